This design comes from an exercise in tuning for small area on the open sky130 flow, not from production work.
At most, simulation tests tie the RTL to the original design; equivalence was not proved.
Runs are listed by start time; runs that overlapped did not see each other's results, and the first one shown may already differ from the original design.
Some runs may be left out. An edit can pass the tests and still lose a function that they never use.
Function not checked in runs 4, 5 and 8: the RTL went through the layout flow alone.

`flow/config.mk`:
```
export PLATFORM = sky130hd
export DESIGN_NAME = grahzm_core
export DESIGN_NICKNAME = grahzm_core
export VERILOG_FILES = /design/flow/design.v
export SDC_FILE = /design/flow/constraint.sdc
export NUM_CORES = 4
export LEC_CHECK = 0
export CAP_MARGIN = 20
export CORE_MARGIN = 2
export CORE_UTILIZATION = 40
export SLEW_MARGIN = 20
```
`flow/constraint.sdc`:
```
create_clock -name core_clock -period 5.5 [get_ports {clk}]
set_input_delay 1.1000 -clock core_clock [delete_from_list [all_inputs] [get_ports {clk}]]
set_output_delay 1.1000 -clock core_clock [all_outputs]
set_load 0.01 [all_outputs]
```
`flow/design.v`:
```
module grahzm_core #(
   parameter int WIDTH = 8,
   parameter int RAM_DEPTH = 256,
   parameter int PC_WIDTH = 8
) (
   input  logic                clk,
   input  logic                rst,
   output logic [PC_WIDTH-1:0] prog_addr,
   input  logic [7:0]          prog_data,
   input  logic [WIDTH-1:0]    in_data,
   input  logic                in_valid,
   output logic                in_ready,
   output logic [WIDTH-1:0]    out_data,
   output logic                out_valid,
   input  logic                out_ready,
   output logic                stall
);
   localparam int AW = RAM_DEPTH > 1 ? $clog2(RAM_DEPTH) : 1;
   logic [PC_WIDTH-1:0] pc_q, pc_d;
   logic [WIDTH-1:0] r0_q, r1_q, r2_q, r3_q, r4_q, r5_q;
   logic [WIDTH-1:0] r0_d, r1_d, r2_d, r3_d, r4_d, r5_d;
   logic [WIDTH-1:0] out_data_q, out_data_d;
   logic out_valid_q, out_valid_d;
   logic [WIDTH-1:0] ram [RAM_DEPTH];
   logic [1:0] cls;
   logic [2:0] src, dst, op;
   logic is_copy, need_in, need_out, blocked, go, ram_we, zero, neg, base, taken;
   logic [WIDTH-1:0] src_val, reg_val, alu;
   logic [AW-1:0] ram_addr;
   assign cls = prog_data[7:6];
   assign src = prog_data[5:3];
   assign dst = prog_data[2:0];
   assign op = prog_data[2:0];
   assign ram_addr = r4_q[AW-1:0];
   always_comb begin
      case (src)
         3'd0: reg_val = r0_q;
         3'd1: reg_val = r1_q;
         3'd2: reg_val = r2_q;
         3'd3: reg_val = r3_q;
         3'd4: reg_val = r4_q;
         default: reg_val = r5_q;
      endcase
   end
   always_comb begin
      is_copy = cls == 2'b10;
      need_in = is_copy && src == 3'd7;
      need_out = is_copy && dst == 3'd7;
      blocked = (need_in && !in_valid) || (need_out && out_valid_q && !out_ready);
      go = !rst && !blocked;
      ram_we = go && is_copy && dst == 3'd6;
      src_val = src == 3'd7 ? in_data : src == 3'd6 ? ram[ram_addr] : reg_val;
   end
   always_comb begin
      alu = '0;
      case (op)
         3'd0: alu = r1_q | r2_q;
         3'd1: alu = ~(r1_q & r2_q);
         3'd2: alu = ~(r1_q | r2_q);
         3'd3: alu = r1_q & r2_q;
         3'd4: alu = r1_q + r2_q;
         3'd5: alu = r1_q - r2_q;
         3'd6: alu = r1_q ^ r2_q;
         default: alu = r1_q << 1;
      endcase
   end
   always_comb begin
      zero = r3_q == '0;
      neg = r3_q[WIDTH-1];
      base = op[1:0] == 2'd0 ? 1'b0 : op[1:0] == 2'd1 ? zero : op[1:0] == 2'd2 ? neg : zero | neg;
      taken = base ^ op[2];
   end
   always_comb begin
      pc_d = pc_q;
      r0_d = r0_q;
      r1_d = r1_q;
      r2_d = r2_q;
      r3_d = r3_q;
      r4_d = r4_q;
      r5_d = r5_q;
      out_data_d = out_data_q;
      out_valid_d = out_valid_q && !out_ready;
      if (go) begin
         pc_d = (cls == 2'b11 && taken) ? PC_WIDTH'(r0_q) : pc_q + 1'b1;
         if (cls == 2'b00) r0_d = WIDTH'(prog_data[5:0]);
         if (cls == 2'b01) r3_d = alu;
         if (is_copy) begin
            case (dst)
               3'd0: r0_d = src_val;
               3'd1: r1_d = src_val;
               3'd2: r2_d = src_val;
               3'd3: r3_d = src_val;
               3'd4: r4_d = src_val;
               3'd5: r5_d = src_val;
               default: ;
            endcase
         end
         if (need_out) begin
            out_data_d = src_val;
            out_valid_d = 1'b1;
         end
      end
   end
   assign prog_addr = rst ? '0 : pc_q;
   assign stall = !rst && blocked;
   assign in_ready = !rst && need_in && !blocked;
   assign out_data = out_data_q;
   assign out_valid = out_valid_q;
   always_ff @(posedge clk) begin
      if (rst) begin
         pc_q <= '0;
         r0_q <= '0;
         r1_q <= '0;
         r2_q <= '0;
         r3_q <= '0;
         r4_q <= '0;
         r5_q <= '0;
         out_data_q <= '0;
         out_valid_q <= 1'b0;
      end else begin
         pc_q <= pc_d;
         r0_q <= r0_d;
         r1_q <= r1_d;
         r2_q <= r2_d;
         r3_q <= r3_d;
         r4_q <= r4_d;
         r5_q <= r5_d;
         out_data_q <= out_data_d;
         out_valid_q <= out_valid_d;
      end
   end
   always_ff @(posedge clk) begin
      if (ram_we) ram[ram_addr] <= src_val;
   end
endmodule
```
`flow/run.sh`:
```
#!/bin/bash
# synth_recipe.tcl (not shown) runs the flow's synth.tcl, then flattens the netlist and writes it again
# the make line also repeats each setting of config.mk as NAME=value (left out here)
make -C /OpenROAD-flow-scripts/flow DESIGN_CONFIG=/design/flow/config.mk WORK_HOME=/design/flow/orfs CLKGATE_MAP_FILE= SYNTH_SCRIPT=/design/flow/synth_recipe.tcl finish
```
==> out/qor.csv, run 1 <==
stage;metric;value;unit
sta;Fin. Hold Viols;0;
place;Placed Area;91000;sq um
clock_tree;clock-pin slew on the worst setup and hold paths;0.07;ns
grt;first-pass GRT wire length;323000;microns
floorplanning;core area;210000;sq um
setup_path;critical-path maximum fanout;103;
sta;setup ws final;0.433;ns
routing;WL per Instance;29.0;microns
floorplanning;I/O Pins;39;
grt;pin count of the biggest net entering global routing;172;
sta;actual slew at the worst max-slew pin;1.10;ns
clock_tree;clk sinks;2121;
floorplanning;DIE AREA;215000;sq um
cells_and_area;fin cells;7708;
routing;final wirelength;224000;microns
sta;highest clock rate;0.197;GHz
setup_path;Critical Path RT;6.04;ns
synthesis;Cells after Synth;4281;
setup_path;Critical Path AT;5.61;ns
place;PortBufs;38;
clock_tree;CTS resizes;0;
clock_tree;H-tree depth;4;
place;GPL Wtd Cong;0.903;
synthesis;register area share after synthesis;74.5;%
clock_tree;CTS buffer count;202;
floorplanning;Die H;464;microns
routing;DR vias;44457;
sta;final period utilization;92.1;%
job;max_cap viols;0;
synthesis;asr flop ratio synth;0;%
sta;RSZ-0062 raised after global routing;false;
routing;1st-iter DRT viols;5307;
setup_path;crit end category;flop;
cells_and_area;synthesis-to-layout area growth;15.0;%
sta;relative slew slack;26.9;%
hold_path;Hold Crit Start;r5_q[1];
grt;aggregate global routing overflow;0;
cells_and_area;share of layout cells above drive strength 1;26.7;%
place;post-placement cell count;7338;
setup_path;Crit Path Category;reg -> reg;
sta;final setup fails;0;
routing;Routed Antenna Nets;0;
setup_path;startpoint types;flop;
sta;Worst Clk Skew;0.0328;ns
sta;post-layout minimum cycle time;5.07;ns
synthesis;Synth cell types;92;
synthesis;Mean Syn Cell Area;19.7;sq um
floorplanning;row count;168;
sta;Pins Over Slew Limit;0;
cells_and_area;Layout Nets;4783;
clock_tree;setup bufs post-CTS;0;
synthesis;Yosys Warn Count;1;
routing;DR vias/cell;5.77;
floorplanning;Initial Util;40.3;%
clock_tree;Post-CTS Hold Fix Bufs;0;
clock_tree;CTS tree;done;
grt;GRT Overall Usage;20.6;%
routing;Residual DRC;0;
synthesis;Main synth FF type;edfxtp_1;
clock_tree;CTS Buffer Depth;3;
clock_tree;Clock Latency Late Sink;0.86;ns
routing;Pre-antenna DRT Iters;8;
outcome;status;complete, no violations;
clock_tree;clock tree root driver cell;clkbuf_16;
hold_path;Hold Crit Class;reg -> reg;
grt;initial antenna violation count;7;
place;dpl hpwl;143000;microns
synthesis;Post-synth EDFFs;2048;
cells_and_area;cell area after layout;97200;sq um
grt;vias in the first global route;44125;
synthesis;mapped cell area;84500;sq um
floorplanning;Die W;464;microns
synthesis;post-synthesis register bit count;2121;
place;pre-CTS setup slack;0.558;ns
-- per-layer routing --
| layer | part of all wire, % | wire length [microns] | up-vias | track usage (%) |
|---|---|---|---|---|
| li1 | - | - | 18546 | - |
| met3 | 7.7 | 17200 | 313 | 3.71 |
| met2 | 46 | 103000 | 1899 | 31.5 |
| met5 | 0.011 | 24 | - | 0 |
| met1 | 43 | 96900 | 23695 | 30.2 |
| met4 | 2.7 | 6130 | 4 | 5.98 |
-- stage by stage --
step / hold WS, ns / utilization [%] / TNS (ns)
global route: 0.495 / 46.3 / 0
finish: 0.464 / 46.3 / 0
CTS: 0.463 / 46.3 / 0
floorplan: 0.431 / - / -938.89
global placement: 0.452 / 43.4 / 0
detailed placement: 0.449 / 43.4 / 0
-- registers in the layout, summed over array words and instances (netlist names), named ones only --
signal,flops
r4_q,8
out_data_q,8
r2_q,8
r3_q,8
r0_q,8
ram,2048
pc_q,8
out_valid_q,1
r1_q,8
r5_q,8
-- synth_stat cells, drive strengths merged (45+ instances only) --
library cell | instances | area [sq um]
nor2 | 357 | 1350
o21ai | 72 | 360
nand3 | 47 | 235
edfxtp | 2048 | 61500
o22ai | 45 | 282
nor2b | 54 | 338
a21oi | 67 | 350
a22oi | 88 | 671
mux4 | 493 | 11100
dfxtp | 73 | 1460
mux2i | 131 | 1310
clkbuf | 103 | 387
nand2 | 97 | 364
buf | 158 | 1340
-- worst paths after layout --
kind | to | slack, ns | cells past startpoint
min | r5_q[1] | 0.46 | 2
min reg2reg | r5_q[1] | 0.46 | 2
max reg2reg | ram[206][2] | 0.43 | 10
max | ram[206][2] | 0.43 | 10
-- critical path, cell delays in order, from the launching register on --
cell      delay, ns
dfxtp_4        0.81
nand2b_1       0.79
o22ai_1        0.66
nor3_1         0.19
or4_1          0.55
o32ai_1        0.41
buf_4          0.23
o31a_1         0.15
or2_1          0.23
inv_8          0.17
buf_12         0.34
-- area by class of cell --
cell class | instances | area [sq um]
inverters | 32 | 154
diodes | 1 | 2.50
fillers | 17663 | 113000
flip-flops and latches | 2121 | 63000
clock buffers | 267 | 5490
clock inverters | 102 | 744
well taps | 2805 | 3510
repair buffers | 514 | 4540
multi-input cells | 1866 | 19800
-- cell families after synthesis --
group,synth area share (%)
DFF,74.5
and+or+nand+nor,3.94
muxes,14.9
AOI/OAI and AO/OA,3.95
buffers and inverters,2.20
adders and majority gates,0.394
xor gates and xnor gates,0.145
-- cell usage in the layout (no fill, tap or decap), types with 17 or more instances in the layout --
| cell | netlist | layout |
|---|---|---|
| nand3_1 | 47 | 47 |
| nor3_1 | 33 | 32 |
| clkinv_1 | 1 | 42 |
| o21ai_0 | 67 | 65 |
| clkbuf_1 | 103 | 47 |
| inv_1 | 31 | 26 |
| nor2_1 | 355 | 354 |
| nand2b_1 | 27 | 27 |
| clkinv_2 | 0 | 31 |
| a221oi_1 | 28 | 28 |
| edfxtp_1 | 2048 | 2048 |
| a22o_1 | 29 | 29 |
| a21oi_1 | 65 | 65 |
| mux4_2 | 490 | 490 |
| dfxtp_1 | 73 | 67 |
| ha_1 | 25 | 25 |
| buf_4 | 45 | 429 |
| buf_12 | 12 | 46 |
| clkbuf_16 | 0 | 206 |
| a22oi_1 | 86 | 86 |
| o22ai_1 | 45 | 45 |
| nand2_1 | 97 | 97 |
| a211oi_1 | 31 | 31 |
| o211ai_1 | 17 | 17 |
| clkdlybuf4s50_1 | 0 | 38 |
| nor2b_1 | 54 | 51 |
| mux2i_1 | 131 | 131 |
Power of run 1 is not shown: the default activity estimate is doubtful for this run.
==> inputs of run 2 (changes only) <==
--- a/flow/design.v
+++ b/flow/design.v
@@ -15,23 +15,49 @@
    input  logic                out_ready,
    output logic                stall
 );
-   localparam int AW = RAM_DEPTH > 1 ? $clog2(RAM_DEPTH) : 1;
-   logic [PC_WIDTH-1:0] pc_q, pc_d;
-   logic [WIDTH-1:0] r0_q, r1_q, r2_q, r3_q, r4_q, r5_q;
-   logic [WIDTH-1:0] r0_d, r1_d, r2_d, r3_d, r4_d, r5_d;
-   logic [WIDTH-1:0] out_data_q, out_data_d;
+   logic [7:0] pc_q, pc_d;
+   logic [7:0] r0_q, r1_q, r2_q, r3_q, r4_q, r5_q;
+   logic [7:0] r0_d, r1_d, r2_d, r3_d, r4_d, r5_d;
+   logic [7:0] out_data_q, out_data_d;
    logic out_valid_q, out_valid_d;
-   logic [WIDTH-1:0] ram [RAM_DEPTH];
+   logic [2047:0] ram_q;
    logic [1:0] cls;
    logic [2:0] src, dst, op;
    logic is_copy, need_in, need_out, blocked, go, ram_we, zero, neg, base, taken;
-   logic [WIDTH-1:0] src_val, reg_val, alu;
-   logic [AW-1:0] ram_addr;
+   logic [7:0] src_val, reg_val, alu, rdata, wcol;
+   logic [15:0] hi, lo;
+   logic [255:0] nsel, wstb, nwstb;
+   logic [15:0] lo_we;
    assign cls = prog_data[7:6];
    assign src = prog_data[5:3];
    assign dst = prog_data[2:0];
    assign op = prog_data[2:0];
-   assign ram_addr = r4_q[AW-1:0];
+   always_comb begin
+      for (int i = 0; i < 16; i++) begin
+         hi[i] = r4_q[7:4] == 4'(i);
+         lo[i] = r4_q[3:0] == 4'(i);
+         lo_we[i] = lo[i] & ram_we;
+      end
+      for (int k = 0; k < 256; k++) begin
+         nsel[k] = ~(hi[k / 16] & lo[k % 16]);
+         wstb[k] = hi[k / 16] & lo_we[k % 16];
+         nwstb[k] = ~(hi[k / 16] & lo_we[k % 16]);
+      end
+   end
+   for (genvar b = 0; b < 8; b++) begin : g_rd
+      logic [63:0] grp;
+      for (genvar g = 0; g < 64; g++) begin : g_grp
+         logic [3:0] col;
+         for (genvar w = 0; w < 4; w++) begin : g_w
+            assign col[w] = ram_q[(g*4+w)*8+b];
+         end
+         grahzm_rd4 u_rd (.q(col), .nsel(nsel[g*4+3:g*4]), .z(grp[g]));
+      end
+      assign rdata[b] = &grp;
+   end
+   for (genvar k = 0; k < 256; k++) begin : g_word
+      grahzm_ram_word u_word (.clk(clk), .wstb(wstb[k]), .nwstb(nwstb[k]), .wd(wcol), .q(ram_q[k*8+7:k*8]));
+   end
    always_comb begin
       case (src)
          3'd0: reg_val = r0_q;
@@ -48,8 +74,9 @@
       need_out = is_copy && dst == 3'd7;
       blocked = (need_in && !in_valid) || (need_out && out_valid_q && !out_ready);
       go = !rst && !blocked;
-      ram_we = go && is_copy && dst == 3'd6;
-      src_val = src == 3'd7 ? in_data : src == 3'd6 ? ram[ram_addr] : reg_val;
+      ram_we = go && is_copy && dst == 3'd6 && src != 3'd6;
+      src_val = src == 3'd7 ? in_data : src == 3'd6 ? rdata : reg_val;
+      wcol = src == 3'd7 ? in_data : reg_val;
    end
    always_comb begin
       alu = '0;
@@ -66,7 +93,7 @@
    end
    always_comb begin
       zero = r3_q == '0;
-      neg = r3_q[WIDTH-1];
+      neg = r3_q[7];
       base = op[1:0] == 2'd0 ? 1'b0 : op[1:0] == 2'd1 ? zero : op[1:0] == 2'd2 ? neg : zero | neg;
       taken = base ^ op[2];
    end
@@ -81,8 +108,8 @@
       out_data_d = out_data_q;
       out_valid_d = out_valid_q && !out_ready;
       if (go) begin
-         pc_d = (cls == 2'b11 && taken) ? PC_WIDTH'(r0_q) : pc_q + 1'b1;
-         if (cls == 2'b00) r0_d = WIDTH'(prog_data[5:0]);
+         pc_d = (cls == 2'b11 && taken) ? r0_q : pc_q + 1'b1;
+         if (cls == 2'b00) r0_d = 8'(prog_data[5:0]);
          if (cls == 2'b01) r3_d = alu;
          if (is_copy) begin
             case (dst)
@@ -129,7 +156,20 @@
          out_valid_q <= out_valid_d;
       end
    end
-   always_ff @(posedge clk) begin
-      if (ram_we) ram[ram_addr] <= src_val;
-   end
 endmodule
+module grahzm_ram_word (
+   input  logic       clk,
+   input  logic       wstb,
+   input  logic       nwstb,
+   input  logic [7:0] wd,
+   output logic [7:0] q
+);
+   always_ff @(posedge clk) q <= (q | {8{wstb}}) & ({8{nwstb}} | wd);
+endmodule
+module grahzm_rd4 (
+   input  logic [3:0] q,
+   input  logic [3:0] nsel,
+   output logic        z
+);
+   assign z = &(q | nsel);
+endmodule
--- a/flow/config.mk
+++ b/flow/config.mk
@@ -8,4 +8,7 @@
 export CAP_MARGIN = 20
 export CORE_MARGIN = 2
 export CORE_UTILIZATION = 40
+export CTS_CLUSTER_DIAMETER = 60
+export CTS_CLUSTER_SIZE = 30
 export SLEW_MARGIN = 20
+export SYNTH_HIERARCHICAL = 1
==> run 2 against run 1 <==
  * Die area down 4.3%
  * Clock-buffer cell count down 111
  * Worst setup slack better by 0.044 ns
  * First-iteration DRC count up 29%
  * Hold slack better by 0.011 ns
  * Routed wire length up 20%
  * Via count up 47%
  * Global-route usage up 4.5 points
  * Critical path depth up 4
  * Maximum frequency up 0.88%
  * Cell area down 11%
==> out/qor.csv, run 2 <==
stage;metric;value;unit
sta;actual slew at the worst max-slew pin;1.16;ns
floorplanning;I/O Pins;39;
cells_and_area;max FFs per register;2048;
setup_path;worst setup path start;r4_q[1];
place;GPL Wtd Cong;0.897;
routing;Pre-antenna DRT Iters;8;
floorplanning;Die W;454;microns
sta;Fin. Hold Viols;0;
synthesis;Synth cell types;66;
routing;Routed Antenna Nets;0;
setup_path;startpoint types;flop;
synthesis;Mean Syn Cell Area;10.3;sq um
sta;final setup fails;0;
grt;initial antenna violation count;15;
sta;post-layout minimum cycle time;5.02;ns
clock_tree;setup bufs post-CTS;0;
grt;aggregate global routing overflow;0;
place;Placed Area;81400;sq um
place;PortBufs;38;
synthesis;Synth top cells by count;dfxtp_1 (2113), o22a_1 (2050), o22ai_1 (1035);
cells_and_area;Largest Register;g_word.u_word.q;
cells_and_area;Layout Nets;7545;
clock_tree;clock tree root driver cell;clkbuf_16;
grt;first-pass GRT wire length;396000;microns
synthesis;top cell type's share of synthesized area;52.3;%
synthesis;register area share after synthesis;52.3;%
setup_path;critical register-to-register path startpoint;r4_q[1];
clock_tree;CTS tree;done;
job;max_cap viols;0;
routing;DR vias;65314;
cells_and_area;cell area after layout;86200;sq um
clock_tree;CTS resizes;0;
setup_path;crit-path cells;nand2b_1 -> nor3_2 -> buf_4 -> buf_4 -> nand2_1 -> o22ai_1 -> nor2_1 -> nand4_1 -> or4_1 -> nor3_1 -> nand4_1 -> nand2_1 -> o21ai_0 -> a21oi_1;
clock_tree;CTS Buffer Depth;3;
synthesis;Cells after Synth;7861;
sta;final period utilization;91.3;%
setup_path;crit end category;flop;
synthesis;Post-synth EDFFs;0;
cells_and_area;commonest non-fill, non-tap cells in the layout;dfxtp_1 (2113), o22a_1 (2050), o22ai_1 (1034);
routing;Residual DRC;0;
cells_and_area;synthesis-to-layout area growth;6.58;%
setup_path;Crit Path Category;reg -> reg;
sta;RSZ-0062 raised after global routing;false;
synthesis;Main synth FF type;dfxtp_1;
floorplanning;Initial Util;40.1;%
cells_and_area;number of fill cells;19473;
synthesis;top-count cell post-synth;dfxtp_1;
synthesis;asr flop ratio synth;0;%
clock_tree;clk sinks;2113;
outcome;status;complete, no violations;
clock_tree;Post-CTS Hold Fix Bufs;0;
cells_and_area;most common cell after layout, fill and taps aside;dfxtp_1;
synthesis;Yosys Warn Count;8;
setup_path;slowest cell delay on critical path;0.76;ns
setup_path;critical-path maximum fanout;14;
cells_and_area;share of layout cells above drive strength 1;5.90;%
setup_path;R2R setup slack;0.48;ns
sta;highest clock rate;0.199;GHz
sta;Pins Over Slew Limit;0;
sta;relative slew slack;22.2;%
sta;Worst Clk Skew;0.0280;ns
clock_tree;H-tree depth;4;
clock_tree;clock-pin slew on the worst setup and hold paths;0.08;ns
synthesis;post-synthesis register bit count;2113;
routing;DR vias/cell;6.35;
grt;vias in the first global route;62092;
clock_tree;Clock Latency Late Sink;0.83;ns
floorplanning;row count;165;
grt;GRT Overall Usage;25.1;%
routing;WL per Instance;26.1;microns
routing;final wirelength;268000;microns
setup_path;Critical Path AT;5.77;ns
setup_path;CP max stage cell;or4_1;
floorplanning;DIE AREA;206000;sq um
synthesis;Synth area leaders;dfxtp_1 (52%), o22a_1 (22%), o22ai_1 (8.0%);
routing;1st-iter DRT viols;6829;
floorplanning;Die H;454;microns
synthesis;Yosys top cell by area;dfxtp_1;
floorplanning;core area;201000;sq um
place;dpl hpwl;177000;microns
synthesis;mapped cell area;80900;sq um
hold_path;Hold Crit Class;reg -> reg;
setup_path;Critical Path RT;6.25;ns
clock_tree;CTS buffer count;134;
grt;pin count of the biggest net entering global routing;119;
hold_path;Hold Crit Start;g_word[222].u_word.q[4];
==> run 2: path summary, 6_finish.rpt <==
| check | to | cells after the start |
|---|---|---|
| hold reg to reg | g_word[222].u_word.q[4] | 1 |
| setup reg to reg | r3_q[6] | 14 |
| setup / recovery | r3_q[6] | 14 |
| hold / removal | g_word[222].u_word.q[4] | 1 |
==> run 2: worst max-delay path: cells and delay by family, from the launching register on <==
kind	cells	cell delay, ns
buffers and inverters	2	0.61
AND/OR/NAND/NOR	9	3.34
flip-flops	1	0.57
AO/OA/AOI/OAI	3	0.41
==> run 2: modules after synthesis (local to each module, per instance) <==
| module | area [sq um] | cells inside | copies in the design | flip-flops and latches |
|---|---|---|---|---|
| grahzm_ram_word | 246 | 18 | 256 | 8 |
| grahzm_core | 9470 | 1717 | 1 | 65 |
| grahzm_rd4 | 16.3 | 3 | 512 | 0 |
==> run 2: area by class of cell <==
class / count / area, sq um / share of cell area (%)
flip-flops and latches: 2113 / 42300 / 49.1
multi-input cells: 4811 / 33000 / 38.3
clock buffers: 156 / 3640 / 4.22
well taps: 2672 / 3340 / 3.88
repair buffers: 159 / 1730 / 2.00
clock inverters: 90 / 1140 / 1.32
inverters: 280 / 1050 / 1.22
diodes: 2 / 5.00 / 0.00580
==> run 2: logic make-up after synthesis <==
family / count (synthesis) / share of synthesized area (%)
fa+ha+maj: 26 / 0.411
mux: 33 / 0.428
simple gates: 1459 / 7.65
xor+xnor: 14 / 0.152
flops: 2113 / 52.3
buf+inv: 937 / 7.25
compound gates: 3279 / 31.8
==> run 2: per-layer routing <==
metal | share of wire, % | wire [microns] | up-vias | global-route usage (%)
met4 | 3.6 | 9750 | 8 | 8.99
met2 | 45 | 120000 | 2557 | 39.7
li1 | - | - | 29384 | -
met1 | 44 | 117000 | 32887 | 34.4
met3 | 7.9 | 21100 | 478 | 4.39
met5 | 0.019 | 51 | - | 0
==> run 2: through the flow <==
stage	TNS, ns	setup slack, ns	util (%)	cells	hold slack (ns)
3_5_place_dp	0	0.638	40.4	10035	0.462
2_1_floorplan	-282.08	-1.10	-	7861	0.449
4_1_cts	0	0.618	42.8	10281	0.480
3_3_place_gp	0	0.622	40.4	10034	0.454
5_1_grt	0	0.339	42.8	10281	0.489
6_report	0	0.477	42.8	10283	0.475
Power of run 2 is not shown: the default activity estimate is doubtful for this run.
==> inputs of run 3 (changes only) <==
--- a/flow/config.mk
+++ b/flow/config.mk
@@ -8,7 +8,7 @@
 export CAP_MARGIN = 20
 export CORE_MARGIN = 2
 export CORE_UTILIZATION = 40
-export CTS_CLUSTER_DIAMETER = 60
-export CTS_CLUSTER_SIZE = 30
+export CTS_CLUSTER_DIAMETER = 100
+export CTS_CLUSTER_SIZE = 28
 export SLEW_MARGIN = 20
 export SYNTH_HIERARCHICAL = 1
==> run 3 against run 2 <==
  * Routed wire length decreased by 0.53%
  * Flip-flop and latch count unchanged
  * Clock skew decreased by 0.00072 ns
  * Critical path depth unchanged
  * Critical endpoint unchanged
  * Cell area decreased by 2.8%
  * Worst setup slack got worse by 0.072 ns
==> out/qor.csv, run 3 <==
stage;metric;value;unit
outcome;status;complete, no violations;
routing;final wirelength;267000;microns
sta;Pins Over Slew Limit;0;
floorplanning;core area;201000;sq um
floorplanning;Die W;454;microns
cells_and_area;fin cells;10136;
sta;actual slew at the worst max-slew pin;1.16;ns
synthesis;Yosys Warn Count;8;
floorplanning;Initial Util;40.1;%
sta;final period utilization;92.6;%
setup_path;Critical Path AT;5.79;ns
synthesis;Synth top cells by count;dfxtp_1 (2113), o22a_1 (2050), o22ai_1 (1035);
floorplanning;DIE AREA;206000;sq um
hold_path;Hold Crit Class;reg -> reg;
routing;WL per Instance;26.3;microns
hold_path;Hold Crit Start;g_word[211].u_word.q[6];
clock_tree;CTS resizes;0;
synthesis;Main synth FF type;dfxtp_1;
clock_tree;H-tree depth;3;
synthesis;mapped cell area;80900;sq um
clock_tree;clk sinks;2113;
synthesis;top-count cell post-synth;dfxtp_1;
synthesis;Synth cell types;66;
clock_tree;Post-CTS Hold Fix Bufs;0;
place;GPL Wtd Cong;0.897;
setup_path;critical-path maximum fanout;12;
floorplanning;I/O Pins;39;
synthesis;register area share after synthesis;52.3;%
grt;vias in the first global route;61682;
sta;RSZ-0062 raised after global routing;false;
sta;relative slew slack;22.0;%
setup_path;startpoint types;flop;
synthesis;asr flop ratio synth;0;%
clock_tree;setup bufs post-CTS;0;
floorplanning;row count;165;
cells_and_area;FF/Latch Area;42300;sq um
routing;Routed Antenna Nets;0;
setup_path;R2R setup slack;0.40;ns
synthesis;Mean Syn Cell Area;10.3;sq um
clock_tree;clock tree root driver cell;clkbuf_16;
cells_and_area;synthesis-to-layout area growth;3.57;%
routing;DR vias/cell;6.38;
clock_tree;CTS tree;done;
grt;aggregate global routing overflow;0;
clock_tree;CTS buffer count;86;
cells_and_area;commonest non-fill, non-tap cells in the layout;dfxtp_1 (2113), o22a_1 (2050), o22ai_1 (1034);
cells_and_area;number of fill cells;19651;
cells_and_area;max FFs per register;2048;
clock_tree;clock-pin slew on the worst setup and hold paths;0.11;ns
place;post-placement cell count;10035;
synthesis;Synth area leaders;dfxtp_1 (52%), o22a_1 (22%), o22ai_1 (8.0%);
cells_and_area;area of the multi-input gates;33000;sq um
clock_tree;Clock Latency Late Sink;0.77;ns
setup_path;Critical Path RT;6.20;ns
place;PortBufs;38;
cells_and_area;share of layout cells above drive strength 1;4.10;%
sta;Worst Clk Skew;0.0273;ns
cells_and_area;Layout Nets;7497;
synthesis;Cells after Synth;7861;
cells_and_area;most common cell after layout, fill and taps aside;dfxtp_1;
sta;Fin. Hold Viols;0;
routing;Residual DRC;0;
job;max_cap viols;0;
sta;post-layout minimum cycle time;5.10;ns
synthesis;post-synthesis register bit count;2113;
cells_and_area;Largest Register;g_word.u_word.q;
routing;1st-iter DRT viols;6562;
clock_tree;CTS Buffer Depth;3;
setup_path;crit end category;flop;
grt;pin count of the biggest net entering global routing;119;
setup_path;critical register-to-register path startpoint;r4_q[1];
floorplanning;Die H;454;microns
routing;Pre-antenna DRT Iters;6;
synthesis;top cell type's share of synthesized area;52.3;%
grt;first-pass GRT wire length;394000;microns
routing;DR vias;64624;
setup_path;worst setup path start;r4_q[1];
synthesis;Yosys top cell by area;dfxtp_1;
sta;highest clock rate;0.196;GHz
setup_path;Crit Path Category;reg -> reg;
synthesis;Post-synth EDFFs;0;
grt;initial antenna violation count;15;
sta;final setup fails;0;
grt;GRT Overall Usage;24.9;%
place;dpl hpwl;177000;microns
==> run 3: layout make-up <==
| class | count | area share [%] |
|---|---|---|
| Tap cell | 2672 | 3.99 |
| Clock inverter | 7 | 0.108 |
| Sequential cell | 2113 | 50.5 |
| Antenna cell | 4 | 0.0119 |
| Clock buffer | 90 | 2.69 |
| Timing Repair Buffer | 159 | 2.06 |
| Multi-Input combinational cell | 4811 | 39.4 |
| Inverter | 280 | 1.25 |
==> run 3: kinds of logic (layout without fill, tap and decap cells) <==
kind of cell             after synthesis  in the layout  synth area share, %
AO/OA/AOI/OAI                       3279           3279                 31.8
XOR/XNOR                              14             14                0.152
adder cells (fa/ha/maj)               26             26                0.411
buffers and inverters                937            536                 7.25
flip-flops                          2113           2113                 52.3
multiplexers                          33             33                0.428
other                                  0              4                    0
AND/OR/NAND/NOR                     1459           1459                 7.65
==> run 3: worst paths after layout <==
check	cells after the start	end
worst max-delay path	14	r3_q[6]
worst min-delay path	1	g_word[211].u_word.q[6]
worst max register to register	14	r3_q[6]
worst min register to register	1	g_word[211].u_word.q[6]
==> run 3: worst max-delay path, cell delays in order, from the launching register on <==
cell      delay, ns
dfxtp_1        0.58
nand2b_1       0.40
nor3_2         0.06
buf_4          0.31
buf_4          0.30
nand2_1        0.25
o22ai_1        0.15
nor2_1         0.17
nand4_1        0.25
or4_1          0.78
nor3_1         0.73
nand4_1        0.48
nand2_1        0.26
o21ai_0        0.12
a21oi_1        0.14
==> run 3: per-stage QoR <==
step | utilization [%] | setup TNS [ns] | cell area (sq um) | worst slack (ns) | hold slack (ns)
6_report | 41.6 | 0 | 83800 | 0.405 | 0.480
5_1_grt | 41.6 | 0 | 83800 | 0.344 | 0.494
4_1_cts | 41.6 | 0 | 83800 | 0.610 | 0.484
3_5_place_dp | 40.4 | 0 | 81400 | 0.638 | 0.462
3_3_place_gp | 40.4 | 0 | 81400 | 0.622 | 0.454
2_1_floorplan | - | -282.08 | 80900 | -1.10 | 0.449
==> run 3: layer usage <==
metal / up-vias / track usage, % / share of wire [%]
met5: - / 0 / 0.038
met1: 32524 / 34.4 / 44
met2: 2471 / 39.6 / 45
li1: 29161 / - / -
met4: 14 / 8.39 / 3.7
met3: 454 / 3.94 / 7.6
==> run 3: Yosys stat by module, one instance, submodules excluded <==
module / cells inside / area (sq um) / times used / flops+latches
grahzm_ram_word: 18 / 246 / 256 / 8
grahzm_core: 1717 / 9470 / 1 / 65
grahzm_rd4: 3 / 16.3 / 512 / 0
Power of run 3 is not shown: the default activity estimate is doubtful for this run.
==> inputs of run 4 (changes only) <==
--- a/flow/design.v
+++ b/flow/design.v
@@ -26,7 +26,8 @@
    logic is_copy, need_in, need_out, blocked, go, ram_we, zero, neg, base, taken;
    logic [7:0] src_val, reg_val, alu, rdata, wcol;
    logic [15:0] hi, lo;
-   logic [255:0] nsel, wstb, nwstb;
+   logic [255:0] wstb, nwstb;
+   logic [15:0] nlo;
    logic [15:0] lo_we;
    assign cls = prog_data[7:6];
    assign src = prog_data[5:3];
@@ -38,22 +39,23 @@
          lo[i] = r4_q[3:0] == 4'(i);
          lo_we[i] = lo[i] & ram_we;
       end
+      nlo = ~lo;
       for (int k = 0; k < 256; k++) begin
-         nsel[k] = ~(hi[k / 16] & lo[k % 16]);
          wstb[k] = hi[k / 16] & lo_we[k % 16];
          nwstb[k] = ~(hi[k / 16] & lo_we[k % 16]);
       end
    end
    for (genvar b = 0; b < 8; b++) begin : g_rd
-      logic [63:0] grp;
-      for (genvar g = 0; g < 64; g++) begin : g_grp
-         logic [3:0] col;
-         for (genvar w = 0; w < 4; w++) begin : g_w
-            assign col[w] = ram_q[(g*4+w)*8+b];
+      logic [15:0] rz;
+      for (genvar i = 0; i < 16; i++) begin : g_row
+         logic [7:0] pz;
+         for (genvar g = 0; g < 8; g++) begin : g_pair
+            grahzm_rd2 u_rd (.q({ram_q[(i*16+2*g+1)*8+b], ram_q[(i*16+2*g)*8+b]}),
+                             .nsel(nlo[2*g+1:2*g]), .z(pz[g]));
          end
-         grahzm_rd4 u_rd (.q(col), .nsel(nsel[g*4+3:g*4]), .z(grp[g]));
+         assign rz[i] = hi[i] & |pz;
       end
-      assign rdata[b] = &grp;
+      assign rdata[b] = ~|rz;
    end
    for (genvar k = 0; k < 256; k++) begin : g_word
       grahzm_ram_word u_word (.clk(clk), .wstb(wstb[k]), .nwstb(nwstb[k]), .wd(wcol), .q(ram_q[k*8+7:k*8]));
@@ -166,10 +168,10 @@
 );
    always_ff @(posedge clk) q <= (q | {8{wstb}}) & ({8{nwstb}} | wd);
 endmodule
-module grahzm_rd4 (
-   input  logic [3:0] q,
-   input  logic [3:0] nsel,
-   output logic        z
+module grahzm_rd2 (
+   input  logic [1:0] q,
+   input  logic [1:0] nsel,
+   output logic       z
 );
-   assign z = &(q | nsel);
+   assign z = ~&(q | nsel);
 endmodule
==> run 4 against run 3 <==
  * Sequential share of layout area decreased by 0.20 points
  * Maximum frequency fell by 4.4%
  * Cell area up 0.40%
  * Synthesized cell count fell by 6.3%
  * Worst setup slack worse by 0.23 ns
  * Register-to-register slack lost 0.23 ns
  * Flip-flop and latch count did not move
  * Hold slack improved by 0.0020 ns
  * Clock skew increased by 0.020 ns
  * Routed wire length rose by 10%
  * Cell count decreased by 3.6%
  * Critical endpoint is now r1_q[0]
==> out/qor.csv, run 4 <==
stage;metric;value;unit
outcome;status;complete, no violations;
grt;aggregate global routing overflow;0;
synthesis;top cell type's share of synthesized area;53.1;%
setup_path;Critical Path AT;6.00;ns
floorplanning;I/O Pins;39;
clock_tree;H-tree depth;3;
sta;post-layout minimum cycle time;5.33;ns
clock_tree;clock-pin slew on the worst setup and hold paths;0.11;ns
cells_and_area;FF/Latch Area;42300;sq um
grt;GR peak layer;met2;
sta;setup ws final;0.172;ns
synthesis;post-synthesis register bit count;2113;
synthesis;Synth area leaders;dfxtp_1 (53%), o22a_1 (23%), o22ai_1 (8.1%);
hold_path;hold path cells;1;
grt;met2 Use GR;42.2;%
synthesis;register area share after synthesis;53.1;%
place;pre-CTS setup slack;0.342;ns
hold_path;Hold Crit Class;reg -> reg;
sta;relative slew slack;17.6;%
floorplanning;Die W;450;microns
synthesis;Yosys Warn Count;8;
routing;DR vias;65834;
routing;Routed Antenna Nets;0;
grt;GRT Overall Usage;27.6;%
clock_tree;CTS buffer count;86;
place;dpl hpwl;190000;microns
grt;vias in the first global route;62676;
clock_tree;Clock Latency Late Sink;0.80;ns
routing;final wirelength;293000;microns
grt;met3 Track Usage GR;5.54;%
job;max_cap viols;0;
sta;Worst Clk Skew;0.0472;ns
cells_and_area;fin cells;9769;
synthesis;Mean Syn Cell Area;10.8;sq um
synthesis;asr flop ratio synth;0;%
place;GPL Wtd Cong;0.917;
setup_path;crit end category;flop;
floorplanning;row count;163;
routing;Pre-antenna DRT Iters;7;
cells_and_area;number of fill cells;18784;
setup_path;startpoint types;flop;
clock_tree;CTS resizes;0;
clock_tree;Post-CTS Hold Fix Bufs;0;
routing;Residual DRC;0;
sta;RSZ-0062 raised after global routing;false;
clock_tree;CTS tree;done;
cells_and_area;fin util;42.6;%
setup_path;R2R setup slack;0.17;ns
setup_path;critical-path maximum fanout;33;
setup_path;Critical Path RT;6.18;ns
routing;WL per Instance;30.0;microns
setup_path;R2R cell count;11;
sta;actual slew at the worst max-slew pin;1.22;ns
grt;initial antenna violation count;9;
cells_and_area;commonest non-fill, non-tap cells in the layout;dfxtp_1 (2113), o22a_1 (2051), o22ai_1 (1027);
grt;met1 Usage GRT;36.8;%
sta;final period utilization;96.9;%
setup_path;slowest cell delay on critical path;1.04;ns
place;post-placement cell count;9666;
synthesis;Synth top cells by count;dfxtp_1 (2113), o22a_1 (2051), o22ai_1 (1027);
sta;Pins Over Slew Limit;0;
cells_and_area;Layout Nets;7162;
synthesis;Yosys top cell by area;dfxtp_1;
synthesis;mapped cell area;79600;sq um
routing;1st-iter DRT viols;7786;
cells_and_area;max FFs per register;2048;
cells_and_area;Largest Register;g_word.u_word.q;
grt;first-pass GRT wire length;424000;microns
setup_path;CP max stage cell;nor4_1;
floorplanning;DIE AREA;203000;sq um
clock_tree;CTS Buffer Depth;3;
clock_tree;clk sinks;2113;
place;PortBufs;38;
sta;highest clock rate;0.188;GHz
floorplanning;Die H;450;microns
floorplanning;core area;198000;sq um
setup_path;Crit Path Category;reg -> reg;
cells_and_area;synthesis-to-layout area growth;5.64;%
synthesis;Main synth FF type;dfxtp_1;
synthesis;top-count cell post-synth;dfxtp_1;
sta;Fin. Hold Viols;0;
setup_path;crit-path cells;nor2_1 -> nand2_4 -> buf_12 -> o22ai_1 -> nor4_1 -> a21oi_1 -> nor4_1 -> and3_1 -> a31oi_1 -> buf_4 -> a211oi_1;
routing;DR vias/cell;6.74;
cells_and_area;area of the multi-input gates;32900;sq um
clock_tree;clock tree root driver cell;clkbuf_16;
floorplanning;Initial Util;40.3;%
cells_and_area;share of layout cells above drive strength 1;6.43;%
clock_tree;setup bufs post-CTS;0;
setup_path;most used cell along the critical path;nor4_1;
sta;final setup fails;0;
synthesis;Post-synth EDFFs;0;
synthesis;Cells after Synth;7367;
grt;pin count of the biggest net entering global routing;158;
synthesis;Synth cell types;70;
cells_and_area;most common cell after layout, fill and taps aside;dfxtp_1;
==> run 4: cell families (layout without fill, tap and decap cells) <==
| logic type | after synthesis | after routing | share of synthesized area (%) |
|---|---|---|---|
| AND/OR/NAND/NOR | 1116 | 1116 | 6.76 |
| AO/OA/AOI/OAI | 3397 | 3397 | 33.0 |
| XOR/XNOR | 14 | 14 | 0.154 |
| other | 0 | 6 | 0 |
| buffers and inverters | 672 | 428 | 6.11 |
| flip-flops | 2113 | 2113 | 53.1 |
| adder cells (fa/ha/maj) | 26 | 26 | 0.418 |
| multiplexers | 29 | 29 | 0.401 |
==> run 4: path summary, 6_finish.rpt <==
path	to	start
worst max-delay path	r1_q[0]	r4_q[0]
worst min-delay path	g_word[93].u_word.q[4]	g_word[93].u_word.q[4]
worst max register to register	r1_q[0]	r4_q[0]
worst min register to register	g_word[93].u_word.q[4]	g_word[93].u_word.q[4]
==> run 4: metrics by stage <==
stage               TNS, ns  hold slack (ns)  instance area, sq um
floorplan           -888.84            0.447                 79700
global route              0            0.494                 84100
detailed placement        0            0.462                 81800
CTS                       0            0.485                 84100
global placement          0            0.453                 81700
finish                    0            0.482                 84100
==> run 4: per-module statistics from Yosys, one instance, submodules excluded <==
module | area, sq um | cells inside | times used | flip-flops and latches
grahzm_core | 10100 | 1735 | 1 | 65
grahzm_ram_word | 246 | 18 | 256 | 8
grahzm_rd2 | 6.26 | 1 | 1024 | 0
==> run 4: critical path: cells and delay by family, from the launching register on <==
kind / cells / cell delay [ns]
compound gates: 4 / 0.82
buf+inv: 2 / 0.54
flops: 1 / 0.79
simple gates: 5 / 2.98
==> run 4: layout make-up <==
class | instances | share of cell area [%]
diodes | 6 | 0.0178
clock buffers | 87 | 2.59
clock inverters | 8 | 0.122
inverters | 27 | 0.120
multi-input cells | 4582 | 39.1
flip-flops and latches | 2113 | 50.3
well taps | 2640 | 3.93
repair buffers | 306 | 3.79
==> run 4: routing by layer <==
metal / wire, microns / vias to the layer above
li1: - / 28635
met1: 122000 / 33378
met2: 129000 / 3147
met3: 25800 / 668
met4: 16400 / 6
met5: 35 / -
Power of run 4 is not shown: the default activity estimate is doubtful for this run.
==> inputs of run 5 (changes only) <==
--- a/flow/design.v
+++ b/flow/design.v
@@ -26,8 +26,7 @@
    logic is_copy, need_in, need_out, blocked, go, ram_we, zero, neg, base, taken;
    logic [7:0] src_val, reg_val, alu, rdata, wcol;
    logic [15:0] hi, lo;
-   logic [255:0] wstb, nwstb;
-   logic [15:0] nlo;
+   logic [255:0] nsel, wstb, nwstb;
    logic [15:0] lo_we;
    assign cls = prog_data[7:6];
    assign src = prog_data[5:3];
@@ -39,23 +38,18 @@
          lo[i] = r4_q[3:0] == 4'(i);
          lo_we[i] = lo[i] & ram_we;
       end
-      nlo = ~lo;
       for (int k = 0; k < 256; k++) begin
+         nsel[k] = ~(hi[k / 16] & lo[k % 16]);
          wstb[k] = hi[k / 16] & lo_we[k % 16];
          nwstb[k] = ~(hi[k / 16] & lo_we[k % 16]);
       end
    end
    for (genvar b = 0; b < 8; b++) begin : g_rd
-      logic [15:0] rz;
-      for (genvar i = 0; i < 16; i++) begin : g_row
-         logic [7:0] pz;
-         for (genvar g = 0; g < 8; g++) begin : g_pair
-            grahzm_rd2 u_rd (.q({ram_q[(i*16+2*g+1)*8+b], ram_q[(i*16+2*g)*8+b]}),
-                             .nsel(nlo[2*g+1:2*g]), .z(pz[g]));
-         end
-         assign rz[i] = hi[i] & |pz;
+      logic [127:0] pz;
+      for (genvar g = 0; g < 128; g++) begin : g_pair
+         grahzm_rd2 u_rd (.q({ram_q[(2*g+1)*8+b], ram_q[(2*g)*8+b]}), .nsel(nsel[2*g+1:2*g]), .z(pz[g]));
       end
-      assign rdata[b] = ~|rz;
+      assign rdata[b] = ~|pz;
    end
    for (genvar k = 0; k < 256; k++) begin : g_word
       grahzm_ram_word u_word (.clk(clk), .wstb(wstb[k]), .nwstb(nwstb[k]), .wd(wcol), .q(ram_q[k*8+7:k*8]));
==> run 5 against run 4 <==
  * The layout now fails its checks (negative setup slack)
  * Global-route usage increased by 0.69 points
  * Hold slack got worse by 0.0025 ns
  * First-iteration DRC count up 7.4%
  * Critical path depth grew 1
  * Clock-buffer cell count grew 5
  * Core utilization is 0.47 points lower
==> out/qor.csv, run 5 <==
stage;metric;value;unit
synthesis;Synth top cells by count;dfxtp_1 (2113), o22a_1 (2049), o22ai_1 (1031);
place;pre-CTS setup slack;0.271;ns
place;GPL Wtd Cong;0.948;
outcome;SO Viols;negative setup slack;
setup_path;Crit Path Category;reg -> reg;
synthesis;Synth area leaders;dfxtp_1 (53%), o22a_1 (22%), o22ai_1 (8.1%);
synthesis;top-count cell post-synth;dfxtp_1;
sta;Fin. Hold Viols;0;
routing;Pre-antenna DRT Iters;6;
sta;relative slew slack;6.45;%
clock_tree;CTS Buffer Depth;3;
synthesis;Post-synth EDFFs;0;
sta;RSZ-0062 raised after global routing;false;
clock_tree;clock tree root driver cell;clkbuf_16;
job;max_cap viols;0;
cells_and_area;fin util;42.1;%
grt;aggregate global routing overflow;0;
floorplanning;Initial Util;40.1;%
cells_and_area;cell area after layout;83900;sq um
outcome;status;finished with violations;
floorplanning;DIE AREA;204000;sq um
synthesis;Mean Syn Cell Area;10.6;sq um
synthesis;post-synthesis register bit count;2113;
synthesis;Yosys Warn Count;8;
synthesis;mapped cell area;80000;sq um
grt;initial antenna violation count;31;
sta;setup_tns;-0.0574;ns
clock_tree;CTS buffer count;87;
grt;pin count of the biggest net entering global routing;107;
setup_path;critical-path maximum fanout;17;
routing;DR vias;65921;
sta;highest clock rate;0.181;GHz
cells_and_area;most common cell after layout, fill and taps aside;dfxtp_1;
cells_and_area;commonest non-fill, non-tap cells in the layout;dfxtp_1 (2113), o22a_1 (2049), o22ai_1 (1029);
floorplanning;Die H;451;microns
synthesis;asr flop ratio synth;0;%
cells_and_area;number of fill cells;18978;
setup_path;CP max stage cell;nor4_1;
cells_and_area;synthesis-to-layout area growth;4.88;%
grt;first-pass GRT wire length;430000;microns
synthesis;register area share after synthesis;52.9;%
routing;Routed Antenna Nets;0;
routing;DR vias/cell;6.67;
synthesis;Cells after Synth;7515;
floorplanning;I/O Pins;39;
clock_tree;H-tree depth;3;
sta;final period utilization;100;%
synthesis;Synth cell types;73;
sta;Worst Clk Skew;0.0369;ns
cells_and_area;share of layout cells above drive strength 1;5.80;%
synthesis;top cell type's share of synthesized area;52.9;%
cells_and_area;Largest Register;g_word.u_word.q;
setup_path;crit path buf inv count;2;
sta;setup ws final;-0.0195;ns
setup_path;Critical Path AT;6.21;ns
clock_tree;CTS resizes;0;
clock_tree;CTS tree;done;
sta;Pins Over Slew Limit;0;
floorplanning;row count;164;
routing;final wirelength;302000;microns
hold_path;Hold Crit Class;reg -> reg;
routing;1st-iter DRT viols;8360;
clock_tree;clk sinks;2113;
routing;WL per Instance;30.5;microns
setup_path;delay-heaviest family, CP;simple AND/OR/NAND/NOR gates;
clock_tree;clock-pin slew on the worst setup and hold paths;0.12;ns
setup_path;slowest cell delay on critical path;1.11;ns
synthesis;Main synth FF type;dfxtp_1;
sta;final setup fails;4;
clock_tree;setup bufs post-CTS;0;
grt;GRT Overall Usage;28.2;%
setup_path;Critical Path RT;6.19;ns
sta;post-layout minimum cycle time;5.52;ns
setup_path;startpoint types;flop;
synthesis;Yosys top cell by area;dfxtp_1;
place;PortBufs;38;
cells_and_area;Layout Nets;7257;
routing;Residual DRC;0;
clock_tree;Clock Latency Late Sink;0.77;ns
place;Placed Area;81400;sq um
setup_path;crit end category;flop;
floorplanning;Die W;451;microns
clock_tree;Post-CTS Hold Fix Bufs;0;
sta;actual slew at the worst max-slew pin;1.39;ns
place;dpl hpwl;210000;microns
floorplanning;core area;199000;sq um
cells_and_area;max FFs per register;2048;
setup_path;crit-path cells;nand2b_1 -> nor2_2 -> buf_4 -> nand2_1 -> o22ai_1 -> nor4_1 -> and4_1 -> nand3_1 -> nor4_1 -> a21oi_1 -> buf_4 -> a211oi_1;
grt;vias in the first global route;61256;
run 5: area by class of cell:
cell class / instances / area (sq um) / area share [%]
sequential: 2113 / 42300 / 50.4
multi-input combinational: 4464 / 32200 / 38.4
clock buffer: 92 / 2290 / 2.73
tap: 2656 / 3320 / 3.96
timing repair buffer: 265 / 2550 / 3.04
inverter: 280 / 1050 / 1.25
clock inverter: 7 / 111 / 0.133
antenna: 6 / 15.0 / 0.0179
run 5: per-module statistics from Yosys (local to each module, per instance):
module	flops+latches	times used	area, sq um
grahzm_ram_word	8	256	246
grahzm_core	65	1	10500
grahzm_rd2	0	1024	6.26
run 5: cells by family after synthesis:
group	Yosys count	share of synthesized area, %
multiplexers	16	0.233
XOR/XNOR	17	0.186
adder cells (fa/ha/maj)	26	0.416
AO/OA/AOI/OAI	3272	32.1
flip-flops	2113	52.9
buffers and inverters	938	7.34
AND/OR/NAND/NOR	1133	6.82
run 5: routing by layer:
metal	vias up	track usage, %	wire length [microns]
met3	591	5.46	28600
li1	28673	-	-
met2	3194	42.5	130000
met5	-	0	161
met4	26	14.1	17300
met1	33437	38.5	126000
run 5: stage by stage:
stage,cells,hold WS [ns]
after detailed placement,9776,0.462
after CTS,9875,0.481
after global placement,9769,0.454
after global routing,9877,0.494
after floorplan,7515,0.449
final,9883,0.479
run 5: path summary, 6_finish.rpt:
path | start | to | slack [ns] | depth (start not counted)
max reg2reg | r4_q[7] | r5_q[2] | -0.02 | 12
min reg2reg | g_word[177].u_word.q[6] | g_word[177].u_word.q[6] | 0.48 | 1
max | r4_q[7] | r5_q[2] | -0.02 | 12
min | g_word[177].u_word.q[6] | g_word[177].u_word.q[6] | 0.48 | 1
Power of run 5 is not shown: the default activity estimate is doubtful for this run.
==> inputs of run 6 (changes only) <==
--- a/flow/design.v
+++ b/flow/design.v
@@ -26,7 +26,7 @@
    logic is_copy, need_in, need_out, blocked, go, ram_we, zero, neg, base, taken;
    logic [7:0] src_val, reg_val, alu, rdata, wcol;
    logic [15:0] hi, lo;
-   logic [255:0] nsel, wstb, nwstb;
+   logic [255:0] nsel, wstb;
    logic [15:0] lo_we;
    assign cls = prog_data[7:6];
    assign src = prog_data[5:3];
@@ -41,7 +41,6 @@
       for (int k = 0; k < 256; k++) begin
          nsel[k] = ~(hi[k / 16] & lo[k % 16]);
          wstb[k] = hi[k / 16] & lo_we[k % 16];
-         nwstb[k] = ~(hi[k / 16] & lo_we[k % 16]);
       end
    end
    for (genvar b = 0; b < 8; b++) begin : g_rd
@@ -52,7 +51,7 @@
       assign rdata[b] = ~|pz;
    end
    for (genvar k = 0; k < 256; k++) begin : g_word
-      grahzm_ram_word u_word (.clk(clk), .wstb(wstb[k]), .nwstb(nwstb[k]), .wd(wcol), .q(ram_q[k*8+7:k*8]));
+      grahzm_ram_word u_word (.clk(clk), .wstb(wstb[k]), .nsel(nsel[k]), .wd(wcol), .q(ram_q[k*8+7:k*8]));
    end
    always_comb begin
       case (src)
@@ -72,7 +71,7 @@
       go = !rst && !blocked;
       ram_we = go && is_copy && dst == 3'd6 && src != 3'd6;
       src_val = src == 3'd7 ? in_data : src == 3'd6 ? rdata : reg_val;
-      wcol = src == 3'd7 ? in_data : reg_val;
+      wcol = !ram_we ? 8'hff : src == 3'd7 ? in_data : reg_val;
    end
    always_comb begin
       alu = '0;
@@ -156,11 +155,11 @@
 module grahzm_ram_word (
    input  logic       clk,
    input  logic       wstb,
-   input  logic       nwstb,
+   input  logic       nsel,
    input  logic [7:0] wd,
    output logic [7:0] q
 );
-   always_ff @(posedge clk) q <= (q | {8{wstb}}) & ({8{nwstb}} | wd);
+   always_ff @(posedge clk) q <= (q | {8{wstb}}) & ({8{nsel}} | wd);
 endmodule
 module grahzm_rd2 (
    input  logic [1:0] q,
==> flow/flow/run.sh (new file) <==
#!/bin/bash
# The standard layout (standard.sh: the standard synthesis and ORFS flow) with
# three layout choices changed:
#  - the buffers Yosys/ABC put into the netlist are removed at floorplan
#    (REMOVE_ABC_BUFFERS=1) and global placement is not timing driven, so
#    buffers are only added where the later repair steps need them;
#  - the port buffers are sky130_fd_sc_hd__buf_1, the smallest buffer (ORFS
#    picks a larger delay buffer by default); every port still gets one.
# The full make output goes to standard_flow.log here; ORFS's own per-step logs
# are under orfs/logs.
set -euo pipefail
cd "$(dirname "$0")/.."
export REMOVE_ABC_BUFFERS=1
export GPL_TIMING_DRIVEN=0
export BUFFER_PORTS_ARGS="-buffer_cell sky130_fd_sc_hd__buf_1"
bash standard.sh finish > standard_flow.log 2>&1
==> flow/standard.sh (new file) <==
#!/bin/bash
# synth_recipe.tcl (not shown) runs the flow's synth.tcl, then flattens the netlist and writes it again
# the make line also repeats each setting of config.mk as NAME=value (left out here)
make -C /OpenROAD-flow-scripts/flow DESIGN_CONFIG=/design/flow/config.mk WORK_HOME=/design/flow/orfs CLKGATE_MAP_FILE= SYNTH_SCRIPT=/design/flow/synth_recipe.tcl "${@:-finish}"
removed: flow/run.sh
==> run 6 against run 5 <==
  * Critical path depth up 1
  * Via count down 5.1%
  * The layout still fails its checks (negative setup slack)
  * Die area down 1.5%
  * Non-clock buffer count down 93
  * Synthesized cell count down 4.2%
  * Routed wire length down 11%
  * Worst setup slack better by 0.0018 ns
  * Cell area down 1.5%
  * Core utilization up 0.22 points
  * Flip-flop and latch count unchanged
  * Largest cell class unchanged
==> out/qor.csv, run 6 <==
stage;metric;value;unit
cells_and_area;fin util;42.3;%
synthesis;mapped cell area;78800;sq um
setup_path;CP max stage cell;nor4_1;
synthesis;asr flop ratio synth;0;%
setup_path;Crit Path Category;reg -> reg;
grt;vias in the first global route;56954;
grt;aggregate global routing overflow;0;
floorplanning;row count;162;
grt;pin count of the biggest net entering global routing;57;
setup_path;critical-path maximum fanout;16;
sta;post-layout minimum cycle time;5.52;ns
clock_tree;clock-pin slew on the worst setup and hold paths;0.11;ns
hold_path;Hold Crit Class;reg -> reg;
routing;final wirelength;268000;microns
synthesis;Mean Syn Cell Area;10.9;sq um
setup_path;worst setup path start;r4_q[1];
sta;actual slew at the worst max-slew pin;1.39;ns
grt;first-pass GRT wire length;386000;microns
cells_and_area;share of layout cells above drive strength 1;5.30;%
synthesis;Synth top cells by count;dfxtp_1 (2113), o22a_1 (2049), o22ai_1 (1026);
cells_and_area;commonest non-fill, non-tap cells in the layout;dfxtp_1 (2112), o22a_1 (2049), o22ai_1 (1025);
setup_path;most used cell along the critical path;buf_4;
clock_tree;clock tree root driver cell;clkbuf_16;
routing;Residual DRC;0;
place;GPL Wtd Cong;0.863;
setup_path;startpoint types;flop;
clock_tree;Post-CTS Hold Fix Bufs;0;
cells_and_area;Layout Nets;6875;
sta;Worst Clk Skew;0.0301;ns
clock_tree;CTS Buffer Depth;3;
sta;final period utilization;100;%
setup_path;critical register-to-register path startpoint;r4_q[1];
setup_path;delay-heaviest family, CP;simple AND/OR/NAND/NOR gates;
synthesis;Yosys top cell by area;dfxtp_1;
place;PortBufs;38;
routing;WL per Instance;28.3;microns
cells_and_area;max FFs per register;2048;
sta;highest clock rate;0.181;GHz
synthesis;Yosys Warn Count;8;
sta;setup_tns;-0.0246;ns
synthesis;Synth area leaders;dfxtp_1 (54%), o22a_1 (23%), o22ai_1 (8.2%);
sta;Pins Over Slew Limit;0;
grt;met1 Usage GRT;35.4;%
routing;Routed Antenna Nets;0;
clock_tree;clk sinks;2113;
sta;final setup fails;2;
clock_tree;Clock Latency Late Sink;0.75;ns
setup_path;crit-path cells;nand2b_1 -> nor3_2 -> buf_4 -> buf_4 -> buf_6 -> buf_4 -> nand2_1 -> o22ai_1 -> nor4_2 -> nand4_1 -> nor4_1 -> a2bb2oi_1 -> a2111oi_0;
grt;GR peak layer;met2;
routing;DR vias/cell;6.61;
synthesis;post-synthesis register bit count;2113;
cells_and_area;number of fill cells;18538;
hold_path;Hold Crit Start;g_word[219].u_word.q[7];
grt;GRT Overall Usage;25.6;%
grt;met2 Use GR;39.6;%
setup_path;crit path buf inv count;4;
setup_path;Critical Path AT;6.16;ns
routing;1st-iter DRT viols;6803;
outcome;status;finished with violations;
sta;setup ws final;-0.0177;ns
synthesis;Cells after Synth;7197;
grt;initial antenna violation count;11;
synthesis;top cell type's share of synthesized area;53.7;%
routing;Pre-antenna DRT Iters;6;
floorplanning;DIE AREA;200000;sq um
cells_and_area;fin cells;9464;
sta;Hold Slack;0.480;ns
cells_and_area;Largest Register;g_word.u_word.q;
sta;RSZ-0062 raised after global routing;true;
clock_tree;H-tree depth;3;
clock_tree;CTS tree;done;
sta;relative slew slack;6.60;%
synthesis;Synth cell types;67;
cells_and_area;most common cell after layout, fill and taps aside;dfxtp_1;
place;dpl hpwl;184000;microns
synthesis;register area share after synthesis;53.7;%
floorplanning;core area;195000;sq um
setup_path;Critical Path RT;6.15;ns
synthesis;Post-synth EDFFs;0;
floorplanning;I/O Pins;39;
cells_and_area;synthesis-to-layout area growth;4.89;%
clock_tree;CTS buffer count;85;
routing;DR vias;62543;
sta;Fin. Hold Viols;0;
synthesis;Main synth FF type;dfxtp_1;
place;post-placement cell count;9366;
outcome;SO Viols;negative setup slack;
grt;met3 Track Usage GR;4.39;%
floorplanning;Die W;448;microns
setup_path;slowest cell delay on critical path;0.81;ns
floorplanning;Initial Util;40.3;%
synthesis;top-count cell post-synth;dfxtp_1;
job;max_cap viols;0;
setup_path;crit end category;flop;
floorplanning;Die H;448;microns
run 6: cell types whose count changed in the layout (fill, tap and decap cells not counted), moves of 21 or more:
cell	change
buf_1	+33
buf_16	+39
buf_4	-143
clkdlybuf4s50_1	-37
inv_1	-257
nand2_1	-275
nand2_4	+21
nor2_1	+273
run 6: final timing paths:
| kind | endpoint | slack [ns] | cells past startpoint |
|---|---|---|---|
| setup / recovery | r0_q[3] | -0.02 | 13 |
| hold / removal | g_word[219].u_word.q[7] | 0.48 | 1 |
| setup reg to reg | r0_q[3] | -0.02 | 13 |
| hold reg to reg | g_word[219].u_word.q[7] | 0.48 | 1 |
run 6: timing repair:
action,CTS,global route
gates resized for setup,7,14
setup buffers,0,0
setup endpoints to repair,18,12
pin swaps,0,1
hold endpoints to repair,0,0
run 6: routing by layer:
layer	share of wire (%)	vias to the layer above
met5	0.022	-
met4	4.5	8
met3	7.6	436
met2	44	2317
met1	43	31953
li1	-	27829
run 6: Yosys stat by module, one instance, submodules excluded:
module / cells inside / cell area (sq um) / times used / flip-flops and latches
grahzm_core: 1565 / 9250 / 1 / 65
grahzm_ram_word: 18 / 246 / 256 / 8
grahzm_rd2: 1 / 6.26 / 1024 / 0
run 6: logic make-up (layout without fill, tap and decap cells):
family | after synthesis | in the layout | synth area share, %
AO/OA/AOI/OAI | 3238 | 3238 | 32.4
XOR/XNOR | 17 | 17 | 0.189
adder cells (fa/ha/maj) | 26 | 26 | 0.423
buffers and inverters | 648 | 287 | 6.01
flip-flops | 2113 | 2113 | 53.7
multiplexers | 26 | 26 | 0.434
other | 0 | 4 | 0
AND/OR/NAND/NOR | 1129 | 1129 | 6.83
run 6: layout make-up:
cell class	instances	area (sq um)	share of cell area [%]
clock buffers	91	2230	2.71
multi-input cells	4436	32400	39.2
flip-flops and latches	2113	42300	51.2
inverters	21	78.8	0.0954
well taps	2624	3280	3.97
clock inverters	3	18.8	0.0227
diodes	4	10.0	0.0121
repair buffers	172	2300	2.78
run 6: metrics by stage:
step / instance area [sq um] / setup slack (ns)
3_3_place_gp: 77500 / -11.45
4_1_cts: 82500 / 0.0366
3_5_place_dp: 80200 / -0.255
5_1_grt: 82600 / -0.0925
6_report: 82600 / -0.0177
2_1_floorplan: 74100 / -2.87
Power of run 6 is not shown: the default activity estimate is doubtful for this run.
==> inputs of run 7 (changes only) <==
==> flow/run.sh (new file) <==
#!/bin/bash
# synth_recipe.tcl (not shown) runs the flow's synth.tcl, then flattens the netlist and writes it again
# the make line also repeats each setting of config.mk as NAME=value (left out here)
make -C /OpenROAD-flow-scripts/flow DESIGN_CONFIG=/design/flow/config.mk WORK_HOME=/design/flow/orfs CLKGATE_MAP_FILE= SYNTH_SCRIPT=/design/flow/synth_recipe.tcl finish
--- a/flow/config.mk
+++ b/flow/config.mk
@@ -10,5 +10,6 @@
 export CORE_UTILIZATION = 40
 export CTS_CLUSTER_DIAMETER = 100
 export CTS_CLUSTER_SIZE = 28
+export SETUP_SLACK_MARGIN = 0.2
 export SLEW_MARGIN = 20
 export SYNTH_HIERARCHICAL = 1
removed: flow/flow/run.sh
removed: flow/standard.sh
==> run 7 against run 6 <==
  * The run now finishes clean
  * Flip-flop and latch count stayed put
  * Sequential share of layout area is 0.71 points lower
  * Clock-buffer cell count is 2 higher
  * Register-to-register slack better by 0.35 ns
  * Routed wire length is 2.9% higher
  * Synthesized cell count stayed put
  * Highest routed layer unchanged
==> out/qor.csv, run 7 <==
stage;metric;value;unit
clock_tree;setup bufs post-CTS;0;
synthesis;post-synthesis compound-gate area fraction;32.4;%
floorplanning;core area;195000;sq um
floorplanning;Die W;448;microns
sta;relative slew slack;14.7;%
sta;Worst Clk Skew;0.0609;ns
synthesis;Cells after Synth;7197;
synthesis;Synth top cells by count;dfxtp_1 (2113), o22a_1 (2049), o22ai_1 (1026);
place;GPL Wtd Cong;0.904;
floorplanning;I/O Pins;39;
routing;DR vias/cell;6.58;
clock_tree;Post-CTS Hold Fix Bufs;0;
setup_path;Critical Path RT;6.14;ns
synthesis;Synth cell types;67;
place;PortBufs;38;
setup_path;Crit Path Category;reg -> reg;
synthesis;Synth area leaders;dfxtp_1 (54%), o22a_1 (23%), o22ai_1 (8.2%);
grt;pin count of the biggest net entering global routing;120;
sta;final setup fails;0;
grt;GRT Overall Usage;26.4;%
sta;RSZ-0062 raised after global routing;false;
sta;Pins Over Slew Limit;0;
setup_path;startpoint types;flop;
floorplanning;row count;162;
sta;highest clock rate;0.194;GHz
clock_tree;clock-pin slew on the worst setup and hold paths;0.11;ns
synthesis;register area share after synthesis;53.7;%
sta;Fin. Hold Viols;0;
clock_tree;CTS Buffer Depth;3;
synthesis;fraction of the mapped netlist area in adder cells;0.423;%
clock_tree;Clock Latency Late Sink;0.79;ns
clock_tree;clk sinks;2113;
synthesis;Mean Syn Cell Area;10.9;sq um
synthesis;XOR/XNOR share of the synthesized area;0.189;%
cells_and_area;Layout Nets;7098;
floorplanning;Die H;448;microns
synthesis;asr flop ratio synth;0;%
routing;final wirelength;276000;microns
synthesis;largest family of logic cells by synthesized area;compound AO/OA/AOI/OAI gates;
routing;DR vias;63797;
sta;post-layout minimum cycle time;5.16;ns
setup_path;FF-to-FF End;r0_q[5];
floorplanning;Initial Util;40.3;%
grt;first-pass GRT wire length;397000;microns
cells_and_area;fin cells;9699;
outcome;status;complete, no violations;
setup_path;Critical Path AT;5.80;ns
clock_tree;H-tree depth;3;
place;post-placement cell count;9586;
sta;final period utilization;93.9;%
synthesis;Post-synth EDFFs;0;
routing;Routed Antenna Nets;0;
cells_and_area;fin util;42.9;%
cells_and_area;synthesis-to-layout area growth;6.35;%
setup_path;R2R cell count;12;
floorplanning;DIE AREA;200000;sq um
synthesis;Yosys top cell by area;dfxtp_1;
routing;Pre-antenna DRT Iters;6;
setup_path;critical-path maximum fanout;16;
grt;aggregate global routing overflow;0;
routing;1st-iter DRT viols;7107;
cells_and_area;commonest non-fill, non-tap cells in the layout;dfxtp_1 (2113), o22a_1 (2049), o22ai_1 (1026);
grt;vias in the first global route;58364;
synthesis;Yosys Warn Count;8;
setup_path;R2R setup slack;0.34;ns
synthesis;top-count cell post-synth;dfxtp_1;
sta;setup_tns;0;ns
setup_path;crit end category;flop;
job;max_cap viols;0;
clock_tree;CTS buffer count;87;
hold_path;Hold Crit Class;reg -> reg;
cells_and_area;max FFs per register;2048;
synthesis;Main synth FF type;dfxtp_1;
synthesis;mapped cell area;78800;sq um
cells_and_area;most common cell after layout, fill and taps aside;dfxtp_1;
synthesis;top cell type's share of synthesized area;53.7;%
cells_and_area;Largest Register;g_word.u_word.q;
grt;initial antenna violation count;14;
setup_path;crit path capture;r0_q[5];
clock_tree;CTS tree;done;
synthesis;post-synthesis register bit count;2113;
routing;Residual DRC;0;
clock_tree;clock tree root driver cell;clkbuf_16;
synthesis;post-synthesis simple-gate area fraction;6.83;%
cells_and_area;share of layout cells above drive strength 1;7.70;%
place;dpl hpwl;190000;microns
synthesis;mux share of post-synthesis cell area;0.434;%
routing;WL per Instance;28.4;microns
sta;actual slew at the worst max-slew pin;1.27;ns
setup_path;worst setup path start;r4_q[0];
setup_path;critical register-to-register path startpoint;r4_q[0];
## run 7: cell type report
class | instances | area, sq um
inverters | 21 | 78.8
clock inverters | 13 | 245
well taps | 2624 | 3280
clock buffers | 93 | 2240
repair buffers | 393 | 3540
diodes | 6 | 15.0
flip-flops and latches | 2113 | 42300
multi-input cells | 4436 | 32100
fillers | 18541 | 111000
## run 7: worst min path at each step
stage / slack (ns) / cells past startpoint / startpoint / endpoint
CTS: 0.48 / 1 / g_word[11].u_word.q[7] / g_word[11].u_word.q[7]
global route: 0.49 / 1 / g_word[11].u_word.q[7] / g_word[11].u_word.q[7]
global placement: 0.45 / 1 / g_word[55].u_word.q[7] / g_word[55].u_word.q[7]
detailed placement: 0.46 / 1 / g_word[247].u_word.q[4] / g_word[247].u_word.q[4]
finish: 0.48 / 1 / g_word[11].u_word.q[7] / g_word[11].u_word.q[7]
floorplan: 0.45 / 1 / g_word[101].u_word.q[0] / g_word[101].u_word.q[0]
## run 7: metal layers
metal	up-vias	global-route usage, %	share of wire [%]
li1	28250	-	-
met1	32548	36.5	43
met2	2541	40.9	44
met3	452	4.39	8.2
met4	6	10.7	4.4
met5	-	0	0.015
## run 7: logic make-up (layout without fill, tap and decap cells)
kind of cell	Yosys count	in the layout
other cells	0	6
buf+inv	648	520
flops	2113	2113
compound gates	3238	3238
xor+xnor	17	17
mux	26	26
simple gates	1129	1129
fa+ha+maj	26	26
## run 7: modules after synthesis (local to each module, per instance)
module / area [sq um] / flops+latches / copies in the design
grahzm_core: 9250 / 65 / 1
grahzm_ram_word: 246 / 8 / 256
grahzm_rd2: 6.26 / 0 / 1024
## run 7: what timing repair did
item / 4_1_cts / 5_1_grt
gates resized for setup: 1 / 4
endpoints found under the setup margin: 2 / 9
cloned: 0 / 0
pin swaps: 0 / 0
## run 7: stage by stage
stage | worst slack [ns] | cell area (sq um) | hold WS, ns
6_report | 0.337 | 83800 | 0.477
5_1_grt | 0.229 | 83700 | 0.490
4_1_cts | 0.308 | 83700 | 0.482
3_5_place_dp | 0.170 | 81200 | 0.462
3_3_place_gp | 0.274 | 81200 | 0.453
2_1_floorplan | -1.11 | 78800 | 0.449
## run 7: critical path, cell delays in order (launching register included)
cell and delay (ns):
dfxtp_1 0.63, nand2b_1 0.31, nor2_2 0.17, buf_4 0.27, nand2_1 0.52, o22ai_1 0.33, nor4_2 0.67, buf_4 0.22
nand4_1 0.21, nor4_2 0.63, buf_4 0.22, a2bb2oi_1 0.25, a2111oi_0 0.53
Power of run 7 is not shown: the default activity estimate is doubtful for this run.
==> inputs of run 8 (changes only) <==
--- a/flow/design.v
+++ b/flow/design.v
@@ -50,8 +50,12 @@
       end
       assign rdata[b] = ~|pz;
    end
-   for (genvar k = 0; k < 256; k++) begin : g_word
-      grahzm_ram_word u_word (.clk(clk), .wstb(wstb[k]), .nsel(nsel[k]), .wd(wcol), .q(ram_q[k*8+7:k*8]));
+   for (genvar i = 0; i < 16; i++) begin : g_row
+      logic [7:0] wd;
+      assign wd = wcol | {8{~(ram_we & hi[i])}};
+      for (genvar j = 0; j < 16; j++) begin : g_col
+         grahzm_ram_word u_word (.clk(clk), .wstb(wstb[i*16+j]), .nsel(nsel[i*16+j]), .wd(wd), .q(ram_q[(i*16+j)*8+7:(i*16+j)*8]));
+      end
    end
    always_comb begin
       case (src)
@@ -71,7 +75,7 @@
       go = !rst && !blocked;
       ram_we = go && is_copy && dst == 3'd6 && src != 3'd6;
       src_val = src == 3'd7 ? in_data : src == 3'd6 ? rdata : reg_val;
-      wcol = !ram_we ? 8'hff : src == 3'd7 ? in_data : reg_val;
+      wcol = src == 3'd7 ? in_data : reg_val;
    end
    always_comb begin
       alu = '0;
==> flow/flow/run.sh (new file) <==
#!/bin/bash
# The standard layout (standard.sh: the standard synthesis and ORFS flow) with
# three layout choices changed:
#  - the buffers Yosys/ABC put into the netlist are removed at floorplan
#    (REMOVE_ABC_BUFFERS=1) and global placement is not timing driven, so
#    buffers are only added where the later repair steps need them;
#  - the port buffers are sky130_fd_sc_hd__buf_1, the smallest buffer (ORFS
#    picks a larger delay buffer by default); every port still gets one.
# The full make output goes to standard_flow.log here; ORFS's own per-step logs
# are under orfs/logs.
set -euo pipefail
cd "$(dirname "$0")/.."
export REMOVE_ABC_BUFFERS=1
export GPL_TIMING_DRIVEN=0
export BUFFER_PORTS_ARGS="-buffer_cell sky130_fd_sc_hd__buf_1"
bash standard.sh finish > standard_flow.log 2>&1
==> flow/standard.sh (new file) <==
#!/bin/bash
# synth_recipe.tcl (not shown) runs the flow's synth.tcl, then flattens the netlist and writes it again
# the make line also repeats each setting of config.mk as NAME=value (left out here)
make -C /OpenROAD-flow-scripts/flow DESIGN_CONFIG=/design/flow/config.mk WORK_HOME=/design/flow/orfs CLKGATE_MAP_FILE= SYNTH_SCRIPT=/design/flow/synth_recipe.tcl "${@:-finish}"
--- a/flow/config.mk
+++ b/flow/config.mk
@@ -10,6 +10,6 @@
 export CORE_UTILIZATION = 40
 export CTS_CLUSTER_DIAMETER = 100
 export CTS_CLUSTER_SIZE = 28
-export SETUP_SLACK_MARGIN = 0.2
+export SETUP_SLACK_MARGIN = 0.3
 export SLEW_MARGIN = 20
 export SYNTH_HIERARCHICAL = 1
removed: flow/run.sh
==> run 8 against run 7 <==
  * Worst setup slack got worse by 0.17 ns
  * Hold slack improved by 0.0016 ns
  * First-iteration DRC count rose by 16%
  * Maximum frequency shrank 3.2%
  * Via count increased by 0.73%
  * Highest routed layer unchanged
  * Synthesized cell count increased by 2.4%
  * Die area rose by 1.1%
  * Critical endpoint is now r3_q[7]
  * Flip-flop and latch count unchanged
==> out/qor.csv, run 8 <==
stage;metric;value;unit
cells_and_area;number of fill cells;18648;
synthesis;register area share after synthesis;53.1;%
clock_tree;CTS tree;done;
clock_tree;Clock Latency Late Sink;0.78;ns
grt;aggregate global routing overflow;0;
setup_path;Critical Path RT;6.16;ns
floorplanning;Die H;450;microns
cells_and_area;fin util;42.4;%
routing;Pre-antenna DRT Iters;6;
cells_and_area;area of the multi-input gates;33700;sq um
setup_path;crit end category;flop;
sta;actual slew at the worst max-slew pin;1.24;ns
synthesis;top cell type's share of synthesized area;53.1;%
routing;Residual DRC;0;
setup_path;Critical Path AT;5.99;ns
setup_path;Crit Path Category;reg -> reg;
synthesis;Synth area leaders;dfxtp_1 (53%), o22a_1 (23%), o22ai_1 (8.1%);
cells_and_area;synthesis-to-layout area growth;5.12;%
sta;Fin. Hold Viols;0;
grt;first-pass GRT wire length;410000;microns
clock_tree;clock-pin slew on the worst setup and hold paths;0.11;ns
routing;1st-iter DRT viols;8278;
synthesis;Synth top cells by count;dfxtp_1 (2113), o22a_1 (2048), o22ai_1 (1027);
sta;setup_tns;0;ns
routing;DR vias;64264;
outcome;status;complete, no violations;
synthesis;Mean Syn Cell Area;10.8;sq um
synthesis;Synth cell types;74;
setup_path;CP max stage cell;nor4_2;
setup_path;startpoint types;flop;
synthesis;Yosys Warn Count;8;
floorplanning;Initial Util;40.3;%
synthesis;Main synth FF type;dfxtp_1;
grt;GRT Overall Usage;27.0;%
sta;post-layout minimum cycle time;5.33;ns
clock_tree;CTS buffer count;87;
place;Placed Area;80600;sq um
floorplanning;core area;198000;sq um
grt;pin count of the biggest net entering global routing;50;
clock_tree;CTS Buffer Depth;3;
setup_path;slowest cell delay on critical path;0.87;ns
setup_path;crit-path cells;nand2b_1 -> nor2_4 -> buf_16 -> nand2_1 -> o22ai_1 -> nor4_2 -> nand4_1 -> or4_1 -> nor3_2 -> a221oi_2 -> a221oi_1;
cells_and_area;FF/Latch Area;42300;sq um
synthesis;top-count cell post-synth;dfxtp_1;
sta;final setup fails;0;
synthesis;post-synthesis register bit count;2113;
grt;vias in the first global route;58892;
grt;initial antenna violation count;21;
cells_and_area;cell area after layout;83700;sq um
place;PortBufs;38;
synthesis;Cells after Synth;7372;
routing;Routed Antenna Nets;0;
setup_path;crit path buf inv count;1;
synthesis;Yosys top cell by area;dfxtp_1;
cells_and_area;Largest Register;g_row.g_col.u_word.q;
sta;Worst Clk Skew;0.0433;ns
cells_and_area;Layout Nets;7018;
floorplanning;Die W;450;microns
sta;highest clock rate;0.188;GHz
setup_path;critical-path maximum fanout;16;
routing;DR vias/cell;6.67;
clock_tree;clk sinks;2113;
cells_and_area;max FFs per register;2048;
hold_path;Hold Crit Class;reg -> reg;
synthesis;Post-synth EDFFs;0;
cells_and_area;commonest non-fill, non-tap cells in the layout;dfxtp_1 (2106), o22a_1 (2048), o22ai_1 (1024);
sta;Pins Over Slew Limit;0;
clock_tree;H-tree depth;3;
floorplanning;row count;163;
setup_path;delay-heaviest family, CP;simple AND/OR/NAND/NOR gates;
floorplanning;I/O Pins;39;
routing;WL per Instance;29.8;microns
sta;RSZ-0062 raised after global routing;false;
clock_tree;Post-CTS Hold Fix Bufs;0;
place;dpl hpwl;204000;microns
sta;final period utilization;96.9;%
synthesis;asr flop ratio synth;0;%
job;max_cap viols;0;
sta;relative slew slack;16.8;%
clock_tree;clock tree root driver cell;clkbuf_16;
routing;final wirelength;287000;microns
synthesis;mapped cell area;79600;sq um
cells_and_area;most common cell after layout, fill and taps aside;dfxtp_1;
place;GPL Wtd Cong;0.898;
cells_and_area;share of layout cells above drive strength 1;6.40;%
floorplanning;DIE AREA;203000;sq um
-- run 8: changes by cell type in the layout (fill, tap and decap cells not counted), sizes merged, moves of 14 or more --
cell           change
a211oi            -14
a21oi             -17
buf              -204
clkdlybuf4s50     -37
mux2i             +15
nand2            +138
or4               +14
-- run 8: timing repair --
| action | 4_1_cts | 5_1_grt |
|---|---|---|
| gates resized for setup | 70 | 41 |
| setup buffers | 3 | 0 |
| setup endpoints to repair | 56 | 51 |
| pin swaps | 7 | 8 |
-- run 8: layer usage --
layer  vias up  global-route usage (%)  share of wire [%]
met3       587                    5.30                9.2
met4        14                    13.2                5.7
met1     32446                    36.8                 42
met2      2943                    40.8                 43
li1      28274                       -                  -
met5         -                       0              0.032
-- run 8: logic make-up (layout without fill, tap and decap cells) --
group                    after synthesis  after routing  synth area share (%)
flip-flops                          2113           2113                  53.1
other                                  0             11                     0
buffers and inverters                672            283                  6.06
multiplexers                          43             43                 0.632
XOR/XNOR                              13             13                 0.143
AO/OA/AOI/OAI                       3217           3217                  31.9
adder cells (fa/ha/maj)               26             26                 0.418
AND/OR/NAND/NOR                     1288           1288                  7.75
-- run 8: path summary, 6_finish.rpt --
kind | endpoint | slack (ns) | start | cells after the start
worst max-delay path | r3_q[7] | 0.17 | r4_q[1] | 11
worst min-delay path | g_row[13].g_col[13].u_word.q[0] | 0.48 | g_row[13].g_col[13].u_word.q[0] | 1
worst max register to register | r3_q[7] | 0.17 | r4_q[1] | 11
worst min register to register | g_row[13].g_col[13].u_word.q[0] | 0.48 | g_row[13].g_col[13].u_word.q[0] | 1
-- run 8: final cells by class --
class / count / area share, %
inverter: 30 / 0.135
timing repair buffer: 153 / 2.27
clock buffer: 90 / 2.65
clock inverter: 10 / 0.200
multi-input combinational: 4587 / 40.2
antenna: 11 / 0.0329
tap: 2640 / 3.95
sequential: 2113 / 50.5
-- run 8: through the flow --
| step | setup WS (ns) | instances | hold WS [ns] |
|---|---|---|---|
| final | 0.169 | 9634 | 0.479 |
| after global routing | 0.290 | 9623 | 0.493 |
| after CTS | 0.301 | 9622 | 0.482 |
| after detailed placement | -0.963 | 9519 | 0.462 |
| after global placement | -9.55 | 9408 | 0.454 |
| after floorplan | 1.43 | 6730 | 0.437 |
-- run 8: Yosys stat by module (local to each module, per instance) --
module	cell area, sq um	flip-flops and latches	times used
grahzm_rd2	6.26	0	1024
grahzm_ram_word	246	8	256
grahzm_core	10100	65	1
Power of run 8 is not shown: the default activity estimate is doubtful for this run.
==> inputs of run 9 (changes only) <==
--- a/flow/design.v
+++ b/flow/design.v
@@ -50,12 +50,8 @@
       end
       assign rdata[b] = ~|pz;
    end
-   for (genvar i = 0; i < 16; i++) begin : g_row
-      logic [7:0] wd;
-      assign wd = wcol | {8{~(ram_we & hi[i])}};
-      for (genvar j = 0; j < 16; j++) begin : g_col
-         grahzm_ram_word u_word (.clk(clk), .wstb(wstb[i*16+j]), .nsel(nsel[i*16+j]), .wd(wd), .q(ram_q[(i*16+j)*8+7:(i*16+j)*8]));
-      end
+   for (genvar k = 0; k < 256; k++) begin : g_word
+      grahzm_ram_word u_word (.clk(clk), .wstb(wstb[k]), .nsel(nsel[k]), .wd(wcol), .q(ram_q[k*8+7:k*8]));
    end
    always_comb begin
       case (src)
@@ -75,7 +71,7 @@
       go = !rst && !blocked;
       ram_we = go && is_copy && dst == 3'd6 && src != 3'd6;
       src_val = src == 3'd7 ? in_data : src == 3'd6 ? rdata : reg_val;
-      wcol = src == 3'd7 ? in_data : reg_val;
+      wcol = !ram_we ? 8'hff : src == 3'd7 ? in_data : reg_val;
    end
    always_comb begin
       alu = '0;
--- a/flow/config.mk
+++ b/flow/config.mk
@@ -5,11 +5,11 @@
 export SDC_FILE = /design/flow/constraint.sdc
 export NUM_CORES = 4
 export LEC_CHECK = 0
-export CAP_MARGIN = 20
+export CAP_MARGIN = 15
 export CORE_MARGIN = 2
 export CORE_UTILIZATION = 40
 export CTS_CLUSTER_DIAMETER = 100
 export CTS_CLUSTER_SIZE = 28
 export SETUP_SLACK_MARGIN = 0.3
-export SLEW_MARGIN = 20
+export SLEW_MARGIN = 5
 export SYNTH_HIERARCHICAL = 1
==> run 9 against run 8 <==
  * Non-clock buffer count increased by 21
  * Clock skew increased by 0.011 ns
  * Routed wire length decreased by 6.9%
  * Sequential share of layout area increased by 0.60 points
  * Critical endpoint is now r0_q[5]
  * Core utilization about the same
  * Cell area decreased by 1.2%
  * Global-route usage decreased by 1.4 points
  * Critical path type unchanged
  * Synthesized cell count decreased by 2.4%
  * Largest cell class unchanged
==> out/qor.csv, run 9 <==
stage;metric;value;unit
synthesis;Main synth FF type;dfxtp_1;
setup_path;critical register-to-register path startpoint;r4_q[3];
setup_path;Critical Path AT;5.88;ns
synthesis;Yosys top cell by area;dfxtp_1;
outcome;status;complete, no violations;
sta;relative slew slack;11.0;%
setup_path;crit-path cells;nand2b_1 -> nor3_2 -> buf_6 -> buf_4 -> nand2_1 -> o22ai_1 -> nor4_1 -> nand4_1 -> nor4_1 -> buf_2 -> a2bb2oi_2 -> a2111oi_0;
setup_path;crit end category;flop;
clock_tree;CTS Buffer Depth;3;
synthesis;Synth top cells by count;dfxtp_1 (2113), o22a_1 (2049), o22ai_1 (1026);
cells_and_area;Layout Nets;6877;
place;Placed Area;80000;sq um
routing;DR vias;62313;
synthesis;asr flop ratio synth;0;%
grt;met2 Use GR;39.5;%
setup_path;critical-path maximum fanout;16;
synthesis;post-synthesis register bit count;2113;
cells_and_area;max FFs per register;2048;
sta;actual slew at the worst max-slew pin;1.32;ns
setup_path;CP max stage cell;nor4_1;
place;GPL Wtd Cong;0.863;
cells_and_area;most common cell after layout, fill and taps aside;dfxtp_1;
routing;DR vias/cell;6.58;
job;max_cap viols;0;
synthesis;mapped cell area;78800;sq um
routing;Residual DRC;0;
floorplanning;I/O Pins;39;
routing;final wirelength;267000;microns
synthesis;register area share after synthesis;53.7;%
grt;pin count of the biggest net entering global routing;67;
routing;WL per Instance;28.3;microns
clock_tree;Clock Latency Late Sink;0.78;ns
cells_and_area;Largest Register;g_word.u_word.q;
sta;final setup fails;0;
clock_tree;clk sinks;2113;
sta;Fin. Hold Viols;0;
synthesis;Mean Syn Cell Area;10.9;sq um
place;dpl hpwl;186000;microns
sta;Pins Over Slew Limit;0;
sta;final period utilization;94.8;%
synthesis;Yosys Warn Count;8;
sta;highest clock rate;0.192;GHz
setup_path;worst setup path start;r4_q[3];
sta;RSZ-0062 raised after global routing;true;
floorplanning;Die W;448;microns
grt;met3 Track Usage GR;4.59;%
grt;vias in the first global route;57155;
synthesis;Synth cell types;67;
routing;Routed Antenna Nets;0;
clock_tree;clock tree root driver cell;clkbuf_16;
clock_tree;clock-pin slew on the worst setup and hold paths;0.11;ns
sta;post-layout minimum cycle time;5.21;ns
clock_tree;CTS buffer count;85;
sta;Worst Clk Skew;0.0543;ns
routing;1st-iter DRT viols;6675;
grt;GRT Overall Usage;25.6;%
cells_and_area;share of layout cells above drive strength 1;5.50;%
hold_path;Hold Crit Start;g_word[120].u_word.q[7];
clock_tree;CTS tree;done;
grt;aggregate global routing overflow;0;
synthesis;Post-synth EDFFs;0;
floorplanning;DIE AREA;200000;sq um
synthesis;top cell type's share of synthesized area;53.7;%
floorplanning;core area;195000;sq um
cells_and_area;synthesis-to-layout area growth;5.05;%
setup_path;Crit Path Category;reg -> reg;
synthesis;top-count cell post-synth;dfxtp_1;
synthesis;Cells after Synth;7197;
clock_tree;H-tree depth;3;
floorplanning;row count;162;
routing;Pre-antenna DRT Iters;9;
setup_path;Critical Path RT;6.17;ns
grt;met1 Usage GRT;35.0;%
hold_path;Hold Crit Class;reg -> reg;
grt;GR peak layer;met2;
setup_path;most used cell along the critical path;nor4_1;
clock_tree;setup bufs post-CTS;0;
synthesis;Synth area leaders;dfxtp_1 (54%), o22a_1 (23%), o22ai_1 (8.2%);
setup_path;slowest cell delay on critical path;1.10;ns
setup_path;startpoint types;flop;
grt;first-pass GRT wire length;386000;microns
cells_and_area;commonest non-fill, non-tap cells in the layout;dfxtp_1 (2109), o22a_1 (2049), o22ai_1 (1022);
place;PortBufs;38;
grt;initial antenna violation count;12;
floorplanning;Die H;448;microns
cells_and_area;cell area after layout;82700;sq um
floorplanning;Initial Util;40.3;%
## run 9: changes by cell type after synthesis, moves of 9 or more
cell,change
nand2_1,-127
or4_1,-13
nand2_2,-11
mux2i_1,-15
buf_2,-25
nor3_4,-9
a21oi_1,+17
a211oi_1,+14
## run 9: logic make-up after synthesis
group                    Yosys count  synth area share [%]
AO/OA/AOI/OAI                   3238                  32.4
multiplexers                      26                 0.434
buffers and inverters            648                  6.01
AND/OR/NAND/NOR                 1129                  6.83
flip-flops                      2113                  53.7
XOR/XNOR                          17                 0.189
adder cells (fa/ha/maj)           26                 0.423
## run 9: layer usage
metal | vias to the layer above | wire (microns)
li1 | 27855 | -
met1 | 31732 | 115000
met2 | 2253 | 118000
met3 | 463 | 21400
met4 | 10 | 13100
met5 | - | 73
## run 9: per-stage QoR
stage | hold slack, ns | TNS [ns] | utilization [%] | setup WS [ns] | cells
floorplan | 0.449 | -3652.28 | - | -2.87 | 6570
global placement | 0.453 | - | 39.7 | -11.45 | 9232
detailed placement | 0.462 | -0.512 | 41.0 | -0.170 | 9362
CTS | 0.485 | 0 | 42.2 | 0.191 | 9456
global route | 0.493 | 0 | 42.4 | 0.267 | 9462
finish | 0.481 | 0 | 42.4 | 0.286 | 9463
## run 9: timing repair
| action | 4_1_cts | 5_1_grt |
|---|---|---|
| pin swaps | 1 | 5 |
| endpoints found under the setup margin | 32 | 45 |
| hold buffers | 0 | 0 |
| endpoints found under the hold margin | 0 | 0 |
| resized for setup | 20 | 38 |
## run 9: final timing paths
check	to	slack [ns]	cells after the start
max reg2reg	r0_q[5]	0.29	12
max	r0_q[5]	0.29	12
min reg2reg	g_word[120].u_word.q[7]	0.48	1
min	g_word[120].u_word.q[7]	0.48	1
## run 9: area by class of cell
type	count	area (sq um)
diodes	1	2.50
clock buffers	88	2200
clock inverters	6	60.1
fillers	18534	112000
inverters	21	78.8
multi-input cells	4436	32400
flip-flops and latches	2113	42300
well taps	2624	3280
repair buffers	174	2420
## run 9: worst max-delay path: cells and delay by family, from the launching register on
family / cells / cell delay (ns)
AO/OA/AOI/OAI: 3 / 0.83
flip-flops: 1 / 0.58
buffers and inverters: 3 / 0.70
AND/OR/NAND/NOR: 6 / 2.94
## run 9: Yosys stat by module (local to each module, per instance)
module,cells,times used
grahzm_rd2,1,1024
grahzm_core,1565,1
grahzm_ram_word,18,256
Power of run 9 is not shown: the default activity estimate is doubtful for this run.
==> inputs of run 10 (changes only) <==
--- a/flow/design.v
+++ b/flow/design.v
@@ -17,8 +17,9 @@
 );
    logic [7:0] pc_q, pc_d;
    logic [7:0] r0_q, r1_q, r2_q, r3_q, r4_q, r5_q;
-   logic [7:0] r0_d, r1_d, r2_d, r3_d, r4_d, r5_d;
-   logic [7:0] out_data_q, out_data_d;
+   logic [7:0] out_data_q;
+   logic [6:0] ld;
+   logic [7:0] sum, d_src, d_r0, d_r3;
    logic out_valid_q, out_valid_d;
    logic [2047:0] ram_q;
    logic [1:0] cls;
@@ -51,7 +52,7 @@
       assign rdata[b] = ~|pz;
    end
    for (genvar k = 0; k < 256; k++) begin : g_word
-      grahzm_ram_word u_word (.clk(clk), .wstb(wstb[k]), .nsel(nsel[k]), .wd(wcol), .q(ram_q[k*8+7:k*8]));
+      grahzm_word8 u_word (.clk(clk), .wstb(wstb[k]), .nsel(nsel[k]), .wd(wcol), .q(ram_q[k*8+7:k*8]));
    end
    always_comb begin
       case (src)
@@ -74,16 +75,15 @@
       wcol = !ram_we ? 8'hff : src == 3'd7 ? in_data : reg_val;
    end
    always_comb begin
-      alu = '0;
+      sum = r1_q + (r2_q ^ {8{op[0]}}) + 8'(op[0]);
       case (op)
          3'd0: alu = r1_q | r2_q;
          3'd1: alu = ~(r1_q & r2_q);
          3'd2: alu = ~(r1_q | r2_q);
          3'd3: alu = r1_q & r2_q;
-         3'd4: alu = r1_q + r2_q;
-         3'd5: alu = r1_q - r2_q;
          3'd6: alu = r1_q ^ r2_q;
-         default: alu = r1_q << 1;
+         3'd7: alu = r1_q << 1;
+         default: alu = sum;
       endcase
    end
    always_comb begin
@@ -93,34 +93,30 @@
       taken = base ^ op[2];
    end
    always_comb begin
+      ld[0] = rst || (go && (cls == 2'b00 || (is_copy && dst == 3'd0)));
+      ld[1] = rst || (go && is_copy && dst == 3'd1);
+      ld[2] = rst || (go && is_copy && dst == 3'd2);
+      ld[3] = rst || (go && (cls == 2'b01 || (is_copy && dst == 3'd3)));
+      ld[4] = rst || (go && is_copy && dst == 3'd4);
+      ld[5] = rst || (go && is_copy && dst == 3'd5);
+      ld[6] = rst || (go && need_out);
+      d_src = rst ? '0 : src_val;
+      d_r0 = rst ? '0 : cls == 2'b00 ? 8'(prog_data[5:0]) : src_val;
+      d_r3 = rst ? '0 : cls == 2'b01 ? alu : src_val;
+   end
+   grahzm_word8 u_r0 (.clk(clk), .wstb(ld[0]), .nsel(~ld[0]), .wd(d_r0), .q(r0_q));
+   grahzm_word8 u_r1 (.clk(clk), .wstb(ld[1]), .nsel(~ld[1]), .wd(d_src), .q(r1_q));
+   grahzm_word8 u_r2 (.clk(clk), .wstb(ld[2]), .nsel(~ld[2]), .wd(d_src), .q(r2_q));
+   grahzm_word8 u_r3 (.clk(clk), .wstb(ld[3]), .nsel(~ld[3]), .wd(d_r3), .q(r3_q));
+   grahzm_word8 u_r4 (.clk(clk), .wstb(ld[4]), .nsel(~ld[4]), .wd(d_src), .q(r4_q));
+   grahzm_word8 u_r5 (.clk(clk), .wstb(ld[5]), .nsel(~ld[5]), .wd(d_src), .q(r5_q));
+   grahzm_word8 u_out (.clk(clk), .wstb(ld[6]), .nsel(~ld[6]), .wd(d_src), .q(out_data_q));
+   always_comb begin
       pc_d = pc_q;
-      r0_d = r0_q;
-      r1_d = r1_q;
-      r2_d = r2_q;
-      r3_d = r3_q;
-      r4_d = r4_q;
-      r5_d = r5_q;
-      out_data_d = out_data_q;
       out_valid_d = out_valid_q && !out_ready;
       if (go) begin
          pc_d = (cls == 2'b11 && taken) ? r0_q : pc_q + 1'b1;
-         if (cls == 2'b00) r0_d = 8'(prog_data[5:0]);
-         if (cls == 2'b01) r3_d = alu;
-         if (is_copy) begin
-            case (dst)
-               3'd0: r0_d = src_val;
-               3'd1: r1_d = src_val;
-               3'd2: r2_d = src_val;
-               3'd3: r3_d = src_val;
-               3'd4: r4_d = src_val;
-               3'd5: r5_d = src_val;
-               default: ;
-            endcase
-         end
-         if (need_out) begin
-            out_data_d = src_val;
-            out_valid_d = 1'b1;
-         end
+         if (need_out) out_valid_d = 1'b1;
       end
    end
    assign prog_addr = rst ? '0 : pc_q;
@@ -131,28 +127,14 @@
    always_ff @(posedge clk) begin
       if (rst) begin
          pc_q <= '0;
-         r0_q <= '0;
-         r1_q <= '0;
-         r2_q <= '0;
-         r3_q <= '0;
-         r4_q <= '0;
-         r5_q <= '0;
-         out_data_q <= '0;
          out_valid_q <= 1'b0;
       end else begin
          pc_q <= pc_d;
-         r0_q <= r0_d;
-         r1_q <= r1_d;
-         r2_q <= r2_d;
-         r3_q <= r3_d;
-         r4_q <= r4_d;
-         r5_q <= r5_d;
-         out_data_q <= out_data_d;
          out_valid_q <= out_valid_d;
       end
    end
 endmodule
-module grahzm_ram_word (
+module grahzm_word8 (
    input  logic       clk,
    input  logic       wstb,
    input  logic       nsel,
==> run 10 against run 9 <==
  * The layout now fails its checks (max-capacitance violations, max-slew violations, negative setup slack)
  * Worst setup slack worse by 0.38 ns
  * Non-clock buffer count shrank 13
  * Clock skew increased by 0.0032 ns
  * First-iteration DRC count up 0.51%
  * Sequential share of layout area is essentially flat
  * Global-route usage increased by 0.73 points
  * Via count is 0.60% higher
  * Maximum frequency decreased by 6.8%
  * Cell area hardly changed
  * Largest cell class unchanged
==> out/qor.csv, run 10 <==
stage;metric;value;unit
cells_and_area;fin util;42.4;%
sta;final setup fails;10;
setup_path;crit end category;flop;
synthesis;asr flop ratio synth;0;%
sta;setup ws final;-0.0914;ns
setup_path;startpoint types;flop;
sta;relative slew slack;-3.15;%
floorplanning;core area;195000;sq um
clock_tree;CTS tree;done;
floorplanning;Die H;448;microns
grt;GRT Overall Usage;26.4;%
cells_and_area;most common cell after layout, fill and taps aside;dfxtp_1;
clock_tree;clock-pin slew on the worst setup and hold paths;0.11;ns
cells_and_area;Largest Register;g_word.u_word.q;
outcome;SO Viols;max-capacitance violations, max-slew violations, negative setup slack;
cells_and_area;synthesis-to-layout area growth;5.05;%
routing;Routed Antenna Nets;0;
hold_path;worst hold endpoint;g_word[207].u_word.q[4];
routing;DR vias/cell;6.64;
grt;pin count of the biggest net entering global routing;61;
floorplanning;I/O Pins;39;
setup_path;critical-path maximum fanout;16;
routing;Pre-antenna DRT Iters;6;
hold_path;Hold Crit Start;g_word[207].u_word.q[4];
clock_tree;CTS buffer count;87;
routing;WL per Instance;29.3;microns
hold_path;Hold Crit Class;reg -> reg;
routing;DR vias;62689;
synthesis;top cell type's share of synthesized area;53.7;%
synthesis;Yosys Warn Count;8;
sta;Worst Clk Skew;0.0575;ns
clock_tree;clk sinks;2113;
place;pre-CTS setup slack;-0.727;ns
cells_and_area;commonest non-fill, non-tap cells in the layout;dfxtp_1 (2109), o22a_1 (2104), o22ai_1 (1031);
sta;highest clock rate;0.179;GHz
floorplanning;Initial Util;40.3;%
sta;RSZ-0062 raised after global routing;true;
sta;setup_tns;-0.580;ns
routing;1st-iter DRT viols;6709;
cells_and_area;share of layout cells above drive strength 1;5.50;%
place;GPL Wtd Cong;0.897;
clock_tree;CTS Buffer Depth;3;
synthesis;top-count cell post-synth;dfxtp_1;
setup_path;Critical Path RT;6.24;ns
floorplanning;Die W;448;microns
sta;post-layout minimum cycle time;5.59;ns
clock_tree;clock tree root driver cell;clkbuf_16;
setup_path;critical register-to-register path startpoint;u_r4.q[1];
clock_tree;H-tree depth;3;
place;dpl hpwl;190000;microns
synthesis;Cells after Synth;7173;
setup_path;FF-to-FF End;u_r4.q[4];
setup_path;R2R setup slack;-0.09;ns
grt;aggregate global routing overflow;0;
setup_path;Critical Path AT;6.34;ns
sta;Fin. Hold Viols;0;
hold_path;hold path cells;1;
sta;final period utilization;102;%
synthesis;Main synth FF type;dfxtp_1;
clock_tree;Post-CTS Hold Fix Bufs;0;
cells_and_area;Layout Nets;6839;
clock_tree;Clock Latency Late Sink;0.80;ns
synthesis;Mean Syn Cell Area;11.0;sq um
floorplanning;row count;162;
synthesis;post-synthesis register bit count;2113;
synthesis;Synth area leaders;dfxtp_1 (54%), o22a_1 (23%), o22ai_1 (8.2%);
synthesis;mapped cell area;78800;sq um
synthesis;Synth cell types;55;
floorplanning;DIE AREA;201000;sq um
sta;actual slew at the worst max-slew pin;1.53;ns
grt;vias in the first global route;56986;
cells_and_area;number of fill cells;18518;
place;PortBufs;38;
routing;final wirelength;276000;microns
setup_path;R2R cell count;12;
synthesis;Post-synth EDFFs;0;
setup_path;Crit Path Category;reg -> reg;
job;max_cap viols;1;
synthesis;register area share after synthesis;53.7;%
routing;Residual DRC;0;
outcome;status;finished with violations;
synthesis;Yosys top cell by area;dfxtp_1;
grt;initial antenna violation count;24;
grt;first-pass GRT wire length;394000;microns
cells_and_area;max FFs per register;2048;
synthesis;Synth top cells by count;dfxtp_1 (2113), o22a_1 (2104), o22ai_1 (1032);
sta;Pins Over Slew Limit;2;
-- run 10: changes by cell type in the layout (fill, tap and decap cells not counted), sizes merged, moves of 9 or more --
cell	previous run	this run
nand3	26	35
xor2	5	14
a22oi	10	1
a21oi	40	20
nor2	357	331
a211oi	43	6
buf	174	160
o22a	2049	2104
mux2i	15	38
-- run 10: logic make-up after synthesis --
logic type	synth area share (%)
muxes	0.569
AOI/OAI and AO/OA	32.4
xor gates and xnor gates	0.200
buffers and inverters	6.11
adders and majority gates	0.391
DFF	53.7
and+or+nand+nor	6.65
-- run 10: Yosys stat by module (local to each module, per instance) --
module        flip-flops and latches  area [sq um]
grahzm_rd2                         0          6.26
grahzm_word8                       8           246
grahzm_core                        9          7550
-- run 10: worst max-delay path: stages (launching register included) --
cell and delay, ns:
dfxtp_1 0.62, nand2b_1 0.42, nor2_4 0.24, buf_12 0.24, nand2_1 0.43, o22ai_1 0.22, nor4_1 1.18, nand4_1 0.46
nor2_1 0.42, nand3_1 0.39, o211ai_1 0.33, and2_1 0.35, o22a_1 0.19
-- run 10: timing repair --
| item | CTS | global route |
|---|---|---|
| pin swaps | 5 | 6 |
| resized for setup | 46 | 39 |
| setup buffers | 0 | 0 |
| setup endpoints to repair | 54 | 48 |
-- run 10: through the flow --
| step | cell area [sq um] | std cells | hold WS (ns) |
|---|---|---|---|
| floorplan | 74100 | 6545 | 0.449 |
| global placement | 77500 | 9207 | 0.453 |
| detailed placement | 79900 | 9327 | 0.462 |
| CTS | 82500 | 9426 | 0.482 |
| global route | 82700 | 9430 | 0.493 |
| finish | 82800 | 9437 | 0.478 |
-- run 10: worst max path at each step --
stage	from	end	slack, ns	cells past startpoint
6_report	u_r4.q[1]	u_r4.q[4]	-0.09	12
5_1_grt	u_r4.q[3]	u_r1.q[6]	0.10	14
4_1_cts	u_r4.q[1]	u_r4.q[6]	0.29	13
3_5_place_dp	u_r4.q[0]	u_r4.q[6]	-0.73	16
3_3_place_gp	prog_data[5]	g_word[202].u_word.q[7]	-11.70	6
2_1_floorplan	prog_data[4]	g_word[0].u_word.q[2]	-3.48	5
-- run 10: area by class of cell --
| cell class | instances | area [sq um] | share of cell area (%) |
|---|---|---|---|
| Tap cell | 2624 | 3280 | 3.97 |
| Clock buffer | 87 | 2180 | 2.63 |
| Multi-Input combinational cell | 4409 | 32500 | 39.3 |
| Inverter | 23 | 86.3 | 0.104 |
| Antenna cell | 8 | 20.0 | 0.0242 |
| Clock inverter | 12 | 174 | 0.210 |
| Sequential cell | 2113 | 42300 | 51.1 |
| Timing Repair Buffer | 161 | 2230 | 2.70 |
-- run 10: per-layer routing --
layer	track usage, %	share of wire, %
met1	35.7	42
met2	41.2	45
met3	4.40	8.1
met4	11.7	4.5
met5	0	0.051
Power of run 10 is not shown: the default activity estimate is doubtful for this run.
==> inputs of run 11 (changes only) <==
--- a/flow/config.mk
+++ b/flow/config.mk
@@ -10,6 +10,6 @@
 export CORE_UTILIZATION = 40
 export CTS_CLUSTER_DIAMETER = 100
 export CTS_CLUSTER_SIZE = 28
-export SETUP_SLACK_MARGIN = 0.3
+export SETUP_SLACK_MARGIN = 0.5
 export SLEW_MARGIN = 5
 export SYNTH_HIERARCHICAL = 1
==> run 11 against run 10 <==
  * Now clean on timing, DRC and antenna
  * Clock-buffer cell count stayed put
  * Worst setup slack better by 0.47 ns
  * Register-to-register slack better by 0.47 ns
  * Hold slack better by 0.00072 ns
  * Core utilization is 0.16 points higher
  * Cell count hardly changed
  * Clock skew is 0.00084 ns higher
  * Synthesized cell count stayed put
  * Synthesized area stayed put
  * Critical path depth is 1 higher
  * Non-clock buffer count is 1 higher
  * Flip-flop and latch count stayed put
  * Critical endpoint is now u_r5.q[3]
==> out/qor.csv, run 11 <==
stage;metric;value;unit
cells_and_area;number of fill cells;18489;
cells_and_area;share of layout cells above drive strength 1;6.38;%
grt;aggregate global routing overflow;0;
setup_path;crit path buf inv count;2;
sta;Worst Clk Skew;0.0583;ns
routing;DR vias/cell;6.64;
sta;final period utilization;93.2;%
synthesis;top-count cell post-synth;dfxtp_1;
clock_tree;CTS buffer count;87;
cells_and_area;commonest non-fill, non-tap cells in the layout;dfxtp_1 (2109), o22a_1 (2104), o22ai_1 (1027);
sta;highest clock rate;0.195;GHz
cells_and_area;most common cell after layout, fill and taps aside;dfxtp_1;
setup_path;crit path capture;u_r5.q[3];
synthesis;post-synthesis compound-gate area fraction;32.4;%
synthesis;mapped cell area;78800;sq um
synthesis;Main synth FF type;dfxtp_1;
synthesis;XOR/XNOR share of the synthesized area;0.200;%
clock_tree;Clock Latency Late Sink;0.79;ns
synthesis;fraction of the mapped netlist area in adder cells;0.391;%
routing;Routed Antenna Nets;0;
routing;final wirelength;276000;microns
job;max_cap viols;0;
floorplanning;Die H;448;microns
setup_path;delay-heaviest family, CP;simple AND/OR/NAND/NOR gates;
cells_and_area;Layout Nets;6840;
synthesis;Synth top cells by count;dfxtp_1 (2113), o22a_1 (2104), o22ai_1 (1032);
floorplanning;core area;195000;sq um
floorplanning;row count;162;
synthesis;Synth area leaders;dfxtp_1 (54%), o22a_1 (23%), o22ai_1 (8.2%);
sta;relative slew slack;11.5;%
setup_path;R2R setup slack;0.37;ns
setup_path;critical-path maximum fanout;16;
setup_path;critical register-to-register path startpoint;u_r4.q[0];
synthesis;Yosys Warn Count;8;
routing;1st-iter DRT viols;6644;
setup_path;slowest cell delay on critical path;0.65;ns
clock_tree;clock tree root driver cell;clkbuf_16;
synthesis;mux share of post-synthesis cell area;0.569;%
floorplanning;DIE AREA;201000;sq um
floorplanning;Initial Util;40.3;%
clock_tree;CTS Buffer Depth;3;
synthesis;Yosys top cell by area;dfxtp_1;
cells_and_area;max FFs per register;2048;
grt;GRT Overall Usage;26.4;%
clock_tree;Post-CTS Hold Fix Bufs;0;
synthesis;post-synthesis simple-gate area fraction;6.65;%
synthesis;largest family of logic cells by synthesized area;compound AO/OA/AOI/OAI gates;
cells_and_area;fin util;42.5;%
setup_path;startpoint types;flop;
cells_and_area;Largest Register;g_word.u_word.q;
setup_path;Critical Path RT;6.23;ns
grt;initial antenna violation count;19;
sta;Pins Over Slew Limit;0;
setup_path;most used cell along the critical path;buf_16;
floorplanning;Die W;448;microns
grt;vias in the first global route;57060;
clock_tree;setup bufs post-CTS;0;
hold_path;Hold Crit Class;reg -> reg;
setup_path;FF-to-FF End;u_r5.q[3];
synthesis;Synth cell types;55;
sta;final setup fails;0;
setup_path;R2R cell count;13;
synthesis;Mean Syn Cell Area;11.0;sq um
clock_tree;clk sinks;2113;
sta;actual slew at the worst max-slew pin;1.32;ns
place;GPL Wtd Cong;0.897;
sta;post-layout minimum cycle time;5.13;ns
setup_path;crit end category;flop;
synthesis;top cell type's share of synthesized area;53.7;%
floorplanning;I/O Pins;39;
synthesis;post-synthesis register bit count;2113;
sta;RSZ-0062 raised after global routing;true;
synthesis;register area share after synthesis;53.7;%
grt;first-pass GRT wire length;394000;microns
setup_path;Critical Path AT;5.86;ns
synthesis;asr flop ratio synth;0;%
outcome;status;complete, no violations;
setup_path;crit-path cells;nand2b_2 -> nor3_4 -> buf_16 -> buf_16 -> nand2_1 -> o22ai_1 -> nor4_1 -> and4_1 -> nand3_1 -> nor4_4 -> a21oi_1 -> nor2_2 -> o22a_1;
setup_path;CP max stage cell;dfxtp_1;
sta;Fin. Hold Viols;0;
place;dpl hpwl;190000;microns
routing;Residual DRC;0;
routing;Pre-antenna DRT Iters;6;
clock_tree;clock-pin slew on the worst setup and hold paths;0.11;ns
setup_path;worst setup path start;u_r4.q[0];
setup_path;critical path depth;13;
clock_tree;CTS tree;done;
synthesis;Post-synth EDFFs;0;
clock_tree;H-tree depth;3;
setup_path;Crit Path Category;reg -> reg;
routing;DR vias;62631;
cells_and_area;synthesis-to-layout area growth;5.44;%
grt;pin count of the biggest net entering global routing;61;
synthesis;Cells after Synth;7173;
place;PortBufs;38;
routing;WL per Instance;29.2;microns
sta;setup_tns;0;ns
==> run 11: kinds of logic after synthesis <==
logic type,count (synthesis)
compound gates,3230
simple gates,1093
xor+xnor,18
mux,44
flops,2113
fa+ha+maj,24
buf+inv,651
==> run 11: how the worst min path moves through the flow <==
| stage | startpoint | endpoint | slack, ns | depth (start not counted) |
|---|---|---|---|---|
| floorplan | g_word[101].u_word.q[0] | g_word[101].u_word.q[0] | 0.45 | 1 |
| finish | g_word[207].u_word.q[4] | g_word[207].u_word.q[4] | 0.48 | 1 |
| global route | g_word[227].u_word.q[7] | g_word[227].u_word.q[7] | 0.49 | 1 |
| detailed placement | g_word[247].u_word.q[6] | g_word[247].u_word.q[6] | 0.46 | 1 |
| global placement | g_word[173].u_word.q[6] | g_word[173].u_word.q[6] | 0.45 | 1 |
| CTS | g_word[207].u_word.q[4] | g_word[207].u_word.q[4] | 0.48 | 1 |
==> run 11: what timing repair did <==
action / CTS / global route
pin swaps: 9 / 9
cloned: 0 / 0
resized for setup: 77 / 75
setup endpoints to repair: 56 / 48
==> run 11: per-module statistics from Yosys (local to each module, per instance) <==
module,flip-flops and latches,area [sq um],cells,copies in the design
grahzm_core,9,7550,1415,1
grahzm_rd2,0,6.26,1,1024
grahzm_word8,8,246,18,263
==> run 11: metal layers <==
layer | wire [microns] | vias up | track usage, %
li1 | - | 27698 | -
met1 | 117000 | 31939 | 36.0
met2 | 123000 | 2523 | 41.1
met3 | 22500 | 463 | 3.92
met4 | 13500 | 8 | 12.0
met5 | 46 | - | 0
==> run 11: layout make-up <==
cell class,instances,area [sq um],area share [%]
repair buffers,162,2240,2.69
clock buffers,87,2180,2.62
well taps,2624,3280,3.95
multi-input cells,4409,32800,39.5
flip-flops and latches,2113,42300,50.9
diodes,5,12.5,0.0151
clock inverters,12,174,0.209
inverters,23,86.3,0.104
==> run 11: through the flow <==
stage          setup WS, ns  hold WS, ns  cells  instance area (sq um)
2_1_floorplan         -3.48        0.449   6545                  74100
5_1_grt               0.437        0.493   9431                  83100
4_1_cts               0.513        0.482   9426                  82700
6_report              0.374        0.479   9435                  83100
3_5_place_dp         -0.727        0.462   9327                  79900
3_3_place_gp         -11.70        0.453   9207                  77500
==> run 11: worst reg2reg max path, stage by stage, from the launching register on <==
cell and delay [ns]:
dfxtp_1 0.65, nand2b_2 0.36, nor3_4 0.12, buf_16 0.20, buf_16 0.18, nand2_1 0.43, o22ai_1 0.34, nor4_1 0.55
and4_1 0.41, nand3_1 0.34, nor4_4 0.60, a21oi_1 0.26, nor2_2 0.42, o22a_1 0.21
Power of run 11 is not shown: the default activity estimate is doubtful for this run.
==> inputs of run 12 (changes only) <==
==> flow/design.v: back to that of run 6 <==
==> flow/config.mk (replaced) <==
export PLATFORM = sky130hd
export DESIGN_NAME = grahzm_core
export DESIGN_NICKNAME = grahzm_core
export VERILOG_FILES = /design/flow/design.v
export SDC_FILE = /design/flow/constraint.sdc
export NUM_CORES = 4
export LEC_CHECK = 0
export CAP_MARGIN = 20
export CORE_MARGIN = 2
export CORE_UTILIZATION = 45
export CTS_CLUSTER_DIAMETER = 100
export CTS_CLUSTER_SIZE = 28
export PLACE_DENSITY = 0.62
export SETUP_SLACK_MARGIN = 0.3
export SLEW_MARGIN = 5
export SYNTH_HIERARCHICAL = 1
==> run 12 against run 11 <==
  * Flip-flop and latch count did not move
  * Cell count shrank 2.9%
  * Clock-buffer cell count is 4 higher
  * First-iteration DRC count is 5.6% higher
  * Global-route usage rose by 1.7 points
  * Hold slack gained 0.0022 ns
  * Still clean
==> out/qor.csv, run 12 <==
stage;metric;value;unit
outcome;status;complete, no violations;
grt;initial antenna violation count;18;
cells_and_area;number of fill cells;16163;
sta;final setup fails;0;
synthesis;Yosys top cell by area;dfxtp_1;
setup_path;Critical Path AT;5.92;ns
sta;final period utilization;95.9;%
sta;Pins Over Slew Limit;0;
cells_and_area;share of layout cells above drive strength 1;5.44;%
synthesis;register area share after synthesis;53.7;%
clock_tree;clock-pin slew on the worst setup and hold paths;0.12;ns
synthesis;Cells after Synth;7197;
cells_and_area;synthesis-to-layout area growth;4.44;%
sta;Worst Clk Skew;0.0312;ns
setup_path;Crit Path Category;reg -> reg;
clock_tree;CTS tree;done;
setup_path;FF-to-FF End;r0_q[2];
clock_tree;clk sinks;2113;
hold_path;Hold Crit Class;reg -> reg;
floorplanning;DIE AREA;178000;sq um
clock_tree;Clock Latency Late Sink;0.76;ns
floorplanning;Initial Util;45.3;%
routing;Pre-antenna DRT Iters;6;
place;PortBufs;38;
cells_and_area;most common cell after layout, fill and taps aside;dfxtp_1;
floorplanning;Die W;422;microns
sta;Hold Slack;0.481;ns
routing;DR vias;62498;
job;max_cap viols;0;
sta;Fin. Hold Viols;0;
synthesis;Synth cell types;67;
routing;DR vias/cell;6.82;
setup_path;critical-path maximum fanout;16;
floorplanning;I/O Pins;39;
synthesis;mapped cell area;78800;sq um
synthesis;top-count cell post-synth;dfxtp_1;
setup_path;crit end category;flop;
cells_and_area;commonest non-fill, non-tap cells in the layout;dfxtp_1 (2109), o22a_1 (2049), o22ai_1 (1022);
setup_path;R2R setup slack;0.23;ns
grt;aggregate global routing overflow;0;
cells_and_area;max FFs per register;2048;
synthesis;top cell type's share of synthesized area;53.7;%
grt;pin count of the biggest net entering global routing;68;
synthesis;Post-synth EDFFs;0;
grt;vias in the first global route;56924;
sta;post-layout minimum cycle time;5.27;ns
floorplanning;core area;174000;sq um
grt;first-pass GRT wire length;381000;microns
clock_tree;H-tree depth;3;
cells_and_area;Largest Register;g_word.u_word.q;
synthesis;Main synth FF type;dfxtp_1;
cells_and_area;Layout Nets;6877;
routing;Residual DRC;0;
synthesis;Synth top cells by count;dfxtp_1 (2113), o22a_1 (2049), o22ai_1 (1026);
grt;GRT Overall Usage;28.1;%
floorplanning;row count;153;
clock_tree;Post-CTS Hold Fix Bufs;0;
routing;WL per Instance;28.7;microns
setup_path;startpoint types;flop;
sta;actual slew at the worst max-slew pin;1.23;ns
routing;Routed Antenna Nets;0;
place;dpl hpwl;183000;microns
setup_path;R2R cell count;12;
synthesis;post-synthesis register bit count;2113;
sta;RSZ-0062 raised after global routing;false;
routing;1st-iter DRT viols;7018;
place;GPL Wtd Cong;0.881;
setup_path;critical register-to-register path startpoint;r4_q[0];
clock_tree;CTS buffer count;85;
synthesis;Mean Syn Cell Area;10.9;sq um
clock_tree;CTS Buffer Depth;3;
hold_path;Hold Crit Start;g_word[217].u_word.q[4];
floorplanning;Die H;422;microns
clock_tree;setup bufs post-CTS;0;
sta;relative slew slack;17.5;%
hold_path;hold path cells;1;
synthesis;Yosys Warn Count;8;
hold_path;worst hold endpoint;g_word[217].u_word.q[4];
synthesis;asr flop ratio synth;0;%
synthesis;Synth area leaders;dfxtp_1 (54%), o22a_1 (23%), o22ai_1 (8.2%);
setup_path;Critical Path RT;6.15;ns
clock_tree;clock tree root driver cell;clkbuf_16;
routing;final wirelength;263000;microns
sta;highest clock rate;0.190;GHz
==> run 12: through the flow <==
step | TNS, ns | worst slack [ns] | utilization, % | instance area (sq um) | cells
2_1_floorplan | -3652.28 | -2.87 | - | 74100 | 6570
3_3_place_gp | - | -11.27 | 44.4 | 77200 | 8933
3_5_place_dp | -0.0592 | -0.0592 | 45.8 | 79600 | 9064
4_1_cts | 0 | 0.149 | 47.2 | 82000 | 9158
5_1_grt | 0 | 0.269 | 47.3 | 82200 | 9163
6_report | 0 | 0.228 | 47.3 | 82300 | 9166
==> run 12: area by class of cell <==
| type | instances | area, sq um | area share, % |
|---|---|---|---|
| flip-flops and latches | 2113 | 42300 | 51.4 |
| multi-input cells | 4436 | 32400 | 39.4 |
| repair buffers | 174 | 2330 | 2.84 |
| inverters | 21 | 78.8 | 0.0958 |
| diodes | 3 | 7.51 | 0.00913 |
| well taps | 2325 | 2910 | 3.54 |
| clock inverters | 3 | 18.8 | 0.0228 |
| clock buffers | 91 | 2230 | 2.72 |
==> run 12: repair_timing <==
item	4_1_cts	5_1_grt
pin swaps	3	4
setup endpoints to repair	40	50
resized for setup	14	42
==> run 12: how the worst max path moves through the flow <==
stage                      start                      end  slack [ns]  depth (start not counted)
floorplan           prog_data[7]    g_word[0].u_word.q[0]       -2.87                          5
CTS                      r4_q[1]                  r3_q[7]        0.15                         14
finish                   r4_q[0]                  r0_q[2]        0.23                         12
detailed placement       r4_q[3]                  r3_q[7]       -0.06                         14
global placement             rst  g_word[120].u_word.q[4]      -11.27                          6
global route             r4_q[3]                  r0_q[5]        0.27                         13
==> run 12: modules after synthesis, one instance, submodules excluded <==
module	cells	cell area, sq um
grahzm_core	1565	9250
grahzm_ram_word	18	246
grahzm_rd2	1	6.26
==> run 12: critical path, cell delays in order (launching register included) <==
cell       delay (ns)
dfxtp_1          0.59
nand2b_1         0.41
nor3_2           0.17
buf_6            0.19
buf_6            0.15
buf_6            0.16
nand2_1          0.42
o22ai_1          0.23
nor4_1           1.06
nand4_1          0.45
nor4_1           0.48
a2bb2oi_1        0.40
a2111oi_0        0.46
==> run 12: kinds of logic (layout without fill, tap and decap cells) <==
group | Yosys count | after routing | synth area share [%]
adder cells (fa/ha/maj) | 26 | 26 | 0.423
multiplexers | 26 | 26 | 0.434
AND/OR/NAND/NOR | 1129 | 1129 | 6.83
XOR/XNOR | 17 | 17 | 0.189
flip-flops | 2113 | 2113 | 53.7
buffers and inverters | 648 | 289 | 6.01
AO/OA/AOI/OAI | 3238 | 3238 | 32.4
other | 0 | 3 | 0
==> run 12: routing by layer <==
| layer | share of wire (%) | track usage, % | vias up | routed length [microns] |
|---|---|---|---|---|
| li1 | - | - | 27795 | - |
| met1 | 42 | 38.4 | 31650 | 111000 |
| met2 | 44 | 42.9 | 2501 | 115000 |
| met3 | 8.6 | 5.53 | 528 | 22500 |
| met4 | 5.2 | 12.4 | 24 | 13700 |
| met5 | 0.061 | 0 | - | 161 |
Power of run 12 is not shown: the default activity estimate is doubtful for this run.
==> inputs of run 13 (changes only) <==
==> flow/config.mk (replaced) <==
export PLATFORM = sky130hd
export DESIGN_NAME = grahzm_core
export DESIGN_NICKNAME = grahzm_core
export VERILOG_FILES = /design/flow/design.v
export SDC_FILE = /design/flow/constraint.sdc
export NUM_CORES = 4
export LEC_CHECK = 0
export CAP_MARGIN = 30
export CORE_MARGIN = 2
export CORE_UTILIZATION = 50
export CTS_CLUSTER_DIAMETER = 100
export CTS_CLUSTER_SIZE = 28
export PLACE_DENSITY = 0.65
export SETUP_SLACK_MARGIN = 0.4
export SLEW_MARGIN = 10
export SYNTH_HIERARCHICAL = 1
==> run 13 against run 12 <==
  * Still clean on timing, DRC and antenna
  * Worst setup slack better by 0.11 ns
  * Clock-buffer cell count down 4
  * First-iteration DRC count up 3.7%
  * Non-clock buffer count up 15
  * Sequential share of layout area up 0.10 points
  * Via count up 0.32%
  * Flip-flop and latch count unchanged
  * Register-to-register slack better by 0.11 ns
  * Critical path depth unchanged
  * Core utilization up 5.2 points
  * Maximum frequency up 2.2%
==> out/qor.csv, run 13 <==
stage;metric;value;unit
cells_and_area;area of the multi-input gates;32300;sq um
synthesis;Yosys Warn Count;8;
sta;Worst Clk Skew;0.0276;ns
sta;relative slew slack;20.4;%
setup_path;FF-to-FF End;r0_q[3];
cells_and_area;synthesis-to-layout area growth;4.23;%
outcome;status;complete, no violations;
routing;1st-iter DRT viols;7281;
floorplanning;Die W;401;microns
setup_path;R2R setup slack;0.34;ns
floorplanning;row count;145;
synthesis;asr flop ratio synth;0;%
job;max_cap viols;0;
floorplanning;I/O Pins;39;
sta;actual slew at the worst max-slew pin;1.18;ns
setup_path;crit-path cells;nand2b_1 -> nor3_2 -> buf_4 -> buf_6 -> nand2_1 -> o22ai_1 -> nor4_1 -> and4_1 -> nand4_1 -> nor4_4 -> a2bb2oi_2 -> a2111oi_0;
grt;initial antenna violation count;10;
routing;Residual DRC;0;
clock_tree;H-tree depth;3;
floorplanning;core area;156000;sq um
cells_and_area;number of fill cells;13911;
clock_tree;CTS Buffer Depth;3;
setup_path;delay-heaviest family, CP;simple AND/OR/NAND/NOR gates;
synthesis;Mean Syn Cell Area;10.9;sq um
routing;DR vias/cell;7.03;
clock_tree;CTS buffer count;86;
setup_path;R2R cell count;12;
cells_and_area;most common cell after layout, fill and taps aside;dfxtp_1;
setup_path;crit path buf inv count;2;
setup_path;worst setup path start;r4_q[2];
sta;final setup fails;0;
synthesis;top-count cell post-synth;dfxtp_1;
sta;final period utilization;93.8;%
clock_tree;clock tree root driver cell;clkbuf_16;
cells_and_area;share of layout cells above drive strength 1;5.55;%
place;PortBufs;38;
grt;aggregate global routing overflow;0;
clock_tree;Post-CTS Hold Fix Bufs;0;
floorplanning;Die H;401;microns
routing;final wirelength;262000;microns
routing;DR vias;62701;
synthesis;Cells after Synth;7197;
place;post-placement cell count;8808;
setup_path;critical register-to-register path startpoint;r4_q[2];
floorplanning;DIE AREA;161000;sq um
synthesis;mapped cell area;78800;sq um
clock_tree;clock-pin slew on the worst setup and hold paths;0.10;ns
cells_and_area;commonest non-fill, non-tap cells in the layout;dfxtp_1 (2109), o22a_1 (2049), o22ai_1 (1023);
cells_and_area;max FFs per register;2048;
synthesis;Synth area leaders;dfxtp_1 (54%), o22a_1 (23%), o22ai_1 (8.2%);
grt;vias in the first global route;57016;
setup_path;crit path capture;r0_q[3];
sta;Fin. Hold Viols;0;
cells_and_area;FF/Latch Area;42300;sq um
synthesis;Yosys top cell by area;dfxtp_1;
setup_path;Critical Path AT;5.79;ns
synthesis;top cell type's share of synthesized area;53.7;%
sta;Pins Over Slew Limit;0;
synthesis;Main synth FF type;dfxtp_1;
setup_path;Crit Path Category;reg -> reg;
setup_path;crit end category;flop;
grt;GRT Overall Usage;31.0;%
setup_path;Critical Path RT;6.13;ns
clock_tree;clk sinks;2113;
setup_path;critical path depth;12;
clock_tree;CTS tree;done;
hold_path;Hold Crit Class;reg -> reg;
place;GPL Wtd Cong;0.899;
sta;highest clock rate;0.194;GHz
sta;RSZ-0062 raised after global routing;true;
place;dpl hpwl;182000;microns
synthesis;Synth top cells by count;dfxtp_1 (2113), o22a_1 (2049), o22ai_1 (1026);
synthesis;register area share after synthesis;53.7;%
setup_path;critical-path maximum fanout;16;
cells_and_area;Largest Register;g_word.u_word.q;
routing;WL per Instance;29.4;microns
synthesis;post-synthesis register bit count;2113;
setup_path;slowest cell delay on critical path;0.67;ns
grt;first-pass GRT wire length;379000;microns
routing;Routed Antenna Nets;0;
floorplanning;Initial Util;50.4;%
synthesis;Synth cell types;67;
setup_path;CP max stage cell;nor4_1;
cells_and_area;Layout Nets;6893;
sta;post-layout minimum cycle time;5.16;ns
clock_tree;Clock Latency Late Sink;0.74;ns
grt;pin count of the biggest net entering global routing;65;
synthesis;Post-synth EDFFs;0;
routing;Pre-antenna DRT Iters;5;
cells_and_area;fin cells;8915;
setup_path;startpoint types;flop;
run 13: changes by cell type in the layout (fill, tap and decap cells not counted), moves of 4 or more:
cell	before	now
nor4_2	34	29
nor4_1	234	240
buf_6	28	20
nand2_1	287	291
nand2_2	25	21
buf_16	35	41
buf_4	19	36
run 13: how the worst min path moves through the flow:
| stage | end | startpoint | cells past startpoint | slack, ns |
|---|---|---|---|---|
| global placement | g_word[15].u_word.q[7] | g_word[15].u_word.q[7] | 1 | 0.45 |
| finish | g_word[196].u_word.q[4] | g_word[196].u_word.q[4] | 1 | 0.48 |
| global route | g_word[250].u_word.q[6] | g_word[250].u_word.q[6] | 1 | 0.49 |
| floorplan | g_word[101].u_word.q[0] | g_word[101].u_word.q[0] | 1 | 0.45 |
| detailed placement | g_word[25].u_word.q[2] | g_word[25].u_word.q[2] | 1 | 0.46 |
| CTS | g_word[196].u_word.q[4] | g_word[196].u_word.q[4] | 1 | 0.48 |
run 13: per-stage QoR:
step	setup TNS [ns]	worst slack [ns]	area [sq um]	hold WS [ns]	utilization, %
2_1_floorplan	-3652.28	-2.87	74100	0.449	-
4_1_cts	0	0.343	81900	0.482	52.3
6_report	0	0.341	82100	0.479	52.5
5_1_grt	0	0.305	82100	0.493	52.5
3_3_place_gp	-	-11.05	76800	0.453	49.1
3_5_place_dp	0	0.0332	79500	0.462	50.8
run 13: kinds of logic (layout without fill, tap and decap cells):
group	count (synthesis)	in the layout	synth area share, %
buffers and inverters	648	304	6.01
muxes	26	26	0.434
and+or+nand+nor	1129	1129	6.83
AOI/OAI and AO/OA	3238	3238	32.4
other	0	4	0
DFF	2113	2113	53.7
xor gates and xnor gates	17	17	0.189
adders and majority gates	26	26	0.423
run 13: what timing repair did:
item | CTS | global route
setup buffers | 0 | 0
gates resized for setup | 24 | 19
pin swaps | 3 | 2
setup endpoints to repair | 56 | 24
gates cloned | 0 | 0
run 13: area by class of cell:
| class | instances | share of cell area [%] |
|---|---|---|
| sequential | 2113 | 51.5 |
| multi-input combinational | 4436 | 39.4 |
| clock inverter | 7 | 0.104 |
| antenna | 4 | 0.0122 |
| inverter | 21 | 0.0960 |
| timing repair buffer | 189 | 3.08 |
| tap | 2058 | 3.14 |
| clock buffer | 87 | 2.65 |
run 13: Yosys stat by module, one instance, submodules excluded:
| module | cell area, sq um | times used | cells |
|---|---|---|---|
| grahzm_core | 9250 | 1 | 1565 |
| grahzm_ram_word | 246 | 256 | 18 |
| grahzm_rd2 | 6.26 | 1024 | 1 |
run 13: per-layer routing:
metal  wire (microns)  share of wire, %  GRT usage [%]
met2           115000                44           47.4
met5               49             0.019              0
met3            22400               8.5           5.06
met1           111000                42           42.9
met4            13500               5.2           14.0
Power of run 13 is not shown: the default activity estimate is doubtful for this run.
==> inputs of run 14 (changes only) <==
==> flow/config.mk (replaced) <==
export PLATFORM = sky130hd
export DESIGN_NAME = grahzm_core
export DESIGN_NICKNAME = grahzm_core
export VERILOG_FILES = /design/flow/design.v
export SDC_FILE = /design/flow/constraint.sdc
export NUM_CORES = 4
export LEC_CHECK = 0
export CAP_MARGIN = 20
export CORE_MARGIN = 2
export CORE_UTILIZATION = 50
export CTS_CLUSTER_DIAMETER = 100
export CTS_CLUSTER_SIZE = 28
export PLACE_DENSITY = 0.65
export SETUP_SLACK_MARGIN = 0.3
export SLEW_MARGIN = 5
export SYNTH_HIERARCHICAL = 1
==> run 14 against run 13 <==
  * Routed wire length shrank 0.19%
  * Cell count decreased by 0.25%
  * Die area unchanged
  * Maximum frequency fell by 3.7%
  * Worst setup slack worse by 0.20 ns
  * Flip-flop and latch count unchanged
  * Clock skew up 0.010 ns
  * Sequential share of layout area grew 0.20 points
  * Non-clock buffer count shrank 24
  * Cell area is 0.39% lower
  * Global-route usage barely moved
  * Critical path depth up 1
  * Critical endpoint unchanged
  * Largest cell class unchanged
  * Highest routed layer unchanged
==> out/qor.csv, run 14 <==
stage;metric;value;unit
cells_and_area;Largest Register;g_word.u_word.q;
clock_tree;clk sinks;2113;
sta;actual slew at the worst max-slew pin;1.25;ns
routing;1st-iter DRT viols;6817;
synthesis;Cells after Synth;7197;
cells_and_area;synthesis-to-layout area growth;3.83;%
routing;Pre-antenna DRT Iters;6;
sta;Worst Clk Skew;0.0378;ns
cells_and_area;max FFs per register;2048;
synthesis;largest family of logic cells by synthesized area;compound AO/OA/AOI/OAI gates;
floorplanning;I/O Pins;39;
synthesis;Post-synth EDFFs;0;
clock_tree;clock-pin slew on the worst setup and hold paths;0.12;ns
floorplanning;DIE AREA;161000;sq um
sta;RSZ-0062 raised after global routing;true;
synthesis;XOR/XNOR share of the synthesized area;0.189;%
cells_and_area;most common cell after layout, fill and taps aside;dfxtp_1;
clock_tree;Post-CTS Hold Fix Bufs;0;
synthesis;post-synthesis compound-gate area fraction;32.4;%
cells_and_area;area of the multi-input gates;32300;sq um
clock_tree;clock tree root driver cell;clkbuf_16;
sta;highest clock rate;0.187;GHz
synthesis;post-synthesis simple-gate area fraction;6.83;%
place;PortBufs;38;
cells_and_area;number of fill cells;13996;
floorplanning;row count;145;
synthesis;asr flop ratio synth;0;%
cells_and_area;commonest non-fill, non-tap cells in the layout;dfxtp_1 (2110), o22a_1 (2049), o22ai_1 (1022);
clock_tree;CTS tree;done;
job;max_cap viols;0;
floorplanning;Initial Util;50.4;%
setup_path;Critical Path AT;5.99;ns
cells_and_area;fin util;52.3;%
floorplanning;core area;156000;sq um
clock_tree;Clock Latency Late Sink;0.75;ns
cells_and_area;fin cells;8893;
grt;vias in the first global route;57107;
place;GPL Wtd Cong;0.899;
cells_and_area;cell area after layout;81800;sq um
place;post-placement cell count;8786;
grt;aggregate global routing overflow;0;
synthesis;register area share after synthesis;53.7;%
synthesis;mapped cell area;78800;sq um
synthesis;fraction of the mapped netlist area in adder cells;0.423;%
clock_tree;CTS buffer count;86;
synthesis;Yosys Warn Count;8;
synthesis;Yosys top cell by area;dfxtp_1;
outcome;status;complete, no violations;
cells_and_area;FF/Latch Area;42300;sq um
setup_path;startpoint types;flop;
sta;Pins Over Slew Limit;0;
setup_path;Critical Path RT;6.13;ns
synthesis;Synth top cells by count;dfxtp_1 (2113), o22a_1 (2049), o22ai_1 (1026);
synthesis;post-synthesis register bit count;2113;
grt;first-pass GRT wire length;380000;microns
synthesis;Mean Syn Cell Area;10.9;sq um
routing;WL per Instance;29.4;microns
setup_path;crit end category;flop;
cells_and_area;share of layout cells above drive strength 1;5.11;%
clock_tree;setup bufs post-CTS;0;
floorplanning;Die H;401;microns
sta;final setup fails;0;
floorplanning;Die W;401;microns
clock_tree;CTS Buffer Depth;3;
setup_path;Crit Path Category;reg -> reg;
routing;DR vias;62515;
sta;post-layout minimum cycle time;5.36;ns
grt;pin count of the biggest net entering global routing;67;
routing;Residual DRC;0;
setup_path;critical-path maximum fanout;16;
synthesis;top cell type's share of synthesized area;53.7;%
place;Placed Area;79200;sq um
synthesis;top-count cell post-synth;dfxtp_1;
routing;DR vias/cell;7.03;
sta;final period utilization;97.4;%
synthesis;Synth cell types;67;
sta;Fin. Hold Viols;0;
hold_path;Hold Crit Class;reg -> reg;
sta;setup_tns;0;ns
grt;GRT Overall Usage;31.0;%
synthesis;mux share of post-synthesis cell area;0.434;%
clock_tree;H-tree depth;3;
routing;final wirelength;261000;microns
cells_and_area;Layout Nets;6869;
routing;Routed Antenna Nets;0;
synthesis;Synth area leaders;dfxtp_1 (54%), o22a_1 (23%), o22ai_1 (8.2%);
synthesis;Main synth FF type;dfxtp_1;
place;dpl hpwl;181000;microns
sta;relative slew slack;16.0;%
grt;initial antenna violation count;4;
-- run 14: cell counts after synthesis --
Identical to the previous run, type by type.
-- run 14: modules after synthesis, one instance, submodules excluded --
module / flops+latches / cells inside / cell area [sq um] / copies in the design
grahzm_ram_word: 8 / 18 / 246 / 256
grahzm_rd2: 0 / 1 / 6.26 / 1024
grahzm_core: 65 / 1565 / 9250 / 1
-- run 14: final timing paths --
check,from,endpoint,slack [ns],depth (start not counted)
setup / recovery,r4_q[2],r0_q[3],0.14,13
setup reg to reg,r4_q[2],r0_q[3],0.14,13
hold / removal,g_word[245].u_word.q[3],g_word[245].u_word.q[3],0.48,1
hold reg to reg,g_word[245].u_word.q[3],g_word[245].u_word.q[3],0.48,1
-- run 14: through the flow --
step	setup slack, ns	hold slack (ns)
4_1_cts	0.237	0.483
3_5_place_dp	0.0749	0.462
2_1_floorplan	-2.87	0.449
5_1_grt	0.183	0.492
3_3_place_gp	-11.05	0.453
6_report	0.140	0.481
-- run 14: critical path, cell delays in order (launching register included) --
cell and delay [ns]:
dfxtp_1 0.58, nand2b_1 0.42, nor3_2 0.15, buf_4 0.23, buf_6 0.18, nand2_1 0.42, o22ai_1 0.22, nor4_1 0.68
and4_1 0.35, nand4_1 0.35, nor4_1 0.48, buf_2 0.30, a2bb2oi_1 0.34, a2111oi_0 0.51
-- run 14: cell families (layout without fill, tap and decap cells) --
kind of cell / count (synthesis) / after routing
compound gates: 3238 / 3238
xor+xnor: 17 / 17
fa+ha+maj: 26 / 26
buf+inv: 648 / 284
flops: 2113 / 2113
mux: 26 / 26
other cells: 0 / 2
simple gates: 1129 / 1129
-- run 14: layout make-up --
type	count	share of cell area (%)
sequential	2113	51.7
multi-input combinational	4436	39.5
tap	2058	3.15
timing repair buffer	165	2.75
clock buffer	89	2.68
clock inverter	9	0.113
inverter	21	0.0964
antenna	2	0.00612
-- run 14: timing repair --
item,CTS,global route
setup endpoints to repair,25,32
endpoints found under the hold margin,0,0
resized for setup,16,19
pin swaps,3,1
-- run 14: per-layer routing --
metal  global-route usage [%]  share of wire [%]
met1                     42.4                 42
met2                     47.3                 44
met3                     5.94                8.7
met4                     14.3                5.3
met5                        0              0.026
Power of run 14 is not shown: the default activity estimate is doubtful for this run.
==> inputs of run 15 (changes only) <==
==> flow/config.mk (replaced) <==
export PLATFORM = sky130hd
export DESIGN_NAME = grahzm_core
export DESIGN_NICKNAME = grahzm_core
export VERILOG_FILES = /design/flow/design.v
export SDC_FILE = /design/flow/constraint.sdc
export NUM_CORES = 4
export LEC_CHECK = 0
export CAP_MARGIN = 25
export CORE_MARGIN = 2
export CORE_UTILIZATION = 55
export CTS_CLUSTER_DIAMETER = 100
export CTS_CLUSTER_SIZE = 28
export PLACE_DENSITY = 0.7
export SETUP_SLACK_MARGIN = 0.4
export SLEW_MARGIN = 10
export SYNTH_HIERARCHICAL = 1
==> run 15 against run 14 <==
  * Clock-buffer cell count unchanged
  * Synthesized area stayed put
  * Die area down 9.0%
  * Non-clock buffer count rose by 12
  * Worst setup slack better by 0.15 ns
  * Highest routed layer unchanged
==> out/qor.csv, run 15 <==
stage;metric;value;unit
outcome;status;complete, no violations;
floorplanning;core area;142000;sq um
sta;highest clock rate;0.192;GHz
cells_and_area;max FFs per register;2048;
synthesis;post-synthesis register bit count;2113;
routing;Residual DRC;0;
synthesis;Yosys Warn Count;8;
synthesis;mapped cell area;78800;sq um
floorplanning;I/O Pins;39;
sta;actual slew at the worst max-slew pin;1.17;ns
routing;DR vias;63001;
setup_path;startpoint types;flop;
synthesis;top-count cell post-synth;dfxtp_1;
hold_path;Hold Crit Class;reg -> reg;
clock_tree;Clock Latency Late Sink;0.77;ns
clock_tree;clk sinks;2113;
clock_tree;clock tree root driver cell;clkbuf_16;
setup_path;delay-heaviest family, CP;simple AND/OR/NAND/NOR gates;
sta;post-layout minimum cycle time;5.21;ns
grt;first-pass GRT wire length;372000;microns
sta;final setup fails;0;
floorplanning;Die H;382;microns
clock_tree;H-tree depth;3;
cells_and_area;cell area after layout;81800;sq um
cells_and_area;share of layout cells above drive strength 1;5.60;%
cells_and_area;number of fill cells;12015;
setup_path;Critical Path AT;5.91;ns
sta;Fin. Hold Viols;0;
setup_path;slowest cell delay on critical path;1.03;ns
cells_and_area;Largest Register;g_word.u_word.q;
setup_path;crit end category;flop;
floorplanning;Die W;382;microns
synthesis;Synth cell types;67;
grt;initial antenna violation count;9;
cells_and_area;Layout Nets;6880;
sta;relative slew slack;21.6;%
synthesis;asr flop ratio synth;0;%
clock_tree;Post-CTS Hold Fix Bufs;0;
synthesis;Cells after Synth;7197;
place;Placed Area;79100;sq um
sta;Worst Clk Skew;0.0464;ns
synthesis;top cell type's share of synthesized area;53.7;%
sta;RSZ-0062 raised after global routing;true;
cells_and_area;synthesis-to-layout area growth;3.87;%
synthesis;Yosys top cell by area;dfxtp_1;
routing;final wirelength;255000;microns
routing;DR vias/cell;7.21;
cells_and_area;area of the multi-input gates;32400;sq um
sta;Pins Over Slew Limit;0;
routing;WL per Instance;29.1;microns
setup_path;crit-path cells;nand2b_1 -> nor2_4 -> buf_12 -> nand2_1 -> o22ai_1 -> nor4_1 -> nand4_1 -> nor4_4 -> a2bb2oi_2 -> o41ai_1 -> a21o_1;
grt;vias in the first global route;57391;
synthesis;Post-synth EDFFs;0;
place;dpl hpwl;176000;microns
clock_tree;CTS Buffer Depth;3;
setup_path;critical-path maximum fanout;16;
routing;Pre-antenna DRT Iters;6;
floorplanning;Initial Util;55.6;%
clock_tree;setup bufs post-CTS;0;
synthesis;Mean Syn Cell Area;10.9;sq um
clock_tree;clock-pin slew on the worst setup and hold paths;0.11;ns
synthesis;Synth area leaders;dfxtp_1 (54%), o22a_1 (23%), o22ai_1 (8.2%);
floorplanning;row count;138;
synthesis;Synth top cells by count;dfxtp_1 (2113), o22a_1 (2049), o22ai_1 (1026);
job;max_cap viols;0;
cells_and_area;most common cell after layout, fill and taps aside;dfxtp_1;
setup_path;Crit Path Category;reg -> reg;
routing;Routed Antenna Nets;0;
routing;1st-iter DRT viols;7541;
floorplanning;DIE AREA;146000;sq um
cells_and_area;FF/Latch Area;42300;sq um
place;PortBufs;38;
clock_tree;CTS buffer count;85;
place;GPL Wtd Cong;0.878;
sta;final period utilization;94.7;%
setup_path;CP max stage cell;nor4_1;
grt;aggregate global routing overflow;0;
setup_path;Critical Path RT;6.20;ns
cells_and_area;commonest non-fill, non-tap cells in the layout;dfxtp_1 (2109), o22a_1 (2049), o22ai_1 (1025);
clock_tree;CTS tree;done;
synthesis;register area share after synthesis;53.7;%
grt;GRT Overall Usage;33.3;%
grt;pin count of the biggest net entering global routing;66;
setup_path;crit path buf inv count;1;
synthesis;Main synth FF type;dfxtp_1;
## run 15: worst paths after layout
kind / slack, ns / cells after the start / endpoint / startpoint
worst max-delay path: 0.29 / 11 / r3_q[7] / r4_q[0]
worst min-delay path: 0.48 / 1 / g_word[245].u_word.q[0] / g_word[245].u_word.q[0]
worst max register to register: 0.29 / 11 / r3_q[7] / r4_q[0]
worst min register to register: 0.48 / 1 / g_word[245].u_word.q[0] / g_word[245].u_word.q[0]
## run 15: what timing repair did
item,in CTS,in global routing
endpoints found under the hold margin,0,0
setup endpoints to repair,30,39
resized for setup,21,35
pin swaps,1,3
## run 15: cells by family (layout without fill, tap and decap cells)
family | after synthesis | count (layout) | synth area share, %
AO/OA/AOI/OAI | 3238 | 3238 | 32.4
XOR/XNOR | 17 | 17 | 0.189
adder cells (fa/ha/maj) | 26 | 26 | 0.423
buffers and inverters | 648 | 294 | 6.01
flip-flops | 2113 | 2113 | 53.7
multiplexers | 26 | 26 | 0.434
other | 0 | 2 | 0
AND/OR/NAND/NOR | 1129 | 1129 | 6.83
## run 15: routing by layer
metal  routed length [microns]  vias up  share of wire [%]  global-route usage [%]
met2                    111000     2929                 43                    50.1
met3                     24600      607                9.7                    7.02
li1                          -    27846                  -                       -
met1                    105000    31603                 41                    45.4
met5                       118        -              0.046                       0
met4                     14500       16                5.7                    16.5
## run 15: through the flow
stage	setup WS (ns)	utilization, %	cells	TNS (ns)	hold slack (ns)
after floorplan	-2.87	-	6570	-3652.28	0.449
final	0.293	57.7	8735	0	0.481
after global placement	-10.82	54.0	8498	-	0.453
after global routing	0.331	57.7	8733	0	0.494
after CTS	0.363	57.5	8726	0	0.486
after detailed placement	-0.230	55.8	8630	-0.325	0.462
## run 15: final cells by class
cell class                 count  share of cell area (%)
antenna                        2                 0.00612
clock buffer                  89                    2.70
clock inverter                 7                   0.106
inverter                      21                  0.0964
multi-input combinational   4436                    39.6
sequential                  2113                    51.7
tap                         1890                    2.89
timing repair buffer         177                    2.92
## run 15: per-module statistics from Yosys (local to each module, per instance)
module | times used | cells
grahzm_ram_word | 256 | 18
grahzm_rd2 | 1024 | 1
grahzm_core | 1 | 1565
Power of run 15 is not shown: the default activity estimate is doubtful for this run.

## static timing again, ports no longer ideal
Ports are ideal in the flow. The routed layouts listed here were re-timed in OpenROAD. Step 1, drivers: a clkbuf_16 drives clk and a buf_2 each remaining input, both assumed. Step 2 also shifts input and output timing later by t, the mid clock arrival at the registers, as if the neighbouring blocks saw the same clock. Three values: ideal, step 1, step 2; two values: the first two.
run | t, ns | setup slack, ns | clock arrival spread, ns | slew at the worst register clock pin (ns) | cell pins on the clock port's net
run 1 | 0.930 | 0.433 / 0.433 / 0.433 | 0.033 / 0.033 | 0.07 / 0.07 | 1
run 2 | 0.897 | 0.477 / 0.477 / 0.477 | 0.040 / 0.040 | 0.10 / 0.10 | 1
run 3 | 0.850 | 0.405 / 0.405 / 0.405 | 0.036 / 0.036 | 0.11 / 0.11 | 1
run 4 | 0.867 | 0.172 / 0.172 / 0.172 | 0.054 / 0.055 | 0.12 / 0.12 | 1
run 5 | 0.847 | -0.019 / -0.019 / -0.019 | 0.053 / 0.052 | 0.12 / 0.12 | 1
run 6 | 0.830 | -0.018 / -0.018 / -0.018 | 0.030 / 0.030 | 0.11 / 0.11 | 1
run 7 | 0.855 | 0.337 / 0.337 / 0.337 | 0.063 / 0.064 | 0.11 / 0.11 | 1
run 8 | 0.835 | 0.169 / 0.169 / 0.169 | 0.068 / 0.068 | 0.11 / 0.11 | 1
run 9 | 0.839 | 0.286 / 0.286 / 0.247 | 0.056 / 0.055 | 0.11 / 0.11 | 1
run 10 | 0.859 | -0.091 / -0.091 / -0.111 | 0.064 / 0.063 | 0.12 / 0.12 | 1
run 11 | 0.846 | 0.374 / 0.374 / -0.135 | 0.060 / 0.060 | 0.12 / 0.12 | 1
run 12 | 0.831 | 0.228 / 0.228 / 0.077 | 0.034 / 0.035 | 0.12 / 0.12 | 1
run 13 | 0.814 | 0.341 / 0.341 / 0.311 | 0.038 / 0.037 | 0.11 / 0.11 | 1
run 14 | 0.824 | 0.140 / 0.140 / 0.110 | 0.049 / 0.049 | 0.12 / 0.12 | 1
run 15 | 0.824 | 0.293 / 0.293 / 0.167 | 0.046 / 0.047 | 0.12 / 0.12 | 1
Met with ideal ports but missed after step 2: setup timing in run 11. For run 11, which loses most, drivers alone change the setup slack by 0.000 ns; drivers and shift together by -0.509 ns.
